Context: an optimization exercise on an open-source flow, tuned for small area, a short achievable clock period and few clock cycles per item. The choices shown serve that exercise and are no tape-out recipe.
Where RTL was checked, it was by simulation tests only, not by an equivalence proof against the original.
Runs are listed by start time; runs that overlapped did not see each other's results, and the first one shown may already differ from the original design.
The series may have gaps, and a smaller design here may also do less where the tests do not look.
For runs 4 to 6, 9 and 12, only the layout was checked, not whether the RTL still works.
The clock input has no modelled driver; a real chip could not lean on it and would need a root buffer or a full tree.
Power figures rest on the tool's default switching activity, not on a simulated workload.

==> flow/design.v <==
package mfcc_delta_pkg;
    localparam int CEP_DATA_WIDTH = 16;
    localparam int NUM_CEP        = 13;
    localparam int DELTA_WIN      = 5;
    localparam logic [2:0] LAST_SLOT = 3'(DELTA_WIN - 1);
    localparam logic [2:0] WIN_FULL  = 3'(DELTA_WIN);
    typedef enum logic {
        FILL    = 1'b0,
        COMPUTE = 1'b1
    } state_t;
    function automatic logic [2:0] slot_sub(input logic [2:0] slot, input logic [2:0] off);
        logic [3:0] s;
        s = {1'b0, slot} + 4'd5 - {1'b0, off};
        if (s >= 4'd5) begin
            s = s - 4'd5;
        end
        slot_sub = s[2:0];
    endfunction
    function automatic logic [2:0] slot_inc(input logic [2:0] slot);
        slot_inc = (slot == LAST_SLOT) ? 3'd0 : slot + 3'd1;
    endfunction
endpackage
module delta_coef_index_cnt #(
    parameter int WIDTH = 7
) (
    input  logic             clk,
    input  logic             rst_n,
    input  logic             clr_i,
    input  logic             en_i,
    input  logic [WIDTH-1:0] limit_i,
    output logic [WIDTH-1:0] out_o,
    output logic             over_o
);
    logic [WIDTH-1:0] cnt_q;
    logic [WIDTH-1:0] cnt_d;
    assign over_o = (cnt_q == limit_i);
    assign out_o  = cnt_q;
    always_comb begin
        cnt_d = cnt_q;
        if (clr_i) begin
            cnt_d = '0;
        end else if (en_i) begin
            cnt_d = over_o ? '0 : cnt_q + WIDTH'(1);
        end
    end
    always_ff @(posedge clk or negedge rst_n) begin
        if (!rst_n) begin
            cnt_q <= '0;
        end else begin
            cnt_q <= cnt_d;
        end
    end
endmodule
module delta_cep_window_calc #(
    parameter int DATA_WIDTH = mfcc_delta_pkg::CEP_DATA_WIDTH,
    parameter int NUM_CEP    = mfcc_delta_pkg::NUM_CEP,
    parameter int IDX_WIDTH  = 7,
    parameter int OUT_WIDTH  = DATA_WIDTH + 3
) (
    input  logic                  clk,
    input  logic                  rst_n,
    input  logic                  clear,
    input  logic                  cep_in_valid,
    input  logic [DATA_WIDTH-1:0] cep_in_data,
    output logic                  cep_in_ready,
    output logic                  delta_valid,
    output logic [OUT_WIDTH-1:0]  delta_data,
    output logic [IDX_WIDTH-1:0]  delta_idx,
    output logic                  delta_frame_end
);
    localparam int RING = 4 * NUM_CEP;           
    localparam int HALF = RING / 2;              
    localparam int SW   = $clog2(RING);
    localparam int KW   = $clog2(NUM_CEP);
    localparam logic [SW-1:0] SLOT_A = SW'(RING - 2);    
    localparam logic [SW-1:0] SLOT_B = SW'(HALF - 2);    
    logic [DATA_WIDTH-1:0] ring_q [RING];
    logic [DATA_WIDTH-1:0] in_data_q;
    logic                  ins_a_q, ins_b_q;    
    logic                  ready_q;
    logic [SW-1:0]         slot_q, slot_d;      
    logic                  xfer;
    logic [KW-1:0]         k_q;
    logic [2:0]            frames_q;            
    logic                  ins;
    logic signed [OUT_WIDTH-1:0] delta_calc;
    logic                  delta_valid_q;
    logic [OUT_WIDTH-1:0]  delta_data_q;
    logic [KW-1:0]         delta_idx_q;
    logic                  delta_frame_end_q;
    assign xfer = cep_in_valid & ready_q & ~clear;
    assign slot_d = xfer ? slot_q : ((slot_q == SW'(RING - 1)) ? '0 : slot_q + SW'(1));
    always_ff @(posedge clk or negedge rst_n) begin
        if (!rst_n) begin
            slot_q  <= SLOT_A;
            ready_q <= 1'b1;
            ins_a_q <= 1'b0;
            ins_b_q <= 1'b0;
        end else begin
            slot_q  <= slot_d;
            ready_q <= (slot_d == SLOT_A) | (slot_d == SLOT_B);
            ins_a_q <= xfer & (slot_q == SLOT_A);
            ins_b_q <= xfer & (slot_q == SLOT_B);
        end
    end
    always_ff @(posedge clk) begin
        in_data_q <= cep_in_data;
    end
    always_ff @(posedge clk) begin
        for (int p = 0; p < RING; p++) begin
            if (p == 0)
                ring_q[p] <= ins_a_q ? in_data_q : ring_q[RING-1];
            else if (p == HALF)
                ring_q[p] <= ins_b_q ? in_data_q : ring_q[p-1];
            else
                ring_q[p] <= ring_q[p-1];
        end
    end
    logic signed [DATA_WIDTH-1:0] c_p2, c_p1, c_m1, c_m2;
    assign c_p2 = in_data_q;
    assign c_p1 = ins_b_q ? ring_q[HALF + NUM_CEP - 1] : ring_q[NUM_CEP - 1];
    assign c_m1 = ins_b_q ? ring_q[NUM_CEP - 1]        : ring_q[HALF + NUM_CEP - 1];
    assign c_m2 = ins_b_q ? ring_q[HALF - 1]           : ring_q[RING - 1];
    assign delta_calc = (OUT_WIDTH'(c_p1) - OUT_WIDTH'(c_m1))
                      + ((OUT_WIDTH'(c_p2) - OUT_WIDTH'(c_m2)) <<< 1);
    assign ins = (ins_a_q | ins_b_q) & ~clear;
    always_ff @(posedge clk or negedge rst_n) begin
        if (!rst_n) begin
            k_q           <= '0;
            frames_q      <= '0;
            delta_valid_q <= 1'b0;
        end else begin
            delta_valid_q <= ins & frames_q[2];
            if (clear) begin
                k_q      <= '0;
                frames_q <= '0;
            end else if (ins) begin
                if (k_q == KW'(NUM_CEP - 1)) begin
                    k_q <= '0;
                    if (!frames_q[2]) frames_q <= frames_q + 3'd1;
                end else begin
                    k_q <= k_q + KW'(1);
                end
            end
        end
    end
    always_ff @(posedge clk) begin
        delta_data_q      <= delta_calc;
        delta_idx_q       <= k_q;
        delta_frame_end_q <= (k_q == KW'(NUM_CEP - 1));
    end
    assign cep_in_ready    = ready_q;
    assign delta_valid     = delta_valid_q;
    assign delta_data      = delta_data_q;
    assign delta_idx       = IDX_WIDTH'(delta_idx_q);
    assign delta_frame_end = delta_frame_end_q;
endmodule
==> flow/run.sh <==
#!/bin/bash
# synth_recipe.tcl (not shown) runs the flow's synth.tcl, then flattens the netlist and writes it again
# the make line also repeats each setting of config.mk as NAME=value (left out here)
make -C /OpenROAD-flow-scripts/flow DESIGN_CONFIG=/design/flow/config.mk WORK_HOME=/design/flow/orfs CLKGATE_MAP_FILE= SYNTH_SCRIPT=/design/flow/synth_recipe.tcl finish
==> flow/config.mk <==
export PLATFORM = sky130hd
export DESIGN_NAME = delta_cep_window_calc
export DESIGN_NICKNAME = delta_cep_window_calc
export VERILOG_FILES = /design/flow/design.v
export SDC_FILE = /design/flow/constraint.sdc
export NUM_CORES = 4
export LEC_CHECK = 0
export CAP_MARGIN = 20
export CORE_MARGIN = 2
export CORE_UTILIZATION = 40
export SLEW_MARGIN = 20
==> flow/constraint.sdc <==
create_clock -name core_clock -period 11.0 [get_ports {clk}]
set_input_delay 2.2000 -clock core_clock [delete_from_list [all_inputs] [get_ports {clk}]]
set_output_delay 2.2000 -clock core_clock [all_outputs]
set_load 0.01 [all_outputs]
==> impl_metrics.ini, run 1 <==
[clock_network]
cts.sinks = 889
cts_resized = 0
htree_levels = 3
clk_pin_slew_worst_paths_ns = 0.06
clockRootBuffer = clkbuf_16
cts-buffers-inserted = 82
cts_tree = built
clk_latency_ns = 0.62
clockBufferDepth = 3
cts_setup_buffers = 0
ctsHoldBuffers = 0

[power]
max-vdd-ir-drop_uv = 127
power_leakage_nw = 10.4
power_density_nw_per_um2 = 254
finalPower_mw = 6.50

[route]
drc = 0
wl_mm = 30.1
vias = 9316
wl_per_cell_um = 13.5
drt_iter0_markers = 352
vias_per_cell = 4.19
antenna_left = 0
firstDrtPassIters = 7

[synthesis]
seq_area_frac_synth = 0.833
syn_area_um2 = 21500
synth-warning-count = 2
synth_edf_count = 0
synth.avg_cell_area_um2 = 15.8
synthCells = 1360
synth_ff_type = dfxtp_1
ys_ff_latch = 889
yosysUniqueCellTypes = 57
async_flop_share = 0.0191

[run]
maxCapViolCount = 0

[final_layout]
syn2layout_area_growth_pct = 19.1
layout.nets = 1550
final_cell_mix = dfxtp_1, clkbuf_16, inv_1
fin_cells = 2226
final_common_cell = dfxtp_1
finish.utilization = 0.484
drive_above_1_share = 0.131
stdcell_area_um2 = 25600
fill_cells = 4533

[timing]
finalCriticalPeriod_ns = 5.01
rsz0062_at_grt = false
relSlewSlack = 0.434
fin_skew_ns = 0.0209
hold_viol = 0
finalSetupTns_ns = 0
whs_ns = 0.311
worst_slack_ns = 5.99
worstMarginPinSlew_ns = 0.846
drv_slew = 0
setup_violations = 0
max_freq_ghz = 0.200
period_share = 0.455

[floorplanning]
rows = 84
die_h_um = 236
fp.dieW_um = 236
ios = 49
initial_core_util = 0.406
core_region_area_um2 = 52900
dieArea_um2 = 55600

[status]
status = complete, no violations

[global_route]
grt_pass1_vias = 9229
grt_max_degree = 51
antenna_found_initial = 0
grtUsageTotal = 0.111
grt_pass1_wl_mm = 48.2
grt_overflow = 0

[placement]
placement.cell_area_um2 = 22700
place_congestion = 0.859
place_inst = 2075
io_buffers = 45
dp_hpwl_mm = 18.8
dp_slack_ns = 6.05

[worst_hold_path]
hp-class = reg2reg

[setup_path]
worstSetupPathType = reg2reg
critPathArrivalTime_ns = 5.49
cp.required_ns = 11.49
crit_path_start_kind = register
end_kind = register
path_max_fanout = 50
-- flip-flops by register name (all words and copies together), names as in the netlist, 3 cells and up --
name / count
in_data_q: 16
frames_q: 3
delta_idx_q: 4
slot_q: 6
ring_q: 832
k_q: 4
delta_data_q: 19
-- synth_stat cells (9+ instances only) --
cell | n | area, µm²
xor2_1 | 12 | 105
xnor2_1 | 14 | 123
a21oi_1 | 33 | 165
a21o_1 | 9 | 67.6
fa_1 | 19 | 380
nand3_1 | 13 | 65.1
dfrtp_1 | 13 | 325
ha_1 | 40 | 500
nor3_1 | 12 | 60.1
inv_1 | 55 | 206
clkbuf_1 | 9 | 33.8
mux2_2 | 50 | 563
nor2_1 | 27 | 101
nand2_1 | 30 | 113
mux2i_1 | 33 | 330
dfxtp_1 | 872 | 17500
o21ai_0 | 21 | 105
-- final timing paths --
kind | start | end | slack, ns | depth (start not counted)
max | ins_b_q | delta_data_q[17] | 5.99 | 17
min | ring_q[42][7] | ring_q[43][7] | 0.31 | 0
max reg2reg | ins_b_q | delta_data_q[17] | 5.99 | 17
min reg2reg | ring_q[42][7] | ring_q[43][7] | 0.31 | 0
max in group asynchronous | rst_n | ins_b_q | 8.31 | 1
min in group asynchronous | rst_n | k_q[3] | 2.07 | 1
-- power by group --
group          leakage, nW  switching (mW)  internal, mW  total (mW)
combinational         1.77           0.163         0.151       0.314
clock                 1.42            1.15          1.73        2.88
sequential            7.25          0.0338          3.27        3.30
total                 10.4            1.35          5.15        6.50
-- metal layers --
| layer | global-route usage | vias up | routed length (µm) |
|---|---|---|---|
| met5 | 0 | - | 0 |
| met1 | 0.151 | 4426 | 15100 |
| li1 | - | 4651 | - |
| met2 | 0.161 | 161 | 12700 |
| met3 | 0.0308 | 78 | 1280 |
| met4 | 0.0564 | 0 | 1030 |
-- cell type report --
| class | count | area (µm²) | share of cell area |
|---|---|---|---|
| Timing Repair Buffer | 47 | 465 | 0.0182 |
| Antenna cell | 1 | 2.50 | 0.0000978 |
| Sequential cell | 889 | 17900 | 0.700 |
| Tap cell | 688 | 861 | 0.0337 |
| Clock buffer | 118 | 2450 | 0.0958 |
| Inverter | 55 | 206 | 0.00807 |
| Multi-Input combinational cell | 396 | 3290 | 0.129 |
| Clock inverter | 32 | 410 | 0.0160 |
-- worst max-delay path, cell delays in order (launching register included) --
cell	delay, ns
dfrtp_4	0.57
buf_4	0.64
mux2i_1	0.27
ha_1	0.32
a21oi_1	0.41
nand2_1	0.10
a21oi_1	0.16
a31oi_1	0.06
a31oi_1	0.21
xor2_1	0.13
fa_1	0.51
inv_1	0.04
ha_1	0.39
a21oi_1	0.23
o21ai_0	0.20
or4_1	0.44
nand3_1	0.10
nor3_1	0.05
-- cell families after synthesis --
kind of cell	synth area share
adder cells (fa/ha/maj)	0.0410
XOR/XNOR	0.0106
flip-flops	0.833
AO/OA/AOI/OAI	0.0288
other	0.000175
AND/OR/NAND/NOR	0.0298
multiplexers	0.0423
buffers and inverters	0.0145
Testbench counts, summed over its fixed seeds: cycles 5,008, items 4,576.
==> run 2: changes to the inputs <==
--- a/flow/config.mk
+++ b/flow/config.mk
@@ -7,2 +7,3 @@
 export LEC_CHECK = 0
+export ABC_CLOCK_PERIOD_IN_PS = 3000
 export CAP_MARGIN = 20
@@ -10,2 +11,3 @@
 export CORE_UTILIZATION = 40
+export CTS_BUF_LIST = sky130_fd_sc_hd__clkbuf_4 sky130_fd_sc_hd__clkbuf_8
 export SLEW_MARGIN = 20
==> run 2 against run 1 <==
Net effect:
- critical path depth did not move
- largest power group unchanged
- highest routed layer unchanged
- total power fell by 2.6%
- sequential cell count did not move
- wire length rose by 2.3%
- critical endpoint unchanged
- hold slack got worse by 0.0054 ns
==> impl_metrics.ini, run 2 <==
[clock_network]
clk_pin_slew_worst_paths_ns = 0.06
cts.sinks = 889
cts-buffers-inserted = 131
clk_latency_ns = 0.75
htree_levels = 4
clockRootBuffer = clkbuf_8
cts_tree = built
cts_resized = 0
ctsHoldBuffers = 0
cts_setup_buffers = 0
clockBufferDepth = 3

[floorplanning]
dieArea_um2 = 55600
ios = 49
initial_core_util = 0.406
fp.dieW_um = 236
core_region_area_um2 = 52900
rows = 84
die_h_um = 236

[global_route]
grt_pass1_vias = 9797
grt_pass1_wl_mm = 49.7
grt_max_degree = 51
antenna_found_initial = 0
grtUsageTotal = 0.116
grt_overflow = 0

[synthesis]
synth-warning-count = 2
synth_edf_count = 0
synthCells = 1360
ys_ff_latch = 889
synth.top_cells.by_area = dfxtp_1, mux2_2, ha_1, fa_1, mux2i_1
synth_ff_type = dfxtp_1
yosysTopAreaCellShare = 0.813
synth.avg_cell_area_um2 = 15.8
seq_area_frac_synth = 0.833
netlist_top_cells_count = dfxtp_1, inv_1, mux2_2, ha_1
async_flop_share = 0.0191
yosysUniqueCellTypes = 57
synth_area_leader_cell = dfxtp_1
yosysMostFrequentCell = dfxtp_1
syn_area_um2 = 21500

[setup_path]
worstSetupPathType = reg2reg
r2r_end = delta_data_q[17]
crit_path_start_kind = register
critPathArrivalTime_ns = 5.60
crit_slowest_cell = buf_4
rr_worst_depth = 17
path_cells = buf_4, mux2i_1, ha_1, a21oi_1, nand2_1, a21oi_1, a31oi_1, a31oi_1, xor2_1, fa_1, inv_1, ha_1, a21oi_1, o21ai_0, or4_1, nand3_1, nor3_1
path_max_fanout = 50
crit_family = compound AO/OA/AOI/OAI gates
r2r_setup_slack_ns = 6.00
cp.required_ns = 11.60
cpMostUsedCell = a21oi_1
cp_slowest_stage_delay_ns = 0.64
path_buf_inv = 2
end_kind = register
r2r_start = ins_b_q

[worst_hold_path]
hold_end = ring_q[8][1]
hold_start = ring_q[7][1]
hp-class = reg2reg
min_delay_path_depth = 0

[route]
drc = 0
antenna_left = 0
wl_mm = 30.8
vias_per_cell = 4.17
vias = 9603
firstDrtPassIters = 4
drt_iter0_markers = 375
wl_per_cell_um = 13.4

[timing]
worstMarginPinSlew_ns = 0.850
relSlewSlack = 0.431
finalCriticalPeriod_ns = 5.00
period_share = 0.454
hold_viol = 0
worst_slack_ns = 6.00
drv_slew = 0
rsz0062_at_grt = false
setup_violations = 0
fin_skew_ns = 0.0352
max_freq_ghz = 0.200
finalSetupTns_ns = 0

[final_layout]
final_cell_mix = dfxtp_1, clkbuf_8, inv_1
layout.nets = 1599
largest_register_ffs = 832
fill_cells = 4597
final_common_cell = dfxtp_1
regMostFlops = ring_q
finish.utilization = 0.482
stdcell_area_um2 = 25500
syn2layout_area_growth_pct = 18.7
reg.largest.list = ring_q x832, delta_data_q x19, in_data_q x16
drive_above_1_share = 0.181

[placement]
dp_hpwl_mm = 18.8
placement.cell_area_um2 = 22700
io_buffers = 45
place_congestion = 0.859
dp_slack_ns = 6.05

[power]
power_density_nw_per_um2 = 248
power_leakage_nw = 10.5
max-vdd-ir-drop_uv = 114

[run]
maxCapViolCount = 0

[status]
status = complete, no violations
-- run 2: cell counts after synthesis --
No cell type changed its count.
-- run 2: worst reg2reg max path, delay by kind of cell (launching register included) --
kind	cells	cell delay [ns]
compound gates	6	1.26
simple gates	4	0.69
fa+ha+maj	3	1.22
xor+xnor	1	0.13
flops	1	0.57
buf+inv	2	0.69
mux	1	0.32
-- run 2: per-stage QoR --
step           std cells  total power, mW  hold WS [ns]
2_1_floorplan       1362             3.57         0.310
3_3_place_gp        2075             3.68         0.310
3_5_place_dp        2075             3.69         0.312
4_1_cts             2303             6.43         0.301
5_1_grt             2303             6.60         0.303
6_report            2304             6.33         0.306
-- run 2: kinds of logic (layout without fill, tap and decap cells) --
family / count (synthesis) / after routing / share of synthesized area
compound gates: 101 / 101 / 0.0288
xor+xnor: 26 / 26 / 0.0106
fa+ha+maj: 59 / 59 / 0.0410
buf+inv: 77 / 330 / 0.0145
flops: 889 / 889 / 0.833
mux: 84 / 84 / 0.0423
other cells: 1 / 4 / 0.000175
simple gates: 123 / 123 / 0.0298
-- run 2: worst max-delay path by stage --
stage               slack (ns)  cells after the start                to  startpoint
finish                    6.00                     17  delta_data_q[17]     ins_b_q
global route              5.68                     17  delta_data_q[17]     ins_b_q
CTS                       6.02                     17  delta_data_q[17]     ins_b_q
detailed placement        6.05                     18  delta_data_q[18]     ins_b_q
global placement          6.15                     17  delta_data_q[17]     ins_b_q
floorplan                 6.28                     21  delta_data_q[18]     ins_b_q
-- run 2: final cells by class --
class                   instances  area (µm²)  area share
inverters                      55         206     0.00809
repair buffers                 47         465      0.0182
multi-input cells             396        3290       0.129
clock inverters                26         305      0.0120
clock buffers                 202        2490      0.0975
diodes                          1        2.50   0.0000981
well taps                     688         861      0.0338
flip-flops and latches        889       17900       0.701
-- run 2: where the power goes --
group | switching (mW) | internal, mW | leakage (nW)
Clock | 1.16 | 1.55 | 1.46
Combinational | 0.163 | 0.152 | 1.77
Sequential | 0.0340 | 3.27 | 7.25
-- run 2: per-layer routing --
metal	vias to the layer above	GRT usage	part of all wire
met5	-	0	0
met4	0	0.0720	0.034
met3	85	0.0408	0.049
met2	209	0.165	0.42
met1	4545	0.151	0.49
li1	4764	-	-
==> run 3: changes to the inputs <==
--- a/flow/config.mk
+++ b/flow/config.mk
@@ -11,3 +11,2 @@
 export CORE_UTILIZATION = 40
-export CTS_BUF_LIST = sky130_fd_sc_hd__clkbuf_4 sky130_fd_sc_hd__clkbuf_8
 export SLEW_MARGIN = 20
==> run 3 against run 2 <==
Net effect:
- first-iteration DRC count is 6.1% lower
- hold slack better by 0.0054 ns
- sequential share of layout area is 0.19 points lower
- largest cell class unchanged
- core utilization is 0.13 points higher
- clock-buffer cell count is 84 lower
- register-to-register slack hardly changed
- clock power is 6% higher
- critical path depth stayed put
- non-clock buffer count stayed put
- clock skew is 0.014 ns lower
- final cell count is 3.4% lower
- fmax is 0.18% lower
==> impl_metrics.ini, run 3 <==
[final_layout]
reg.largest.list = ring_q x832, delta_data_q x19, in_data_q x16
layout.nets = 1550
final_cell_mix = dfxtp_1, clkbuf_16, inv_1
fill_cells = 4533
regArea_um2 = 17900
final_common_cell = dfxtp_1
drive_above_1_share = 0.131
multi_input_area_um2 = 3290
largest_register_ffs = 832
regMostFlops = ring_q
finish.utilization = 0.484
syn2layout_area_growth_pct = 19.1

[worst_hold_path]
hold_end = ring_q[43][7]
min_delay_path_depth = 0
hp-class = reg2reg
hold_start = ring_q[42][7]

[route]
firstDrtPassIters = 7
drt_iter0_markers = 352
wl_per_cell_um = 13.5
drc = 0
vias = 9316
vias_per_cell = 4.19
antenna_left = 0
wl_mm = 30.1

[setup_path]
rr_worst_depth = 17
cp.required_ns = 11.49
end_kind = register
cpMostUsedCell = a21oi_1
r2r_setup_slack_ns = 5.99
crit_path_start_kind = register
r2r_start = ins_b_q
path_cells = buf_4, mux2i_1, ha_1, a21oi_1, nand2_1, a21oi_1, a31oi_1, a31oi_1, xor2_1, fa_1, inv_1, ha_1, a21oi_1, o21ai_0, or4_1, nand3_1, nor3_1
r2r_end = delta_data_q[17]
worstSetupPathType = reg2reg
critPathArrivalTime_ns = 5.49
crit_slowest_cell = buf_4
cp_slowest_stage_delay_ns = 0.64
path_max_fanout = 50

[floorplanning]
rows = 84
core_region_area_um2 = 52900
initial_core_util = 0.406
die_h_um = 236
dieArea_um2 = 55600
ios = 49
fp.dieW_um = 236

[synthesis]
synth_area_leader_cell = dfxtp_1
synth_ff_type = dfxtp_1
yosysMostFrequentCell = dfxtp_1
synth_comb_area_leader = multiplexers
synth-compound-area-share = 0.0288
ys_ff_latch = 889
syn_area_um2 = 21500
synth_edf_count = 0
synthCells = 1360
synthSimpleGateAreaFrac = 0.0298
synth.top_cells.by_area = dfxtp_1, mux2_2, ha_1, fa_1, mux2i_1
netlist_top_cells_count = dfxtp_1, inv_1, mux2_2, ha_1
synth_mux_area_frac = 0.0423
synth.avg_cell_area_um2 = 15.8
synth_fa_ha_area_frac = 0.0410
yosysUniqueCellTypes = 57
synth-warning-count = 2
yosysTopAreaCellShare = 0.813
synthXorXnorAreaFrac = 0.0106
async_flop_share = 0.0191
seq_area_frac_synth = 0.833

[timing]
max_freq_ghz = 0.200
finalCriticalPeriod_ns = 5.01
worstMarginPinSlew_ns = 0.846
rsz0062_at_grt = false
setup_violations = 0
whs_ns = 0.311
worst_slack_ns = 5.99
hold_viol = 0
period_share = 0.455
relSlewSlack = 0.434
fin_skew_ns = 0.0209
finalSetupTns_ns = 0
drv_slew = 0

[clock_network]
clockBufferDepth = 3
ctsHoldBuffers = 0
cts_setup_buffers = 0
cts-buffers-inserted = 82
clk_latency_ns = 0.62
clk_pin_slew_worst_paths_ns = 0.06
cts.sinks = 889
clockRootBuffer = clkbuf_16
cts_resized = 0
cts_tree = built
htree_levels = 3

[global_route]
antenna_found_initial = 0
grt_max_degree = 51
grtUsageTotal = 0.111
grt_pass1_wl_mm = 48.2
grt_overflow = 0
grt_pass1_vias = 9229

[power]
max-vdd-ir-drop_uv = 127
power_density_nw_per_um2 = 254
power_leakage_nw = 10.4

[placement]
dp_hpwl_mm = 18.8
place_congestion = 0.859
dp_slack_ns = 6.05
io_buffers = 45

[status]
status = complete, no violations

[run]
maxCapViolCount = 0
==> run 3: cell count changes in the layout (fill, tap and decap cells not counted) <==
cell and change:
clkbuf_4 -47, clkinvlp_4 -7, clkinv_2 +8, clkbuf_8 -135, bufinv_16 +3, clkbuf_1 +13, clkbuf_16 +85, inv_8 -2
clkinv_4 +2, clkinv_8 +2
==> run 3: worst max path at each step <==
stage,from,to,slack (ns)
after floorplan,ins_b_q,delta_data_q[18],6.28
after global placement,ins_b_q,delta_data_q[17],6.15
after detailed placement,ins_b_q,delta_data_q[18],6.05
after CTS,ins_b_q,delta_data_q[18],6.03
after global routing,ins_b_q,delta_data_q[17],5.69
final,ins_b_q,delta_data_q[17],5.99
==> run 3: worst max-delay path, delay by kind of cell, from the launching register on <==
family / cells / cell delay [ns]
AOI/OAI and AO/OA: 6 / 1.27
adders and majority gates: 3 / 1.22
and+or+nand+nor: 4 / 0.69
buffers and inverters: 2 / 0.68
DFF: 1 / 0.57
muxes: 1 / 0.27
xor gates and xnor gates: 1 / 0.13
==> run 3: per-layer routing <==
layer | global-route usage | wire (µm) | vias to the layer above
met5 | 0 | 0 | -
met4 | 0.0564 | 1030 | 0
met3 | 0.0308 | 1280 | 78
met2 | 0.161 | 12700 | 161
met1 | 0.151 | 15100 | 4426
li1 | - | - | 4651
==> run 3: logic make-up after synthesis <==
| family | count (synthesis) |
|---|---|
| AO/OA/AOI/OAI | 101 |
| XOR/XNOR | 26 |
| adder cells (fa/ha/maj) | 59 |
| buffers and inverters | 77 |
| flip-flops | 889 |
| multiplexers | 84 |
| other | 1 |
| AND/OR/NAND/NOR | 123 |
==> run 3: area by class of cell <==
type	count	share of cell area
sequential	889	0.700
multi-input combinational	396	0.129
clock buffer	118	0.0958
tap	688	0.0337
timing repair buffer	47	0.0182
clock inverter	32	0.0160
inverter	55	0.00807
antenna	1	0.0000978
==> run 3: report_power, final <==
part,internal (mW),switching [mW]
clock network,1.73,1.15
registers,3.27,0.0338
logic,0.151,0.163
==> run 3: through the flow <==
step	cell area [µm²]	instances	total power [mW]
final	25600	2226	6.50
after global routing	25600	2225	6.74
after CTS	25600	2225	6.58
after detailed placement	22700	2075	3.69
after global placement	22700	2075	3.68
after floorplan	21500	1362	3.57
==> run 4: changes to the inputs <==
--- a/flow/design.v
+++ b/flow/design.v
@@ -74,4 +74,6 @@
     localparam int KW   = $clog2(NUM_CEP);
+    localparam int PW   = DATA_WIDTH + 1;        
     localparam logic [SW-1:0] SLOT_A = SW'(RING - 2);    
     localparam logic [SW-1:0] SLOT_B = SW'(HALF - 2);    
+    localparam logic [KW-1:0] K_LAST = KW'(NUM_CEP - 1);
     logic [DATA_WIDTH-1:0] ring_q [RING];
@@ -80,11 +82,12 @@
     logic                  ready_q;
+    logic                  rdy_a_q, rdy_b_q;    
     logic [SW-1:0]         slot_q, slot_d;      
     logic                  xfer;
-    logic [KW-1:0]         k_q;
+    logic [KW-1:0]         k_q;                 
     logic [2:0]            frames_q;            
     logic                  ins;
-    logic signed [OUT_WIDTH-1:0] delta_calc;
+    logic signed [PW-1:0]        pd_q;
+    logic signed [OUT_WIDTH-1:0] e_q;
     logic                  delta_valid_q;
     logic [OUT_WIDTH-1:0]  delta_data_q;
-    logic [KW-1:0]         delta_idx_q;
     logic                  delta_frame_end_q;
@@ -96,2 +99,4 @@
             ready_q <= 1'b1;
+            rdy_a_q <= 1'b1;
+            rdy_b_q <= 1'b0;
             ins_a_q <= 1'b0;
@@ -101,4 +106,6 @@
             ready_q <= (slot_d == SLOT_A) | (slot_d == SLOT_B);
-            ins_a_q <= xfer & (slot_q == SLOT_A);
-            ins_b_q <= xfer & (slot_q == SLOT_B);
+            rdy_a_q <= (slot_d == SLOT_A);
+            rdy_b_q <= (slot_d == SLOT_B);
+            ins_a_q <= xfer & rdy_a_q;
+            ins_b_q <= xfer & rdy_b_q;
         end
@@ -118,9 +125,13 @@
     end
-    logic signed [DATA_WIDTH-1:0] c_p2, c_p1, c_m1, c_m2;
-    assign c_p2 = in_data_q;
-    assign c_p1 = ins_b_q ? ring_q[HALF + NUM_CEP - 1] : ring_q[NUM_CEP - 1];
-    assign c_m1 = ins_b_q ? ring_q[NUM_CEP - 1]        : ring_q[HALF + NUM_CEP - 1];
-    assign c_m2 = ins_b_q ? ring_q[HALF - 1]           : ring_q[RING - 1];
-    assign delta_calc = (OUT_WIDTH'(c_p1) - OUT_WIDTH'(c_m1))
-                      + ((OUT_WIDTH'(c_p2) - OUT_WIDTH'(c_m2)) <<< 1);
+    logic signed [OUT_WIDTH-1:0] pd_x, old_n, cin;
+    logic [DATA_WIDTH-1:0]       old;
+    assign old   = rdy_b_q ? ring_q[HALF-2] : ring_q[RING-2];
+    assign pd_x  = OUT_WIDTH'($signed(pd_q ^ {PW{rdy_b_q}}));
+    assign old_n = {~{{(OUT_WIDTH-DATA_WIDTH-1){old[DATA_WIDTH-1]}}, old}, 1'b1};
+    assign cin   = OUT_WIDTH'({rdy_b_q, ~rdy_b_q});
+    always_ff @(posedge clk) begin
+        pd_q         <= PW'($signed(ring_q[NUM_CEP-3])) - PW'($signed(ring_q[HALF+NUM_CEP-3]));
+        e_q          <= pd_x + old_n + cin;
+        delta_data_q <= (OUT_WIDTH'($signed(in_data_q)) <<< 1) + e_q;
+    end
     assign ins = (ins_a_q | ins_b_q) & ~clear;
@@ -128,5 +139,6 @@
         if (!rst_n) begin
-            k_q           <= '0;
-            frames_q      <= '0;
-            delta_valid_q <= 1'b0;
+            k_q               <= K_LAST;
+            frames_q          <= '0;
+            delta_valid_q     <= 1'b0;
+            delta_frame_end_q <= 1'b0;
         end else begin
@@ -134,10 +146,12 @@
             if (clear) begin
-                k_q      <= '0;
-                frames_q <= '0;
+                k_q               <= K_LAST;
+                frames_q          <= '0;
+                delta_frame_end_q <= 1'b0;
             end else if (ins) begin
-                if (k_q == KW'(NUM_CEP - 1)) begin
+                delta_frame_end_q <= (k_q == K_LAST - KW'(1));
+                if (k_q == K_LAST) begin
                     k_q <= '0;
-                    if (!frames_q[2]) frames_q <= frames_q + 3'd1;
                 end else begin
                     k_q <= k_q + KW'(1);
+                    if (k_q == K_LAST - KW'(1) && !frames_q[2]) frames_q <= frames_q + 3'd1;
                 end
@@ -146,7 +160,2 @@
     end
-    always_ff @(posedge clk) begin
-        delta_data_q      <= delta_calc;
-        delta_idx_q       <= k_q;
-        delta_frame_end_q <= (k_q == KW'(NUM_CEP - 1));
-    end
     assign cep_in_ready    = ready_q;
@@ -154,3 +163,3 @@
     assign delta_data      = delta_data_q;
-    assign delta_idx       = IDX_WIDTH'(delta_idx_q);
+    assign delta_idx       = IDX_WIDTH'(k_q);
     assign delta_frame_end = delta_frame_end_q;
--- a/flow/config.mk
+++ b/flow/config.mk
@@ -7,3 +7,2 @@
 export LEC_CHECK = 0
-export ABC_CLOCK_PERIOD_IN_PS = 3000
 export CAP_MARGIN = 20
==> run 4 against run 3 <==
Net effect:
- sequential share of layout area shrank 0.37 points
- sequential power is 5% higher
- combinational power up 73%
- largest cell class unchanged
- largest power group unchanged
- critical path type is now reg2out
==> impl_metrics.ini, run 4 <==
[final_layout]
layout.nets = 1671
syn2layout_area_growth_pct = 18.2
final_cell_mix = dfxtp_1, clkbuf_16, ha_1
reg.largest.list = ring_q x832, delta_data_q x19, e_q x19
largest_register_ffs = 832
regMostFlops = ring_q
stdcell_area_um2 = 26700
final_common_cell = dfxtp_1
drive_above_1_share = 0.119
fin_cells = 2403

[timing]
fin_skew_ns = 0.0257
rsz0062_at_grt = false
worstMarginPinSlew_ns = 0.912
finalSetupTns_ns = 0
finalCriticalPeriod_ns = 3.91
relSlewSlack = 0.390
drv_slew = 0
hold_viol = 0
period_share = 0.356
max_freq_ghz = 0.256
setup_violations = 0
worst_slack_ns = 7.09

[clock_network]
clockBufferDepth = 3
cts_tree = built
clk_pin_slew_worst_paths_ns = 0.06
cts_resized = 0
clockRootBuffer = clkbuf_16
cts_setup_buffers = 0
cts-buffers-inserted = 84
ctsHoldBuffers = 0
cts.sinks = 923
clk_latency_ns = 0.61
htree_levels = 3

[route]
wl_mm = 32.6
wl_met1_mm = 16.5
wl_met2_mm = 13.6
drt_iter0_markers = 526
top_layer_used = met4
drc = 0
vias = 10100
route.met3.wl_mm = 1.50
vias_per_cell = 4.21
antenna_left = 0
wl_per_cell_um = 13.6
firstDrtPassIters = 5

[setup_path]
r2r_setup_slack_ns = 7.49
path_cells = clkdlybuf4s50_1
crit_end = delta_idx[3]
r2r_start = rdy_b_q
worstSetupPathType = reg2out
crit_start = k_q[3]
cp_slowest_stage_delay_ns = 0.58
r2r_end = e_q[13]
path_max_fanout = 6
rr_worst_depth = 12
path_depth = 1
critPathArrivalTime_ns = 1.71
crit_path_start_kind = register
end_kind = primary output
crit_family = flip-flops
crit_slowest_cell = dfstp_2
path_buf_inv = 1
cp.required_ns = 8.80

[global_route]
antenna_found_initial = 2
grt_pass1_vias = 10200
grt_pass1_wl_mm = 52.8
grtUsageTotal = 0.114
grt_overflow = 0
grt_max_degree = 37

[placement]
place_congestion = 0.861
placement.cell_area_um2 = 23900
io_buffers = 45
dp_slack_ns = 6.85
place_inst = 2248
dp_hpwl_mm = 20.5

[floorplanning]
fp.dieW_um = 242
ios = 49
dieArea_um2 = 58400
initial_core_util = 0.402
die_h_um = 242
rows = 87
core_region_area_um2 = 56200

[synthesis]
async_flop_share = 0.0217
synth-warning-count = 2
synth_ff_type = dfxtp_1
seq_area_frac_synth = 0.822
synth.top_cells.by_area = dfxtp_1, ha_1, mux2_2, dfrtp_1, a21oi_1
synth_edf_count = 0
ys_ff_latch = 923
synth.avg_cell_area_um2 = 15.4
netlist_top_cells_count = dfxtp_1, ha_1, a21oi_1, nor2_1, inv_1
synth_area_leader_cell = dfxtp_1
syn_area_um2 = 22600
synthCells = 1465
yosysUniqueCellTypes = 72
yosysTopAreaCellShare = 0.800
yosysMostFrequentCell = dfxtp_1

[run]
maxCapViolCount = 0

[status]
status = complete, no violations

[power]
finalPower_mw = 6.85
power_density_nw_per_um2 = 256
max-vdd-ir-drop_uv = 144
power_leakage_nw = 10.9

[worst_hold_path]
hp-class = reg2reg
## run 4: power by group
group / switching [mW] / internal, mW / leakage [nW]
sequential: 0.0431 / 3.42 / 7.54
clock: 1.19 / 1.66 / 1.37
combinational: 0.287 / 0.256 / 2.04
total: 1.52 / 5.33 / 10.9
## run 4: cell families (layout without fill, tap and decap cells)
family | after synthesis | after routing | synth area share
AOI/OAI and AO/OA | 174 | 174 | 0.0501
xor gates and xnor gates | 56 | 56 | 0.0217
adders and majority gates | 73 | 73 | 0.0414
buffers and inverters | 60 | 239 | 0.0116
DFF | 923 | 923 | 0.822
muxes | 49 | 49 | 0.0235
other | 1 | 4 | 0.000166
and+or+nand+nor | 129 | 129 | 0.0294
## run 4: routing by layer
metal / up-vias / GRT usage
met2: 221 / 0.168
met3: 75 / 0.0292
met1: 4732 / 0.156
met5: - / 0
met4: 0 / 0.0566
li1: 5088 / -
## run 4: layout make-up
class | instances | area (µm²)
Inverter | 37 | 139
Clock buffer | 119 | 2440
Clock inverter | 35 | 359
Fill cell | 4781 | 29500
Tap cell | 756 | 946
Timing Repair Buffer | 48 | 473
Multi-Input combinational cell | 484 | 3770
Antenna cell | 1 | 2.50
Sequential cell | 923 | 18600
## run 4: per-stage QoR
| step | utilization | hold WS (ns) |
|---|---|---|
| final | 0.476 | 0.307 |
| after global routing | 0.475 | 0.309 |
| after CTS | 0.475 | 0.306 |
| after detailed placement | 0.426 | 0.312 |
| after global placement | 0.426 | 0.310 |
| after floorplan | - | 0.310 |
## run 4: worst min path at each step
stage / slack (ns) / cells after the start / endpoint / startpoint
2_1_floorplan: 0.31 / 0 / delta_data_q[0] / e_q[0]
3_3_place_gp: 0.31 / 0 / ring_q[21][4] / ring_q[20][4]
3_5_place_dp: 0.31 / 0 / ring_q[36][14] / ring_q[35][14]
4_1_cts: 0.31 / 0 / ring_q[23][15] / ring_q[22][15]
5_1_grt: 0.31 / 0 / ring_q[47][2] / ring_q[46][2]
6_report: 0.31 / 0 / ring_q[23][15] / ring_q[22][15]
==> run 5: changes to the inputs <==
==> flow/flow/run.sh (new file) <==
#!/bin/bash
set -euo pipefail
cd "$(dirname "$0")/.."
export CTS_ARGS="-sink_clustering_enable -repair_clock_nets -dont_use_dummy_load -buf_list {sky130_fd_sc_hd__clkbuf_4 sky130_fd_sc_hd__clkbuf_8 sky130_fd_sc_hd__clkbuf_16}"
export BUFFER_PORTS_ARGS="-buffer_cell sky130_fd_sc_hd__buf_2"
export SETUP_SLACK_MARGIN=7.3
bash standard.sh > make.log 2>&1
==> flow/standard.sh (new file) <==
#!/bin/bash
# synth_recipe.tcl (not shown) runs the flow's synth.tcl, then flattens the netlist and writes it again
# the make line also repeats each setting of config.mk as NAME=value (left out here)
make -C /OpenROAD-flow-scripts/flow DESIGN_CONFIG=/design/flow/config.mk WORK_HOME=/design/flow/orfs CLKGATE_MAP_FILE= SYNTH_SCRIPT=/design/flow/synth_recipe.tcl "${@:-finish}"
removed: flow/run.sh
==> run 5 against run 4 <==
Net effect:
- clock-buffer cell count decreased by 35
- highest routed layer unchanged
- global-route usage about the same
- clock power shrank 16%
- largest power group unchanged
- area after synthesis stayed put
- sequential share of layout area up 2.5 points
- via count decreased by 1.6%
- synthesized cell count unchanged
==> impl_metrics.ini, run 5 <==
[status]
status = complete, no violations

[power]
switchingPower_mw = 1.37
cellInternalPower_mw = 4.98
clkPwrFrac = 0.374
p_seq_frac = 0.547
switching_share = 0.216
power_density_nw_per_um2 = 246
max-vdd-ir-drop_uv = 137
power_leakage_nw = 10.6
combPwrFrac = 0.079

[final_layout]
layout.nets = 1671
finish.utilization = 0.459
regArea_um2 = 18600
reg.largest.list = ring_q x832, delta_data_q x19, e_q x19
syn2layout_area_growth_pct = 14.1
final_cell_mix = dfxtp_1, clkbuf_16, ha_1
drive_above_1_share = 0.120
fill_cells = 4905
multi_input_area_um2 = 3770
diodes = 0
fin_cells = 2332
regMostFlops = ring_q
largest_register_ffs = 832
final_common_cell = dfxtp_1

[setup_path]
crit_start = k_q[3]
crit_family = flip-flops
path_max_fanout = 6
rr_worst_depth = 12
path_cells = buf_2
r2r_setup_slack_ns = 7.72
r2r_end = e_q[13]
crit_slowest_cell = dfstp_2
critPathArrivalTime_ns = 1.29
cp.required_ns = 8.80
crit_path_start_kind = register
path_depth = 1
r2r_start = rdy_b_q
path_buf_inv = 1
worstSetupPathType = reg2out
end_kind = primary output
cp_slowest_stage_delay_ns = 0.57

[global_route]
grt_pass1_vias = 10100
grt_pass1_wl_mm = 52.5
antenna_found_initial = 2
grt_max_degree = 37
grt_overflow = 0
grtUsageTotal = 0.114

[placement]
io_buffers = 45
dp_hpwl_mm = 20.7
place_congestion = 0.812
place_inst = 2247

[synthesis]
yosysTopAreaCellShare = 0.800
syn_area_um2 = 22600
async_flop_share = 0.0217
synth.avg_cell_area_um2 = 15.4
yosysMostFrequentCell = dfxtp_1
seq_area_frac_synth = 0.822
synth_ff_type = dfxtp_1
synth_edf_count = 0
synth_area_leader_cell = dfxtp_1
synth-warning-count = 2
netlist_top_cells_count = dfxtp_1, ha_1, a21oi_1, nor2_1, inv_1
ys_ff_latch = 923
yosysUniqueCellTypes = 72
synth.top_cells.by_area = dfxtp_1, ha_1, mux2_2, dfrtp_1, a21oi_1
synthCells = 1465

[floorplanning]
initial_core_util = 0.402
dieArea_um2 = 58400
ios = 49
die_h_um = 242
fp.dieW_um = 242
rows = 87
core_region_area_um2 = 56200

[timing]
finalCriticalPeriod_ns = 3.49
period_share = 0.317
relSlewSlack = 0.626
drv_slew = 0
whs_ns = 0.272
worstMarginPinSlew_ns = 0.558
finalSetupTns_ns = 0
max_freq_ghz = 0.287
hold_viol = 0
rsz0062_at_grt = false
fin_skew_ns = 0.0586
setup_violations = 0

[route]
wl_per_cell_um = 13.9
antenna_left = 0
drt_iter0_markers = 411
wl_mm = 32.5
firstDrtPassIters = 4
vias = 9951
drc = 0
vias_per_cell = 4.27

[worst_hold_path]
min_delay_path_depth = 0
hp-class = reg2reg
hold_start = ring_q[35][2]
hold_end = ring_q[36][2]

[clock_network]
clockRootBuffer = clkbuf_16
cts.sinks = 923
cts-buffers-inserted = 84
clockBufferDepth = 3
ctsHoldBuffers = 0
clk_latency_ns = 0.61
htree_levels = 3
clk_pin_slew_worst_paths_ns = 0.06
cts_tree = built

[run]
maxCapViolCount = 0
## run 5: cell counts after synthesis
No cell type changed its count.
## run 5: power by group through the flow
stage | clock network [mW] | registers (mW) | logic [mW]
6_report | 2.38 | 3.47 | 0.501
5_1_grt | 2.60 | 3.48 | 0.561
4_1_cts | 2.46 | 3.48 | 0.495
3_5_place_dp | 0 | 3.55 | 0.491
3_3_place_gp | 0 | 3.54 | 0.479
2_1_floorplan | 0 | 3.53 | 0.382
## run 5: cell type report
class                   count  area share
clock buffers              84      0.0815
inverters                  37     0.00538
multi-input cells         484       0.146
flip-flops and latches    923       0.720
well taps                 756      0.0367
repair buffers             48      0.0101
## run 5: layer usage
layer / wire [µm] / track usage / vias up
met5: 0 / 0 / -
met4: 855 / 0.0539 / 0
met3: 1560 / 0.0281 / 56
met2: 13700 / 0.169 / 189
met1: 16400 / 0.157 / 4686
li1: - / - / 5020
## run 5: what timing repair did
action	CTS	global route
endpoints found under the setup margin	1	1
resized for setup	1	0
gates cloned	0	0
setup buffers	0	1
## run 5: how the worst max path moves through the flow
stage                     slack [ns]            to
after floorplan                 7.61       rdy_b_q
after global placement          7.44       e_q[13]
after detailed placement        7.34       e_q[13]
after CTS                       7.46  delta_idx[3]
after global routing            7.45  delta_idx[3]
final                           7.51  delta_idx[3]
## run 5: kinds of logic (layout without fill, tap and decap cells)
family	count (synthesis)	after routing	share of synthesized area
compound gates	174	174	0.0501
xor+xnor	56	56	0.0217
fa+ha+maj	73	73	0.0414
buf+inv	60	169	0.0116
flops	923	923	0.822
mux	49	49	0.0235
other cells	1	3	0.000166
simple gates	129	129	0.0294
## run 5: through the flow
| step | power, mW | setup WS [ns] | cell area (µm²) |
|---|---|---|---|
| after global placement | 4.02 | 7.44 | 23700 |
| final | 6.35 | 7.51 | 25800 |
| after floorplan | 3.92 | 7.61 | 22600 |
| after global routing | 6.64 | 7.45 | 25800 |
| after CTS | 6.43 | 7.46 | 25800 |
| after detailed placement | 4.04 | 7.34 | 23700 |
## run 5: worst register-to-register path, delay by kind of cell, from the launching register on
kind	cells	cell delay (ns)
buffers and inverters	3	0.37
AOI/OAI and AO/OA	5	1.13
DFF	1	0.64
adders and majority gates	3	0.78
and+or+nand+nor	1	0.21
==> run 6: changes to the inputs <==
--- a/flow/design.v
+++ b/flow/design.v
@@ -74,3 +74,2 @@
     localparam int KW   = $clog2(NUM_CEP);
-    localparam int PW   = DATA_WIDTH + 1;        
     localparam logic [SW-1:0] SLOT_A = SW'(RING - 2);    
@@ -88,4 +87,2 @@
     logic                  ins;
-    logic signed [PW-1:0]        pd_q;
-    logic signed [OUT_WIDTH-1:0] e_q;
     logic                  delta_valid_q;
@@ -125,12 +122,20 @@
     end
-    logic signed [OUT_WIDTH-1:0] pd_x, old_n, cin;
-    logic [DATA_WIDTH-1:0]       old;
-    assign old   = rdy_b_q ? ring_q[HALF-2] : ring_q[RING-2];
-    assign pd_x  = OUT_WIDTH'($signed(pd_q ^ {PW{rdy_b_q}}));
-    assign old_n = {~{{(OUT_WIDTH-DATA_WIDTH-1){old[DATA_WIDTH-1]}}, old}, 1'b1};
-    assign cin   = OUT_WIDTH'({rdy_b_q, ~rdy_b_q});
+    logic [DATA_WIDTH-1:0] c_p1, c_m1, c_m2;
+    logic [OUT_WIDTH-1:0]  op_x, op_y, op_z, op_w;
+    logic [OUT_WIDTH-1:0]  s1, c1, s2, c2;
+    assign c_p1 = ins_b_q ? ring_q[HALF + NUM_CEP - 1] : ring_q[NUM_CEP - 1];
+    assign c_m1 = ins_b_q ? ring_q[NUM_CEP - 1]        : ring_q[HALF + NUM_CEP - 1];
+    assign c_m2 = ins_b_q ? ring_q[HALF - 1]           : ring_q[RING - 1];
+    assign op_x = {{(OUT_WIDTH-DATA_WIDTH-1){in_data_q[DATA_WIDTH-1]}}, in_data_q, 1'b1};
+    assign op_y = {{(OUT_WIDTH-DATA_WIDTH-1){~c_m2[DATA_WIDTH-1]}}, ~c_m2, 1'b1};
+    assign op_z = {{(OUT_WIDTH-DATA_WIDTH){c_p1[DATA_WIDTH-1]}}, c_p1};
+    assign op_w = {{(OUT_WIDTH-DATA_WIDTH){~c_m1[DATA_WIDTH-1]}}, ~c_m1};
+    assign s1 = op_x ^ op_y ^ op_z;
+    assign c1 = {(op_x[OUT_WIDTH-2:0] & op_y[OUT_WIDTH-2:0]) | (op_x[OUT_WIDTH-2:0] & op_z[OUT_WIDTH-2:0])
+                 | (op_y[OUT_WIDTH-2:0] & op_z[OUT_WIDTH-2:0]), 1'b1};
+    assign s2 = s1 ^ c1 ^ op_w;
+    assign c2 = {(s1[OUT_WIDTH-2:0] & c1[OUT_WIDTH-2:0]) | (s1[OUT_WIDTH-2:0] & op_w[OUT_WIDTH-2:0])
+                 | (c1[OUT_WIDTH-2:0] & op_w[OUT_WIDTH-2:0]), 1'b0};
     always_ff @(posedge clk) begin
-        pd_q         <= PW'($signed(ring_q[NUM_CEP-3])) - PW'($signed(ring_q[HALF+NUM_CEP-3]));
-        e_q          <= pd_x + old_n + cin;
-        delta_data_q <= (OUT_WIDTH'($signed(in_data_q)) <<< 1) + e_q;
+        delta_data_q <= s2 + c2;
     end
==> flow/run.sh (new file) <==
#!/bin/bash
# synth_recipe.tcl (not shown) runs the flow's synth.tcl, then flattens the netlist and writes it again
# the make line also repeats each setting of config.mk as NAME=value (left out here)
make -C /OpenROAD-flow-scripts/flow DESIGN_CONFIG=/design/flow/config.mk WORK_HOME=/design/flow/orfs CLKGATE_MAP_FILE= SYNTH_SCRIPT=/design/flow/synth_recipe.tcl finish
removed: flow/flow/run.sh
removed: flow/standard.sh
==> run 6 against run 5 <==
Net effect:
- critical path depth grew 9
- fmax shrank 24%
- final cell count shrank 9.8%
- via count shrank 15%
- area after synthesis shrank 7.1%
- cell area shrank 3.5%
- non-clock buffer count shrank 1
- die area shrank 7.0%
==> impl_metrics.ini, run 6 <==
[route]
firstDrtPassIters = 4
wl_mm = 28.3
wl_per_cell_um = 13.5
antenna_left = 0
vias = 8474
vias_per_cell = 4.03
drt_iter0_markers = 413
drc = 0

[synthesis]
synthXorXnorAreaFrac = 0.00751
synth.top_cells.by_area = dfxtp_1, fa_1, mux2_2, mux2i_1, dfrtp_1
netlist_top_cells_count = dfxtp_1, mux2_2, mux2i_1, fa_1, inv_1
ys_ff_latch = 887
synth-warning-count = 2
yosysTopAreaCellShare = 0.827
synth_fa_ha_area_frac = 0.0452
synth_comb_area_leader = adder cells
synthSimpleGateAreaFrac = 0.0227
synth_mux_area_frac = 0.0435
synth_area_leader_cell = dfxtp_1
synthCells = 1256
syn_area_um2 = 21000
synth-compound-area-share = 0.0195
synth.avg_cell_area_um2 = 16.7
synth_edf_count = 0
synth_ff_type = dfxtp_1
yosysMostFrequentCell = dfxtp_1
async_flop_share = 0.0225
yosysUniqueCellTypes = 55
seq_area_frac_synth = 0.851

[clock_network]
cts-buffers-inserted = 80
cts_setup_buffers = 0
cts_resized = 0
clockRootBuffer = clkbuf_16
htree_levels = 3
cts_tree = built
clk_latency_ns = 0.60
cts.sinks = 887
ctsHoldBuffers = 0
clk_pin_slew_worst_paths_ns = 0.06
clockBufferDepth = 3

[placement]
placement.cell_area_um2 = 22200
dp_hpwl_mm = 17.3
io_buffers = 45
place_congestion = 0.768

[final_layout]
reg.largest.list = ring_q x832, delta_data_q x19, in_data_q x16
fill_cells = 4273
largest_register_ffs = 832
final_cell_mix = dfxtp_1, clkbuf_16, mux2_2
multi_input_area_um2 = 2920
stdcell_area_um2 = 24900
final_common_cell = dfxtp_1
diodes = 0
finish.utilization = 0.483
drive_above_1_share = 0.135
regMostFlops = ring_q
regArea_um2 = 17900
layout.nets = 1440
syn2layout_area_growth_pct = 18.7

[floorplanning]
dieArea_um2 = 54300
core_region_area_um2 = 51600
fp.dieW_um = 233
initial_core_util = 0.407
ios = 49
rows = 83
die_h_um = 233

[timing]
finalCriticalPeriod_ns = 4.61
drv_slew = 0
worstMarginPinSlew_ns = 0.961
period_share = 0.419
setup_violations = 0
fin_skew_ns = 0.0296
finalSetupTns_ns = 0
whs_ns = 0.300
rsz0062_at_grt = false
max_freq_ghz = 0.217
hold_viol = 0
relSlewSlack = 0.357

[worst_hold_path]
hp-class = reg2reg

[setup_path]
path_max_fanout = 41
crit_path_start_kind = register
cp_slowest_stage_delay_ns = 0.68
crit_slowest_cell = dfrtp_4
end_kind = register
path_cells = buf_4, mux2_2, fa_1, fa_1, ha_1, a21oi_1, a21oi_1, a211oi_1, nor2_1, a211o_1
cp.required_ns = 11.49
worstSetupPathType = reg2reg
path_buf_inv = 1
crit_family = compound AO/OA/AOI/OAI gates
critPathArrivalTime_ns = 5.10

[global_route]
antenna_found_initial = 1
grt_pass1_wl_mm = 45.4
grt_pass1_vias = 8726
grtUsageTotal = 0.109
grt_overflow = 0
grt_max_degree = 42

[power]
power_density_nw_per_um2 = 253
power_leakage_nw = 9.97
max-vdd-ir-drop_uv = 125

[run]
maxCapViolCount = 0

[status]
status = complete, no violations
[run 6: changes by cell type after synthesis, sizes merged, moves of 18 or more]
cell | previous run | this run
ha | 70 | 23
a21oi | 59 | 22
dfxtp | 903 | 867
fa | 3 | 33
xnor2 | 30 | 9
mux2 | 32 | 50
mux2i | 17 | 35
[run 6: cell families after synthesis]
kind of cell               count (synthesis)
buffers and inverters                     52
adders and majority gates                 56
xor gates and xnor gates                  18
and+or+nand+nor                           92
AOI/OAI and AO/OA                         65
other                                      1
DFF                                      887
muxes                                     85
[run 6: layer usage]
metal,routed length (µm),GRT usage,vias up
li1,-,-,4280
met1,14800,0.153,4004
met2,11600,0.156,136
met3,1310,0.0356,54
met4,689,0.0416,0
met5,0,0,-
[run 6: path summary, 6_finish.rpt]
| path | start | end | slack [ns] | depth (start not counted) |
|---|---|---|---|---|
| worst max-delay path | ins_b_q | delta_data_q[18] | 6.39 | 10 |
| worst min-delay path | ring_q[6][7] | ring_q[7][7] | 0.30 | 0 |
| worst max register to register | ins_b_q | delta_data_q[18] | 6.39 | 10 |
| worst min register to register | ring_q[6][7] | ring_q[7][7] | 0.30 | 0 |
| max in group asynchronous | rst_n | ins_b_q | 8.16 | 1 |
| min in group asynchronous | rst_n | delta_valid_q | 2.14 | 1 |
[run 6: power by group]
| group | internal [mW] | switching (mW) |
|---|---|---|
| sequential | 3.26 | 0.0494 |
| clock | 1.64 | 1.12 |
| combinational | 0.117 | 0.122 |
[run 6: cell type report]
type | count | area share
timing repair buffer | 47 | 0.0190
multi-input combinational | 319 | 0.117
inverter | 29 | 0.00437
clock buffer | 115 | 0.0945
clock inverter | 27 | 0.0134
sequential | 887 | 0.717
tap | 680 | 0.0342
[run 6: through the flow]
| stage | instances | total power [mW] | worst slack, ns |
|---|---|---|---|
| after global routing | 2104 | 6.55 | 6.08 |
| after detailed placement | 1961 | 3.62 | 6.43 |
| final | 2104 | 6.31 | 6.39 |
| after floorplan | 1258 | 3.51 | 6.97 |
| after CTS | 2103 | 6.38 | 6.43 |
| after global placement | 1961 | 3.61 | 6.55 |
==> run 7: changes to the inputs <==
--- a/flow/design.v
+++ b/flow/design.v
@@ -70,14 +70,12 @@
 );
-    localparam int RING = 4 * NUM_CEP;           
-    localparam int HALF = RING / 2;              
+    localparam int RING = 2 * NUM_CEP;           
     localparam int SW   = $clog2(RING);
     localparam int KW   = $clog2(NUM_CEP);
-    localparam logic [SW-1:0] SLOT_A = SW'(RING - 2);    
-    localparam logic [SW-1:0] SLOT_B = SW'(HALF - 2);    
+    localparam logic [SW-1:0] SLOT   = SW'(RING - 2);    
     localparam logic [KW-1:0] K_LAST = KW'(NUM_CEP - 1);
-    logic [DATA_WIDTH-1:0] ring_q [RING];
+    logic [DATA_WIDTH-1:0] p_q [RING];
+    logic [DATA_WIDTH-1:0] q_q [RING];
     logic [DATA_WIDTH-1:0] in_data_q;
-    logic                  ins_a_q, ins_b_q;    
+    logic                  ins_q;               
     logic                  ready_q;
-    logic                  rdy_a_q, rdy_b_q;    
     logic [SW-1:0]         slot_q, slot_d;      
@@ -89,2 +87,3 @@
     logic [OUT_WIDTH-1:0]  delta_data_q;
+    logic [KW-1:0]         delta_idx_q;
     logic                  delta_frame_end_q;
@@ -94,15 +93,9 @@
         if (!rst_n) begin
-            slot_q  <= SLOT_A;
-            ready_q <= 1'b1;
-            rdy_a_q <= 1'b1;
-            rdy_b_q <= 1'b0;
-            ins_a_q <= 1'b0;
-            ins_b_q <= 1'b0;
+            slot_q  <= SLOT - SW'(1);
+            ready_q <= 1'b0;
+            ins_q   <= 1'b0;
         end else begin
             slot_q  <= slot_d;
-            ready_q <= (slot_d == SLOT_A) | (slot_d == SLOT_B);
-            rdy_a_q <= (slot_d == SLOT_A);
-            rdy_b_q <= (slot_d == SLOT_B);
-            ins_a_q <= xfer & rdy_a_q;
-            ins_b_q <= xfer & rdy_b_q;
+            ready_q <= (slot_d == SLOT);
+            ins_q   <= xfer;
         end
@@ -113,9 +106,7 @@
     always_ff @(posedge clk) begin
-        for (int p = 0; p < RING; p++) begin
-            if (p == 0)
-                ring_q[p] <= ins_a_q ? in_data_q : ring_q[RING-1];
-            else if (p == HALF)
-                ring_q[p] <= ins_b_q ? in_data_q : ring_q[p-1];
-            else
-                ring_q[p] <= ring_q[p-1];
+        p_q[0] <= ins_q ? in_data_q   : p_q[RING-1];
+        q_q[0] <= ins_q ? p_q[RING-1] : q_q[RING-1];
+        for (int r = 1; r < RING; r++) begin
+            p_q[r] <= p_q[r-1];
+            q_q[r] <= q_q[r-1];
         end
@@ -125,5 +116,5 @@
     logic [OUT_WIDTH-1:0]  s1, c1, s2, c2;
-    assign c_p1 = ins_b_q ? ring_q[HALF + NUM_CEP - 1] : ring_q[NUM_CEP - 1];
-    assign c_m1 = ins_b_q ? ring_q[NUM_CEP - 1]        : ring_q[HALF + NUM_CEP - 1];
-    assign c_m2 = ins_b_q ? ring_q[HALF - 1]           : ring_q[RING - 1];
+    assign c_p1 = p_q[NUM_CEP-1];
+    assign c_m1 = q_q[NUM_CEP-1];
+    assign c_m2 = q_q[RING-1];
     assign op_x = {{(OUT_WIDTH-DATA_WIDTH-1){in_data_q[DATA_WIDTH-1]}}, in_data_q, 1'b1};
@@ -138,12 +129,8 @@
                  | (c1[OUT_WIDTH-2:0] & op_w[OUT_WIDTH-2:0]), 1'b0};
-    always_ff @(posedge clk) begin
-        delta_data_q <= s2 + c2;
-    end
-    assign ins = (ins_a_q | ins_b_q) & ~clear;
+    assign ins = ins_q & ~clear;
     always_ff @(posedge clk or negedge rst_n) begin
         if (!rst_n) begin
-            k_q               <= K_LAST;
-            frames_q          <= '0;
-            delta_valid_q     <= 1'b0;
-            delta_frame_end_q <= 1'b0;
+            k_q           <= '0;
+            frames_q      <= '0;
+            delta_valid_q <= 1'b0;
         end else begin
@@ -151,12 +138,10 @@
             if (clear) begin
-                k_q               <= K_LAST;
-                frames_q          <= '0;
-                delta_frame_end_q <= 1'b0;
+                k_q      <= '0;
+                frames_q <= '0;
             end else if (ins) begin
-                delta_frame_end_q <= (k_q == K_LAST - KW'(1));
                 if (k_q == K_LAST) begin
                     k_q <= '0;
+                    if (!frames_q[2]) frames_q <= frames_q + 3'd1;
                 end else begin
                     k_q <= k_q + KW'(1);
-                    if (k_q == K_LAST - KW'(1) && !frames_q[2]) frames_q <= frames_q + 3'd1;
                 end
@@ -165,2 +150,7 @@
     end
+    always_ff @(posedge clk) begin
+        delta_data_q      <= s2 + c2;
+        delta_idx_q       <= k_q;
+        delta_frame_end_q <= (k_q == K_LAST);
+    end
     assign cep_in_ready    = ready_q;
@@ -168,3 +158,3 @@
     assign delta_data      = delta_data_q;
-    assign delta_idx       = IDX_WIDTH'(k_q);
+    assign delta_idx       = IDX_WIDTH'(delta_idx_q);
     assign delta_frame_end = delta_frame_end_q;
==> flow/flow/run.sh (new file) <==
#!/bin/bash
set -euo pipefail
cd "$(dirname "$0")/.."
export CTS_ARGS="-sink_clustering_enable -repair_clock_nets -dont_use_dummy_load -buf_list {sky130_fd_sc_hd__clkbuf_4 sky130_fd_sc_hd__clkbuf_8 sky130_fd_sc_hd__clkbuf_16}"
export BUFFER_PORTS_ARGS="-buffer_cell sky130_fd_sc_hd__buf_2"
export SETUP_SLACK_MARGIN=7.3
bash standard.sh > make.log 2>&1
==> flow/standard.sh (new file) <==
#!/bin/bash
# synth_recipe.tcl (not shown) runs the flow's synth.tcl, then flattens the netlist and writes it again
# the make line also repeats each setting of config.mk as NAME=value (left out here)
make -C /OpenROAD-flow-scripts/flow DESIGN_CONFIG=/design/flow/config.mk WORK_HOME=/design/flow/orfs CLKGATE_MAP_FILE= SYNTH_SCRIPT=/design/flow/synth_recipe.tcl "${@:-finish}"
removed: flow/run.sh
==> run 7 against run 6 <==
Net effect:
- still clean on timing, DRC and antenna
- hold slack worse by 0.0048 ns
- register-to-register slack better by 1.3 ns
- clock power is 18% lower
- fmax is 37% higher
- critical endpoint is now delta_data[8]
- largest cell class unchanged
==> impl_metrics.ini, run 7 <==
[run]
maxCapViolCount = 0

[power]
cellInternalPower_mw = 4.63
p_seq_frac = 0.574
switching_share = 0.198
switchingPower_mw = 1.14
finalPower_mw = 5.77
combPwrFrac = 0.034
max-vdd-ir-drop_uv = 170
clkPwrFrac = 0.393
power_density_nw_per_um2 = 246
power_leakage_nw = 9.58

[timing]
rsz0062_at_grt = false
relSlewSlack = 0.554
period_share = 0.305
finalSetupTns_ns = 0
worstMarginPinSlew_ns = 0.670
fin_skew_ns = 0.0418
drv_slew = 0
hold_viol = 0
finalCriticalPeriod_ns = 3.36
max_freq_ghz = 0.298
setup_violations = 0

[setup_path]
path_max_fanout = 1
end_kind = primary output
path_buf_inv = 1
r2r_setup_slack_ns = 7.70
critPathArrivalTime_ns = 1.16
crit_slowest_cell = dfxtp_1
worstSetupPathType = reg2out
cp_slowest_stage_delay_ns = 0.42
r2r_start = in_data_q[2]
crit_path_start_kind = register
path_cells = buf_2
crit_family = flip-flops
r2r_end = delta_data_q[17]
rr_worst_depth = 10
cp.required_ns = 8.80

[final_layout]
fill_cells = 4325
final_cell_mix = dfxtp_1, inv_1, clkbuf_16
multi_input_area_um2 = 2230
syn2layout_area_growth_pct = 14.7
final_common_cell = dfxtp_1
drive_above_1_share = 0.126
reg.largest.list = p_q x416, q_q x416, delta_data_q x19
regArea_um2 = 17800
stdcell_area_um2 = 23500
diodes = 0
finish.utilization = 0.466
layout.nets = 1412

[synthesis]
seq_area_frac_synth = 0.871
synthCells = 1218
synth.avg_cell_area_um2 = 16.8
yosysMostFrequentCell = dfxtp_1
ys_ff_latch = 887
yosysTopAreaCellShare = 0.853
syn_area_um2 = 20500
netlist_top_cells_count = dfxtp_1, inv_1, fa_1, mux2_2, ha_1
synth_area_leader_cell = dfxtp_1
synth-compound-area-share = 0.0211
synth.top_cells.by_area = dfxtp_1, fa_1, mux2_2, inv_1, ha_1
synth_comb_area_leader = adder cells
synthSimpleGateAreaFrac = 0.0151
yosysUniqueCellTypes = 58
synthXorXnorAreaFrac = 0.00727
synth_ff_type = dfxtp_1
async_flop_share = 0.0169
synth_mux_area_frac = 0.0181
synth_fa_ha_area_frac = 0.0469
synth-warning-count = 3
synth_edf_count = 0

[worst_hold_path]
min_delay_path_depth = 0
hold_start = p_q[4][3]
hold_end = p_q[5][3]
hp-class = reg2reg

[route]
vias_per_cell = 3.99
wl_per_cell_um = 12.7
firstDrtPassIters = 4
vias = 8006
drt_iter0_markers = 415
wl_mm = 25.4
drc = 0
antenna_left = 0

[clock_network]
cts.sinks = 887
clockRootBuffer = clkbuf_16
clk_pin_slew_worst_paths_ns = 0.06
cts_tree = built
clk_latency_ns = 0.59
htree_levels = 3
cts_setup_buffers = 0
cts-buffers-inserted = 80
clockBufferDepth = 3
cts_resized = 0
ctsHoldBuffers = 0

[floorplanning]
rows = 82
die_h_um = 230
ios = 49
initial_core_util = 0.406
dieArea_um2 = 53000
fp.dieW_um = 230
core_region_area_um2 = 50400

[global_route]
antenna_found_initial = 0
grt_max_degree = 40
grtUsageTotal = 0.102
grt_overflow = 0
grt_pass1_wl_mm = 42.6
grt_pass1_vias = 8346

[status]
status = complete, no violations

[placement]
dp_hpwl_mm = 15.0
io_buffers = 45
placement.cell_area_um2 = 21500
place_congestion = 0.729
==> run 7: cell count changes after synthesis, moves of 5 or more <==
cell      delta
mux2i_1     -34
buf_1        -5
nor2_1      -11
o21ai_0      -7
nand3_1     -11
clkbuf_1     -9
nand2_1      -5
inv_1       +60
mux2_2      -17
dfxtp_1      +5
==> run 7: worst reg2reg max path, cell delays in order (launching register included) <==
cell	delay, ns
dfxtp_1	0.33
inv_1	0.06
fa_1	0.53
inv_1	0.05
fa_1	0.47
ha_1	0.33
nor2b_1	0.16
o31ai_1	0.54
o2bb2ai_1	0.34
o21ai_0	0.22
xor2_1	0.17
==> run 7: cells by family (layout without fill, tap and decap cells) <==
kind of cell	after synthesis	after routing
other	1	3
multiplexers	33	33
AO/OA/AOI/OAI	62	62
XOR/XNOR	17	17
AND/OR/NAND/NOR	60	60
adder cells (fa/ha/maj)	57	57
flip-flops	887	887
buffers and inverters	101	214
==> run 7: through the flow <==
step	std cells	worst slack [ns]	hold WS, ns
floorplan	1220	7.65	0.310
global placement	1925	7.56	0.310
detailed placement	1925	7.40	0.312
CTS	2005	7.61	0.293
global route	2005	7.56	0.304
finish	2005	7.64	0.295
==> run 7: metal layers <==
layer,wire [µm],up-vias,part of all wire,GRT usage
li1,-,3995,-,-
met1,13200,3808,0.52,0.146
met2,10200,128,0.40,0.139
met3,1230,75,0.048,0.0348
met4,764,0,0.030,0.0435
met5,0,-,0,0
==> run 7: worst max path at each step <==
| stage | start | endpoint | slack (ns) | cells after the start |
|---|---|---|---|---|
| floorplan | clear | ready_q | 7.65 | 7 |
| global placement | clear | ready_q | 7.56 | 6 |
| detailed placement | clear | ready_q | 7.40 | 6 |
| CTS | delta_data_q[17] | delta_data[17] | 7.61 | 1 |
| global route | in_data_q[2] | delta_data_q[11] | 7.56 | 10 |
| finish | delta_data_q[8] | delta_data[8] | 7.64 | 1 |
==> run 7: layout make-up <==
| type | instances | area share |
|---|---|---|
| well taps | 672 | 0.0358 |
| repair buffers | 45 | 0.00959 |
| flip-flops and latches | 887 | 0.760 |
| inverters | 89 | 0.0142 |
| clock buffers | 80 | 0.0853 |
| multi-input cells | 232 | 0.0951 |
==> run 7: power groups by stage <==
stage / combinational (mW) / sequential (mW) / clock (mW)
3_3_place_gp: 0.188 / 3.38 / 0
2_1_floorplan: 0.120 / 3.37 / 0
6_report: 0.194 / 3.31 / 2.27
3_5_place_dp: 0.195 / 3.38 / 0
5_1_grt: 0.219 / 3.31 / 2.48
4_1_cts: 0.196 / 3.31 / 2.34
Testbench counts for the RTL of run 7, summed over its fixed seeds: cycles 5,016, items 4,576.
==> run 8: changes to the inputs <==
==> flow/flow/run.sh (replaced) <==
#!/bin/bash
set -euo pipefail
cd "$(dirname "$0")/.."
export CTS_ARGS="-sink_clustering_enable -repair_clock_nets -dont_use_dummy_load -sink_clustering_size 34 -sink_clustering_max_diameter 90 -buf_list {sky130_fd_sc_hd__clkbuf_8 sky130_fd_sc_hd__clkbuf_16}"
export BUFFER_PORTS_ARGS="-buffer_cell sky130_fd_sc_hd__buf_2"
export SETUP_SLACK_MARGIN=7.3
bash standard.sh > make.log 2>&1
==> run 8 against run 7 <==
Net effect:
- critical path depth unchanged
- total power down 16%
- clock power down 41%
- global-route usage down 0.71 points
- sequential power about the same
- clock-buffer cell count down 50
- non-clock buffer count unchanged
- synthesized cell count unchanged
- hold slack worse by 0.0090 ns
- worst setup slack worse by 0.024 ns
- cell area down 5.3%
- highest routed layer unchanged
==> impl_metrics.ini, run 8 <==
[status]
status = complete, no violations

[power]
power_density_nw_per_um2 = 217
combPwrFrac = 0.040
switchingPower_mw = 0.987
max-vdd-ir-drop_uv = 118
power_leakage_nw = 8.96
switching_share = 0.204
p_seq_frac = 0.685
clkPwrFrac = 0.276
cellInternalPower_mw = 3.84

[setup_path]
worstSetupPathType = reg2out
crit_family = flip-flops
r2r_start = in_data_q[2]
path_buf_inv = 1
path_cells = buf_2
path_depth = 1
end_kind = primary output
critPathArrivalTime_ns = 1.18
rr_worst_depth = 10
path_max_fanout = 1
crit_start = delta_data_q[13]
cp_slowest_stage_delay_ns = 0.41
crit_slowest_cell = dfxtp_1
crit_path_start_kind = register
cp.required_ns = 8.80

[final_layout]
drive_above_1_share = 0.0920
syn2layout_area_growth_pct = 8.58
final_common_cell = dfxtp_1
layout.nets = 1362
diodes = 0
regArea_um2 = 17800
reg.largest.list = p_q x416, q_q x416, delta_data_q x19
fill_cells = 4450
multi_input_area_um2 = 2230
fin_cells = 1955
final_cell_mix = dfxtp_1, inv_1, buf_2

[timing]
max_freq_ghz = 0.296
whs_ns = 0.286
hold_viol = 0
finalCriticalPeriod_ns = 3.38
setup_violations = 0
relSlewSlack = 0.555
finalSetupTns_ns = 0
worst_slack_ns = 7.62
worstMarginPinSlew_ns = 0.667
rsz0062_at_grt = false
period_share = 0.307
drv_slew = 0
fin_skew_ns = 0.0435

[synthesis]
synth.top_cells.by_area = dfxtp_1, fa_1, mux2_2, inv_1, ha_1
ys_ff_latch = 887
yosysUniqueCellTypes = 58
netlist_top_cells_count = dfxtp_1, inv_1, fa_1, mux2_2, ha_1
synth.avg_cell_area_um2 = 16.8
synth_area_leader_cell = dfxtp_1
seq_area_frac_synth = 0.871
yosysMostFrequentCell = dfxtp_1
synth_ff_type = dfxtp_1
synth_edf_count = 0
yosysTopAreaCellShare = 0.853
async_flop_share = 0.0169
synthCells = 1218
synth-warning-count = 3
syn_area_um2 = 20500

[route]
wl_per_cell_um = 12.4
wl_mm = 24.3
antenna_left = 0
drt_iter0_markers = 380
firstDrtPassIters = 4
vias_per_cell = 3.93
vias = 7678
drc = 0

[worst_hold_path]
hp-class = reg2reg
hold_start = p_q[20][9]
min_delay_path_depth = 0

[floorplanning]
initial_core_util = 0.406
dieArea_um2 = 53000
die_h_um = 230
fp.dieW_um = 230
rows = 82
ios = 49
core_region_area_um2 = 50400

[placement]
io_buffers = 45
dp_hpwl_mm = 15.0
dp_slack_ns = 7.40
place_inst = 1925
place_congestion = 0.729

[clock_network]
clockRootBuffer = clkbuf_16
cts_resized = 0
cts_setup_buffers = 0
cts_tree = built
clockBufferDepth = 3
clk_pin_slew_worst_paths_ns = 0.11
cts-buffers-inserted = 30
cts.sinks = 887
clk_latency_ns = 0.61
htree_levels = 1
ctsHoldBuffers = 0

[global_route]
antenna_found_initial = 0
grt_pass1_vias = 7790
grt_max_degree = 40
grt_overflow = 0
grtUsageTotal = 0.0947
grt_pass1_wl_mm = 40.4

[run]
maxCapViolCount = 0
==> run 8: worst register-to-register path, cell delays in order (launching register included) <==
cell and delay (ns):
dfxtp_1 0.35, inv_1 0.06, fa_1 0.53, inv_1 0.05, fa_1 0.47, ha_1 0.33, nor2b_1 0.16, o31ai_1 0.47
o2bb2ai_1 0.33, o21ai_0 0.21, xor2_1 0.17
==> run 8: path summary, 6_finish.rpt <==
| path | end | slack [ns] |
|---|---|---|
| setup / recovery | delta_data[13] | 7.62 |
| hold / removal | p_q[21][9] | 0.29 |
| setup reg to reg | delta_data_q[17] | 7.76 |
| hold reg to reg | p_q[21][9] | 0.29 |
| max in group asynchronous | slot_q[0] | 9.21 |
| min in group asynchronous | frames_q[0] | 1.47 |
==> run 8: power groups by stage <==
stage	clock network, mW	registers, mW	logic [mW]
2_1_floorplan	0	3.37	0.120
3_3_place_gp	0	3.38	0.188
3_5_place_dp	0	3.38	0.195
4_1_cts	1.39	3.31	0.196
5_1_grt	1.50	3.31	0.219
6_report	1.33	3.31	0.193
==> run 8: cell families (layout without fill, tap and decap cells) <==
| group | count (synthesis) | count (layout) | share of synthesized area |
|---|---|---|---|
| flops | 887 | 887 | 0.871 |
| buf+inv | 101 | 164 | 0.0199 |
| simple gates | 60 | 60 | 0.0151 |
| fa+ha+maj | 57 | 57 | 0.0469 |
| compound gates | 62 | 62 | 0.0211 |
| mux | 33 | 33 | 0.0181 |
| xor+xnor | 17 | 17 | 0.00727 |
| other cells | 1 | 3 | 0.000183 |
==> run 8: per-layer routing <==
layer,vias to the layer above,part of all wire,GRT usage
met5,-,0,0
met4,0,0.028,0.0284
met3,51,0.039,0.0208
met2,78,0.39,0.133
met1,3666,0.54,0.145
li1,3883,-,-
==> run 8: area by class of cell <==
class / instances / area share
Sequential cell: 887 / 0.803
Multi-Input combinational cell: 232 / 0.100
Clock buffer: 30 / 0.0338
Timing Repair Buffer: 45 / 0.0101
Tap cell: 672 / 0.0378
Inverter: 89 / 0.0150
==> run 8: stage by stage <==
step	utilization	total power [mW]	instance area, µm²
after floorplan	-	3.49	20500
after global placement	0.426	3.57	21500
after detailed placement	0.426	3.57	21500
after CTS	0.441	4.89	22200
after global routing	0.441	5.03	22200
final	0.441	4.83	22200
==> run 9: changes to the inputs <==
--- a/flow/design.v
+++ b/flow/design.v
@@ -151,3 +151,3 @@
     always_ff @(posedge clk) begin
-        delta_data_q      <= s2 + c2;
+        delta_data_q      <= op_x + op_y + op_z + op_w + OUT_WIDTH'(1);
         delta_idx_q       <= k_q;
==> run 9 against run 8 <==
Net effect:
- largest cell class unchanged
- synthesized cell count is 0.90% lower
- clock power about the same
- total power shrank 1.6%
- sequential share of layout area up 0.26 points
- critical endpoint unchanged
- cell area shrank 0.34%
- highest routed layer unchanged
==> impl_metrics.ini, run 9 <==
[timing]
finalSetupTns_ns = 0
period_share = 0.314
worstMarginPinSlew_ns = 1.08
max_freq_ghz = 0.289
drv_slew = 0
relSlewSlack = 0.282
hold_viol = 0
setup_violations = 0
worst_slack_ns = 7.54
fin_skew_ns = 0.0475
rsz0062_at_grt = false
finalCriticalPeriod_ns = 3.46

[final_layout]
stdcell_area_um2 = 22100
diodes = 0
drive_above_1_share = 0.0683
final_common_cell = dfxtp_1
fin_cells = 1945
syn2layout_area_growth_pct = 8.69
layout.nets = 1352
final_cell_mix = dfxtp_1, inv_1, buf_2
reg.largest.list = p_q x416, q_q x416, delta_data_q x19

[route]
antenna_left = 0
drt_iter0_markers = 370
vias = 7591
firstDrtPassIters = 4
vias_per_cell = 3.90
wl_per_cell_um = 12.4
wl_mm = 24.0
drc = 0

[setup_path]
critPathArrivalTime_ns = 1.26
end_kind = primary output
path_cells = buf_2
cp.required_ns = 8.80
r2r_setup_slack_ns = 7.63
crit_path_start_kind = register
crit_slowest_cell = dfxtp_1
path_max_fanout = 1
cp_slowest_stage_delay_ns = 0.47
crit_family = flip-flops
path_buf_inv = 1
worstSetupPathType = reg2out

[synthesis]
seq_area_frac_synth = 0.875
ys_ff_latch = 887
yosysUniqueCellTypes = 48
syn_area_um2 = 20400
yosysTopAreaCellShare = 0.857
yosysMostFrequentCell = dfxtp_1
synth.avg_cell_area_um2 = 16.9
synthCells = 1207
netlist_top_cells_count = dfxtp_1, inv_1, fa_1, mux2_1, ha_1
synth-warning-count = 3
async_flop_share = 0.0169
synth_area_leader_cell = dfxtp_1
synth_ff_type = dfxtp_1
synth_edf_count = 0
synth.top_cells.by_area = dfxtp_1, fa_1, mux2_1, ha_1, dfrtp_1

[global_route]
grt_pass1_vias = 7396
grtUsageTotal = 0.0922
grt_overflow = 0
antenna_found_initial = 1
grt_max_degree = 40
grt_pass1_wl_mm = 38.9

[power]
clkPwrFrac = 0.279
finalPower_mw = 4.75
max-vdd-ir-drop_uv = 114
p_seq_frac = 0.692
power_leakage_nw = 9.11
cellInternalPower_mw = 3.81
switching_share = 0.198
power_density_nw_per_um2 = 215
combPwrFrac = 0.029
switchingPower_mw = 0.942

[clock_network]
htree_levels = 1
clk_latency_ns = 0.60
cts.sinks = 887
ctsHoldBuffers = 0
cts_resized = 0
cts_setup_buffers = 0
cts_tree = built
clockRootBuffer = clkbuf_16
clk_pin_slew_worst_paths_ns = 0.12
cts-buffers-inserted = 30
clockBufferDepth = 3

[placement]
io_buffers = 45
dp_hpwl_mm = 15.2
place_inst = 1915
place_congestion = 0.714
dp_slack_ns = 7.53
placement.cell_area_um2 = 21400

[floorplanning]
rows = 82
ios = 49
dieArea_um2 = 52800
die_h_um = 230
initial_core_util = 0.405
core_region_area_um2 = 50300
fp.dieW_um = 230

[run]
maxCapViolCount = 0

[status]
status = complete, no violations

[worst_hold_path]
hp-class = reg2reg
run 9: changes by cell type in the layout (fill, tap and decap cells not counted), sizes merged, moves of 3 or more:
cell,change
inv,-16
nand2,+6
a21o,+4
nand3,+4
nor2,+3
o21a,-3
run 9: path summary, 6_finish.rpt:
kind | depth (start not counted) | startpoint | to
max reg2reg | 11 | in_data_q[1] | delta_data_q[17]
min in group asynchronous | 1 | rst_n | k_q[3]
min reg2reg | 0 | q_q[4][14] | q_q[5][14]
max in group asynchronous | 1 | rst_n | slot_q[2]
min | 0 | q_q[4][14] | q_q[5][14]
max | 1 | delta_data_q[13] | delta_data[13]
run 9: power by group through the flow:
stage | registers, mW | logic [mW] | clock network, mW
final | 3.29 | 0.137 | 1.33
after global routing | 3.30 | 0.155 | 1.48
after CTS | 3.29 | 0.140 | 1.38
after detailed placement | 3.36 | 0.139 | 0
after global placement | 3.36 | 0.136 | 0
after floorplan | 3.36 | 0.0837 | 0
run 9: per-stage QoR:
| step | util | hold WS, ns |
|---|---|---|
| floorplan | - | 0.310 |
| global placement | 0.426 | 0.310 |
| detailed placement | 0.426 | 0.312 |
| CTS | 0.441 | 0.281 |
| global route | 0.441 | 0.282 |
| finish | 0.441 | 0.271 |
run 9: cell families (layout without fill, tap and decap cells):
group                    count (synthesis)  after routing  share of synthesized area
AO/OA/AOI/OAI                           56             56                     0.0184
XOR/XNOR                                19             19                    0.00817
adder cells (fa/ha/maj)                 57             57                     0.0468
buffers and inverters                   84            148                     0.0161
flip-flops                             887            887                      0.875
multiplexers                            34             34                     0.0187
other                                    1              3                   0.000184
AND/OR/NAND/NOR                         69             69                     0.0164
run 9: area by class of cell:
cell class	instances	area, µm²
Clock buffer	30	751
Fill cell	4486	28100
Inverter	73	274
Multi-Input combinational cell	238	2220
Sequential cell	887	17800
Tap cell	672	841
Timing Repair Buffer	45	225
run 9: per-layer routing:
| metal | global-route usage | vias up | wire (µm) |
|---|---|---|---|
| li1 | - | 3859 | - |
| met1 | 0.145 | 3617 | 13300 |
| met2 | 0.127 | 76 | 9310 |
| met3 | 0.0195 | 39 | 923 |
| met4 | 0.0242 | 0 | 550 |
| met5 | 0 | - | 0 |
==> run 10: changes to the inputs <==
--- a/flow/design.v
+++ b/flow/design.v
@@ -151,3 +151,3 @@
     always_ff @(posedge clk) begin
-        delta_data_q      <= op_x + op_y + op_z + op_w + OUT_WIDTH'(1);
+        delta_data_q      <= s2 + c2;
         delta_idx_q       <= k_q;
--- a/flow/flow/run.sh
+++ b/flow/flow/run.sh
@@ -5,3 +5,3 @@
 export BUFFER_PORTS_ARGS="-buffer_cell sky130_fd_sc_hd__buf_2"
-export SETUP_SLACK_MARGIN=7.3
+export SETUP_SLACK_MARGIN=7.8
 bash standard.sh > make.log 2>&1
==> run 10 against run 9 <==
Net effect:
- sequential power about the same
- cell area up 1.4%
- highest routed layer unchanged
- synthesized cell count up 0.91%
- critical endpoint is now delta_data[14]
- clock skew up 0.0016 ns
- combinational power up 63%
- still clean on timing, DRC and antenna
- sequential share of layout area down 0.92 points
- largest power group unchanged
- non-clock buffer count unchanged
- worst setup slack better by 0.15 ns
- clock power about the same
- first-iteration DRC count down 5.7%
- global-route usage about the same
- register-to-register slack better by 0.28 ns
==> impl_metrics.ini, run 10 <==
[status]
status = complete, no violations

[setup_path]
path_depth = 1
critPathArrivalTime_ns = 1.11
rr_worst_depth = 11
cp.required_ns = 8.80
crit_family = flip-flops
cp_slowest_stage_delay_ns = 0.38
path_buf_inv = 1
worstSetupPathType = reg2out
path_cells = buf_6
crit_path_start_kind = register
crit_slowest_cell = dfxtp_4
end_kind = primary output
path_max_fanout = 1

[synthesis]
synthCells = 1218
seq_area_frac_synth = 0.871
synth_ff_type = dfxtp_1
yosysUniqueCellTypes = 58
netlist_top_cells_count = dfxtp_1, inv_1, fa_1, mux2_2, ha_1
synth_edf_count = 0
synth.top_cells.by_area = dfxtp_1, fa_1, mux2_2, inv_1, ha_1
synth_area_leader_cell = dfxtp_1
yosysMostFrequentCell = dfxtp_1
yosysTopAreaCellShare = 0.853
ys_ff_latch = 887
synth-warning-count = 3
async_flop_share = 0.0169
syn_area_um2 = 20500
synth.avg_cell_area_um2 = 16.8

[floorplanning]
fp.dieW_um = 230
ios = 49
rows = 82
die_h_um = 230
initial_core_util = 0.406
dieArea_um2 = 53000
core_region_area_um2 = 50400

[clock_network]
ctsHoldBuffers = 0
cts.sinks = 887
clk_pin_slew_worst_paths_ns = 0.11
clockRootBuffer = clkbuf_16
cts-buffers-inserted = 31
cts_tree = built
clockBufferDepth = 3
clk_latency_ns = 0.61
htree_levels = 1

[route]
firstDrtPassIters = 4
vias_per_cell = 3.91
antenna_left = 0
drc = 0
wl_per_cell_um = 12.3
wl_mm = 24.1
vias = 7640
drt_iter0_markers = 349

[power]
max-vdd-ir-drop_uv = 115
switching_share = 0.204
switchingPower_mw = 0.998
finalPower_mw = 4.89
power_density_nw_per_um2 = 218
cellInternalPower_mw = 3.89
power_leakage_nw = 9.01
clkPwrFrac = 0.276
combPwrFrac = 0.046
p_seq_frac = 0.678

[placement]
dp_hpwl_mm = 14.6
io_buffers = 45
place_congestion = 0.707

[timing]
drv_slew = 0
max_freq_ghz = 0.302
fin_skew_ns = 0.0491
period_share = 0.301
finalCriticalPeriod_ns = 3.31
worstMarginPinSlew_ns = 0.651
rsz0062_at_grt = true
setup_violations = 0
relSlewSlack = 0.566
hold_viol = 0
finalSetupTns_ns = 0

[worst_hold_path]
min_delay_path_depth = 0
hp-class = reg2reg

[final_layout]
final_common_cell = dfxtp_1
finish.utilization = 0.446
layout.nets = 1363
reg.largest.list = p_q x416, q_q x416, delta_data_q x19
diodes = 0
drive_above_1_share = 0.116
final_cell_mix = dfxtp_1, inv_1, fa_1
syn2layout_area_growth_pct = 9.73

[global_route]
grt_pass1_vias = 7511
globalRouteMet2Util = 0.131
grt_pass1_wl_mm = 39.4
antenna_found_initial = 0
grtUsageTotal = 0.0925
busiest_layer = met1
grt_util_met1 = 0.140
grt_overflow = 0
grt_max_degree = 40
grtUsageMet3 = 0.0221

[run]
maxCapViolCount = 0
## run 10: changes by cell type after synthesis, sizes merged, moves of 2 or more
cell / delta
a21o: -4
a311o: +2
a31oi: -2
a41oi: +2
and3: -2
buf: +3
clkbuf: -2
inv: +16
nand2: -6
nand3: -4
nand4: +2
nor2: -3
o21a: +3
o21ai: +2
## run 10: through the flow
step	hold WS [ns]	area, µm²	cells	worst slack [ns]
4_1_cts	0.275	22400	1956	7.65
3_5_place_dp	0.312	21500	1925	7.52
3_3_place_gp	0.310	21500	1925	7.58
2_1_floorplan	0.310	20500	1220	7.71
5_1_grt	0.275	22500	1956	7.64
6_report	0.273	22500	1956	7.69
## run 10: repair_timing
action | 4_1_cts | 5_1_grt
gates resized for setup | 38 | 22
cloned | 0 | 0
endpoints found under the setup margin | 27 | 32
pin swaps | 0 | 4
setup buffers | 0 | 0
## run 10: power by group through the flow
stage / registers (mW) / logic (mW) / clock network (mW)
2_1_floorplan: 3.37 / 0.120 / 0
3_3_place_gp: 3.38 / 0.189 / 0
3_5_place_dp: 3.38 / 0.192 / 0
4_1_cts: 3.32 / 0.214 / 1.40
5_1_grt: 3.32 / 0.247 / 1.52
6_report: 3.32 / 0.223 / 1.35
## run 10: path summary, 6_finish.rpt
| path | from | endpoint | slack (ns) |
|---|---|---|---|
| worst max-delay path | delta_data_q[14] | delta_data[14] | 7.69 |
| worst min-delay path | p_q[2][9] | p_q[3][9] | 0.27 |
| worst max register to register | in_data_q[1] | delta_data_q[13] | 7.91 |
| worst min register to register | p_q[2][9] | p_q[3][9] | 0.27 |
| max in group asynchronous | rst_n | slot_q[1] | 9.21 |
| min in group asynchronous | rst_n | frames_q[2] | 1.47 |
## run 10: area by class of cell
type / instances / area, µm²
Fill cell: 4410 / 27900
Sequential cell: 887 / 17900
Multi-Input combinational cell: 232 / 2300
Tap cell: 672 / 841
Clock buffer: 31 / 776
Inverter: 89 / 334
Timing Repair Buffer: 45 / 325
## run 10: logic make-up (layout without fill, tap and decap cells)
kind of cell    Yosys count  in the layout  synth area share
fa+ha+maj                57             57            0.0469
mux                      33             33            0.0181
other cells               1              3          0.000183
simple gates             60             60            0.0151
buf+inv                 101            165            0.0199
compound gates           62             62            0.0211
xor+xnor                 17             17           0.00727
flops                   887            887             0.871
## run 10: routing by layer
metal	vias to the layer above	routed length, µm
met1	3647	12900
met4	0	546
li1	3887	-
met5	-	0
met2	66	9680
met3	40	937
Testbench counts for the RTL of run 10, summed over its fixed seeds: cycles 5,016, items 4,576.
==> run 11: changes to the inputs <==
--- a/flow/config.mk
+++ b/flow/config.mk
@@ -9,3 +9,3 @@
 export CORE_MARGIN = 2
-export CORE_UTILIZATION = 40
+export CORE_UTILIZATION = 55
 export SLEW_MARGIN = 20
==> run 11 against run 10 <==
Net effect:
- cell area is 1.4% lower
- fmax shrank 0.21%
- area after synthesis is the same
- sequential share of layout area is 1.0 points higher
- clock power is essentially flat
- final cell count fell by 10%
- critical path type unchanged
- critical endpoint is now cep_in_ready
==> impl_metrics.ini, run 11 <==
[floorplanning]
core_region_area_um2 = 36600
ios = 49
dieArea_um2 = 38800
fp.dieW_um = 197
die_h_um = 197
initial_core_util = 0.559
rows = 70

[placement]
io_buffers = 45
dp_hpwl_mm = 13.6
placement.cell_area_um2 = 21200
place_inst = 1721
place_congestion = 0.714

[timing]
hold_viol = 0
relSlewSlack = 0.558
period_share = 0.302
worstMarginPinSlew_ns = 0.664
drv_slew = 0
finalCriticalPeriod_ns = 3.32
rsz0062_at_grt = true
max_freq_ghz = 0.301
finalSetupTns_ns = 0
setup_violations = 0
fin_skew_ns = 0.0695

[synthesis]
yosysMostFrequentCell = dfxtp_1
synth.top_cells.by_area = dfxtp_1, fa_1, mux2_2, inv_1, ha_1
netlist_top_cells_count = dfxtp_1, inv_1, fa_1, mux2_2, ha_1
syn_area_um2 = 20500
seq_area_frac_synth = 0.871
synth-warning-count = 3
yosysTopAreaCellShare = 0.853
synth_ff_type = dfxtp_1
synth.avg_cell_area_um2 = 16.8
synthCells = 1218
yosysUniqueCellTypes = 58
async_flop_share = 0.0169
ys_ff_latch = 887
synth_edf_count = 0
synth_area_leader_cell = dfxtp_1

[setup_path]
cp_slowest_stage_delay_ns = 0.39
critPathArrivalTime_ns = 1.12
cp.required_ns = 8.80
crit_path_start_kind = register
path_buf_inv = 1
crit_family = flip-flops
worstSetupPathType = reg2out
path_cells = buf_2
path_max_fanout = 2
end_kind = primary output
crit_slowest_cell = dfrtp_1

[final_layout]
syn2layout_area_growth_pct = 8.24
final_cell_mix = dfxtp_1, inv_1, mux2_2, fa_1, clkbuf_16
final_common_cell = dfxtp_1
drive_above_1_share = 0.115
stdcell_area_um2 = 22200
layout.nets = 1364
fin_cells = 1753
diodes = 0
finish.utilization = 0.605
reg.largest.list = p_q x416, q_q x416, delta_data_q x19

[clock_network]
cts.sinks = 887
clk_pin_slew_worst_paths_ns = 0.12
cts_tree = built
clk_latency_ns = 0.61
clockBufferDepth = 3
htree_levels = 1
clockRootBuffer = clkbuf_16
ctsHoldBuffers = 0
cts-buffers-inserted = 30

[global_route]
grt_pass1_wl_mm = 37.6
grt_overflow = 0
grt_pass1_vias = 7405
grt_max_degree = 40
antenna_found_initial = 0
grtUsageTotal = 0.122

[route]
firstDrtPassIters = 4
vias = 7545
wl_per_cell_um = 13.1
drc = 0
vias_per_cell = 4.30
drt_iter0_markers = 289
wl_mm = 22.9
antenna_left = 0

[power]
clkPwrFrac = 0.273
power_leakage_nw = 9.01
p_seq_frac = 0.682
switchingPower_mw = 0.980
cellInternalPower_mw = 3.87
switching_share = 0.202
power_density_nw_per_um2 = 219
combPwrFrac = 0.045
max-vdd-ir-drop_uv = 155

[status]
status = complete, no violations

[worst_hold_path]
hp-class = reg2reg

[run]
maxCapViolCount = 0
## run 11: cell counts after synthesis
Identical to the previous run, type by type.
## run 11: layout make-up
class	instances	area, µm²
clock buffers	30	751
fillers	2793	14500
inverters	89	334
multi-input cells	232	2280
flip-flops and latches	887	17900
well taps	468	586
repair buffers	47	340
## run 11: logic make-up after synthesis
| family | count (synthesis) | share of synthesized area |
|---|---|---|
| flip-flops | 887 | 0.871 |
| buffers and inverters | 101 | 0.0199 |
| AO/OA/AOI/OAI | 62 | 0.0211 |
| AND/OR/NAND/NOR | 60 | 0.0151 |
| adder cells (fa/ha/maj) | 57 | 0.0469 |
| multiplexers | 33 | 0.0181 |
| XOR/XNOR | 17 | 0.00727 |
| other | 1 | 0.000183 |
## run 11: what timing repair did
item,CTS,global route
pin swaps,0,7
setup endpoints to repair,28,32
setup buffers,0,2
gates resized for setup,30,20
## run 11: per-layer routing
| metal | GRT usage | vias up | share of wire |
|---|---|---|---|
| met1 | 0.186 | 3568 | 0.54 |
| met4 | 0.0340 | 0 | 0.024 |
| met2 | 0.175 | 63 | 0.40 |
| met5 | 0 | - | 0 |
| met3 | 0.0258 | 34 | 0.033 |
| li1 | - | 3880 | - |
## run 11: metrics by stage
step,hold WS [ns],setup WS [ns],total power [mW]
after floorplan,0.310,7.71,3.49
after global placement,0.310,7.58,3.56
after detailed placement,0.312,7.54,3.57
after CTS,0.239,7.64,4.90
after global routing,0.242,7.63,5.04
final,0.241,7.68,4.85
## run 11: final timing paths
path	start	end	slack, ns	cells past startpoint
worst max-delay path	ready_q	cep_in_ready	7.68	1
worst min-delay path	p_q[10][10]	p_q[11][10]	0.24	0
worst max register to register	p_q[12][7]	delta_data_q[12]	7.93	10
worst min register to register	p_q[10][10]	p_q[11][10]	0.24	0
max in group asynchronous	rst_n	slot_q[4]	9.23	1
min in group asynchronous	rst_n	slot_q[3]	1.47	1
## run 11: power groups by stage
stage	clock network (mW)	registers, mW	logic [mW]
4_1_cts	1.38	3.31	0.212
6_report	1.32	3.31	0.219
2_1_floorplan	0	3.37	0.120
3_3_place_gp	0	3.37	0.187
5_1_grt	1.48	3.32	0.244
3_5_place_dp	0	3.37	0.191
==> run 12: changes to the inputs <==
--- a/flow/design.v
+++ b/flow/design.v
@@ -151,3 +151,3 @@
     always_ff @(posedge clk) begin
-        delta_data_q      <= s2 + c2;
+        delta_data_q      <= op_x + op_y + op_z + op_w + OUT_WIDTH'(1);
         delta_idx_q       <= k_q;
--- a/flow/config.mk
+++ b/flow/config.mk
@@ -9,3 +9,3 @@
 export CORE_MARGIN = 2
-export CORE_UTILIZATION = 55
+export CORE_UTILIZATION = 40
 export SLEW_MARGIN = 20
==> run 12 against run 11 <==
Net effect:
- still clean on timing, DRC and antenna
- total power decreased by 1.3%
- register-to-register slack about the same
- first-iteration DRC count is 28% higher
- sequential power is essentially flat
- sequential cell count stayed put
- core utilization decreased by 16 points
- cell area grew 1.5%
==> impl_metrics.ini, run 12 <==
[status]
status = complete, no violations

[final_layout]
finish.utilization = 0.447
diodes = 0
layout.nets = 1356
stdcell_area_um2 = 22500
final_common_cell = dfxtp_1
syn2layout_area_growth_pct = 10.3
fill_cells = 4419
final_cell_mix = dfxtp_1, inv_1, mux2_1, fa_1, clkbuf_16
reg.largest.list = p_q x416, q_q x416, delta_data_q x19
drive_above_1_share = 0.105

[synthesis]
ys_ff_latch = 887
syn_area_um2 = 20400
synth_ff_type = dfxtp_1
synthCells = 1207
yosysUniqueCellTypes = 48
yosysMostFrequentCell = dfxtp_1
synth-warning-count = 3
synth.avg_cell_area_um2 = 16.9
synth_edf_count = 0
yosysTopAreaCellShare = 0.857
synth_area_leader_cell = dfxtp_1
netlist_top_cells_count = dfxtp_1, inv_1, fa_1, mux2_1, ha_1
synth.top_cells.by_area = dfxtp_1, fa_1, mux2_1, ha_1, dfrtp_1
async_flop_share = 0.0169
seq_area_frac_synth = 0.875

[timing]
hold_viol = 0
whs_ns = 0.283
worstMarginPinSlew_ns = 1.06
setup_violations = 0
worst_slack_ns = 7.58
max_freq_ghz = 0.292
rsz0062_at_grt = true
finalCriticalPeriod_ns = 3.42
relSlewSlack = 0.292
period_share = 0.311
fin_skew_ns = 0.0716
drv_slew = 0
finalSetupTns_ns = 0

[power]
max-vdd-ir-drop_uv = 136
power_leakage_nw = 9.15
power_density_nw_per_um2 = 213

[setup_path]
path_cells = buf_6
r2r_setup_slack_ns = 7.94
crit_path_start_kind = register
worstSetupPathType = reg2out
r2r_start = in_data_q[6]
cp_slowest_stage_delay_ns = 0.47
cp.required_ns = 8.80
end_kind = primary output
rr_worst_depth = 11
r2r_end = delta_data_q[17]
crit_slowest_cell = dfrtp_2
path_max_fanout = 1
crit_family = flip-flops
path_buf_inv = 1
critPathArrivalTime_ns = 1.22

[global_route]
antenna_found_initial = 1
grtUsageTotal = 0.0937
grt_overflow = 0
grt_max_degree = 40
grt_pass1_wl_mm = 39.7
grt_pass1_vias = 7475

[route]
vias_per_cell = 3.90
drt_iter0_markers = 370
antenna_left = 0
vias = 7592
wl_mm = 24.5
drc = 0
wl_per_cell_um = 12.6
firstDrtPassIters = 4

[clock_network]
clockBufferDepth = 3
cts-buffers-inserted = 30
clockRootBuffer = clkbuf_16
cts.sinks = 887
htree_levels = 1
cts_tree = built
clk_pin_slew_worst_paths_ns = 0.12
clk_latency_ns = 0.61

[floorplanning]
fp.dieW_um = 230
die_h_um = 230
initial_core_util = 0.405
ios = 49
dieArea_um2 = 52800
rows = 82
core_region_area_um2 = 50300

[placement]
placement.cell_area_um2 = 21400
dp_hpwl_mm = 15.4
io_buffers = 45
dp_slack_ns = 7.65
place_congestion = 0.733

[worst_hold_path]
hold_end = q_q[4][14]
hp-class = reg2reg
hold_start = q_q[3][14]
min_delay_path_depth = 0

[run]
maxCapViolCount = 0
-- run 12: cell count changes in the layout (fill, tap and decap cells not counted), sizes merged, moves of 3 or more --
| cell | before | now |
|---|---|---|
| a21o | 3 | 7 |
| nand3 | 4 | 8 |
| nand2 | 16 | 22 |
| o21a | 4 | 1 |
| inv | 89 | 73 |
| nor2 | 13 | 16 |
-- run 12: where the power goes --
| group | internal (mW) | switching [mW] | total [mW] |
|---|---|---|---|
| registers | 3.26 | 0.0318 | 3.30 |
| clock network | 0.493 | 0.835 | 1.33 |
| logic | 0.0784 | 0.0870 | 0.165 |
-- run 12: final cells by class --
class,instances,area [µm²],share of cell area
sequential,887,17900,0.795
multi-input combinational,238,2380,0.106
tap,672,841,0.0374
clock buffer,30,751,0.0334
timing repair buffer,49,355,0.0158
inverter,73,274,0.0122
-- run 12: timing repair --
item,in CTS,in global routing
setup buffers,3,1
resized for setup,34,40
pin swaps,6,13
hold buffers,0,0
endpoints found under the setup margin,31,32
-- run 12: worst max-delay path by stage --
stage,from,end,cells past startpoint
floorplan,clear,ready_q,6
detailed placement,clear,ready_q,6
global route,delta_valid_q,delta_valid,1
CTS,delta_valid_q,delta_valid,1
finish,delta_valid_q,delta_valid,1
global placement,clear,ready_q,6
-- run 12: stage by stage --
stage | power (mW) | std cells
after floorplan | 3.44 | 1209
after global placement | 3.50 | 1915
after detailed placement | 3.50 | 1915
after CTS | 4.83 | 1948
after global routing | 4.98 | 1949
final | 4.79 | 1949
-- run 12: kinds of logic (layout without fill, tap and decap cells) --
logic type               after synthesis  in the layout  share of synthesized area
flip-flops                           887            887                      0.875
buffers and inverters                 84            152                     0.0161
AND/OR/NAND/NOR                       69             69                     0.0164
adder cells (fa/ha/maj)               57             57                     0.0468
AO/OA/AOI/OAI                         56             56                     0.0184
multiplexers                          34             34                     0.0187
XOR/XNOR                              19             19                    0.00817
other                                  1              3                   0.000184
-- run 12: layer usage --
metal  GRT usage  vias to the layer above  part of all wire
met5           0                        -                 0
met4      0.0236                        0             0.025
met3      0.0179                       41             0.031
met2       0.127                       77              0.38
met1       0.151                     3611              0.56
li1            -                     3863                 -
==> run 13: changes to the inputs <==
--- a/flow/design.v
+++ b/flow/design.v
@@ -151,3 +151,3 @@
     always_ff @(posedge clk) begin
-        delta_data_q      <= op_x + op_y + op_z + op_w + OUT_WIDTH'(1);
+        delta_data_q      <= s2 + c2;
         delta_idx_q       <= k_q;
--- a/flow/config.mk
+++ b/flow/config.mk
@@ -9,3 +9,4 @@
 export CORE_MARGIN = 2
-export CORE_UTILIZATION = 40
+export CORE_UTILIZATION = 70
+export PLACE_DENSITY = 0.78
 export SLEW_MARGIN = 20
==> run 13 against run 12 <==
Net effect:
- sequential share of layout area up 1.5 points
- clock power hardly changed
- worst setup slack better by 0.12 ns
- critical endpoint unchanged
- critical path depth unchanged
- core utilization increased by 32 points
- clock-buffer cell count unchanged
- final cell count fell by 14%
- fmax rose by 3.6%
- hold slack worse by 0.027 ns
- critical path type unchanged
- register-to-register slack got worse by 0.06 ns
- sequential cell count is the same
==> impl_metrics.ini, run 13 <==
[floorplanning]
ios = 49
initial_core_util = 0.711
fp.dieW_um = 175
dieArea_um2 = 30600
die_h_um = 175
rows = 62
core_region_area_um2 = 28800

[timing]
finalCriticalPeriod_ns = 3.30
worstMarginPinSlew_ns = 1.11
hold_viol = 0
setup_violations = 0
relSlewSlack = 0.261
period_share = 0.300
max_freq_ghz = 0.303
fin_skew_ns = 0.0698
finalSetupTns_ns = 0
drv_slew = 0
rsz0062_at_grt = true

[route]
firstDrtPassIters = 4
antenna_left = 0
drc = 0
drt_iter0_markers = 394
vias = 7683
wl_mm = 25.5
vias_per_cell = 4.61
wl_per_cell_um = 15.3

[synthesis]
synth_edf_count = 0
synth-warning-count = 3
async_flop_share = 0.0169
ys_ff_latch = 887
yosysTopAreaCellShare = 0.853
syn_area_um2 = 20500
yosysMostFrequentCell = dfxtp_1
seq_area_frac_synth = 0.871
synth_ff_type = dfxtp_1
synth.avg_cell_area_um2 = 16.8
synthCells = 1218
synth_area_leader_cell = dfxtp_1
yosysUniqueCellTypes = 58
synth.top_cells.by_area = dfxtp_1, fa_1, mux2_2, inv_1, ha_1
netlist_top_cells_count = dfxtp_1, inv_1, fa_1, mux2_2, ha_1

[setup_path]
path_cells = buf_2
r2r_start = in_data_q[11]
cp.required_ns = 8.80
crit_start = delta_valid_q
rr_worst_depth = 10
path_max_fanout = 1
crit_end = delta_valid
crit_family = flip-flops
crit_path_start_kind = register
crit_slowest_cell = dfrtp_1
cp_slowest_stage_delay_ns = 0.39
worstSetupPathType = reg2out
end_kind = primary output
r2r_end = delta_data_q[18]
r2r_setup_slack_ns = 7.88
critPathArrivalTime_ns = 1.10
path_buf_inv = 1
path_depth = 1

[global_route]
grt_pass1_wl_mm = 41.0
grt_max_degree = 40
grtUsageTotal = 0.171
grt_pass1_vias = 7896
antenna_found_initial = 0
grt_overflow = 0

[status]
status = complete, no violations

[run]
maxCapViolCount = 0

[clock_network]
clk_latency_ns = 0.58
clockBufferDepth = 3
clockRootBuffer = clkbuf_16
cts.sinks = 887
cts_tree = built
clk_pin_slew_worst_paths_ns = 0.11
htree_levels = 1
cts-buffers-inserted = 30

[final_layout]
syn2layout_area_growth_pct = 7.66
drive_above_1_share = 0.112
layout.nets = 1363
diodes = 0
reg.largest.list = p_q x416, q_q x416, delta_data_q x19
fill_cells = 1581
final_cell_mix = dfxtp_1, inv_1, mux2_2, fa_1, clkbuf_16
final_common_cell = dfxtp_1
fin_cells = 1668

[power]
cellInternalPower_mw = 3.88
switchingPower_mw = 0.989
combPwrFrac = 0.046
max-vdd-ir-drop_uv = 166
power_leakage_nw = 9.01
clkPwrFrac = 0.273
switching_share = 0.203
p_seq_frac = 0.681
power_density_nw_per_um2 = 221

[placement]
place_congestion = 0.822
dp_hpwl_mm = 15.2
io_buffers = 45
place_inst = 1637

[worst_hold_path]
hp-class = reg2reg
hold_start = q_q[1][9]
==> run 13: power groups by stage <==
stage | clock [mW] | sequential (mW) | combinational, mW
final | 1.33 | 3.31 | 0.224
after global routing | 1.47 | 3.32 | 0.247
after CTS | 1.36 | 3.31 | 0.219
after detailed placement | 0 | 3.38 | 0.191
after global placement | 0 | 3.37 | 0.183
after floorplan | 0 | 3.37 | 0.120
==> run 13: layout make-up <==
type                    instances  area [µm²]  area share
flip-flops and latches        887       17900       0.811
well taps                     384         480      0.0218
multi-input cells             232        2280       0.103
inverters                      89         334      0.0152
repair buffers                 46         333      0.0151
clock buffers                  30         751      0.0341
==> run 13: through the flow <==
step	hold slack [ns]	setup slack (ns)	total power, mW	area [µm²]	util
2_1_floorplan	0.310	7.71	3.49	20500	-
3_3_place_gp	0.310	7.59	3.56	21100	0.734
3_5_place_dp	0.312	7.54	3.57	21100	0.734
4_1_cts	0.256	7.67	4.89	22000	0.764
5_1_grt	0.245	7.65	5.03	22000	0.766
6_report	0.256	7.70	4.87	22000	0.766
==> run 13: how the worst min path moves through the flow <==
stage	endpoint	slack, ns	cells after the start
after floorplan	p_q[10][0]	0.31	0
after global placement	p_q[12][5]	0.31	0
after detailed placement	q_q[5][4]	0.31	0
after CTS	q_q[2][9]	0.26	0
after global routing	q_q[2][9]	0.25	0
final	q_q[2][9]	0.26	0
==> run 13: metal layers <==
layer,vias to the layer above,track usage,part of all wire,wire length [µm]
li1,3885,-,-,-
met1,3668,0.249,0.49,12600
met2,94,0.274,0.46,11600
met3,36,0.0255,0.030,755
met4,0,0.0417,0.022,573
met5,-,0,0,0
==> run 13: repair_timing <==
item	in CTS	in global routing
endpoints found under the setup margin	29	35
setup buffers	0	1
pin swaps	0	4
gates resized for setup	36	11
hold buffers	0	0
==> run 13: cells by family (layout without fill, tap and decap cells) <==
logic type / after synthesis / after routing / share of synthesized area
xor gates and xnor gates: 17 / 17 / 0.00727
and+or+nand+nor: 60 / 60 / 0.0151
adders and majority gates: 57 / 57 / 0.0469
AOI/OAI and AO/OA: 62 / 62 / 0.0211
buffers and inverters: 101 / 165 / 0.0199
other: 1 / 3 / 0.000183
muxes: 33 / 33 / 0.0181
DFF: 887 / 887 / 0.871
Testbench counts for the RTL of run 13, summed over its fixed seeds: cycles 5,016, items 4,576.
==> run 14: changes to the inputs <==
==> flow/flow/run.sh (replaced) <==
#!/bin/bash
set -euo pipefail
cd "$(dirname "$0")/.."
export CTS_ARGS="-sink_clustering_enable -repair_clock_nets -dont_use_dummy_load -sink_clustering_size 36 -sink_clustering_max_diameter 95 -buf_list {sky130_fd_sc_hd__clkbuf_8 sky130_fd_sc_hd__clkbuf_16}"
export BUFFER_PORTS_ARGS="-buffer_cell sky130_fd_sc_hd__buf_1"
export SETUP_SLACK_MARGIN=7.8
bash standard.sh > make.log 2>&1
==> run 14 against run 13 <==
Net effect:
- still clean on timing, DRC and antenna
- final cell count about the same
- via count down 0.43%
- hold slack improved by 0.040 ns
- sequential cell count is the same
- sequential share of layout area up 0.12 points
- clock skew is 0.032 ns lower
- area after synthesis is the same
- cell area down 0.14%
- wire length is 0.34% lower
- register-to-register slack about the same
- synthesized cell count unchanged
- combinational power about the same
- largest power group unchanged
==> impl_metrics.ini, run 14 <==
[status]
status = complete, no violations

[route]
wl_mm = 25.5
wl_per_cell_um = 15.3
drt_iter0_markers = 339
vias_per_cell = 4.58
drc = 0
antenna_left = 0
vias = 7650
firstDrtPassIters = 4

[placement]
dp_slack_ns = 7.42
dp_hpwl_mm = 15.2
place_inst = 1637
place_congestion = 0.817
io_buffers = 45

[floorplanning]
die_h_um = 175
fp.dieW_um = 175
rows = 62
core_region_area_um2 = 28800
initial_core_util = 0.711
dieArea_um2 = 30600
ios = 49

[global_route]
grt_pass1_vias = 7836
grtUsageTotal = 0.169
grt_pass1_wl_mm = 40.6
antenna_found_initial = 1
grt_max_degree = 40
grt_overflow = 0

[synthesis]
synth_ff_type = dfxtp_1
seq_area_frac_synth = 0.871
netlist_top_cells_count = dfxtp_1, inv_1, fa_1, mux2_2, ha_1
syn_area_um2 = 20500
synthCells = 1218
yosysTopAreaCellShare = 0.853
yosysUniqueCellTypes = 58
ys_ff_latch = 887
synth.avg_cell_area_um2 = 16.8
synth.top_cells.by_area = dfxtp_1, fa_1, mux2_2, inv_1, ha_1
yosysMostFrequentCell = dfxtp_1
async_flop_share = 0.0169
synth_area_leader_cell = dfxtp_1
synth-warning-count = 3
synth_edf_count = 0

[timing]
period_share = 0.299
fin_skew_ns = 0.0383
finalSetupTns_ns = 0
hold_viol = 0
worst_slack_ns = 7.71
relSlewSlack = 0.276
max_freq_ghz = 0.304
setup_violations = 0
rsz0062_at_grt = true
finalCriticalPeriod_ns = 3.29
drv_slew = 0
worstMarginPinSlew_ns = 1.09

[final_layout]
final_cell_mix = dfxtp_1, inv_1, mux2_2, fa_1, clkbuf_16
reg.largest.list = p_q x416, q_q x416, delta_data_q x19
syn2layout_area_growth_pct = 7.51
layout.nets = 1363
fill_cells = 1584
fin_cells = 1669
finish.utilization = 0.765
drive_above_1_share = 0.104
final_common_cell = dfxtp_1

[setup_path]
cp.required_ns = 8.80
path_cells = buf_6
path_buf_inv = 1
path_max_fanout = 1
crit_slowest_cell = dfxtp_2
crit_family = flip-flops
worstSetupPathType = reg2out
end_kind = primary output
cp_slowest_stage_delay_ns = 0.39
critPathArrivalTime_ns = 1.09
crit_path_start_kind = register

[clock_network]
clk_pin_slew_worst_paths_ns = 0.12
ctsHoldBuffers = 0
htree_levels = 1
clk_latency_ns = 0.58
cts-buffers-inserted = 28
cts.sinks = 887
clockRootBuffer = clkbuf_16
cts_tree = built
clockBufferDepth = 3

[power]
power_density_nw_per_um2 = 219
max-vdd-ir-drop_uv = 140
power_leakage_nw = 8.93
finalPower_mw = 4.82

[run]
maxCapViolCount = 0

[worst_hold_path]
hp-class = reg2reg
## run 14: layout make-up
class,instances,area [µm²],share of cell area
Sequential cell,887,17900,0.812
Inverter,89,334,0.0152
Antenna cell,1,2.50,0.000114
Multi-Input combinational cell,232,2300,0.104
Clock buffer,28,701,0.0318
Tap cell,384,480,0.0218
Timing Repair Buffer,48,330,0.0150
## run 14: report_power, final
group | internal (mW) | switching (mW)
Combinational | 0.110 | 0.117
Clock | 0.463 | 0.823
Sequential | 3.27 | 0.0387
Total | 3.85 | 0.978
## run 14: repair_timing
item                                    in CTS  in global routing
resized for setup                           54                 30
pin swaps                                    0                 12
endpoints found under the setup margin      28                 35
setup buffers                                0                  3
cloned                                       0                  0
## run 14: through the flow
step                      hold WS [ns]  instance area (µm²)
after floorplan                  0.310                20500
after global placement           0.310                21100
after detailed placement         0.312                21100
after CTS                        0.297                21900
after global routing             0.301                22000
final                            0.297                22000
## run 14: per-layer routing
| layer | up-vias | GRT usage | part of all wire |
|---|---|---|---|
| met2 | 84 | 0.272 | 0.46 |
| met3 | 41 | 0.0261 | 0.028 |
| met4 | 0 | 0.0438 | 0.026 |
| li1 | 3887 | - | - |
| met1 | 3638 | 0.244 | 0.49 |
| met5 | - | 0 | 0 |
## run 14: path summary, 6_finish.rpt
path	from	to	slack [ns]	depth (start not counted)
max in group asynchronous	rst_n	ins_q	8.83	1
hold / removal	p_q[22][9]	p_q[23][9]	0.30	0
min in group asynchronous	rst_n	frames_q[2]	1.65	1
hold reg to reg	p_q[22][9]	p_q[23][9]	0.30	0
setup reg to reg	in_data_q[5]	delta_data_q[12]	7.88	10
setup / recovery	delta_data_q[8]	delta_data[8]	7.71	1
## run 14: cell families after synthesis
kind of cell,count (synthesis),synth area share
DFF,887,0.871
buffers and inverters,101,0.0199
AOI/OAI and AO/OA,62,0.0211
and+or+nand+nor,60,0.0151
adders and majority gates,57,0.0469
muxes,33,0.0181
xor gates and xnor gates,17,0.00727
other,1,0.000183
==> run 15: changes to the inputs <==
==> flow/flow/run.sh (replaced) <==
#!/bin/bash
set -euo pipefail
cd "$(dirname "$0")/.."
export CTS_ARGS="-sink_clustering_enable -repair_clock_nets -dont_use_dummy_load -sink_clustering_size 34 -sink_clustering_max_diameter 90 -buf_list {sky130_fd_sc_hd__clkbuf_8 sky130_fd_sc_hd__clkbuf_16}"
export BUFFER_PORTS_ARGS="-buffer_cell sky130_fd_sc_hd__buf_2"
export SETUP_SLACK_MARGIN=7.8
bash standard.sh cts > make_cts.log 2>&1
CTS_ODB="$PWD/orfs/results/$FLOW_PLATFORM/delta_cep_window_calc/base/4_cts.odb" CLK_PORT=clk \
  openroad -no_init -exit flow/unroot.tcl > unroot.log 2>&1
bash standard.sh > make.log 2>&1
==> flow/flow/unroot.tcl (new file) <==
# After CTS: if the clock port drives a single root clock buffer whose output feeds at most
# MAX_DIRECT cells, drive those cells from the port directly and remove the root buffer.
set max_direct 4
set odb_file $::env(CTS_ODB)
read_db $odb_file
set block [ord::get_db_block]
set clknet [[$block findBTerm $::env(CLK_PORT)] getNet]
set iterms [$clknet getITerms]
if {[llength $iterms] != 1} {
  puts "unroot: clock port drives [llength $iterms] pins, left as is"
} else {
  set it [lindex $iterms 0]
  set inst [$it getInst]
  set master [[$inst getMaster] getName]
  set xt [$inst findITerm X]
  if {![string match "sky130_fd_sc_hd__clkbuf_*" $master] || $xt eq "NULL" || $xt eq ""} {
    puts "unroot: root cell $master is not a clock buffer, left as is"
  } else {
    set out [$xt getNet]
    set loads {}
    foreach l [$out getITerms] {
      if {[[$l getInst] getName] ne [$inst getName]} { lappend loads $l }
    }
    if {[llength $loads] > $max_direct} {
      puts "unroot: root buffer drives [llength $loads] pins, left as is"
    } else {
      puts "unroot: removing [$inst getName] ($master), port now drives [llength $loads] pins"
      foreach l $loads { $l disconnect; $l connect $clknet }
      $it disconnect
      $xt disconnect
      odb::dbInst_destroy $inst
      odb::dbNet_destroy $out
    }
  }
}
write_db $odb_file
==> run 15 against run 14 <==
Net effect:
- die area did not move
- register-to-register slack improved by 0.03 ns
- clock power about the same
- final cell count down 0.12%
- clock-buffer cell count grew 1
- combinational power about the same
- sequential share of layout area is essentially flat
- clock skew up 0.031 ns
- critical endpoint is now delta_valid
- largest cell class unchanged
- highest routed layer unchanged
==> impl_metrics.ini, run 15 <==
[floorplanning]
rows = 62
core_region_area_um2 = 28800
initial_core_util = 0.711
die_h_um = 175
ios = 49
dieArea_um2 = 30600
fp.dieW_um = 175

[setup_path]
crit_slowest_cell = dfrtp_1
cp_slowest_stage_delay_ns = 0.39
cp.required_ns = 8.80
path_depth = 1
crit_family = flip-flops
end_kind = primary output
rr_worst_depth = 10
critPathArrivalTime_ns = 0.97
path_buf_inv = 1
path_cells = buf_2
crit_path_start_kind = register
worstSetupPathType = reg2out
path_max_fanout = 1

[route]
drc = 0
firstDrtPassIters = 4
wl_mm = 25.5
drt_iter0_markers = 404
vias_per_cell = 4.60
antenna_left = 0
wl_per_cell_um = 15.3
vias = 7669

[timing]
drv_slew = 0
period_share = 0.288
hold_viol = 0
max_freq_ghz = 0.316
finalCriticalPeriod_ns = 3.17
fin_skew_ns = 0.0695
rsz0062_at_grt = true
worstMarginPinSlew_ns = 1.10
relSlewSlack = 0.265
finalSetupTns_ns = 0
setup_violations = 0

[placement]
io_buffers = 45
place_congestion = 0.822
dp_hpwl_mm = 15.2

[synthesis]
synthXorXnorAreaFrac = 0.00727
synth.top_cells.by_area = dfxtp_1, fa_1, mux2_2, inv_1, ha_1
synth_edf_count = 0
synthSimpleGateAreaFrac = 0.0151
yosysUniqueCellTypes = 58
synthCells = 1218
ys_ff_latch = 887
netlist_top_cells_count = dfxtp_1, inv_1, fa_1, mux2_2, ha_1
synth_area_leader_cell = dfxtp_1
synth_ff_type = dfxtp_1
seq_area_frac_synth = 0.871
synth_comb_area_leader = adder cells
synth.avg_cell_area_um2 = 16.8
synth-compound-area-share = 0.0211
async_flop_share = 0.0169
syn_area_um2 = 20500
yosysMostFrequentCell = dfxtp_1
synth_fa_ha_area_frac = 0.0469
yosysTopAreaCellShare = 0.853
synth-warning-count = 3
synth_mux_area_frac = 0.0181

[power]
power_leakage_nw = 8.99
power_density_nw_per_um2 = 220
max-vdd-ir-drop_uv = 166

[final_layout]
final_cell_mix = dfxtp_1, inv_1, mux2_2, fa_1, buf_2
diodes = 0
regArea_um2 = 17900
reg.largest.list = p_q x416, q_q x416, delta_data_q x19
multi_input_area_um2 = 2290
fill_cells = 1584
finish.utilization = 0.765
final_common_cell = dfxtp_1
drive_above_1_share = 0.111
layout.nets = 1362
syn2layout_area_growth_pct = 7.56

[global_route]
grt_util_met1 = 0.248
antenna_found_initial = 0
grtUsageTotal = 0.170
grt_pass1_vias = 7889
globalRouteMet2Util = 0.274
grt_max_degree = 40
grt_overflow = 0
grt_pass1_wl_mm = 41.0
busiest_layer = met2
grtUsageMet3 = 0.0252

[worst_hold_path]
hp-class = reg2reg
min_delay_path_depth = 0

[clock_network]
cts.sinks = 887
clk_pin_slew_worst_paths_ns = 0.11
ctsHoldBuffers = 0
clk_latency_ns = 0.45

[status]
status = complete, no violations

[run]
maxCapViolCount = 0
[run 15: cell counts after synthesis]
No cell type changed its count.
[run 15: cell families after synthesis]
kind of cell	count (synthesis)
other	1
adder cells (fa/ha/maj)	57
XOR/XNOR	17
buffers and inverters	101
flip-flops	887
AO/OA/AOI/OAI	62
AND/OR/NAND/NOR	60
multiplexers	33
[run 15: final timing paths]
| check | from | end | slack (ns) |
|---|---|---|---|
| setup / recovery | delta_valid_q | delta_valid | 7.83 |
| hold / removal | q_q[1][9] | q_q[2][9] | 0.26 |
| setup reg to reg | in_data_q[11] | delta_data_q[18] | 7.91 |
| hold reg to reg | q_q[1][9] | q_q[2][9] | 0.26 |
| max in group asynchronous | rst_n | slot_q[0] | 9.09 |
| min in group asynchronous | rst_n | k_q[0] | 1.61 |
[run 15: routing by layer]
| layer | vias to the layer above | routed length [µm] |
|---|---|---|
| met5 | - | 0 |
| met4 | 0 | 563 |
| met3 | 34 | 699 |
| met2 | 83 | 11600 |
| met1 | 3674 | 12600 |
| li1 | 3878 | - |
[run 15: final cells by class]
class                   count  share of cell area
flip-flops and latches    887               0.811
multi-input cells         232               0.104
repair buffers             46              0.0148
inverters                  89              0.0152
well taps                 384              0.0218
clock buffers              29              0.0330
[run 15: timing repair]
item / in CTS / in global routing
setup endpoints to repair: 29 / 11
setup buffers: 0 / 1
endpoints found under the hold margin: 0 / 0
gates resized for setup: 36 / 11
pin swaps: 0 / 4
[run 15: where the power goes]
part | total (mW) | switching [mW] | internal, mW
clock | 1.30 | 0.827 | 0.477
sequential | 3.31 | 0.0386 | 3.27
combinational | 0.224 | 0.115 | 0.109
[run 15: per-stage QoR]
stage / total power, mW / hold WS [ns] / instances / worst slack [ns] / instance area [µm²]
after global placement: 3.56 / 0.310 / 1637 / 7.59 / 21100
after CTS: 4.89 / 0.256 / 1667 / 7.67 / 22000
after global routing: 5.01 / 0.245 / 1667 / 7.78 / 22000
after floorplan: 3.49 / 0.310 / 1220 / 7.71 / 20500
after detailed placement: 3.57 / 0.312 / 1637 / 7.54 / 21100
final: 4.84 / 0.256 / 1667 / 7.83 / 22000
==> run 16: changes to the inputs <==
--- a/flow/flow/run.sh
+++ b/flow/flow/run.sh
@@ -5,3 +5,3 @@
 export BUFFER_PORTS_ARGS="-buffer_cell sky130_fd_sc_hd__buf_2"
-export SETUP_SLACK_MARGIN=7.8
+export SETUP_SLACK_MARGIN=8.1
 bash standard.sh cts > make_cts.log 2>&1
==> run 16 against run 15 <==
Net effect:
- still clean on timing, DRC and antenna
- clock-buffer cell count is the same
- sequential cell count did not move
- total power is 1.3% higher
- wire length is 3.5% higher
- register-to-register slack gained 0.16 ns
- worst setup slack got worse by 0.028 ns
- core utilization grew 1.8 points
- final cell count grew 1.2%
- area after synthesis is the same
- first-iteration DRC count is 16% higher
- largest cell class unchanged
- die area did not move
- sequential power barely moved
==> impl_metrics.ini, run 16 <==
[timing]
rsz0062_at_grt = true
worstMarginPinSlew_ns = 1.11
hold_viol = 0
period_share = 0.291
fin_skew_ns = 0.0663
relSlewSlack = 0.263
finalCriticalPeriod_ns = 3.20
drv_slew = 0
max_freq_ghz = 0.313
finalSetupTns_ns = 0
setup_violations = 0
worst_slack_ns = 7.80

[route]
antenna_left = 0
drc = 0
wl_per_cell_um = 15.6
vias_per_cell = 4.64
firstDrtPassIters = 4
wl_mm = 26.3
drt_iter0_markers = 469
vias = 7828

[final_layout]
final_common_cell = dfxtp_1
regArea_um2 = 17900
final_cell_mix = dfxtp_1, inv_1, dfxtp_2
diodes = 0
syn2layout_area_growth_pct = 10.0
multi_input_area_um2 = 2560
reg.largest.list = p_q x416, q_q x416, delta_data_q x19
drive_above_1_share = 0.171
layout.nets = 1382
stdcell_area_um2 = 22500
fill_cells = 1512

[setup_path]
critPathArrivalTime_ns = 1.00
path_max_fanout = 2
cp_slowest_stage_delay_ns = 0.41
worstSetupPathType = reg2out
path_buf_inv = 1
end_kind = primary output
path_cells = buf_2
crit_family = flip-flops
crit_slowest_cell = dfrtp_1
cp.required_ns = 8.80
crit_path_start_kind = register

[power]
switchingPower_mw = 1.00
power_density_nw_per_um2 = 218
cellInternalPower_mw = 3.90
p_seq_frac = 0.676
clkPwrFrac = 0.265
power_leakage_nw = 9.14
combPwrFrac = 0.059
max-vdd-ir-drop_uv = 189
finalPower_mw = 4.90
switching_share = 0.204

[global_route]
grt_pass1_wl_mm = 41.5
grt_max_degree = 40
grtUsageTotal = 0.171
grt_overflow = 0
antenna_found_initial = 0
grt_pass1_vias = 8022

[synthesis]
synth_area_leader_cell = dfxtp_1
synth.top_cells.by_area = dfxtp_1, fa_1, mux2_2, inv_1, ha_1
yosysMostFrequentCell = dfxtp_1
synth_ff_type = dfxtp_1
netlist_top_cells_count = dfxtp_1, inv_1, fa_1, mux2_2, ha_1
synth_edf_count = 0
synth.avg_cell_area_um2 = 16.8
async_flop_share = 0.0169
ys_ff_latch = 887
synthCells = 1218
yosysUniqueCellTypes = 58
syn_area_um2 = 20500
synth-warning-count = 3
yosysTopAreaCellShare = 0.853
seq_area_frac_synth = 0.871

[floorplanning]
ios = 49
die_h_um = 175
dieArea_um2 = 30600
rows = 62
core_region_area_um2 = 28800
initial_core_util = 0.711
fp.dieW_um = 175

[placement]
dp_hpwl_mm = 15.0
place_congestion = 0.817
dp_slack_ns = 7.54
placement.cell_area_um2 = 21100
io_buffers = 45

[clock_network]
clk_pin_slew_worst_paths_ns = 0.11
cts.sinks = 887
clk_latency_ns = 0.45

[worst_hold_path]
hp-class = reg2reg

[status]
status = complete, no violations

[run]
maxCapViolCount = 0
[run 16: path summary, 6_finish.rpt]
kind	startpoint	slack, ns	to	cells past startpoint
hold reg to reg	q_q[3][9]	0.25	q_q[4][9]	0
max in group asynchronous	rst_n	9.09	slot_q[4]	1
setup / recovery	ready_q	7.80	cep_in_ready	1
hold / removal	q_q[3][9]	0.25	q_q[4][9]	0
setup reg to reg	in_data_q[6]	8.07	delta_data_q[12]	10
min in group asynchronous	rst_n	1.61	delta_valid_q	1
[run 16: metal layers]
metal | up-vias | wire [µm] | track usage
met1 | 3771 | 12700 | 0.249
li1 | 3921 | - | -
met4 | 0 | 683 | 0.0431
met3 | 47 | 732 | 0.0246
met5 | - | 0 | 0
met2 | 89 | 12200 | 0.277
[run 16: cells by family (layout without fill, tap and decap cells)]
group	count (synthesis)	after routing	share of synthesized area
mux	33	33	0.0181
buf+inv	101	184	0.0199
other cells	1	3	0.000183
compound gates	62	62	0.0211
simple gates	60	60	0.0151
flops	887	887	0.871
fa+ha+maj	57	57	0.0469
xor+xnor	17	17	0.00727
[run 16: repair_timing]
item                       CTS  global route
setup buffers                7            14
pin swaps                   14            33
setup endpoints to repair   37            39
hold buffers                 0             0
gates resized for setup     85            50
[run 16: metrics by stage]
stage                      util  hold slack (ns)  cells
after floorplan               -            0.310   1220
after global placement    0.734            0.310   1637
after detailed placement  0.734            0.312   1637
after CTS                 0.773            0.250   1674
after global routing      0.783            0.236   1687
final                     0.783            0.249   1687
[run 16: layout make-up]
| class | count | area share |
|---|---|---|
| sequential | 887 | 0.794 |
| multi-input combinational | 232 | 0.114 |
| clock buffer | 29 | 0.0322 |
| timing repair buffer | 66 | 0.0236 |
| tap | 384 | 0.0213 |
| inverter | 89 | 0.0148 |
[run 16: power by group through the flow]
stage / sequential [mW] / clock [mW] / combinational (mW)
3_3_place_gp: 3.37 / 0 / 0.183
6_report: 3.31 / 1.30 / 0.289
2_1_floorplan: 3.37 / 0 / 0.121
3_5_place_dp: 3.37 / 0 / 0.190
4_1_cts: 3.31 / 1.35 / 0.246
5_1_grt: 3.32 / 1.44 / 0.312
==> run 17: changes to the inputs <==
==> flow/flow/run.sh (replaced) <==
#!/bin/bash
set -euo pipefail
cd "$(dirname "$0")/.."
export CTS_ARGS="-sink_clustering_enable -repair_clock_nets -dont_use_dummy_load -sink_clustering_size 36 -sink_clustering_max_diameter 95 -buf_list {sky130_fd_sc_hd__clkbuf_8 sky130_fd_sc_hd__clkbuf_16}"
export BUFFER_PORTS_ARGS="-buffer_cell sky130_fd_sc_hd__buf_1"
export SETUP_SLACK_MARGIN=7.8
bash standard.sh cts > make_cts.log 2>&1
CTS_ODB="$PWD/orfs/results/$FLOW_PLATFORM/delta_cep_window_calc/base/4_cts.odb" CLK_PORT=clk \
  openroad -no_init -exit flow/unroot.tcl > unroot.log 2>&1
bash standard.sh > make.log 2>&1
==> run 17 against run 16 <==
Net effect:
- global-route usage is 0.28 points lower
- non-clock buffer count is 19 lower
- sequential cell count stayed put
- clock power hardly changed
- highest routed layer unchanged
- critical path type unchanged
- final cell count is 1.2% lower
- cell area is 2.5% lower
- worst setup slack better by 0.040 ns
- largest cell class unchanged
==> impl_metrics.ini, run 17 <==
[status]
status = complete, no violations

[power]
power_density_nw_per_um2 = 219
switching_share = 0.203
combPwrFrac = 0.046
power_leakage_nw = 8.92
cellInternalPower_mw = 3.83
switchingPower_mw = 0.972
max-vdd-ir-drop_uv = 141
clkPwrFrac = 0.264
finalPower_mw = 4.80
p_seq_frac = 0.690

[setup_path]
cp.required_ns = 8.80
path_buf_inv = 1
critPathArrivalTime_ns = 0.96
path_depth = 1
end_kind = primary output
rr_worst_depth = 10
crit_end = cep_in_ready
r2r_setup_slack_ns = 7.88
crit_slowest_cell = dfrtp_1
path_max_fanout = 2
r2r_start = in_data_q[2]
worstSetupPathType = reg2out
crit_family = flip-flops
cp_slowest_stage_delay_ns = 0.39
crit_path_start_kind = register
path_cells = clkbuf_2
crit_start = ready_q
r2r_end = delta_data_q[15]

[timing]
hold_viol = 0
rsz0062_at_grt = true
period_share = 0.287
finalCriticalPeriod_ns = 3.16
relSlewSlack = 0.270
worstMarginPinSlew_ns = 1.09
max_freq_ghz = 0.317
fin_skew_ns = 0.0379
drv_slew = 0
finalSetupTns_ns = 0
setup_violations = 0

[clock_network]
ctsHoldBuffers = 0
clk_latency_ns = 0.45
cts.sinks = 887
clk_pin_slew_worst_paths_ns = 0.12

[final_layout]
layout.nets = 1361
fin_cells = 1667
final_common_cell = dfxtp_1
final_cell_mix = dfxtp_1, inv_1, mux2_2, fa_1, clkbuf_16
syn2layout_area_growth_pct = 7.27
finish.utilization = 0.763
fill_cells = 1589
drive_above_1_share = 0.0959
reg.largest.list = p_q x416, q_q x416, delta_data_q x19

[synthesis]
synth.top_cells.by_area = dfxtp_1, fa_1, mux2_2, inv_1, ha_1
yosysUniqueCellTypes = 58
synth_edf_count = 0
seq_area_frac_synth = 0.871
netlist_top_cells_count = dfxtp_1, inv_1, fa_1, mux2_2, ha_1
synth_area_leader_cell = dfxtp_1
ys_ff_latch = 887
synth_ff_type = dfxtp_1
yosysTopAreaCellShare = 0.853
synth-warning-count = 3
yosysMostFrequentCell = dfxtp_1
syn_area_um2 = 20500
synthCells = 1218
async_flop_share = 0.0169
synth.avg_cell_area_um2 = 16.8

[route]
vias_per_cell = 4.59
drt_iter0_markers = 410
drc = 0
vias = 7646
firstDrtPassIters = 5
wl_met2_mm = 11.3
antenna_left = 0
wl_per_cell_um = 15.1
wl_met1_mm = 12.5
wl_mm = 25.1
top_layer_used = met4
route.met3.wl_um = 690

[global_route]
grt_pass1_wl_mm = 40.6
antenna_found_initial = 1
grt_pass1_vias = 7825
grt_overflow = 0
grt_max_degree = 40
grtUsageTotal = 0.168

[placement]
place_congestion = 0.817
place_inst = 1637
io_buffers = 45
dp_hpwl_mm = 15.2

[floorplanning]
ios = 49
core_region_area_um2 = 28800
initial_core_util = 0.711
rows = 62
dieArea_um2 = 30600
die_h_um = 175
fp.dieW_um = 175

[worst_hold_path]
hp-class = reg2reg

[run]
maxCapViolCount = 0
## run 17: cell types whose count changed in the layout (fill, tap and decap cells not counted), sizes merged
| cell | previous run | this run |
|---|---|---|
| buf | 66 | 45 |
| diode | 0 | 1 |
## run 17: what timing repair did
| item | 4_1_cts | 5_1_grt |
|---|---|---|
| gates cloned | 0 | 0 |
| pin swaps | 0 | 5 |
| setup buffers | 0 | 2 |
| resized for setup | 54 | 18 |
| setup endpoints to repair | 28 | 12 |
## run 17: cell type report
class	count	area, µm²	area share
Antenna cell	1	2.50	0.000114
Clock buffer	27	676	0.0308
Inverter	89	334	0.0152
Multi-Input combinational cell	232	2300	0.105
Sequential cell	887	17900	0.813
Tap cell	384	480	0.0219
Timing Repair Buffer	47	307	0.0140
## run 17: kinds of logic (layout without fill, tap and decap cells)
logic type | Yosys count | count (layout) | synth area share
XOR/XNOR | 17 | 17 | 0.00727
other | 1 | 4 | 0.000183
multiplexers | 33 | 33 | 0.0181
AND/OR/NAND/NOR | 60 | 60 | 0.0151
AO/OA/AOI/OAI | 62 | 62 | 0.0211
flip-flops | 887 | 887 | 0.871
buffers and inverters | 101 | 163 | 0.0199
adder cells (fa/ha/maj) | 57 | 57 | 0.0469
## run 17: power groups by stage
stage	Combinational (mW)	Sequential, mW	Clock, mW
after floorplan	0.120	3.37	0
after global placement	0.176	3.37	0
after detailed placement	0.183	3.38	0
after CTS	0.212	3.31	1.32
after global routing	0.248	3.32	1.40
final	0.223	3.31	1.27
## run 17: per-stage QoR
step                setup WS, ns  cell area, µm²  hold WS [ns]
floorplan                   7.71           20500         0.310
global placement            7.46           21100         0.310
detailed placement          7.42           21100         0.312
CTS                         7.68           21900         0.297
global route                7.74           22000         0.301
finish                      7.84           22000         0.296
## run 17: worst min-delay path by stage
stage / from / end / slack [ns] / cells after the start
2_1_floorplan: p_q[9][0] / p_q[10][0] / 0.31 / 0
3_3_place_gp: p_q[1][7] / p_q[2][7] / 0.31 / 0
3_5_place_dp: p_q[13][8] / p_q[14][8] / 0.31 / 0
4_1_cts: p_q[22][9] / p_q[23][9] / 0.30 / 0
5_1_grt: p_q[22][9] / p_q[23][9] / 0.30 / 0
6_report: p_q[4][8] / p_q[5][8] / 0.30 / 0
## run 17: routing by layer
layer,vias to the layer above,GRT usage
met3,46,0.0235
met2,85,0.272
met1,3634,0.244
met5,-,0
li1,3881,-
met4,0,0.0438
==> run 18: changes to the inputs <==
==> flow/flow/unroot.tcl (replaced) <==
# After CTS: the clock port drives a single root clock buffer, which drives a few first-level
# clock buffers. Remove the root buffer and split each first-level buffer's loads into two
# halves (by position), giving the second half a new buffer of the same cell, so that the port
# drives at most MAX_DIRECT first-level buffers, each with fewer loads.
set max_direct 4
set odb_file $::env(CTS_ODB)
read_db $odb_file
set block [ord::get_db_block]
set clknet [[$block findBTerm $::env(CLK_PORT)] getNet]

proc is_buf {inst} {
  return [regexp {^sky130_fd_sc_hd__(clk)?buf_[0-9]+$} [[$inst getMaster] getName]]
}
proc loads_of {net inst} {
  set loads {}
  foreach l [$net getITerms] {
    if {[[$l getInst] getName] ne [$inst getName]} { lappend loads $l }
  }
  return $loads
}

set iterms [$clknet getITerms]
if {[llength $iterms] != 1 || ![is_buf [[lindex $iterms 0] getInst]]} {
  puts "unroot: clock port does not drive a single buffer, left as is"
  write_db $odb_file
  exit 0
}
set it [lindex $iterms 0]
set root [$it getInst]
set rout [[$root findITerm X] getNet]
set mids [loads_of $rout $root]
if {[llength $mids] > $max_direct} {
  puts "unroot: root buffer drives [llength $mids] pins, left as is"
  write_db $odb_file
  exit 0
}
puts "unroot: removing [$root getName], port now drives [llength $mids] pins"
foreach l $mids { $l disconnect; $l connect $clknet }
$it disconnect
[$root findITerm X] disconnect
odb::dbInst_destroy $root
odb::dbNet_destroy $rout

# Split first-level buffers while the port stays within max_direct pins.
set n 0
foreach m $mids {
  if {[llength [$clknet getITerms]] >= $max_direct} { break }
  set minst [$m getInst]
  if {![is_buf $minst]} { continue }
  set mnet [[$minst findITerm X] getNet]
  set ls [loads_of $mnet $minst]
  if {[llength $ls] < 4} { continue }
  # split along the wider side of the loads' bounding box, at the median
  set pts {}
  foreach l $ls { lassign [[$l getInst] getLocation] x y; lappend pts [list $l $x $y] }
  set xs [lsort -integer [lmap p $pts {lindex $p 1}]]
  set ys [lsort -integer [lmap p $pts {lindex $p 2}]]
  set k [expr {([lindex $xs end] - [lindex $xs 0]) >= ([lindex $ys end] - [lindex $ys 0]) ? 1 : 2}]
  set sorted [lsort -integer -index $k $pts]
  set half [expr {[llength $sorted] / 2}]
  set g2 [lrange $sorted $half end]
  set g1 [lrange $sorted 0 [expr {$half - 1}]]
  set cx 0; set cy 0
  foreach p $g2 { incr cx [lindex $p 1]; incr cy [lindex $p 2] }
  set cx [expr {$cx / [llength $g2]}]; set cy [expr {$cy / [llength $g2]}]
  set name "clkbuf_split_${n}_clk"
  set nnet [odb::dbNet_create $block "clknet_split_${n}_clk"]
  $nnet setSigType CLOCK
  set ninst [odb::dbInst_create $block [$minst getMaster] $name]
  $ninst setLocation $cx $cy
  $ninst setPlacementStatus PLACED
  [$ninst findITerm A] connect $clknet
  [$ninst findITerm X] connect $nnet
  foreach p $g2 { set l [lindex $p 0]; $l disconnect; $l connect $nnet }
  # move the original buffer to the centroid of the loads it keeps
  set cx 0; set cy 0
  foreach p $g1 { incr cx [lindex $p 1]; incr cy [lindex $p 2] }
  $minst setLocation [expr {$cx / [llength $g1]}] [expr {$cy / [llength $g1]}]
  puts "unroot: split [$minst getName]: [llength $g1] + [llength $g2] loads ($name)"
  incr n
}
global_connect
detailed_placement
check_placement
write_db $odb_file
==> run 18 against run 17 <==
Net effect:
- critical path type is now reg2reg
- final cell count up 0.18%
- hold slack about the same
- clock skew down 0.0018 ns
- largest cell class unchanged
- non-clock buffer count up 3
- fmax up 1.0%
- register-to-register slack about the same
==> impl_metrics.ini, run 18 <==
[placement]
io_buffers = 45
dp_hpwl_mm = 15.2
place_congestion = 0.817

[setup_path]
cp_slowest_stage_delay_ns = 0.58
critPathArrivalTime_ns = 3.42
r2r_end = delta_data_q[12]
end_kind = register
path_cells = inv_1, fa_1, inv_1, fa_1, ha_4, a2111oi_4, o21ai_2, a311o_1, a21oi_2, xnor2_1
path_max_fanout = 3
rr_worst_depth = 10
r2r_setup_slack_ns = 7.88
cp.required_ns = 11.30
crit_slowest_cell = fa_1
path_buf_inv = 2
worstSetupPathType = reg2reg
crit_family = adder cells
r2r_start = in_data_q[6]
crit_path_start_kind = register

[route]
vias_per_cell = 4.59
drc = 0
wl_mm = 25.8
firstDrtPassIters = 5
wl_per_cell_um = 15.4
antenna_left = 0
drt_iter0_markers = 367
vias = 7672

[global_route]
grt_overflow = 0
grt_pass1_wl_mm = 41.3
grt_max_degree = 40
grtUsageMet3 = 0.0265
globalRouteMet2Util = 0.283
busiest_layer = met2
grt_pass1_vias = 7949
grtUsageTotal = 0.174
grt_util_met1 = 0.245
antenna_found_initial = 1

[timing]
setup_violations = 0
hold_viol = 0
finalSetupTns_ns = 0
relSlewSlack = 0.284
finalCriticalPeriod_ns = 3.12
fin_skew_ns = 0.0360
drv_slew = 0
rsz0062_at_grt = true
max_freq_ghz = 0.320
worstMarginPinSlew_ns = 1.07
period_share = 0.284

[clock_network]
clk_pin_slew_worst_paths_ns = 0.12
ctsHoldBuffers = 0
cts.sinks = 887
clk_latency_ns = 0.39

[floorplanning]
initial_core_util = 0.711
dieArea_um2 = 30600
core_region_area_um2 = 28800
ios = 49
die_h_um = 175
fp.dieW_um = 175
rows = 62

[final_layout]
reg.largest.list = p_q x416, q_q x416, delta_data_q x19
final_common_cell = dfxtp_1
syn2layout_area_growth_pct = 7.48
layout.nets = 1364
final_cell_mix = dfxtp_1, inv_1, mux2_2, fa_1, clkbuf_16
finish.utilization = 0.764
drive_above_1_share = 0.0981

[worst_hold_path]
hp-class = reg2reg
min_delay_path_depth = 0
hold_start = p_q[22][9]
hold_end = p_q[23][9]

[synthesis]
netlist_top_cells_count = dfxtp_1, inv_1, fa_1, mux2_2, ha_1
synthSimpleGateAreaFrac = 0.0151
synth-warning-count = 3
synthCells = 1218
synth_fa_ha_area_frac = 0.0469
synth_mux_area_frac = 0.0181
synth_comb_area_leader = adder cells
synthXorXnorAreaFrac = 0.00727
synth-compound-area-share = 0.0211
synth.top_cells.by_area = dfxtp_1, fa_1, mux2_2, inv_1, ha_1
ys_ff_latch = 887
yosysTopAreaCellShare = 0.853
synth_ff_type = dfxtp_1
synth_area_leader_cell = dfxtp_1
syn_area_um2 = 20500
yosysUniqueCellTypes = 58
yosysMostFrequentCell = dfxtp_1
seq_area_frac_synth = 0.871
synth.avg_cell_area_um2 = 16.8
async_flop_share = 0.0169
synth_edf_count = 0

[power]
max-vdd-ir-drop_uv = 141
finalPower_mw = 4.84
power_density_nw_per_um2 = 220
power_leakage_nw = 8.94

[status]
status = complete, no violations

[run]
maxCapViolCount = 0
==> run 18: cell counts after synthesis <==
Identical to the previous run, type by type.
==> run 18: cell type report <==
type	instances	area, µm²
sequential	887	17900
inverter	89	334
antenna	1	2.50
tap	384	480
buffer	2	50.0
timing repair buffer	48	310
fill	1586	6780
multi-input combinational	232	2290
clock buffer	27	676
==> run 18: per-layer routing <==
| layer | vias to the layer above | routed length (µm) | share of wire |
|---|---|---|---|
| li1 | 3882 | - | - |
| met1 | 3661 | 12500 | 0.49 |
| met2 | 89 | 11800 | 0.46 |
| met3 | 40 | 796 | 0.031 |
| met4 | 0 | 646 | 0.025 |
| met5 | - | 0 | 0 |
==> run 18: timing repair <==
item | CTS | global route
resized for setup | 54 | 17
pin swaps | 0 | 5
endpoints found under the setup margin | 28 | 11
setup buffers | 0 | 3
==> run 18: worst max path at each step <==
stage / start / cells after the start / endpoint
after detailed placement: clear / 6 / ready_q
after floorplan: clear / 7 / ready_q
after global routing: in_data_q[6] / 10 / delta_data_q[12]
final: in_data_q[6] / 10 / delta_data_q[12]
after global placement: clear / 6 / ready_q
after CTS: ready_q / 1 / cep_in_ready
==> run 18: where the power goes <==
part | internal (mW) | leakage [nW] | switching (mW)
clock network | 0.485 | 0.357 | 0.818
registers | 3.27 | 7.23 | 0.0384
logic | 0.106 | 1.35 | 0.116
==> run 18: worst register-to-register path, stage by stage, from the launching register on <==
cell	delay, ns
dfxtp_2	0.36
inv_1	0.06
fa_1	0.54
inv_1	0.06
fa_1	0.58
ha_4	0.23
a2111oi_4	0.40
o21ai_2	0.15
a311o_1	0.40
a21oi_2	0.16
xnor2_1	0.12
==> run 18: stage by stage <==
step / instances / worst slack [ns] / hold WS (ns) / instance area [µm²]
floorplan: 1220 / 7.71 / 0.310 / 20500
global placement: 1637 / 7.46 / 0.310 / 21100
detailed placement: 1637 / 7.42 / 0.312 / 21100
CTS: 1665 / 7.68 / 0.297 / 21900
global route: 1670 / 7.74 / 0.299 / 22000
finish: 1670 / 7.88 / 0.296 / 22000
==> run 18: logic make-up (layout without fill, tap and decap cells) <==
group           count (synthesis)  in the layout
mux                            33             33
xor+xnor                       17             17
flops                         887            887
simple gates                   60             60
fa+ha+maj                      57             57
buf+inv                       101            166
other cells                     1              4
compound gates                 62             62
==> run 19: changes to the inputs <==
--- a/flow/flow/run.sh
+++ b/flow/flow/run.sh
@@ -5,3 +5,3 @@
 export BUFFER_PORTS_ARGS="-buffer_cell sky130_fd_sc_hd__buf_1"
-export SETUP_SLACK_MARGIN=7.8
+export SETUP_SLACK_MARGIN=8.0
 bash standard.sh cts > make_cts.log 2>&1
==> run 19 against run 18 <==
Net effect:
- still clean
- wire length rose by 2.1%
- via count rose by 1.0%
- sequential cell count did not move
- critical endpoint is now cep_in_ready
- largest cell class unchanged
- critical path depth fell by 9
- fmax rose by 1.4%
- core utilization rose by 1.2 points
- critical path type is now reg2out
- clock-buffer cell count did not move
==> impl_metrics.ini, run 19 <==
[status]
status = complete, no violations

[route]
drc = 0
wl_mm = 26.3
drt_iter0_markers = 384
wl_per_cell_um = 15.7
antenna_left = 0
wl_met1_mm = 12.8
top_layer_used = met4
route.met3.wl_um = 845
vias = 7750
wl_met2_mm = 12.2
vias_per_cell = 4.62
firstDrtPassIters = 4

[worst_hold_path]
hold_start = p_q[1][8]
hp-class = reg2reg
hold_end = p_q[2][8]
min_delay_path_depth = 0

[synthesis]
synth_ff_type = dfxtp_1
yosysUniqueCellTypes = 58
synth_edf_count = 0
syn_area_um2 = 20500
synth-warning-count = 3
seq_area_frac_synth = 0.871
yosysMostFrequentCell = dfxtp_1
netlist_top_cells_count = dfxtp_1, inv_1, fa_1, mux2_2, ha_1
synth_area_leader_cell = dfxtp_1
synth.avg_cell_area_um2 = 16.8
synth.top_cells.by_area = dfxtp_1, fa_1, mux2_2, inv_1, ha_1
ys_ff_latch = 887
synthCells = 1218
yosysTopAreaCellShare = 0.853
async_flop_share = 0.0169

[global_route]
grt_pass1_vias = 7850
antenna_found_initial = 0
grt_pass1_wl_mm = 40.8
grtUsageTotal = 0.172
grt_max_degree = 40
grt_overflow = 0

[setup_path]
path_max_fanout = 2
path_buf_inv = 1
crit_family = flip-flops
worstSetupPathType = reg2out
r2r_start = in_data_q[6]
crit_slowest_cell = dfrtp_1
path_cells = clkbuf_2
crit_path_start_kind = register
r2r_setup_slack_ns = 8.04
cp_slowest_stage_delay_ns = 0.39
cp.required_ns = 8.80
r2r_end = delta_data_q[12]
end_kind = primary output
rr_worst_depth = 10
critPathArrivalTime_ns = 0.88

[floorplanning]
ios = 49
dieArea_um2 = 30600
rows = 62
fp.dieW_um = 175
core_region_area_um2 = 28800
die_h_um = 175
initial_core_util = 0.711

[timing]
worstMarginPinSlew_ns = 1.10
finalCriticalPeriod_ns = 3.08
rsz0062_at_grt = true
max_freq_ghz = 0.325
relSlewSlack = 0.266
drv_slew = 0
finalSetupTns_ns = 0
hold_viol = 0
period_share = 0.280
setup_violations = 0
fin_skew_ns = 0.0394

[clock_network]
ctsHoldBuffers = 0
clk_pin_slew_worst_paths_ns = 0.12
clk_latency_ns = 0.36
cts.sinks = 887

[final_layout]
reg.largest.list = p_q x416, q_q x416, delta_data_q x19
final_cell_mix = dfxtp_1, inv_1, dfxtp_2
diodes = 0
final_common_cell = dfxtp_1
layout.nets = 1374
finish.utilization = 0.777
syn2layout_area_growth_pct = 9.22
stdcell_area_um2 = 22400
drive_above_1_share = 0.138

[power]
p_seq_frac = 0.679
clkPwrFrac = 0.266
power_leakage_nw = 9.03
max-vdd-ir-drop_uv = 193
cellInternalPower_mw = 3.90
switching_share = 0.202
power_density_nw_per_um2 = 218
combPwrFrac = 0.055
switchingPower_mw = 0.987

[placement]
dp_hpwl_mm = 15.1
place_congestion = 0.815
placement.cell_area_um2 = 21100
io_buffers = 45

[run]
maxCapViolCount = 0
## run 19: cell count changes in the layout (fill, tap and decap cells not counted), moves of 4 or more
cell and delta:
buf_4 +10, dfxtp_2 +19, dfxtp_1 -19, ha_1 -10
buf_6 +5, ha_4 +12, buf_2 -4
## run 19: final cells by class
cell class | instances | area (µm²)
fill | 1567 | 6420
multi-input combinational | 232 | 2510
clock buffer | 27 | 676
inverter | 89 | 334
timing repair buffer | 58 | 418
tap | 384 | 480
sequential | 887 | 17900
buffer | 2 | 50.0
## run 19: metal layers
layer | GRT usage | up-vias
li1 | - | 3903
met1 | 0.247 | 3729
met2 | 0.276 | 89
met3 | 0.0352 | 29
met4 | 0.0403 | 0
met5 | 0 | -
## run 19: power groups by stage
stage | sequential [mW] | combinational [mW] | clock [mW]
floorplan | 3.37 | 0.121 | 0
global placement | 3.37 | 0.176 | 0
detailed placement | 3.38 | 0.184 | 0
CTS | 3.31 | 0.229 | 1.31
global route | 3.32 | 0.290 | 1.43
finish | 3.31 | 0.269 | 1.30
## run 19: stage by stage
step                      total power, mW  worst slack, ns  hold slack (ns)  std cells
after floorplan                      3.49             7.71            0.310       1220
after global placement               3.55             7.47            0.310       1637
after detailed placement             3.56             7.42            0.312       1637
after CTS                            4.85             7.67            0.295       1665
after global routing                 5.04             7.88            0.300       1679
final                                4.88             7.92            0.294       1679
## run 19: how the worst max path moves through the flow
| stage | startpoint | to | slack [ns] | cells past startpoint |
|---|---|---|---|---|
| 2_1_floorplan | clear | ready_q | 7.71 | 7 |
| 3_3_place_gp | clear | ready_q | 7.47 | 6 |
| 3_5_place_dp | clear | ready_q | 7.42 | 6 |
| 4_1_cts | ready_q | cep_in_ready | 7.67 | 1 |
| 5_1_grt | ready_q | cep_in_ready | 7.88 | 1 |
| 6_report | ready_q | cep_in_ready | 7.92 | 1 |
## run 19: what timing repair did
item,4_1_cts,5_1_grt
setup endpoints to repair,35,39
setup buffers,0,13
gates cloned,0,0
pin swaps,2,15
resized for setup,83,55
## run 19: cells by family after synthesis
family,after synthesis,synth area share
xor gates and xnor gates,17,0.00727
adders and majority gates,57,0.0469
muxes,33,0.0181
buffers and inverters,101,0.0199
and+or+nand+nor,60,0.0151
other,1,0.000183
DFF,887,0.871
AOI/OAI and AO/OA,62,0.0211
==> run 20: changes to the inputs <==
--- a/flow/design.v
+++ b/flow/design.v
@@ -98,3 +98,3 @@
             slot_q  <= slot_d;
-            ready_q <= (slot_d == SLOT);
+            ready_q <= xfer | (slot_q == SLOT - SW'(1));
             ins_q   <= xfer;
@@ -123,8 +123,13 @@
     assign op_w = {{(OUT_WIDTH-DATA_WIDTH){~c_m1[DATA_WIDTH-1]}}, ~c_m1};
-    assign s1 = op_x ^ op_y ^ op_z;
-    assign c1 = {(op_x[OUT_WIDTH-2:0] & op_y[OUT_WIDTH-2:0]) | (op_x[OUT_WIDTH-2:0] & op_z[OUT_WIDTH-2:0])
-                 | (op_y[OUT_WIDTH-2:0] & op_z[OUT_WIDTH-2:0]), 1'b1};
-    assign s2 = s1 ^ c1 ^ op_w;
-    assign c2 = {(s1[OUT_WIDTH-2:0] & c1[OUT_WIDTH-2:0]) | (s1[OUT_WIDTH-2:0] & op_w[OUT_WIDTH-2:0])
-                 | (c1[OUT_WIDTH-2:0] & op_w[OUT_WIDTH-2:0]), 1'b0};
+    assign c1[0] = 1'b1;
+    assign c2[0] = 1'b0;
+    for (genvar i = 0; i < OUT_WIDTH; i++) begin : g_csa
+        logic [1:0] r1, r2;
+        assign r1 = 2'(op_x[i]) + 2'(op_y[i]) + 2'(op_z[i]);
+        assign s1[i] = r1[0];
+        if (i + 1 < OUT_WIDTH) assign c1[i+1] = r1[1];
+        assign r2 = 2'(s1[i]) + 2'(c1[i]) + 2'(op_w[i]);
+        assign s2[i] = r2[0];
+        if (i + 1 < OUT_WIDTH) assign c2[i+1] = r2[1];
+    end
     assign ins = ins_q & ~clear;
==> run 20 against run 19 <==
Net effect:
- clock-buffer cell count stayed put
- clock skew grew 0.00057 ns
- still clean
- via count down 0.90%
- register-to-register slack got worse by 0.08 ns
- core utilization down 0.74 points
- combinational power increased by 45%
- first-iteration DRC count rose by 24%
- worst setup slack got worse by 0.012 ns
- sequential cell count is the same
- largest cell class unchanged
- non-clock buffer count is 7 lower
==> impl_metrics.ini, run 20 <==
[final_layout]
multi_input_area_um2 = 2300
fin_cells = 1672
regArea_um2 = 17900
layout.nets = 1367
fill_cells = 1559
final_cell_mix = dfxtp_1, inv_1, nand2_1
reg.largest.list = p_q x416, q_q x416, delta_data_q x19
diodes = 0
final_common_cell = dfxtp_1
syn2layout_area_growth_pct = 8.47
drive_above_1_share = 0.110

[global_route]
grtUsageTotal = 0.176
grt_pass1_vias = 7956
antenna_found_initial = 0
grt_pass1_wl_mm = 41.0
grt_overflow = 0
grt_max_degree = 37

[power]
power_leakage_nw = 9.23
power_density_nw_per_um2 = 242
max-vdd-ir-drop_uv = 171
finalPower_mw = 5.34

[route]
wl_mm = 26.5
antenna_left = 0
vias_per_cell = 4.59
vias = 7680
firstDrtPassIters = 4
wl_per_cell_um = 15.8
drc = 0
drt_iter0_markers = 476

[setup_path]
worstSetupPathType = reg2out
crit_family = flip-flops
crit_slowest_cell = dfrtp_1
path_cells = clkbuf_2
cp_slowest_stage_delay_ns = 0.40
crit_path_start_kind = register
end_kind = primary output
path_max_fanout = 2
cp.required_ns = 8.80
critPathArrivalTime_ns = 0.89
path_buf_inv = 1

[timing]
finalCriticalPeriod_ns = 3.09
finalSetupTns_ns = 0
fin_skew_ns = 0.0399
worst_slack_ns = 7.91
worstMarginPinSlew_ns = 0.786
rsz0062_at_grt = true
max_freq_ghz = 0.323
whs_ns = 0.298
relSlewSlack = 0.476
hold_viol = 0
drv_slew = 0
setup_violations = 0
period_share = 0.281

[placement]
dp_hpwl_mm = 15.5
io_buffers = 45
place_congestion = 0.756
dp_slack_ns = 7.74
place_inst = 1638

[synthesis]
seq_area_frac_synth = 0.879
yosysTopAreaCellShare = 0.860
synth.avg_cell_area_um2 = 16.7
yosysMostFrequentCell = dfxtp_1
ys_ff_latch = 887
netlist_top_cells_count = dfxtp_1, inv_1, nand2_1, fa_1, o21ai_0
synth_area_leader_cell = dfxtp_1
synth_edf_count = 0
synthCells = 1217
syn_area_um2 = 20300
synth_ff_type = dfxtp_1
synth.top_cells.by_area = dfxtp_1, fa_1, ha_1, inv_1, dfrtp_1
async_flop_share = 0.0169
yosysUniqueCellTypes = 48
synth-warning-count = 3

[clock_network]
clk_pin_slew_worst_paths_ns = 0.12
ctsHoldBuffers = 0
cts.sinks = 887
clk_latency_ns = 0.38

[floorplanning]
ios = 49
initial_core_util = 0.709
fp.dieW_um = 174
rows = 62
die_h_um = 174
dieArea_um2 = 30400
core_region_area_um2 = 28600

[status]
status = complete, no violations

[worst_hold_path]
hp-class = reg2reg

[run]
maxCapViolCount = 0
## run 20: changes by cell type after synthesis, sizes merged, moves of 3 or more
cell	delta
inv	-9
nor3	-3
mux2	-14
nand2	+20
nor2	+4
o21ai	+13
a31oi	+3
a41oi	-3
## run 20: cells by family after synthesis
logic type,synth area share
flip-flops,0.879
buffers and inverters,0.0175
AND/OR/NAND/NOR,0.0174
AO/OA/AOI/OAI,0.0202
adder cells (fa/ha/maj),0.0473
multiplexers,0.0115
XOR/XNOR,0.00733
other,0.000185
## run 20: area by class of cell
cell class,instances,share of cell area
multi-input combinational,241,0.105
timing repair buffer,51,0.0157
inverter,80,0.0136
tap,384,0.0218
sequential,887,0.811
clock buffer,27,0.0307
buffer,2,0.00227
## run 20: what timing repair did
| action | CTS | global route |
|---|---|---|
| cloned | 0 | 0 |
| setup buffers | 1 | 4 |
| setup endpoints to repair | 30 | 32 |
| pin swaps | 2 | 13 |
| resized for setup | 67 | 32 |
| endpoints found under the hold margin | 0 | 0 |
## run 20: metal layers
metal / share of wire / wire length (µm) / GRT usage / vias to the layer above
met1: 0.50 / 13200 / 0.253 / 3684
met3: 0.027 / 704 / 0.0289 / 38
met5: 0 / 0 / 0 / -
met2: 0.45 / 12100 / 0.282 / 87
met4: 0.022 / 578 / 0.0448 / 0
li1: - / - / - / 3871
## run 20: metrics by stage
step | cell area, µm² | util
after floorplan | 20300 | -
after global placement | 20900 | 0.731
after detailed placement | 20900 | 0.731
after CTS | 21800 | 0.763
after global routing | 22000 | 0.769
final | 22000 | 0.769
## run 20: path summary, 6_finish.rpt
path                                    endpoint  cells after the start  slack [ns]          from
worst max-delay path                cep_in_ready                      1        7.91       ready_q
max in group asynchronous                  ins_q                      1        8.59         rst_n
worst min-delay path                 p_q[21][12]                      0        0.30   p_q[20][12]
worst min register to register       p_q[21][12]                      0        0.30   p_q[20][12]
min in group asynchronous                ready_q                      1        1.88         rst_n
worst max register to register  delta_data_q[10]                      9        7.96  in_data_q[3]
## run 20: power breakdown
| group | internal [mW] | total (mW) | switching (mW) |
|---|---|---|---|
| combinational | 0.191 | 0.390 | 0.199 |
| clock | 0.485 | 1.31 | 0.822 |
| sequential | 3.52 | 3.64 | 0.120 |
| total | 4.20 | 5.34 | 1.14 |
Testbench counts for the RTL of run 20, summed over its fixed seeds: cycles 5,016, items 4,576.
==> run 21: changes to the inputs <==
--- a/flow/flow/run.sh
+++ b/flow/flow/run.sh
@@ -3,3 +3,3 @@
 cd "$(dirname "$0")/.."
-export CTS_ARGS="-sink_clustering_enable -repair_clock_nets -dont_use_dummy_load -sink_clustering_size 36 -sink_clustering_max_diameter 95 -buf_list {sky130_fd_sc_hd__clkbuf_8 sky130_fd_sc_hd__clkbuf_16}"
+export CTS_ARGS="-sink_clustering_enable -repair_clock_nets -dont_use_dummy_load -sink_clustering_size 34 -sink_clustering_max_diameter 90 -buf_list {sky130_fd_sc_hd__clkbuf_8 sky130_fd_sc_hd__clkbuf_16}"
 export BUFFER_PORTS_ARGS="-buffer_cell sky130_fd_sc_hd__buf_1"
==> run 21 against run 20 <==
Net effect:
- combinational power up 7.2%
- global-route usage rose by 0.28 points
- critical endpoint unchanged
- hold slack worse by 0.035 ns
- sequential share of layout area shrank 0.61 points
- synthesized cell count is the same
- critical path depth did not move
- total power up 1.3%
- fmax about the same
- still clean
- clock skew is 0.023 ns higher
- worst setup slack improved by 0.0012 ns
- core utilization grew 0.58 points
==> impl_metrics.ini, run 21 <==
[status]
status = complete, no violations

[floorplanning]
dieArea_um2 = 30400
ios = 49
core_region_area_um2 = 28600
initial_core_util = 0.709
rows = 62
fp.dieW_um = 174
die_h_um = 174

[route]
vias_per_cell = 4.63
wl_mm = 27.4
vias = 7766
antenna_left = 0
drc = 0
drt_iter0_markers = 381
firstDrtPassIters = 4
wl_per_cell_um = 16.3

[placement]
dp_slack_ns = 7.74
dp_hpwl_mm = 15.5
io_buffers = 45
place_congestion = 0.756
place_inst = 1638

[timing]
finalCriticalPeriod_ns = 3.09
worst_slack_ns = 7.91
fin_skew_ns = 0.0628
period_share = 0.281
worstMarginPinSlew_ns = 0.776
setup_violations = 0
hold_viol = 0
max_freq_ghz = 0.323
relSlewSlack = 0.483
rsz0062_at_grt = true
finalSetupTns_ns = 0
drv_slew = 0

[power]
switching_share = 0.215
switchingPower_mw = 1.16
max-vdd-ir-drop_uv = 184
cellInternalPower_mw = 4.24
power_density_nw_per_um2 = 244
p_seq_frac = 0.674
combPwrFrac = 0.077
power_leakage_nw = 9.28
clkPwrFrac = 0.249

[worst_hold_path]
hp-class = reg2reg
hold_start = p_q[21][12]

[synthesis]
synthCells = 1217
synth-warning-count = 3
synth_ff_type = dfxtp_1
synth.avg_cell_area_um2 = 16.7
yosysMostFrequentCell = dfxtp_1
synth_edf_count = 0
yosysTopAreaCellShare = 0.860
synth.top_cells.by_area = dfxtp_1, fa_1, ha_1, inv_1, dfrtp_1
netlist_top_cells_count = dfxtp_1, inv_1, nand2_1, fa_1, o21ai_0
syn_area_um2 = 20300
ys_ff_latch = 887
yosysUniqueCellTypes = 48
async_flop_share = 0.0169
synth_area_leader_cell = dfxtp_1
seq_area_frac_synth = 0.879

[setup_path]
critPathArrivalTime_ns = 0.89
crit_slowest_cell = dfrtp_1
r2r_start = q_q[25][4]
crit_path_start_kind = register
cp_slowest_stage_delay_ns = 0.40
path_cells = clkbuf_2
crit_start = ready_q
end_kind = primary output
path_max_fanout = 2
path_buf_inv = 1
crit_family = flip-flops
worstSetupPathType = reg2out
cp.required_ns = 8.80
r2r_setup_slack_ns = 7.98

[run]
maxCapViolCount = 0

[final_layout]
finish.utilization = 0.775
final_cell_mix = dfxtp_1, inv_1, nand2_1
drive_above_1_share = 0.118
diodes = 0
layout.nets = 1373
reg.largest.list = p_q x416, q_q x416, delta_data_q x19
final_common_cell = dfxtp_1
fin_cells = 1678
syn2layout_area_growth_pct = 9.29

[clock_network]
clk_pin_slew_worst_paths_ns = 0.12
clk_latency_ns = 0.36
cts.sinks = 887
ctsHoldBuffers = 0

[global_route]
grt_pass1_vias = 8087
grtUsageTotal = 0.178
grt_pass1_wl_mm = 41.6
grt_max_degree = 35
grt_overflow = 0
antenna_found_initial = 0
==> run 21: cell counts after synthesis <==
Identical to the previous run, type by type.
==> run 21: worst paths after layout <==
kind                               endpoint  cells past startpoint
max                            cep_in_ready                      1
min                             p_q[22][12]                      0
max reg2reg                delta_data_q[12]                     13
min reg2reg                     p_q[22][12]                      0
max in group asynchronous             ins_q                      1
min in group asynchronous       frames_q[2]                      1
==> run 21: cell families (layout without fill, tap and decap cells) <==
kind of cell               after synthesis  count (layout)  synth area share
adders and majority gates               57              57            0.0473
and+or+nand+nor                         76              76            0.0174
buffers and inverters                   91             166            0.0175
muxes                                   21              21            0.0115
AOI/OAI and AO/OA                       67              67            0.0202
other                                    1               3          0.000185
xor gates and xnor gates                17              17           0.00733
DFF                                    887             887             0.879
==> run 21: power by group through the flow <==
stage	registers (mW)	logic (mW)	clock network, mW
final	3.64	0.418	1.35
after global routing	3.67	0.457	1.48
after detailed placement	3.70	0.300	0
after floorplan	3.66	0.200	0
after CTS	3.64	0.367	1.36
after global placement	3.69	0.289	0
==> run 21: repair_timing <==
item / 4_1_cts / 5_1_grt
pin swaps: 6 / 21
gates resized for setup: 68 / 46
setup buffers: 6 / 3
endpoints found under the setup margin: 31 / 33
==> run 21: metal layers <==
layer | vias up | GRT usage | part of all wire
li1 | 3885 | - | -
met1 | 3759 | 0.254 | 0.49
met2 | 82 | 0.292 | 0.47
met3 | 40 | 0.0295 | 0.023
met4 | 0 | 0.0406 | 0.019
met5 | - | 0 | 0
==> run 21: per-stage QoR <==
| stage | total power [mW] | instance area [µm²] | hold slack (ns) |
|---|---|---|---|
| finish | 5.41 | 22200 | 0.263 |
| global route | 5.61 | 22200 | 0.256 |
| CTS | 5.37 | 21900 | 0.261 |
| detailed placement | 4.00 | 20900 | 0.312 |
| global placement | 3.98 | 20900 | 0.310 |
| floorplan | 3.86 | 20300 | 0.310 |
==> run 21: final cells by class <==
cell class / count / area [µm²]
Buffer: 2 / 50.0
Multi-Input combinational cell: 241 / 2390
Clock buffer: 29 / 726
Fill cell: 1523 / 6430
Tap cell: 384 / 480
Sequential cell: 887 / 17900
Timing Repair Buffer: 55 / 374
Inverter: 80 / 300
==> run 22: changes to the inputs <==
--- a/flow/config.mk
+++ b/flow/config.mk
@@ -9,4 +9,4 @@
 export CORE_MARGIN = 2
-export CORE_UTILIZATION = 70
-export PLACE_DENSITY = 0.78
+export CORE_UTILIZATION = 80
+export PLACE_DENSITY = 0.88
 export SLEW_MARGIN = 20
==> run 22 against run 21 <==
Net effect:
- the flow now stops in clock tree synthesis (4_1_cts)
- synthesized cell count unchanged
- area after synthesis unchanged
==> impl_metrics.ini, run 22 <==
[floorplanning]
rows = 58
die_h_um = 163
ios = 49
initial_core_util = 0.811
fp.dieW_um = 163

[clock_network]
cts_setup_buffers = 16
cts-buffers-inserted = 30
ctsHoldBuffers = 0
clockBufferDepth = 3
cts.sinks = 887
clockRootBuffer = clkbuf_16
htree_levels = 1
cts_resized = 165

[placement]
place_congestion = 0.793
place_inst = 1584
dp_hpwl_mm = 21.2
io_buffers = 45
placement.cell_area_um2 = 20900

[synthesis]
synth_ff_type = dfxtp_1
yosysUniqueCellTypes = 48
synth_area_leader_cell = dfxtp_1
synth_edf_count = 0
syn_area_um2 = 20300
ys_ff_latch = 887
synthCells = 1217
async_flop_share = 0.0169
netlist_top_cells_count = dfxtp_1, inv_1, nand2_1, fa_1, o21ai_0
synth-warning-count = 3
synth.avg_cell_area_um2 = 16.7
synth.top_cells.by_area = dfxtp_1, fa_1, ha_1, inv_1, dfrtp_1
yosysMostFrequentCell = dfxtp_1
yosysTopAreaCellShare = 0.860
seq_area_frac_synth = 0.879

[status]
firstError = [ERROR DPL-0033] detailed placement checks failed during check placement.
stop_stage = clock tree synthesis (4_1_cts)
status = did not finish
## run 22: cell counts after synthesis
Identical to the previous run, type by type.
## run 22: power by group through the flow
| stage | logic [mW] | clock network (mW) | registers, mW |
|---|---|---|---|
| after detailed placement | 0.336 | 0 | 3.71 |
| after global placement | 0.290 | 0 | 3.68 |
| after floorplan | 0.200 | 0 | 3.66 |
## run 22: worst min-delay path by stage
stage | start | end | slack (ns) | cells after the start
after floorplan | p_q[9][0] | p_q[10][0] | 0.31 | 0
after global placement | q_q[15][4] | q_q[16][4] | 0.31 | 0
after detailed placement | p_q[9][12] | p_q[10][12] | 0.31 | 0
## run 22: per-stage QoR
step                setup WS (ns)  power [mW]  utilization
detailed placement           7.62        4.04        0.833
global placement             7.80        3.97        0.833
floorplan                    7.93        3.86            -
## run 22: cells by family after synthesis
family	Yosys count	synth area share
flops	887	0.879
xor+xnor	17	0.00733
other cells	1	0.000185
compound gates	67	0.0202
mux	21	0.0115
fa+ha+maj	57	0.0473
simple gates	76	0.0174
buf+inv	91	0.0175
==> run 23: changes to the inputs <==
--- a/flow/flow/run.sh
+++ b/flow/flow/run.sh
@@ -5,3 +5,3 @@
 export BUFFER_PORTS_ARGS="-buffer_cell sky130_fd_sc_hd__buf_1"
-export SETUP_SLACK_MARGIN=8.0
+export SETUP_SLACK_MARGIN=8.15
 bash standard.sh cts > make_cts.log 2>&1
--- a/flow/config.mk
+++ b/flow/config.mk
@@ -9,4 +9,4 @@
 export CORE_MARGIN = 2
-export CORE_UTILIZATION = 80
-export PLACE_DENSITY = 0.88
+export CORE_UTILIZATION = 70
+export PLACE_DENSITY = 0.78
 export SLEW_MARGIN = 20
==> run 23 against run 22 <==
Net effect:
- synthesized cell count unchanged
- now clean on timing, DRC and antenna
- area after synthesis stayed put
==> impl_metrics.ini, run 23 <==
[status]
status = complete, no violations

[floorplanning]
initial_core_util = 0.709
core_region_area_um2 = 28600
rows = 62
die_h_um = 174
dieArea_um2 = 30400
fp.dieW_um = 174
ios = 49

[timing]
worst_slack_ns = 7.89
max_freq_ghz = 0.322
hold_viol = 0
finalCriticalPeriod_ns = 3.11
rsz0062_at_grt = true
period_share = 0.282
fin_skew_ns = 0.0674
worstMarginPinSlew_ns = 0.813
finalSetupTns_ns = 0
relSlewSlack = 0.458
setup_violations = 0
whs_ns = 0.250
drv_slew = 0

[final_layout]
finish.utilization = 0.781
stdcell_area_um2 = 22400
drive_above_1_share = 0.139
final_cell_mix = dfxtp_1, inv_1, nand2_1
fill_cells = 1517
reg.largest.list = p_q x416, q_q x416, delta_data_q x19
final_common_cell = dfxtp_1
layout.nets = 1381
diodes = 0
syn2layout_area_growth_pct = 10.1

[setup_path]
path_max_fanout = 2
rr_worst_depth = 9
r2r_end = delta_data_q[12]
critPathArrivalTime_ns = 0.91
r2r_setup_slack_ns = 7.92
end_kind = primary output
path_buf_inv = 1
cp_slowest_stage_delay_ns = 0.39
path_cells = buf_2
crit_path_start_kind = register
crit_family = flip-flops
r2r_start = in_data_q[3]
cp.required_ns = 8.80
worstSetupPathType = reg2out
crit_slowest_cell = dfrtp_1

[synthesis]
syn_area_um2 = 20300
synth_edf_count = 0
ys_ff_latch = 887
netlist_top_cells_count = dfxtp_1, inv_1, nand2_1, fa_1, o21ai_0
synth.top_cells.by_area = dfxtp_1, fa_1, ha_1, inv_1, dfrtp_1
synth-warning-count = 3
synth_area_leader_cell = dfxtp_1
synth.avg_cell_area_um2 = 16.7
yosysUniqueCellTypes = 48
synth_ff_type = dfxtp_1
seq_area_frac_synth = 0.879
async_flop_share = 0.0169
synthCells = 1217
yosysMostFrequentCell = dfxtp_1
yosysTopAreaCellShare = 0.860

[power]
power_density_nw_per_um2 = 244
switching_share = 0.218
max-vdd-ir-drop_uv = 165
p_seq_frac = 0.667
clkPwrFrac = 0.246
combPwrFrac = 0.087
cellInternalPower_mw = 4.27
switchingPower_mw = 1.19
power_leakage_nw = 9.34

[route]
vias = 7850
drt_iter0_markers = 579
vias_per_cell = 4.66
wl_per_cell_um = 16.6
drc = 0
firstDrtPassIters = 4
antenna_left = 0
wl_mm = 28.0

[global_route]
grt_overflow = 0
grtUsageTotal = 0.184
grt_max_degree = 58
grt_pass1_vias = 8118
grt_pass1_wl_mm = 42.6
antenna_found_initial = 0

[placement]
place_congestion = 0.764
placement.cell_area_um2 = 20900
dp_slack_ns = 7.69
io_buffers = 45
dp_hpwl_mm = 15.9

[clock_network]
clk_pin_slew_worst_paths_ns = 0.11
ctsHoldBuffers = 0
cts.sinks = 887
clk_latency_ns = 0.37

[run]
maxCapViolCount = 0

[worst_hold_path]
hp-class = reg2reg
min_delay_path_depth = 0
hold_start = q_q[1][12]
hold_end = q_q[2][12]
==> run 23: worst max-delay path by stage <==
stage          depth (start not counted)  slack, ns    start      endpoint
3_5_place_dp                           6       7.69    clear     slot_q[3]
5_1_grt                                1       7.84  ready_q  cep_in_ready
2_1_floorplan                          5       7.93    clear     slot_q[2]
3_3_place_gp                           6       7.77    clear     slot_q[3]
4_1_cts                                1       7.63  ready_q  cep_in_ready
6_report                               1       7.89  ready_q  cep_in_ready
==> run 23: worst register-to-register path: stages (launching register included) <==
cell	delay [ns]
dfxtp_1	0.36
fa_1	0.62
fa_1	0.50
ha_2	0.49
nand3_4	0.13
nor2_4	0.21
nor3b_4	0.08
o31ai_4	0.29
a31oi_1	0.17
xnor2_1	0.14
==> run 23: cells by family after synthesis <==
family          synth area share
simple gates              0.0174
buf+inv                   0.0175
flops                      0.879
other cells             0.000185
mux                       0.0115
compound gates            0.0202
fa+ha+maj                 0.0473
xor+xnor                 0.00733
==> run 23: what timing repair did <==
item                       4_1_cts  5_1_grt
setup endpoints to repair       37       39
setup buffers                   10        7
gates cloned                     0        0
gates resized for setup         91       46
pin swaps                       21       22
==> run 23: final cells by class <==
class,instances,area (µm²),share of cell area
sequential,887,17900,0.799
tap,384,480,0.0215
clock buffer,29,726,0.0325
timing repair buffer,63,452,0.0202
multi-input combinational,241,2480,0.111
buffer,2,50.0,0.00224
inverter,80,300,0.0134
==> run 23: power by group through the flow <==
stage | Sequential, mW | Combinational [mW] | Clock, mW
finish | 3.64 | 0.477 | 1.34
global route | 3.67 | 0.510 | 1.47
CTS | 3.64 | 0.400 | 1.36
detailed placement | 3.70 | 0.312 | 0
global placement | 3.68 | 0.296 | 0
floorplan | 3.66 | 0.200 | 0
==> run 23: through the flow <==
stage | cells | power [mW]
5_1_grt | 1686 | 5.65
4_1_cts | 1678 | 5.40
2_1_floorplan | 1219 | 3.86
6_report | 1686 | 5.46
3_5_place_dp | 1638 | 4.01
3_3_place_gp | 1638 | 3.98
==> run 23: layer usage <==
layer / wire length (µm) / GRT usage / vias up
li1: - / - / 3902
met1: 13100 / 0.258 / 3773
met2: 13200 / 0.303 / 113
met3: 653 / 0.0212 / 62
met4: 1030 / 0.0606 / 0
met5: 0 / 0 / -

## separate check: timing with driven ports
Ports are ideal in the flow. The routed layouts listed here were re-timed in OpenROAD.
Step 1 (the two cells are an assumption about what drives the block):
set clk [get_ports {clk}]
set_driving_cell -lib_cell sky130_fd_sc_hd__clkbuf_16 $clk
set_driving_cell -lib_cell sky130_fd_sc_hd__buf_2 [delete_from_list [all_inputs] $clk]
Step 2, shift: input delay + t, output delay - t, t = (earliest + latest rising clock arrival at the registers) / 2. This alone moves slack from input paths to output paths.
a / b / c = ideal / step 1 / step 2; a / b = the first two.
| run | t, ns | setup WS [ns] | latest minus earliest clock arrival (ns) | worst register clock-pin slew, ns |
|---|---|---|---|---|
| run 1 | 0.662 | 5.994 / 5.994 / 5.994 | 0.027 / 0.028 | 0.07 / 0.07 |
| run 2 | 0.780 | 6.004 / 6.004 / 6.004 | 0.037 / 0.038 | 0.07 / 0.07 |
| run 3 | 0.662 | 5.994 / 5.994 / 5.994 | 0.027 / 0.028 | 0.07 / 0.07 |
| run 4 | 0.651 | 7.088 / 7.033 / 6.819 | 0.027 / 0.027 | 0.07 / 0.07 |
| run 5 | 0.634 | 7.510 / 7.453 / 7.444 | 0.060 / 0.060 | 0.06 / 0.06 |
| run 6 | 0.640 | 6.387 / 6.387 / 6.387 | 0.030 / 0.030 | 0.07 / 0.07 |
| run 7 | 0.618 | 7.643 / 7.590 / 7.376 | 0.052 / 0.052 | 0.06 / 0.06 |
| run 8 | 0.641 | 7.619 / 7.565 / 7.413 | 0.049 / 0.049 | 0.12 / 0.12 |
| run 9 | 0.633 | 7.542 / 7.489 / 7.511 | 0.065 / 0.065 | 0.12 / 0.12 |
| run 10 | 0.643 | 7.687 / 7.634 / 7.491 | 0.053 / 0.053 | 0.12 / 0.12 |
| run 11 | 0.625 | 7.680 / 7.629 / 7.567 | 0.071 / 0.071 | 0.12 / 0.12 |
| run 12 | 0.625 | 7.579 / 7.529 / 7.628 | 0.072 / 0.072 | 0.12 / 0.12 |
| run 13 | 0.601 | 7.698 / 7.648 / 7.501 | 0.084 / 0.084 | 0.12 / 0.12 |
| run 14 | 0.619 | 7.715 / 7.663 / 7.408 | 0.045 / 0.045 | 0.12 / 0.12 |
| run 15 | 0.485 | 7.832 / 7.767 / 7.535 | 0.085 / 0.085 | 0.12 / 0.12 |
| run 16 | 0.488 | 7.804 / 7.739 / 7.647 | 0.084 / 0.084 | 0.12 / 0.12 |
| run 17 | 0.498 | 7.843 / 7.778 / 7.540 | 0.043 / 0.043 | 0.12 / 0.12 |
| run 18 | 0.463 | 7.876 / 7.818 / 7.530 | 0.058 / 0.058 | 0.12 / 0.12 |
| run 19 | 0.450 | 7.920 / 7.817 / 7.552 | 0.054 / 0.054 | 0.12 / 0.12 |
| run 20 | 0.461 | 7.908 / 7.804 / 7.753 | 0.044 / 0.044 | 0.13 / 0.13 |
| run 21 | 0.442 | 7.909 / 7.803 / 7.784 | 0.076 / 0.076 | 0.12 / 0.12 |
| run 23 | 0.442 | 7.894 / 7.789 / 7.883 | 0.074 / 0.074 | 0.12 / 0.12 |
After both steps setup and hold are still met in every run listed. For run 19, which loses most, drivers alone change the setup slack by -0.103 ns; drivers and shift together by -0.368 ns.
